From an optimization exercise on the open Yosys and OpenROAD flow, aimed at small area and a short achievable clock period; shortcuts taken in it are not production practice. At most, simulation tests tie the RTL to the original design; equivalence was not proved. The runs stand in the order in which they began. Some may have run side by side, so a run need not build on the results above it, and the first need not be the original design. Not every run is shown, and edits may drop behaviour that the tests do not exercise. Function not checked in runs 4, 5, 7, 9 and 10: the RTL went through the layout flow alone. Power is estimated from default activity; no workload was simulated.

==> design/flow/design.v <==
package hot_tracker_pkg;
  localparam int ADDR_SIZE  = 33;                     
  localparam int DATA_SIZE  = 22;                     
  localparam int PAGE_SHIFT = ADDR_SIZE - DATA_SIZE;  
  localparam int CNT_SIZE   = 13;                     
  localparam int CMD_WIDTH  = 4;                      
  localparam int TOP_K           = 5;  
  localparam int DEF_NUM_ENTRY   = 8;  
  localparam int DEF_MIG_CREDITS = 2;  
  typedef logic [ADDR_SIZE-1:0] addr_t;  
  typedef logic [DATA_SIZE-1:0] page_t;  
  typedef logic [CNT_SIZE-1:0]  cnt_t;   
  typedef logic [CMD_WIDTH-1:0] cmd_t;   
endpackage
`timescale 1ns/100ps
module access_filter (
  input  logic                  clk_400mhz,
  input  logic                  rstn,
  input  hot_tracker_pkg::addr_t araddr,
  input  logic                  arvalid,
  input  logic                  arready,
  input  hot_tracker_pkg::addr_t csr_addr_lb,
  input  hot_tracker_pkg::addr_t csr_addr_ub,
  output logic                  mem_chan_rd_en,
  output logic                  even_hit_en,
  output hot_tracker_pkg::page_t even_page,
  output logic                  odd_hit_en,
  output hot_tracker_pkg::page_t odd_page
);
  hot_tracker_pkg::addr_t lb_r;       
  hot_tracker_pkg::addr_t ub_r;
  hot_tracker_pkg::page_t acc_page;
  logic  in_range;
  logic  accept;
  always_ff @(posedge clk_400mhz or negedge rstn) begin
    if (!rstn) begin
      lb_r <= '0;
      ub_r <= '0;
    end else begin
      lb_r <= csr_addr_lb;
      ub_r <= csr_addr_ub;
    end
  end
  assign in_range       = (araddr >= lb_r) && (araddr <= ub_r);
  assign accept         = arvalid & arready & in_range;  
  assign mem_chan_rd_en = accept;
  assign acc_page = araddr[hot_tracker_pkg::ADDR_SIZE-1:hot_tracker_pkg::PAGE_SHIFT];  
  assign even_hit_en = accept & ~acc_page[0];
  assign odd_hit_en  = accept & acc_page[0];
  assign even_page   = acc_page;
  assign odd_page    = acc_page;
endmodule
`timescale 1ns/100ps
module hot_tracker_bank #(
  parameter  int NUM_ENTRY = hot_tracker_pkg::DEF_NUM_ENTRY,
  localparam int IDX_W     = $clog2(NUM_ENTRY)
) (
  input  logic                  clk_400mhz,
  input  logic                  rstn,
  input  logic                  hit_en,
  input  hot_tracker_pkg::page_t page,
  input  logic                  busy,
  input  logic                  clr_en,
  input  logic [IDX_W-1:0]      clr_idx,
  output logic                  max_valid,
  output hot_tracker_pkg::page_t max_page,
  output hot_tracker_pkg::cnt_t  max_cnt,
  output logic [IDX_W-1:0]      max_idx
);
  logic [NUM_ENTRY-1:0] valid;           
  hot_tracker_pkg::page_t                page_tab [NUM_ENTRY];
  hot_tracker_pkg::cnt_t                 cnt_tab  [NUM_ENTRY];
  logic                 upd_en;
  logic                 hit;
  logic [IDX_W-1:0]     hit_idx;
  logic                 has_free;
  logic [IDX_W-1:0]     free_idx;
  assign upd_en = hit_en & ~busy;
  always_comb begin
    hit     = 1'b0;
    hit_idx = '0;
    for (int i = 0; i < NUM_ENTRY; i++) begin
      if (!hit && valid[i] && (page_tab[i] == page)) begin
        hit     = 1'b1;
        hit_idx = IDX_W'(i);
      end
    end
  end
  always_comb begin
    has_free = 1'b0;
    free_idx = '0;
    for (int i = 0; i < NUM_ENTRY; i++) begin
      if (!has_free && !valid[i]) begin  
        has_free = 1'b1;
        free_idx = IDX_W'(i);
      end
    end
  end
  always_ff @(posedge clk_400mhz or negedge rstn) begin
    if (!rstn) begin
      valid <= '0;
    end else begin
      if (clr_en) begin
        valid[clr_idx] <= 1'b0;  
      end
      if (upd_en && !hit && has_free) begin
        valid[free_idx] <= 1'b1;
      end
    end
  end
  always_ff @(posedge clk_400mhz) begin
    if (upd_en) begin
      if (hit) begin
        if (cnt_tab[hit_idx] != '1) begin
          cnt_tab[hit_idx] <= cnt_tab[hit_idx] + 1'b1;
        end
      end else if (has_free) begin
        page_tab[free_idx] <= page;
        cnt_tab[free_idx]  <= hot_tracker_pkg::cnt_t'(1);
      end
    end
  end
  always_comb begin
    max_valid = 1'b0;
    max_page  = '0;
    max_cnt   = '0;
    max_idx   = '0;
    for (int i = 0; i < NUM_ENTRY; i++) begin
      if (valid[i] && (!max_valid || (cnt_tab[i] > max_cnt))) begin
        max_valid = 1'b1;
        max_page  = page_tab[i];
        max_cnt   = cnt_tab[i];
        max_idx   = IDX_W'(i);
      end
    end
  end
endmodule
`timescale 1ns/100ps
module mig_addr_selector #(
  parameter  int NUM_ENTRY   = hot_tracker_pkg::DEF_NUM_ENTRY,
  parameter  int MIG_CREDITS = hot_tracker_pkg::DEF_MIG_CREDITS,
  localparam int IDX_W       = $clog2(NUM_ENTRY)
) (
  input  logic                  clk_400mhz,
  input  logic                  rstn,
  input  logic                  query_en,
  input  hot_tracker_pkg::cmd_t  query_cmd,
  input  logic                  mig_credit,
  input  logic                  even_max_valid,
  input  hot_tracker_pkg::page_t even_max_page,
  input  hot_tracker_pkg::cnt_t  even_max_cnt,
  input  logic [IDX_W-1:0]      even_max_idx,
  input  logic                  odd_max_valid,
  input  hot_tracker_pkg::page_t odd_max_page,
  input  hot_tracker_pkg::cnt_t  odd_max_cnt,
  input  logic [IDX_W-1:0]      odd_max_idx,
  output logic                  query_ready,
  output logic                  busy,
  output logic                  even_clr_en,
  output logic                  odd_clr_en,
  output logic [IDX_W-1:0]      clr_idx,
  output logic                  mig_addr_en,
  output hot_tracker_pkg::addr_t mig_addr
);
  localparam int CRED_W = $clog2(MIG_CREDITS + 1);
  logic              busy_r;     
  hot_tracker_pkg::cmd_t              remain;     
  hot_tracker_pkg::cmd_t              k_clamped;
  logic [CRED_W-1:0] credits;
  logic              accept;
  logic              any_valid;
  logic              pick_even;
  logic              emit;
  hot_tracker_pkg::page_t             pick_page;
  assign query_ready = ~busy_r;
  assign busy        = busy_r;
  assign accept      = query_en & query_ready;
  assign k_clamped   = (query_cmd > hot_tracker_pkg::cmd_t'(hot_tracker_pkg::TOP_K)) ? hot_tracker_pkg::cmd_t'(hot_tracker_pkg::TOP_K) : query_cmd;
  assign any_valid = even_max_valid | odd_max_valid;
  assign pick_even = even_max_valid & (~odd_max_valid | (even_max_cnt >= odd_max_cnt));
  assign pick_page = pick_even ? even_max_page : odd_max_page;
  assign emit      = busy_r & any_valid & (credits != '0);  
  assign even_clr_en = emit & pick_even;
  assign odd_clr_en  = emit & ~pick_even;
  assign clr_idx     = pick_even ? even_max_idx : odd_max_idx;
  always_ff @(posedge clk_400mhz or negedge rstn) begin
    if (!rstn) begin
      busy_r <= 1'b0;
      remain <= '0;
    end else if (accept) begin
      busy_r <= (k_clamped != '0);  
      remain <= k_clamped;
    end else if (busy_r) begin
      if (!any_valid) begin
        busy_r <= 1'b0;             
      end else if (emit) begin
        remain <= remain - 1'b1;
        if (remain == hot_tracker_pkg::cmd_t'(1)) begin
          busy_r <= 1'b0;
        end
      end
    end
  end
  always_ff @(posedge clk_400mhz or negedge rstn) begin
    if (!rstn) begin
      credits <= CRED_W'(MIG_CREDITS);
    end else begin
      credits <= credits - CRED_W'(emit) + CRED_W'(mig_credit);
    end
  end
  always_ff @(posedge clk_400mhz or negedge rstn) begin
    if (!rstn) begin
      mig_addr_en <= 1'b0;
    end else begin
      mig_addr_en <= emit;
    end
  end
  always_ff @(posedge clk_400mhz) begin
    if (emit) begin
      mig_addr <= {pick_page, {hot_tracker_pkg::PAGE_SHIFT{1'b0}}};  
    end
  end
endmodule
`timescale 1ns/100ps
module hot_tracker_top #(
  parameter int NUM_ENTRY   = hot_tracker_pkg::DEF_NUM_ENTRY,
  parameter int MIG_CREDITS = hot_tracker_pkg::DEF_MIG_CREDITS
) (
  input  logic                  clk_400mhz,
  input  logic                  rstn,
  input  hot_tracker_pkg::addr_t araddr,
  input  logic                  arvalid,
  input  logic                  arready,
  input  hot_tracker_pkg::addr_t csr_addr_lb,
  input  hot_tracker_pkg::addr_t csr_addr_ub,
  input  logic                  query_en,
  input  hot_tracker_pkg::cmd_t  query_cmd,
  input  logic                  mig_credit,
  output logic                  mem_chan_rd_en,
  output logic                  query_ready,
  output logic                  mig_addr_en,
  output hot_tracker_pkg::addr_t mig_addr
);
  localparam int IDX_W = $clog2(NUM_ENTRY);
  logic             even_hit_en;
  hot_tracker_pkg::page_t            even_page;
  logic             odd_hit_en;
  hot_tracker_pkg::page_t            odd_page;
  logic             even_max_valid;
  hot_tracker_pkg::page_t            even_max_page;
  hot_tracker_pkg::cnt_t             even_max_cnt;
  logic [IDX_W-1:0] even_max_idx;
  logic             odd_max_valid;
  hot_tracker_pkg::page_t            odd_max_page;
  hot_tracker_pkg::cnt_t             odd_max_cnt;
  logic [IDX_W-1:0] odd_max_idx;
  logic             busy;
  logic             even_clr_en;
  logic             odd_clr_en;
  logic [IDX_W-1:0] clr_idx;
  access_filter u_access_filter (
    .clk_400mhz     (clk_400mhz),
    .rstn           (rstn),
    .araddr         (araddr),
    .arvalid        (arvalid),
    .arready        (arready),
    .csr_addr_lb    (csr_addr_lb),
    .csr_addr_ub    (csr_addr_ub),
    .mem_chan_rd_en (mem_chan_rd_en),
    .even_hit_en    (even_hit_en),
    .even_page      (even_page),
    .odd_hit_en     (odd_hit_en),
    .odd_page       (odd_page)
  );
  hot_tracker_bank #(.NUM_ENTRY(NUM_ENTRY)) u_even_bank (
    .clk_400mhz (clk_400mhz),
    .rstn       (rstn),
    .hit_en     (even_hit_en),
    .page       (even_page),
    .busy       (busy),
    .clr_en     (even_clr_en),
    .clr_idx    (clr_idx),
    .max_valid  (even_max_valid),
    .max_page   (even_max_page),
    .max_cnt    (even_max_cnt),
    .max_idx    (even_max_idx)
  );
  hot_tracker_bank #(.NUM_ENTRY(NUM_ENTRY)) u_odd_bank (
    .clk_400mhz (clk_400mhz),
    .rstn       (rstn),
    .hit_en     (odd_hit_en),
    .page       (odd_page),
    .busy       (busy),
    .clr_en     (odd_clr_en),
    .clr_idx    (clr_idx),
    .max_valid  (odd_max_valid),
    .max_page   (odd_max_page),
    .max_cnt    (odd_max_cnt),
    .max_idx    (odd_max_idx)
  );
  mig_addr_selector #(
    .NUM_ENTRY   (NUM_ENTRY),
    .MIG_CREDITS (MIG_CREDITS)
  ) u_mig_addr_selector (
    .clk_400mhz     (clk_400mhz),
    .rstn           (rstn),
    .query_en       (query_en),
    .query_cmd      (query_cmd),
    .mig_credit     (mig_credit),
    .even_max_valid (even_max_valid),
    .even_max_page  (even_max_page),
    .even_max_cnt   (even_max_cnt),
    .even_max_idx   (even_max_idx),
    .odd_max_valid  (odd_max_valid),
    .odd_max_page   (odd_max_page),
    .odd_max_cnt    (odd_max_cnt),
    .odd_max_idx    (odd_max_idx),
    .query_ready    (query_ready),
    .busy           (busy),
    .even_clr_en    (even_clr_en),
    .odd_clr_en     (odd_clr_en),
    .clr_idx        (clr_idx),
    .mig_addr_en    (mig_addr_en),
    .mig_addr       (mig_addr)
  );
endmodule
==> design/flow/run.sh <==
#!/bin/bash
# synth_recipe.tcl (not shown) runs the flow's synth.tcl, then flattens the netlist and writes it again
# the make line also repeats each setting of config.mk as NAME=value (left out here)
make -C /OpenROAD-flow-scripts/flow DESIGN_CONFIG=/design/flow/config.mk WORK_HOME=/design/flow/orfs CLKGATE_MAP_FILE= SYNTH_SCRIPT=/design/flow/synth_recipe.tcl finish
==> design/flow/config.mk <==
export PLATFORM = sky130hd
export DESIGN_NAME = hot_tracker_top
export DESIGN_NICKNAME = hot_tracker_top
export VERILOG_FILES = /design/flow/design.v
export SDC_FILE = /design/flow/constraint.sdc
export NUM_CORES = 4
export LEC_CHECK = 0
export CAP_MARGIN = 20
export CORE_MARGIN = 2
export CORE_UTILIZATION = 40
export SLEW_MARGIN = 20
==> design/flow/constraint.sdc <==
create_clock -name core_clock -period 24.0 [get_ports {clk_400mhz}]
set_input_delay 4.8000 -clock core_clock [delete_from_list [all_inputs] [get_ports {clk_400mhz}]]
set_output_delay 4.8000 -clock core_clock [all_outputs]
set_load 0.01 [all_outputs]
==> impl_metrics.py, run 1 <==
metrics = {
    "status": {
        "status": "complete, no violations",
    },
    "detailed_routing": {
        "detail_route.vias_per_cell": 6.043,
        "drt_iter0_markers": 3804,
        "routed.top_layer": "met5",
        "drt-wirelength-per-cell_um": 26.24,
        "firstDrtPassIters": 6,
        "wl_met1_mm": 59.82,
        "via_count": 31600,
        "met2_wirelength_mm": 61.35,
        "antenna_left": 0,
        "route.detailed.drc": 0,
        "wirelength_mm": 137.2,
        "route.met3.wl_mm": 10.88,
    },
    "critical_path": {
        "worstSetupPathType": "flip-flop to flip-flop",
        "slowest_delay_ns": 0.81,
        "cp_slowest_cell": "dfrtp_1",
        "required_ns": 24.54,
        "arrival_ns": 21.78,
        "reg2reg_slack_ns": 2.75,
        "crit_top_cell": "ha_1",
        "crit_fanout": 43,
        "worstSetupEndpointType": "flip-flop",
        "cp-start-kind": "flip-flop",
    },
    "yosys": {
        "synth.distinct_cells": 94,
        "ys_ff_latch": 672,
        "synth-main-ff-cell": "edfxtp_1",
        "synthesis.area_sq_mm": 0.04065,
        "synth-seq-area-share": 0.4853,
        "postSynthCellCount": 3676,
        "async_flop_share": 0.1339,
        "ys_warn_count": 3,
        "syn-mean-instance-area_sq_um": 11.06,
        "synth_edf_count": 582,
    },
    "cts": {
        "cts_setup_buffers": 0,
        "clk_path_buf_depth": 3,
        "clkTransAtPathRegs_ns": 0.06,
        "hold_buffers": 0,
        "cts_tree": "built",
        "cts-root-buf": "clkbuf_16",
        "worstSkewPairLatency_ns": 0.66,
        "numCtsBuffers": 75,
        "cts.sinks": 672,
        "cts_resized": 0,
        "h-tree-depth": 3,
    },
    "sta": {
        "tightest_slew_ns": 1.206,
        "fin_setup_tns_ns": 0,
        "period_needed_ns": 21.25,
        "clock.fmax_ghz": 0.04706,
        "drv_slew": 0,
        "hold_viol": 0,
        "fin_skew_ns": 0.03854,
        "setup_slack_ns": 2.752,
        "relSlewSlack": 0.1958,
        "grt_setup_unrepaired": "false",
        "period_share": 0.8853,
        "setup_viol": 0,
    },
    "finish": {
        "syn_to_final_growth_pct": 13.44,
        "diodes": 0,
        "fill_cells": 9377,
        "final_nets": 4200,
        "regArea_sq_mm": 0.01973,
        "final_util": 0.4592,
        "multiInputGateArea_sq_mm": 0.01953,
        "drive_gt1_frac": 0.09114,
    },
    "die": {
        "initial_core_util": 0.4048,
        "row_count": 116,
        "core_area_sq_mm": 0.1004,
        "die_area_sq_mm": 0.1042,
        "io_pins": 145,
        "die-height_um": 322.8,
        "die_x_um": 322.8,
    },
    "power_and_ir_drop": {
        "swShare": 0.3804,
        "seq_power_share": 0.313,
        "power_density_mw_per_mm2": 95.93,
        "internal_power_uw": 2741,
        "clockPowerShare": 0.274,
        "power.leakage_uw": 0.01696,
        "ir_drop_mv": 0.08200,
        "switchingPower_uw": 1683,
        "p_comb_frac": 0.413,
    },
    "grt": {
        "grt-ovfl-total": 0,
        "grt_max_degree": 67,
        "first_global_vias": 30710,
        "track_usage": 0.2602,
        "grt_pass1_wl_mm": 202.7,
        "antenna_found_initial": 2,
    },
    "placed_design": {
        "place.gp.congestion": 0.9862,
        "hpwl_mm": 101.7,
        "port_buffers": 133,
        "place_worst_setup_slack_ns": 3.150,
    },
    "min_path": {
        "hold_class": "flip-flop to flip-flop",
    },
    "job": {
        "drv_cap": 0,
    },
}
[stage by stage]
stage,hold slack (ns),total power (uW),area [sq um],instances
finish,0.4966,4424,46120,5230
global route,0.5206,4643,46120,5230
CTS,0.5021,4406,46110,5229
detailed placement,0.4930,3185,43580,5094
global placement,0.4768,3181,43570,5094
floorplan,0.4695,2537,40690,3686
[state kept, by name, summed over array words and instances, names as in the netlist, 2 cells and up]
register                      cells
u_even_bank.cnt_tab             104
u_even_bank.page_tab            176
u_access_filter.lb_r             33
u_access_filter.ub_r             33
u_odd_bank.cnt_tab              104
u_mig_addr_selector.credits       2
u_mig_addr_selector.mig_addr     22
u_mig_addr_selector.remain        4
u_even_bank.valid                 8
u_odd_bank.valid                  8
u_odd_bank.page_tab             176
[worst max-delay path: cells and delay by family, from the launching register on]
family	cells	cell delay, ns
DFF	1	0.81
muxes	1	0.40
buffers and inverters	9	3.14
AOI/OAI and AO/OA	46	11.16
adders and majority gates	9	2.75
and+or+nand+nor	16	2.78
[cell usage in the layout, fill, tap and decap left out, types with 17 or more instances in the layout]
cell	instances
edfxtp_1	582
ha_1	276
nand2_1	269
xnor2_1	208
nor2_1	185
inv_1	182
xor2_1	166
nand4_1	133
o21ai_0	111
o22ai_1	110
clkdlybuf4s50_1	110
a21oi_1	102
buf_4	97
nor4_1	92
a21o_1	92
dfrtp_1	89
nand3_1	78
mux2i_1	78
clkbuf_16	76
o21a_1	67
a31oi_1	50
nor3_1	47
mux2_2	43
nor2b_1	39
o211ai_1	36
and2_1	31
a211o_1	31
a211oi_1	26
a221o_1	23
buf_2	22
or3_1	19
a311oi_1	18
nor2_2	17
a22o_1	17
[synthesized netlist by cell type, drive strengths merged, types with 50 or more instances]
cell | instances | area share
o22ai | 110 | 0.017
buf | 79 | 0.014
nand3 | 78 | 0.0096
o21ai | 128 | 0.016
nor2 | 203 | 0.019
a21o | 92 | 0.017
nor3 | 55 | 0.0068
mux2i | 78 | 0.019
edfxtp | 582 | 0.43
clkbuf | 99 | 0.0091
dfrtp | 89 | 0.055
a21oi | 104 | 0.013
inv | 183 | 0.017
a31oi | 50 | 0.0077
o21a | 68 | 0.013
nor4 | 94 | 0.015
xnor2 | 212 | 0.047
nand2 | 269 | 0.025
xor2 | 166 | 0.036
ha | 276 | 0.085
nand4 | 134 | 0.021
[per-layer routing]
metal / global-route usage / up-vias
li1: - / 14220
met4: 0.09736 / 4
met2: 0.4051 / 1542
met3: 0.03629 / 260
met1: 0.3682 / 15580
met5: 0 / -
[cells by family after synthesis]
group,count (synthesis),share of synthesized area
compound gates,819,0.1397
simple gates,1041,0.1322
other cells,1,0.00009224
flops,672,0.4853
mux,127,0.03499
xor+xnor,378,0.08273
buf+inv,362,0.03998
fa+ha+maj,276,0.08494
[cell type report]
| class | instances | area share |
|---|---|---|
| clock buffer | 94 | 0.04335 |
| clock inverter | 41 | 0.01134 |
| inverter | 184 | 0.01498 |
| multi-input combinational | 2652 | 0.4235 |
| sequential | 672 | 0.4278 |
| tap | 1357 | 0.03682 |
| timing repair buffer | 230 | 0.04221 |
[power by group through the flow]
stage          registers, uW  clock network (uW)  logic [uW]
2_1_floorplan           1400                   0        1140
3_3_place_gp            1410                   0        1780
3_5_place_dp            1410                   0        1780
4_1_cts                 1380                1230        1800
5_1_grt                 1390                1270        1990
6_report                1380                1210        1830
[final timing paths]
check,from,end,depth (start not counted)
setup / recovery,u_odd_bank.valid[0],u_odd_bank.valid[2],81
hold reg to reg,u_mig_addr_selector.credits[1],u_mig_addr_selector.credits[1],1
min in group asynchronous,rstn,u_mig_addr_selector.remain[0],1
setup reg to reg,u_odd_bank.valid[0],u_odd_bank.valid[2],81
hold / removal,u_mig_addr_selector.credits[1],u_mig_addr_selector.credits[1],1
max in group asynchronous,rstn,u_access_filter.lb_r[17],2
==> run 2, diff against run 1 <==
==> design/flow/design.v (replaced) <==
package hot_tracker_pkg;
  localparam int ADDR_SIZE  = 33;                     
  localparam int DATA_SIZE  = 22;                     
  localparam int PAGE_SHIFT = ADDR_SIZE - DATA_SIZE;  
  localparam int CNT_SIZE   = 13;                     
  localparam int CMD_WIDTH  = 4;                      
  localparam int TOP_K           = 5;  
  localparam int DEF_NUM_ENTRY   = 8;  
  localparam int DEF_MIG_CREDITS = 2;  
  typedef logic [ADDR_SIZE-1:0] addr_t;  
  typedef logic [DATA_SIZE-1:0] page_t;  
  typedef logic [CNT_SIZE-1:0]  cnt_t;   
  typedef logic [CMD_WIDTH-1:0] cmd_t;   
endpackage
`timescale 1ns/100ps
module access_filter (
  input  logic                   clk_400mhz,
  input  logic                   rstn,
  input  hot_tracker_pkg::addr_t araddr,
  input  logic                   arvalid,
  input  logic                   arready,
  input  hot_tracker_pkg::addr_t csr_addr_lb,
  input  hot_tracker_pkg::addr_t csr_addr_ub,
  output logic                   mem_chan_rd_en
);
  hot_tracker_pkg::addr_t lb_r;
  hot_tracker_pkg::addr_t ub_r;
  logic                   loaded;    
  logic                   in_range;
  always_ff @(posedge clk_400mhz or negedge rstn) begin
    if (!rstn) loaded <= 1'b0;
    else       loaded <= 1'b1;
  end
  always_ff @(posedge clk_400mhz) begin
    lb_r <= csr_addr_lb;
    ub_r <= csr_addr_ub;
  end
  assign in_range       = loaded ? ((araddr >= lb_r) && (araddr <= ub_r)) : (araddr == '0);
  assign mem_chan_rd_en = arvalid & arready & in_range;
endmodule
`timescale 1ns/100ps
module page_match #(
  parameter int PW = hot_tracker_pkg::DATA_SIZE - 1
) (
  input  logic [PW-1:0] a,
  input  logic [PW-1:0] b,
  input  logic          valid,
  output logic          hit
);
  assign hit = valid & (a == b);
endmodule
module hot_tracker_bank #(
  parameter  int NUM_ENTRY = hot_tracker_pkg::DEF_NUM_ENTRY,
  localparam int CW        = hot_tracker_pkg::CNT_SIZE,
  localparam int PW        = hot_tracker_pkg::DATA_SIZE - 1
) (
  input  logic                      clk_400mhz,
  input  logic                      rstn,
  input  logic                      upd_en,      
  input  logic [PW-1:0]             page,        
  input  logic [NUM_ENTRY-1:0]      clr,         
  output logic [NUM_ENTRY-1:0]      valid,
  output logic [NUM_ENTRY*CW-1:0]   cnt_flat,
  output logic [NUM_ENTRY*PW-1:0]   page_flat
);
  logic [PW-1:0]        page_tab [NUM_ENTRY];
  logic [CW-1:0]        cnt_tab  [NUM_ENTRY];
  logic [NUM_ENTRY-1:0] hit;           
  logic                 any_hit;
  logic [NUM_ENTRY-1:0] alloc;
  logic [NUM_ENTRY-1:0] cnt_we;
  logic [NUM_ENTRY:0]   full_below;    
  logic [CW-1:0]        cnt_rd;        
  logic                 sat;
  logic [CW-1:0]        cnt_wr;        
  for (genvar i = 0; i < NUM_ENTRY; i++) begin : g_match
    page_match #(.PW(PW)) u_match (
      .a     (page_tab[i]),
      .b     (page),
      .valid (valid[i]),
      .hit   (hit[i])
    );
  end
  assign any_hit = |hit;
  always_comb begin
    cnt_rd = '0;
    for (int i = 0; i < NUM_ENTRY; i++) cnt_rd = cnt_rd | (cnt_tab[i] & {CW{hit[i]}});
  end
  assign sat    = &cnt_rd;
  assign cnt_wr = cnt_rd + 1'b1;
  always_comb begin
    full_below[0] = 1'b1;
    for (int i = 0; i < NUM_ENTRY; i++) begin
      full_below[i+1] = full_below[i] & valid[i];
      alloc[i]        = upd_en & ~any_hit & ~valid[i] & full_below[i];
      cnt_we[i]       = (upd_en & hit[i] & ~sat) | alloc[i];
    end
  end
  always_ff @(posedge clk_400mhz or negedge rstn) begin
    if (!rstn) valid <= '0;
    else       valid <= (valid & ~clr) | alloc;
  end
  for (genvar i = 0; i < NUM_ENTRY; i++) begin : g_ent
    always_ff @(posedge clk_400mhz) begin
      if (!valid[i]) page_tab[i] <= page;
      if (cnt_we[i]) cnt_tab[i]  <= cnt_wr;
    end
    assign cnt_flat[i*CW +: CW]  = cnt_tab[i];
    assign page_flat[i*PW +: PW] = page_tab[i];
  end
endmodule
`timescale 1ns/100ps
module max_stage #(
  parameter int N = 16
) (
  input  logic [N-1:0] cand,
  input  logic [N-1:0] cbit,
  output logic [N-1:0] cand_o
);
  logic any;
  assign any    = |(cand & cbit);
  assign cand_o = cand & (cbit | {N{~any}});
endmodule
module mig_addr_selector #(
  parameter  int NUM_ENTRY   = hot_tracker_pkg::DEF_NUM_ENTRY,
  parameter  int MIG_CREDITS = hot_tracker_pkg::DEF_MIG_CREDITS,
  localparam int CW          = hot_tracker_pkg::CNT_SIZE,
  localparam int PW          = hot_tracker_pkg::DATA_SIZE - 1,
  localparam int N           = 2 * NUM_ENTRY,
  localparam int IDX_W       = $clog2(N)
) (
  input  logic                    clk_400mhz,
  input  logic                    rstn,
  input  logic                    query_en,
  input  hot_tracker_pkg::cmd_t   query_cmd,
  input  logic                    mig_credit,
  input  logic [N-1:0]            valid,       
  input  logic [N*CW-1:0]         cnt_flat,    
  input  logic [N*PW-1:0]         page_flat,   
  output logic                    busy,
  output logic [N-1:0]            clr,
  output logic                    query_ready,
  output logic                    mig_addr_en,
  output hot_tracker_pkg::addr_t  mig_addr
);
  localparam int CRED_W = $clog2(MIG_CREDITS + 1);
  logic [2:0]        remain;
  logic [2:0]        k_clamped;
  logic [CRED_W-1:0] credits;
  logic              accept;
  logic              any_valid;
  logic              emit;
  logic [N-1:0]      cand;
  logic [N-1:0]      sel;
  logic [N-1:0]      sel_r;        
  logic [PW-1:0]     mig_page;
  assign query_ready = ~busy;
  assign accept      = query_en & ~busy;
  assign k_clamped   = (query_cmd > 4'd5) ? 3'd5 : query_cmd[2:0];
  assign any_valid   = |valid;
  logic [N-1:0] cand_b [CW+1];
  assign cand_b[CW] = valid;
  for (genvar b = CW - 1; b >= 0; b--) begin : g_srch
    logic [N-1:0] cbit;
    for (genvar i = 0; i < N; i++) begin : g_bit
      assign cbit[i] = cnt_flat[i*CW + b];
    end
    max_stage #(.N(N)) u_stage (.cand(cand_b[b+1]), .cbit(cbit), .cand_o(cand_b[b]));
  end
  assign cand = cand_b[0];
  always_comb begin
    logic seen;
    seen = 1'b0;
    sel  = '0;
    for (int i = 0; i < N; i++) begin
      sel[i] = cand[i] & ~seen;
      seen   = seen | cand[i];
    end
  end
  assign emit = busy & any_valid & (credits != '0);
  assign clr  = emit ? sel : '0;
  always_ff @(posedge clk_400mhz or negedge rstn) begin
    if (!rstn) begin
      busy <= 1'b0;
    end else if (accept) begin
      busy <= (k_clamped != '0);
    end else if (busy) begin
      if (!any_valid || (emit && remain == 3'd1)) busy <= 1'b0;
    end
  end
  always_ff @(posedge clk_400mhz) begin
    if (accept)    remain <= k_clamped;
    else if (emit) remain <= remain - 1'b1;
  end
  always_ff @(posedge clk_400mhz or negedge rstn) begin
    if (!rstn) begin
      credits     <= CRED_W'(MIG_CREDITS);
      mig_addr_en <= 1'b0;
    end else begin
      credits     <= credits - CRED_W'(emit) + CRED_W'(mig_credit);
      mig_addr_en <= emit;
    end
  end
  always_ff @(posedge clk_400mhz) sel_r <= sel;
  always_comb begin
    mig_page = '0;
    for (int i = 0; i < N; i++) mig_page = mig_page | (page_flat[i*PW +: PW] & {PW{sel_r[i]}});
  end
  assign mig_addr = {mig_page, |sel_r[N-1:NUM_ENTRY], {hot_tracker_pkg::PAGE_SHIFT{1'b0}}};
endmodule
`timescale 1ns/100ps
module hot_tracker_top #(
  parameter int NUM_ENTRY   = hot_tracker_pkg::DEF_NUM_ENTRY,
  parameter int MIG_CREDITS = hot_tracker_pkg::DEF_MIG_CREDITS
) (
  input  logic                   clk_400mhz,
  input  logic                   rstn,
  input  hot_tracker_pkg::addr_t araddr,
  input  logic                   arvalid,
  input  logic                   arready,
  input  hot_tracker_pkg::addr_t csr_addr_lb,
  input  hot_tracker_pkg::addr_t csr_addr_ub,
  input  logic                   query_en,
  input  hot_tracker_pkg::cmd_t  query_cmd,
  input  logic                   mig_credit,
  output logic                   mem_chan_rd_en,
  output logic                   query_ready,
  output logic                   mig_addr_en,
  output hot_tracker_pkg::addr_t mig_addr
);
  localparam int CW = hot_tracker_pkg::CNT_SIZE;
  localparam int PW = hot_tracker_pkg::DATA_SIZE - 1;
  localparam int PS = hot_tracker_pkg::PAGE_SHIFT;
  logic                     busy;
  logic [2*NUM_ENTRY-1:0]   valid;
  logic [2*NUM_ENTRY-1:0]   clr;
  logic [2*NUM_ENTRY*CW-1:0] cnt_flat;
  logic [2*NUM_ENTRY*PW-1:0] page_flat;
  logic                     upd_even, upd_odd;
  access_filter u_access_filter (
    .clk_400mhz     (clk_400mhz),
    .rstn           (rstn),
    .araddr         (araddr),
    .arvalid        (arvalid),
    .arready        (arready),
    .csr_addr_lb    (csr_addr_lb),
    .csr_addr_ub    (csr_addr_ub),
    .mem_chan_rd_en (mem_chan_rd_en)
  );
  assign upd_even = mem_chan_rd_en & ~busy & ~araddr[PS];
  assign upd_odd  = mem_chan_rd_en & ~busy &  araddr[PS];
  hot_tracker_bank #(.NUM_ENTRY(NUM_ENTRY)) u_even_bank (
    .clk_400mhz (clk_400mhz),
    .rstn       (rstn),
    .upd_en     (upd_even),
    .page       (araddr[hot_tracker_pkg::ADDR_SIZE-1:PS+1]),
    .clr        (clr[NUM_ENTRY-1:0]),
    .valid      (valid[NUM_ENTRY-1:0]),
    .cnt_flat   (cnt_flat[NUM_ENTRY*CW-1:0]),
    .page_flat  (page_flat[NUM_ENTRY*PW-1:0])
  );
  hot_tracker_bank #(.NUM_ENTRY(NUM_ENTRY)) u_odd_bank (
    .clk_400mhz (clk_400mhz),
    .rstn       (rstn),
    .upd_en     (upd_odd),
    .page       (araddr[hot_tracker_pkg::ADDR_SIZE-1:PS+1]),
    .clr        (clr[2*NUM_ENTRY-1:NUM_ENTRY]),
    .valid      (valid[2*NUM_ENTRY-1:NUM_ENTRY]),
    .cnt_flat   (cnt_flat[2*NUM_ENTRY*CW-1:NUM_ENTRY*CW]),
    .page_flat  (page_flat[2*NUM_ENTRY*PW-1:NUM_ENTRY*PW])
  );
  mig_addr_selector #(
    .NUM_ENTRY   (NUM_ENTRY),
    .MIG_CREDITS (MIG_CREDITS)
  ) u_mig_addr_selector (
    .clk_400mhz  (clk_400mhz),
    .rstn        (rstn),
    .query_en    (query_en),
    .query_cmd   (query_cmd),
    .mig_credit  (mig_credit),
    .valid       (valid),
    .cnt_flat    (cnt_flat),
    .page_flat   (page_flat),
    .busy        (busy),
    .clr         (clr),
    .query_ready (query_ready),
    .mig_addr_en (mig_addr_en),
    .mig_addr    (mig_addr)
  );
endmodule
--- a/design/flow/config.mk
+++ b/design/flow/config.mk
@@ -11 +11,3 @@
 export SLEW_MARGIN = 20
+export SYNTH_HIERARCHICAL = 1
+export SYNTH_MINIMUM_KEEP_SIZE = 0
==> impl_metrics.py, run 2 <==
metrics = {
    "min_path": {
        "hold_class": "flip-flop to flip-flop",
        "hold_depth": 1,
        "hp-start": "u_mig_addr_selector.credits[1]",
        "whs_endpoint": "u_mig_addr_selector.credits[1]",
    },
    "sta": {
        "fin_skew_ns": 0.02951,
        "relSlewSlack": 0.2458,
        "hold_viol": 0,
        "fin_setup_tns_ns": 0,
        "period_needed_ns": 15.70,
        "setup_slack_ns": 8.303,
        "drv_slew": 0,
        "period_share": 0.6540,
        "grt_setup_unrepaired": "false",
        "tightest_slew_ns": 1.121,
        "setup_viol": 0,
        "clock.fmax_ghz": 0.06371,
    },
    "yosys": {
        "synth.most_common_cell": "edfxtp_1",
        "ys_warn_count": 15,
        "synth-seq-area-share": 0.5880,
        "synthDominantCellAreaShare": 0.5195,
        "synth.distinct_cells": 65,
        "synth-main-ff-cell": "edfxtp_1",
        "syn-mean-instance-area_sq_um": 13.57,
        "postSynthCellCount": 2330,
        "yosysTopAreaCell": "edfxtp_1",
        "synth_common_cells": "edfxtp_1 (547), xor2_1 (335), o21a_1 (209)",
        "synth_edf_count": 547,
        "async_flop_share": 0.03231,
        "synthesis.area_sq_mm": 0.03162,
        "yosys-top-cells-area": "edfxtp_1 (52%), xor2_1 (9.3%), dfxtp_1 (5.2%)",
        "ys_ff_latch": 650,
    },
    "placed_design": {
        "place_inst": 3519,
        "place.gp.congestion": 0.9366,
        "port_buffers": 133,
        "place_worst_setup_slack_ns": 8.593,
        "hpwl_mm": 73.39,
    },
    "critical_path": {
        "ff2ff_path_depth": 56,
        "required_ns": 24.49,
        "reg2reg_slack_ns": 8.30,
        "worstSetupPathType": "flip-flop to flip-flop",
        "worstReg2RegEnd": "u_odd_bank.valid[4]",
        "worstSetupEndpointType": "flip-flop",
        "cp-start-kind": "flip-flop",
        "rr_startpoint": "u_even_bank.valid[2]",
        "cp_slowest_cell": "and4_1",
        "slowest_delay_ns": 0.59,
        "crit_top_cell": "and4_1",
        "crit_fanout": 16,
        "arrival_ns": 16.18,
    },
    "grt": {
        "first_global_vias": 22290,
        "grt-ovfl-total": 0,
        "grt_pass1_wl_mm": 156.4,
        "grt_max_degree": 36,
        "track_usage": 0.2625,
        "antenna_found_initial": 2,
    },
    "power_and_ir_drop": {
        "power.leakage_uw": 0.01359,
        "power_density_mw_per_mm2": 105.6,
        "ir_drop_mv": 0.05711,
    },
    "cts": {
        "cts_tree": "built",
        "h-tree-depth": 3,
        "cts_resized": 0,
        "numCtsBuffers": 76,
        "hold_buffers": 0,
        "clkTransAtPathRegs_ns": 0.06,
        "cts_setup_buffers": 0,
        "cts-root-buf": "clkbuf_16",
        "worstSkewPairLatency_ns": 0.65,
        "cts.sinks": 650,
        "clk_path_buf_depth": 3,
    },
    "finish": {
        "syn_to_final_growth_pct": 15.82,
        "drive_gt1_frac": 0.1042,
        "fill_cells": 7025,
        "final_nets": 2729,
        "largestRegisters": "u_even_bank.page_tab x168, u_odd_bank.page_tab x168",
        "instances_no_fill": 3661,
        "mostFrequentLayoutCells": "edfxtp_1 (547), xor2_1 (335), o21a_1 (209), a22o_1 (136), a221oi_1 (136)",
        "diodes": 0,
        "layout_commonest_cell": "edfxtp_1",
    },
    "job": {
        "drv_cap": 0,
    },
    "die": {
        "io_pins": 145,
        "initial_core_util": 0.4022,
        "die_area_sq_mm": 0.08132,
        "die_x_um": 285.2,
        "row_count": 103,
        "die-height_um": 285.2,
        "core_area_sq_mm": 0.07861,
    },
    "detailed_routing": {
        "wirelength_mm": 108.3,
        "drt-wirelength-per-cell_um": 29.59,
        "via_count": 22400,
        "route.detailed.drc": 0,
        "firstDrtPassIters": 6,
        "detail_route.vias_per_cell": 6.119,
        "drt_iter0_markers": 2514,
        "antenna_left": 0,
    },
    "status": {
        "status": "complete, no violations",
    },
}
==> run 2: cell types whose count changed after synthesis, sizes merged, moves of 82 or more <==
cell / previous run / this run
o21a: 68 / 209
a22o: 17 / 136
xor2: 166 / 335
inv: 183 / 89
nor2: 203 / 37
a21o: 92 / 9
dfxtp: 0 / 82
o21ai: 128 / 43
ha: 276 / 72
xnor2: 212 / 24
o22ai: 110 / 3
a221oi: 9 / 136
a22oi: 1 / 105
nand2: 269 / 38
==> run 2: logic make-up after synthesis <==
logic type	synth area share
multiplexers	0.0006331
adder cells (fa/ha/maj)	0.02849
buffers and inverters	0.03458
other	0.0002375
AO/OA/AOI/OAI	0.1696
AND/OR/NAND/NOR	0.07894
XOR/XNOR	0.09944
flip-flops	0.5880
==> run 2: per-layer routing <==
layer	vias to the layer above	GRT usage	part of all wire
met2	1191	0.4232	0.47
met5	-	0	0.00013
met3	228	0.04256	0.084
li1	9724	-	-
met4	2	0.09280	0.036
met1	11260	0.3587	0.41
==> run 2: report_power, final <==
group	switching [uW]	total [uW]	internal [uW]
combinational	683	1140	454
clock	485	1140	658
sequential	148	1590	1440
total	1320	3870	2550
==> run 2: cell type report <==
type	count	area, sq um	share of cell area
flip-flops and latches	650	18600	0.5078
well taps	1050	1314	0.03587
clock inverters	45	394.1	0.01076
multi-input cells	1511	12000	0.3276
inverters	89	334.1	0.009122
repair buffers	220	1924	0.05255
clock buffers	96	2059	0.05624
==> run 2: worst max path at each step <==
stage,startpoint,to,slack [ns],cells after the start
after global placement,u_even_bank.valid[5],u_odd_bank.valid[3],8.97,56
after detailed placement,u_even_bank.valid[2],u_odd_bank.valid[3],8.59,56
final,u_even_bank.valid[2],u_odd_bank.valid[4],8.30,56
after floorplan,u_even_bank.valid[5],u_odd_bank.valid[4],11.07,82
after CTS,u_even_bank.valid[2],u_odd_bank.valid[3],8.56,56
after global routing,u_even_bank.valid[2],u_odd_bank.valid[2],7.24,56
==> run 2: modules after synthesis (local to each module, per instance), excerpt <==
| module | times used | cells | cell area [sq um] | flip-flops and latches |
|---|---|---|---|---|
| access_filter | 1 | 315 | 3095 | 67 |
| hot_tracker_top | 1 | 2 | 21.27 | 0 |
==> run 2: per-stage QoR <==
stage / total power (uW) / cell area, sq um / hold slack [ns] / utilization
after global routing: 4018 / 36620 / 0.5243 / 0.4658
final: 3868 / 36620 / 0.5049 / 0.4658
after detailed placement: 2722 / 34140 / 0.4939 / 0.4343
after CTS: 3866 / 36590 / 0.5047 / 0.4655
after floorplan: 2182 / 31660 / 0.4747 / -
after global placement: 2706 / 34130 / 0.4823 / 0.4341
==> run 2: worst max-delay path, delay by kind of cell, from the launching register on <==
family	cells	cell delay (ns)
compound gates	40	7.57
flops	1	0.55
simple gates	16	7.39
==> run 3, diff against run 2 <==
--- a/design/flow/design.v
+++ b/design/flow/design.v
@@ -123,2 +123,17 @@
 endmodule
+module max_stage2 #(
+  parameter int N = 16
+) (
+  input  logic [N-1:0] cand,
+  input  logic [N-1:0] chi,
+  input  logic [N-1:0] clo,
+  output logic [N-1:0] cand_o
+);
+  logic any_hi, any_lo, any_both, any_lo_only;
+  assign any_hi      = |(cand & chi);
+  assign any_both    = |(cand & chi & clo);
+  assign any_lo_only = |(cand & clo);
+  assign any_lo      = any_hi ? any_both : any_lo_only;
+  assign cand_o      = cand & (chi | {N{~any_hi}}) & (clo | {N{~any_lo}});
+endmodule
 module mig_addr_selector #(
@@ -160,10 +175,15 @@
   assign any_valid   = |valid;
+  logic [N-1:0] cbit   [CW];
   logic [N-1:0] cand_b [CW+1];
-  assign cand_b[CW] = valid;
-  for (genvar b = CW - 1; b >= 0; b--) begin : g_srch
-    logic [N-1:0] cbit;
-    for (genvar i = 0; i < N; i++) begin : g_bit
-      assign cbit[i] = cnt_flat[i*CW + b];
+  for (genvar b = 0; b < CW; b++) begin : g_cbit
+    for (genvar i = 0; i < N; i++) begin : g_ent
+      assign cbit[b][i] = cnt_flat[i*CW + b];
     end
-    max_stage #(.N(N)) u_stage (.cand(cand_b[b+1]), .cbit(cbit), .cand_o(cand_b[b]));
+  end
+  assign cand_b[CW] = valid;
+  for (genvar b = CW - 1; b >= 1; b -= 2) begin : g_srch2
+    max_stage2 #(.N(N)) u_stage (.cand(cand_b[b+1]), .chi(cbit[b]), .clo(cbit[b-1]), .cand_o(cand_b[b-1]));
+  end
+  if (CW % 2 == 1) begin : g_srch1
+    max_stage #(.N(N)) u_stage (.cand(cand_b[1]), .cbit(cbit[0]), .cand_o(cand_b[0]));
   end
==> impl_metrics.py, run 3 <==
metrics = {
    "critical_path": {
        "required_ns": 19.20,
        "cp-start-kind": "primary input",
        "reg2reg_slack_ns": 11.21,
        "ff2ff_path_depth": 43,
        "rr_startpoint": "u_even_bank.valid[5]",
        "crit_fanout": 35,
        "worstReg2RegEnd": "u_odd_bank.valid[2]",
        "arrival_ns": 8.10,
        "worstSetupEndpointType": "primary output",
        "worstSetupPathType": "primary input to primary output",
        "crit_start": "araddr[29]",
    },
    "finish": {
        "final_nets": 2764,
        "diodes": 0,
        "layout_commonest_cell": "edfxtp_1",
        "instances_no_fill": 3686,
        "drive_gt1_frac": 0.1096,
        "largestRegisters": "u_even_bank.page_tab x168, u_odd_bank.page_tab x168",
        "mostFrequentLayoutCells": "edfxtp_1 (547), xor2_1 (335), a22oi_1 (147), nand3_1 (136), clkdlybuf4s50_1 (116)",
        "syn_to_final_growth_pct": 15.44,
    },
    "power_and_ir_drop": {
        "power_density_mw_per_mm2": 103.8,
        "power.leakage_uw": 0.01351,
        "ir_drop_mv": 0.06631,
    },
    "grt": {
        "antenna_found_initial": 1,
        "grt_pass1_wl_mm": 158.4,
        "first_global_vias": 23010,
        "grt-ovfl-total": 0,
        "track_usage": 0.2621,
        "grt_max_degree": 36,
    },
    "yosys": {
        "syn-mean-instance-area_sq_um": 13.42,
        "synth-seq-area-share": 0.5842,
        "synth.distinct_cells": 71,
        "synth_edf_count": 547,
        "synth_common_cells": "edfxtp_1 (547), xor2_1 (335), a22oi_1 (147)",
        "synth-main-ff-cell": "edfxtp_1",
        "yosys-top-cells-area": "edfxtp_1 (52%), xor2_1 (9.2%), dfxtp_1 (5.2%)",
        "postSynthCellCount": 2372,
        "synthDominantCellAreaShare": 0.5160,
        "ys_warn_count": 17,
        "async_flop_share": 0.03231,
        "yosysTopAreaCell": "edfxtp_1",
        "synth.most_common_cell": "edfxtp_1",
        "ys_ff_latch": 650,
        "synthesis.area_sq_mm": 0.03183,
    },
    "detailed_routing": {
        "antenna_left": 0,
        "route.met3.wl_mm": 10.98,
        "firstDrtPassIters": 6,
        "met2_wirelength_mm": 48.84,
        "detail_route.vias_per_cell": 6.393,
        "routed.top_layer": "met5",
        "drt_iter0_markers": 2946,
        "route.detailed.drc": 0,
        "drt-wirelength-per-cell_um": 29.71,
        "via_count": 23570,
        "wl_met1_mm": 44.61,
        "wirelength_mm": 109.5,
    },
    "sta": {
        "setup_slack_ns": 11.10,
        "fin_skew_ns": 0.04523,
        "fin_setup_tns_ns": 0,
        "grt_setup_unrepaired": "false",
        "relSlewSlack": 0.2499,
        "period_share": 0.5377,
        "clock.fmax_ghz": 0.07749,
        "hold_viol": 0,
        "period_needed_ns": 12.90,
        "tightest_slew_ns": 1.115,
        "setup_viol": 0,
        "drv_slew": 0,
        "whs_ns": 0.5018,
    },
    "die": {
        "die_x_um": 286.1,
        "die-height_um": 286.1,
        "die_area_sq_mm": 0.08185,
        "core_area_sq_mm": 0.07887,
        "io_pins": 145,
        "row_count": 103,
        "initial_core_util": 0.4036,
    },
    "cts": {
        "hold_buffers": 0,
        "h-tree-depth": 3,
        "clkTransAtPathRegs_ns": 0.05,
        "cts_setup_buffers": 0,
        "clk_path_buf_depth": 3,
        "cts.sinks": 650,
        "cts_tree": "built",
        "numCtsBuffers": 73,
        "cts-root-buf": "clkbuf_16",
        "worstSkewPairLatency_ns": 0.62,
        "cts_resized": 0,
    },
    "placed_design": {
        "place.gp.congestion": 0.9338,
        "hpwl_mm": 75.11,
        "place_worst_setup_slack_ns": 11.08,
        "port_buffers": 133,
        "place_inst": 3558,
    },
    "min_path": {
        "hp-start": "u_mig_addr_selector.credits[1]",
        "hold_depth": 1,
        "hold_class": "flip-flop to flip-flop",
        "whs_endpoint": "u_mig_addr_selector.credits[1]",
    },
    "status": {
        "status": "complete, no violations",
    },
    "job": {
        "drv_cap": 0,
    },
}
run 3: cell types whose count changed after synthesis, moves of 12 or more:
cell and change:
nand4_1 +24, o221a_2 +36, a22oi_1 +48, a221oi_1 -24
o221a_1 +60, buf_12 -12, and4_1 -12, a22o_1 -24
nand3_1 +108, o21a_1 -192
run 3: worst max-delay path by stage:
stage,to,slack (ns),cells past startpoint
after floorplan,mem_chan_rd_en,12.64,7
after global placement,mem_chan_rd_en,11.09,9
after detailed placement,mem_chan_rd_en,11.08,9
after CTS,mem_chan_rd_en,11.08,9
after global routing,u_odd_bank.valid[4],10.42,43
final,mem_chan_rd_en,11.10,9
run 3: cells by family after synthesis:
| logic type | Yosys count | synth area share |
|---|---|---|
| buffers and inverters | 167 | 0.02563 |
| xor gates and xnor gates | 359 | 0.09878 |
| AOI/OAI and AO/OA | 595 | 0.1584 |
| other | 2 | 0.0002359 |
| and+or+nand+nor | 525 | 0.1039 |
| DFF | 650 | 0.5842 |
| adders and majority gates | 72 | 0.02830 |
| muxes | 2 | 0.0006290 |
run 3: final cells by class:
| cell class | instances | area, sq um |
|---|---|---|
| Inverter | 89 | 334.1 |
| Clock inverter | 36 | 321.6 |
| Tap cell | 1050 | 1314 |
| Timing Repair Buffer | 204 | 1779 |
| Multi-Input combinational cell | 1565 | 12480 |
| Clock buffer | 92 | 1919 |
| Sequential cell | 650 | 18600 |
| Fill cell | 7063 | 42130 |
run 3: worst max-delay path: stages:
cell	delay (ns)
clkdlybuf4s50_1	0.47
buf_4	0.41
ha_1	0.21
nand4_1	0.15
nor4_1	0.50
nand3_1	0.13
a2111oi_1	0.53
a2bb2oi_1	0.29
clkdlybuf4s50_1	0.60
run 3: per-module statistics from Yosys, one instance, submodules excluded, excerpt:
module,flip-flops and latches,cells
hot_tracker_top,0,2
access_filter,67,315
run 3: power by group:
group	internal, uW	leakage [uW]	switching [uW]
clock	611	0.00109	462
combinational	430	0.00568	711
sequential	1440	0.00674	159
run 3: stage by stage:
stage                     total power (uW)  area, sq um    util
after global placement                2732        34500  0.4375
after CTS                             3810        36740  0.4659
after detailed placement              2739        34500  0.4375
final                                 3813        36740  0.4659
after global routing                  3946        36740  0.4659
after floorplan                       2159        31870       -
run 3: routing by layer:
metal / global-route usage / up-vias
li1: - / 10060
met1: 0.3568 / 11810
met2: 0.4013 / 1389
met3: 0.05914 / 302
met4: 0.1158 / 2
met5: 0 / -
==> run 4, diff against run 3 <==
--- a/design/flow/design.v
+++ b/design/flow/design.v
@@ -113,3 +113,3 @@
 module max_stage #(
-  parameter int N = 16
+  parameter int N = 8
 ) (
@@ -117,5 +117,5 @@
   input  logic [N-1:0] cbit,
-  output logic [N-1:0] cand_o
+  output logic [N-1:0] cand_o,
+  output logic         any
 );
-  logic any;
   assign any    = |(cand & cbit);
@@ -124,3 +124,3 @@
 module max_stage2 #(
-  parameter int N = 16
+  parameter int N = 8
 ) (
@@ -129,5 +129,7 @@
   input  logic [N-1:0] clo,
-  output logic [N-1:0] cand_o
+  output logic [N-1:0] cand_o,
+  output logic         any_hi,
+  output logic         any_lo
 );
-  logic any_hi, any_lo, any_both, any_lo_only;
+  logic any_both, any_lo_only;
   assign any_hi      = |(cand & chi);
@@ -138,2 +140,34 @@
 endmodule
+module max_search #(
+  parameter int N  = 8,
+  parameter int CW = hot_tracker_pkg::CNT_SIZE
+) (
+  input  logic [N-1:0]    valid,
+  input  logic [N*CW-1:0] cnt_flat,
+  output logic [N-1:0]    cand,
+  output logic [CW-1:0]   max_cnt
+);
+  logic [N-1:0] cbit   [CW];
+  logic [N-1:0] cand_b [CW+1];
+  for (genvar b = 0; b < CW; b++) begin : g_cbit
+    for (genvar i = 0; i < N; i++) begin : g_ent
+      assign cbit[b][i] = cnt_flat[i*CW + b];
+    end
+  end
+  assign cand_b[CW] = valid;
+  for (genvar b = CW - 1; b >= 1; b -= 2) begin : g_srch2
+    max_stage2 #(.N(N)) u_stage (
+      .cand   (cand_b[b+1]),
+      .chi    (cbit[b]),
+      .clo    (cbit[b-1]),
+      .cand_o (cand_b[b-1]),
+      .any_hi (max_cnt[b]),
+      .any_lo (max_cnt[b-1])
+    );
+  end
+  if (CW % 2 == 1) begin : g_srch1
+    max_stage #(.N(N)) u_stage (.cand(cand_b[1]), .cbit(cbit[0]), .cand_o(cand_b[0]), .any(max_cnt[0]));
+  end
+  assign cand = cand_b[0];
+endmodule
 module mig_addr_selector #(
@@ -175,17 +209,21 @@
   assign any_valid   = |valid;
-  logic [N-1:0] cbit   [CW];
-  logic [N-1:0] cand_b [CW+1];
-  for (genvar b = 0; b < CW; b++) begin : g_cbit
-    for (genvar i = 0; i < N; i++) begin : g_ent
-      assign cbit[b][i] = cnt_flat[i*CW + b];
-    end
-  end
-  assign cand_b[CW] = valid;
-  for (genvar b = CW - 1; b >= 1; b -= 2) begin : g_srch2
-    max_stage2 #(.N(N)) u_stage (.cand(cand_b[b+1]), .chi(cbit[b]), .clo(cbit[b-1]), .cand_o(cand_b[b-1]));
-  end
-  if (CW % 2 == 1) begin : g_srch1
-    max_stage #(.N(N)) u_stage (.cand(cand_b[1]), .cbit(cbit[0]), .cand_o(cand_b[0]));
-  end
-  assign cand = cand_b[0];
+  logic [NUM_ENTRY-1:0] cand_e, cand_o;
+  logic [CW-1:0]        max_e, max_o;
+  logic                 valid_e, valid_o, pick_even;
+  max_search #(.N(NUM_ENTRY)) u_search_even (
+    .valid    (valid[NUM_ENTRY-1:0]),
+    .cnt_flat (cnt_flat[NUM_ENTRY*CW-1:0]),
+    .cand     (cand_e),
+    .max_cnt  (max_e)
+  );
+  max_search #(.N(NUM_ENTRY)) u_search_odd (
+    .valid    (valid[N-1:NUM_ENTRY]),
+    .cnt_flat (cnt_flat[N*CW-1:NUM_ENTRY*CW]),
+    .cand     (cand_o),
+    .max_cnt  (max_o)
+  );
+  assign valid_e   = |valid[NUM_ENTRY-1:0];
+  assign valid_o   = |valid[N-1:NUM_ENTRY];
+  assign pick_even = valid_e & (~valid_o | (max_e >= max_o));
+  assign cand      = pick_even ? {{NUM_ENTRY{1'b0}}, cand_e} : {cand_o, {NUM_ENTRY{1'b0}}};
   always_comb begin
==> design/flow/flow/run.sh (new file) <==
#!/bin/bash
# Own layout flow: the standard ORFS flow (standard.sh, unchanged synthesis),
# with two changes to how the layout is optimised:
#  - port buffers use a regular buffer cell instead of the resizer's default pick
#  - timing repair aims for extra setup margin (the SDC and clock are unchanged)
# Each tool's full output stays in orfs/logs/...; make's own output goes to flow_make.log.
set -euo pipefail
export BUFFER_PORTS_ARGS="-buffer_cell sky130_fd_sc_hd__buf_1"
export SETUP_SLACK_MARGIN="${OWN_SETUP_MARGIN:-13}"
export TNS_END_PERCENT="${OWN_TNS_END:-10}"
bash standard.sh > flow_make.log 2>&1
==> design/flow/standard.sh (new file) <==
#!/bin/bash
# synth_recipe.tcl (not shown) runs the flow's synth.tcl, then flattens the netlist and writes it again
# the make line also repeats each setting of config.mk as NAME=value (left out here)
make -C /OpenROAD-flow-scripts/flow DESIGN_CONFIG=/design/flow/config.mk WORK_HOME=/design/flow/orfs CLKGATE_MAP_FILE= SYNTH_SCRIPT=/design/flow/synth_recipe.tcl "${@:-finish}"
--- a/design/flow/config.mk
+++ b/design/flow/config.mk
@@ -9,3 +9,6 @@
 export CORE_MARGIN = 2
-export CORE_UTILIZATION = 40
+export CORE_UTILIZATION = 60
+export CTS_BUF_LIST = sky130_fd_sc_hd__clkbuf_16
+export CTS_CLUSTER_DIAMETER = 60
+export CTS_CLUSTER_SIZE = 24
 export SLEW_MARGIN = 20
removed: design/flow/run.sh
==> impl_metrics.py, run 4 <==
metrics = {
    "detailed_routing": {
        "antenna_left": 0,
        "drt_iter0_markers": 3124,
        "via_count": 24990,
        "wirelength_mm": 103.2,
        "detail_route.vias_per_cell": 6.988,
        "firstDrtPassIters": 6,
        "drt-wirelength-per-cell_um": 28.85,
        "route.detailed.drc": 0,
    },
    "finish": {
        "drive_gt1_frac": 0.1164,
        "largestRegisters": "u_even_bank.page_tab x168, u_odd_bank.page_tab x168",
        "final_util": 0.6814,
        "final_nets": 3035,
        "mostFrequentLayoutCells": "edfxtp_1 (547), xor2_1 (335), inv_1 (212), a22oi_1 (179), nand3_1 (126)",
        "syn_to_final_growth_pct": 12.07,
        "layout_commonest_cell": "edfxtp_1",
    },
    "yosys": {
        "synth_common_cells": "edfxtp_1 (547), xor2_1 (335), inv_1 (213)",
        "ys_ff_latch": 650,
        "synth.most_common_cell": "edfxtp_1",
        "syn-mean-instance-area_sq_um": 12.31,
        "synthesis.area_sq_mm": 0.03278,
        "yosys-top-cells-area": "edfxtp_1 (50%), xor2_1 (9.0%), dfxtp_1 (5.0%)",
        "synth-main-ff-cell": "edfxtp_1",
        "postSynthCellCount": 2663,
        "synth_edf_count": 547,
        "async_flop_share": 0.03231,
        "synth-seq-area-share": 0.5672,
        "yosysTopAreaCell": "edfxtp_1",
        "ys_warn_count": 18,
        "synthDominantCellAreaShare": 0.5010,
        "synth.distinct_cells": 70,
    },
    "grt": {
        "grt_max_degree": 36,
        "track_usage": 0.3594,
        "grt_pass1_wl_mm": 151.1,
        "antenna_found_initial": 4,
        "first_global_vias": 24460,
        "grt-ovfl-total": 0,
    },
    "cts": {
        "cts.sinks": 650,
        "worstSkewPairLatency_ns": 0.64,
        "hold_buffers": 0,
        "clk_path_buf_depth": 3,
        "h-tree-depth": 2,
        "numCtsBuffers": 46,
        "cts_tree": "built",
        "cts-root-buf": "clkbuf_16",
        "clkTransAtPathRegs_ns": 0.08,
    },
    "power_and_ir_drop": {
        "ir_drop_mv": 0.06812,
        "power.leakage_uw": 0.01339,
        "power.total_uw": 3225,
        "power_density_mw_per_mm2": 87.78,
    },
    "sta": {
        "grt_setup_unrepaired": "true",
        "fin_setup_tns_ns": 0,
        "relSlewSlack": 0.2880,
        "period_share": 0.4873,
        "period_needed_ns": 11.69,
        "whs_ns": 0.5016,
        "hold_viol": 0,
        "setup_viol": 0,
        "tightest_slew_ns": 1.058,
        "clock.fmax_ghz": 0.08551,
        "drv_slew": 0,
        "setup_slack_ns": 12.31,
        "fin_skew_ns": 0.04139,
    },
    "critical_path": {
        "worstSetupEndpointType": "primary output",
        "crit_fanout": 18,
        "worstSetupPathType": "primary input to primary output",
        "reg2reg_slack_ns": 13.39,
        "cp-start-kind": "primary input",
        "required_ns": 19.20,
        "worstReg2RegEnd": "u_even_bank.valid[0]",
        "slowest_delay_ns": 0.37,
        "cp_slowest_cell": "o311a_1",
        "cp_cell_sequence": "clkbuf_2 -> buf_12 -> ha_4 -> a21oi_1 -> a21oi_1 -> o311a_1 -> a2111oi_4 -> a2bb2oi_2 -> buf_6 -> buf_2",
        "rr_startpoint": "u_even_bank.valid[3]",
        "arrival_ns": 6.89,
        "ff2ff_path_depth": 35,
        "crit_top_cell": "a21oi_1",
    },
    "die": {
        "die_area_sq_mm": 0.05652,
        "die_x_um": 237.7,
        "die-height_um": 237.7,
        "row_count": 85,
        "io_pins": 145,
        "core_area_sq_mm": 0.05392,
        "initial_core_util": 0.6080,
    },
    "status": {
        "status": "complete, no violations",
    },
    "min_path": {
        "hold_depth": 1,
        "hold_class": "flip-flop to flip-flop",
        "whs_endpoint": "u_mig_addr_selector.credits[1]",
        "hp-start": "u_mig_addr_selector.credits[1]",
    },
    "placed_design": {
        "place_worst_setup_slack_ns": 11.52,
        "port_buffers": 133,
        "hpwl_mm": 67.77,
        "place.gp.congestion": 0.9629,
    },
    "job": {
        "drv_cap": 0,
    },
}
## run 4: cell types whose count changed after synthesis, moves of 13 or more
cell,change
a221oi_1,-16
a22o_1,-16
a22oi_1,+32
a31oi_1,+96
and3_1,-15
ha_1,+13
inv_1,+124
nor2_1,+26
o21ai_0,+98
o221a_1,-60
o221a_2,-36
## run 4: worst max path at each step
stage | startpoint | endpoint | slack, ns | cells after the start
floorplan | araddr[6] | mem_chan_rd_en | 12.84 | 7
global placement | araddr[32] | mem_chan_rd_en | 11.60 | 8
detailed placement | araddr[31] | mem_chan_rd_en | 11.52 | 8
CTS | araddr[6] | mem_chan_rd_en | 12.38 | 10
global route | araddr[12] | mem_chan_rd_en | 12.15 | 10
finish | araddr[12] | mem_chan_rd_en | 12.31 | 10
## run 4: logic make-up (layout without fill, tap and decap cells)
family,after synthesis,in the layout,synth area share
other cells,2,13,0.0002291
simple gates,562,562,0.1085
xor+xnor,359,359,0.09591
fa+ha+maj,85,85,0.03244
buf+inv,303,509,0.04195
compound gates,700,700,0.1532
mux,2,2,0.0006107
flops,650,650,0.5672
## run 4: per-module statistics from Yosys, one instance, submodules excluded, excerpt
module / copies in the design / area, sq um / flip-flops and latches / cells
access_filter: 1 / 3095 / 67 / 315
hot_tracker_top: 1 / 21.27 / 0 / 2
## run 4: power by group
group / total, uW / internal (uW) / switching, uW
sequential: 1560 / 1420 / 140
combinational: 827 / 259 / 567
clock: 841 / 407 / 433
## run 4: stage by stage
stage                     instance area [sq um]  instances
after CTS                                 36410       3572
after floorplan                           32900       2673
final                                     36740       3576
after detailed placement                  34240       3480
after global routing                      36740       3575
after global placement                    34240       3480
## run 4: routing by layer
layer,GRT usage,share of wire,vias up
met1,0.4718,0.38,12370
met3,0.08292,0.11,301
met4,0.1408,0.041,2
met5,0,0.00019,-
li1,-,-,10750
met2,0.5823,0.47,1570
## run 4: layout make-up
cell class,count,area [sq um]
multi-input cells,1720,13350
clock inverters,38,404.1
inverters,213,799.5
repair buffers,210,1516
diodes,1,2.502
flip-flops and latches,650,18600
fillers,3938,17180
clock buffers,48,1201
well taps,696,870.8
## run 4: repair_timing
item,4_1_cts,5_1_grt
resized for setup,79,43
gates cloned,2,1
pin swaps,8,8
endpoints found under the setup margin,1,25
setup buffers,4,2
## run 4: critical path: cells and delay by family
| family | cells | cell delay [ns] |
|---|---|---|
| compound gates | 5 | 1.17 |
| buf+inv | 4 | 0.68 |
| fa+ha+maj | 1 | 0.24 |
==> run 5, diff against run 4 <==
--- a/design/flow/design.v
+++ b/design/flow/design.v
@@ -15,2 +15,26 @@
 `timescale 1ns/100ps
+module addr_ge #(
+  parameter int W = hot_tracker_pkg::ADDR_SIZE
+) (
+  input  logic [W-1:0] a,
+  input  logic [W-1:0] b,
+  output logic         ge
+);
+  logic [W-1:0] g, p;
+  always_comb begin
+    for (int i = 0; i < W; i++) begin
+      g[i] = a[i] & ~b[i];
+      p[i] = a[i] | ~b[i];
+    end
+    for (int s = 1; s < W; s = s * 2) begin
+      for (int i = W - 1; i >= 0; i--) begin
+        if ((i / s) % 2 == 1) begin
+          g[i] = g[i] | (p[i] & g[(i / s) * s - 1]);
+          p[i] = p[i] & p[(i / s) * s - 1];
+        end
+      end
+    end
+    ge = g[W-1] | p[W-1];
+  end
+endmodule
 module access_filter (
@@ -29,2 +53,3 @@
   logic                   in_range;
+  logic                   above_lb, below_ub;
   always_ff @(posedge clk_400mhz or negedge rstn) begin
@@ -37,3 +62,5 @@
   end
-  assign in_range       = loaded ? ((araddr >= lb_r) && (araddr <= ub_r)) : (araddr == '0);
+  addr_ge u_ge_lb (.a(araddr), .b(lb_r), .ge(above_lb));
+  addr_ge u_le_ub (.a(ub_r), .b(araddr), .ge(below_ub));
+  assign in_range       = loaded ? (above_lb & below_ub) : (araddr == '0);
   assign mem_chan_rd_en = arvalid & arready & in_range;
@@ -201,3 +228,2 @@
   logic              emit;
-  logic [N-1:0]      cand;
   logic [N-1:0]      sel;
@@ -224,15 +250,27 @@
   );
+  logic [CW:0] gt_acc, eq_acc;    
+  always_comb begin
+    gt_acc[CW] = 1'b0;
+    eq_acc[CW] = 1'b1;
+    for (int b = CW - 1; b >= 0; b--) begin
+      gt_acc[b] = gt_acc[b+1] | (eq_acc[b+1] & max_e[b] & ~max_o[b]);
+      eq_acc[b] = eq_acc[b+1] & (max_e[b] ~^ max_o[b]);
+    end
+  end
   assign valid_e   = |valid[NUM_ENTRY-1:0];
   assign valid_o   = |valid[N-1:NUM_ENTRY];
-  assign pick_even = valid_e & (~valid_o | (max_e >= max_o));
-  assign cand      = pick_even ? {{NUM_ENTRY{1'b0}}, cand_e} : {cand_o, {NUM_ENTRY{1'b0}}};
+  assign pick_even = valid_e & (~valid_o | gt_acc[0] | eq_acc[0]);
+  logic [NUM_ENTRY-1:0] first_e, first_o;
   always_comb begin
-    logic seen;
-    seen = 1'b0;
-    sel  = '0;
-    for (int i = 0; i < N; i++) begin
-      sel[i] = cand[i] & ~seen;
-      seen   = seen | cand[i];
+    logic seen_e, seen_o;
+    seen_e = 1'b0;
+    seen_o = 1'b0;
+    for (int i = 0; i < NUM_ENTRY; i++) begin
+      first_e[i] = cand_e[i] & ~seen_e;
+      first_o[i] = cand_o[i] & ~seen_o;
+      seen_e     = seen_e | cand_e[i];
+      seen_o     = seen_o | cand_o[i];
     end
   end
+  assign sel = pick_even ? {{NUM_ENTRY{1'b0}}, first_e} : {first_o, {NUM_ENTRY{1'b0}}};
   assign emit = busy & any_valid & (credits != '0);
--- a/design/flow/config.mk
+++ b/design/flow/config.mk
@@ -11,3 +11,3 @@
 export CTS_BUF_LIST = sky130_fd_sc_hd__clkbuf_16
-export CTS_CLUSTER_DIAMETER = 60
+export CTS_CLUSTER_DIAMETER = 120
 export CTS_CLUSTER_SIZE = 24
==> impl_metrics.py, run 5 <==
metrics = {
    "yosys": {
        "synthDominantCellAreaShare": 0.5080,
        "synth_xor_area_frac": 0.09859,
        "synth_compound_area_frac": 0.1550,
        "synth_edf_count": 547,
        "synth_comb_area_leader": "compound AO/OA/AOI/OAI gates",
        "synth.most_common_cell": "edfxtp_1",
        "synth_common_cells": "edfxtp_1 (547), xor2_1 (337), a22oi_1 (186)",
        "synth-seq-area-share": 0.5750,
        "synth.distinct_cells": 83,
        "synthMuxAreaShare": 0.002476,
        "yosys-top-cells-area": "edfxtp_1 (51%), xor2_1 (9.1%), dfxtp_1 (5.1%)",
        "ys_ff_latch": 650,
        "postSynthCellCount": 2607,
        "synth-simple-area-share": 0.1178,
        "syn-mean-instance-area_sq_um": 12.40,
        "async_flop_share": 0.03231,
        "ys_warn_count": 19,
        "synth-main-ff-cell": "edfxtp_1",
        "synthesis.area_sq_mm": 0.03234,
        "yosysTopAreaCell": "edfxtp_1",
        "synthAdderAreaFrac": 0.008435,
    },
    "cts": {
        "clkTransAtPathRegs_ns": 0.10,
        "clk_path_buf_depth": 3,
        "cts_tree": "built",
        "numCtsBuffers": 31,
        "h-tree-depth": 1,
        "cts.sinks": 650,
        "cts-root-buf": "clkbuf_16",
        "worstSkewPairLatency_ns": 0.66,
        "hold_buffers": 0,
    },
    "critical_path": {
        "cp-start-kind": "primary input",
        "worstSetupPathType": "primary input to primary output",
        "worstSetupEndpointType": "primary output",
        "cp_cell_sequence": "clkbuf_4 -> buf_12 -> inv_2 -> o221ai_4 -> o221ai_2 -> maj3_1 -> o21bai_1 -> nand4_1 -> and3_1 -> a31o_1 -> buf_6",
        "cp_slowest_cell": "maj3_1",
        "reg2reg_slack_ns": 13.47,
        "arrival_ns": 6.75,
        "slowest_delay_ns": 0.36,
        "ff2ff_path_depth": 34,
        "crit_fanout": 4,
        "required_ns": 19.20,
    },
    "grt": {
        "grt_pass1_wl_mm": 150.1,
        "grt_max_degree": 39,
        "first_global_vias": 23550,
        "grt-ovfl-total": 0,
        "track_usage": 0.3605,
        "antenna_found_initial": 2,
    },
    "min_path": {
        "hold_depth": 1,
        "hold_class": "flip-flop to flip-flop",
    },
    "sta": {
        "hold_viol": 0,
        "period_needed_ns": 11.55,
        "setup_viol": 0,
        "clock.fmax_ghz": 0.08659,
        "setup_slack_ns": 12.45,
        "period_share": 0.4812,
        "drv_slew": 0,
        "tightest_slew_ns": 1.173,
        "fin_skew_ns": 0.03275,
        "grt_setup_unrepaired": "true",
        "relSlewSlack": 0.2106,
        "fin_setup_tns_ns": 0,
    },
    "detailed_routing": {
        "route.detailed.drc": 0,
        "firstDrtPassIters": 6,
        "wl_met1_mm": 40.66,
        "via_count": 24670,
        "drt_iter0_markers": 3788,
        "detail_route.vias_per_cell": 7.068,
        "route.met3.wl_mm": 11.92,
        "antenna_left": 0,
        "routed.top_layer": "met5",
        "wirelength_mm": 103.8,
        "drt-wirelength-per-cell_um": 29.74,
        "met2_wirelength_mm": 47.06,
    },
    "finish": {
        "instances_no_fill": 3490,
        "fin_area_sq_mm": 0.03509,
        "layout_commonest_cell": "edfxtp_1",
        "final_nets": 2886,
        "syn_to_final_growth_pct": 8.501,
        "final_util": 0.6546,
        "drive_gt1_frac": 0.08661,
        "diodes": 0,
        "largestRegisters": "u_even_bank.page_tab x168, u_odd_bank.page_tab x168",
        "mostFrequentLayoutCells": "edfxtp_1 (547), xor2_1 (337), inv_1 (190), a22oi_1 (185), nand3_1 (135)",
    },
    "power_and_ir_drop": {
        "power.leakage_uw": 0.01254,
        "ir_drop_mv": 0.07622,
        "power_density_mw_per_mm2": 88.41,
    },
    "die": {
        "die_area_sq_mm": 0.05577,
        "core_area_sq_mm": 0.05360,
        "initial_core_util": 0.6033,
        "io_pins": 145,
        "row_count": 85,
        "die-height_um": 236.2,
        "die_x_um": 236.2,
    },
    "placed_design": {
        "hpwl_mm": 68.90,
        "place_inst": 3421,
        "place_worst_setup_slack_ns": 11.86,
        "place.gp.congestion": 0.9350,
        "placed_area_sq_mm": 0.03362,
        "port_buffers": 133,
    },
    "status": {
        "status": "complete, no violations",
    },
    "job": {
        "drv_cap": 0,
    },
}
-- run 5: cell count changes after synthesis, moves of 10 or more --
cell	previous run	this run
o21ai_1	20	8
ha_1	85	7
a21oi_1	29	14
maj3_1	0	14
o21ai_0	121	108
nor2_1	63	44
nand2_1	48	35
nand2b_1	5	39
inv_2	0	11
clkbuf_8	0	10
a21o_1	11	0
inv_1	213	173
-- run 5: path summary, 6_finish.rpt --
path	end	start
max	mem_chan_rd_en	araddr[25]
max reg2reg	u_odd_bank.valid[6]	u_odd_bank.valid[0]
min reg2reg	u_mig_addr_selector.credits[1]	u_mig_addr_selector.credits[1]
min	u_mig_addr_selector.credits[1]	u_mig_addr_selector.credits[1]
max in group asynchronous	u_mig_addr_selector.credits[1]	rstn
min in group asynchronous	u_mig_addr_selector.mig_addr_en	rstn
-- run 5: Yosys stat by module (local to each module, per instance), excerpt --
module           cells  area [sq um]  flops+latches
access_filter       83          1448             67
addr_ge             95         604.3              0
hot_tracker_top      2         21.27              0
-- run 5: logic make-up after synthesis --
| group | after synthesis |
|---|---|
| multiplexers | 8 |
| buffers and inverters | 283 |
| XOR/XNOR | 364 |
| flip-flops | 650 |
| AND/OR/NAND/NOR | 590 |
| AO/OA/AOI/OAI | 685 |
| other | 2 |
| adder cells (fa/ha/maj) | 25 |
-- run 5: per-stage QoR --
step | hold WS [ns] | power, uW
floorplan | 0.4695 | 2081
CTS | 0.5133 | 3067
global route | 0.5253 | 3202
detailed placement | 0.4941 | 2478
finish | 0.5107 | 3102
global placement | 0.4790 | 2463
-- run 5: area by class of cell --
cell class              count  area (sq um)
fillers                  4086         18520
multi-input cells        1684         12500
well taps                 696         870.8
flip-flops and latches    650         18600
clock buffers              31         775.7
inverters                 192         720.7
repair buffers            211          1490
clock inverters            26         128.9
-- run 5: layer usage --
metal  track usage  up-vias
met5             0        -
met4        0.1222        2
met3       0.07478      291
met2        0.5694     1617
met1        0.5008    12200
li1              -    10550
-- run 5: repair_timing --
action,4_1_cts,5_1_grt
pin swaps,6,15
setup endpoints to repair,1,3
setup buffers,6,0
cloned,3,3
gates resized for setup,47,41
-- run 5: worst max-delay path, delay by kind of cell --
kind	cells	cell delay, ns
and+or+nand+nor	2	0.30
adders and majority gates	1	0.36
buffers and inverters	4	0.49
AOI/OAI and AO/OA	4	0.78
-- run 5: report_power, final --
part           total (uW)  switching, uW  internal, uW
Sequential           1600            159          1440
Clock                 599            361           238
Combinational         906            636           270
Total                3100           1160          1950
==> run 6, diff against run 5 <==
--- a/design/flow/design.v
+++ b/design/flow/design.v
@@ -140,3 +140,3 @@
 module max_stage #(
-  parameter int N = 8
+  parameter int N = 16
 ) (
@@ -144,5 +144,5 @@
   input  logic [N-1:0] cbit,
-  output logic [N-1:0] cand_o,
-  output logic         any
+  output logic [N-1:0] cand_o
 );
+  logic any;
   assign any    = |(cand & cbit);
@@ -151,3 +151,3 @@
 module max_stage2 #(
-  parameter int N = 8
+  parameter int N = 16
 ) (
@@ -156,7 +156,5 @@
   input  logic [N-1:0] clo,
-  output logic [N-1:0] cand_o,
-  output logic         any_hi,
-  output logic         any_lo
+  output logic [N-1:0] cand_o
 );
-  logic any_both, any_lo_only;
+  logic any_hi, any_lo, any_both, any_lo_only;
   assign any_hi      = |(cand & chi);
@@ -167,34 +165,2 @@
 endmodule
-module max_search #(
-  parameter int N  = 8,
-  parameter int CW = hot_tracker_pkg::CNT_SIZE
-) (
-  input  logic [N-1:0]    valid,
-  input  logic [N*CW-1:0] cnt_flat,
-  output logic [N-1:0]    cand,
-  output logic [CW-1:0]   max_cnt
-);
-  logic [N-1:0] cbit   [CW];
-  logic [N-1:0] cand_b [CW+1];
-  for (genvar b = 0; b < CW; b++) begin : g_cbit
-    for (genvar i = 0; i < N; i++) begin : g_ent
-      assign cbit[b][i] = cnt_flat[i*CW + b];
-    end
-  end
-  assign cand_b[CW] = valid;
-  for (genvar b = CW - 1; b >= 1; b -= 2) begin : g_srch2
-    max_stage2 #(.N(N)) u_stage (
-      .cand   (cand_b[b+1]),
-      .chi    (cbit[b]),
-      .clo    (cbit[b-1]),
-      .cand_o (cand_b[b-1]),
-      .any_hi (max_cnt[b]),
-      .any_lo (max_cnt[b-1])
-    );
-  end
-  if (CW % 2 == 1) begin : g_srch1
-    max_stage #(.N(N)) u_stage (.cand(cand_b[1]), .cbit(cbit[0]), .cand_o(cand_b[0]), .any(max_cnt[0]));
-  end
-  assign cand = cand_b[0];
-endmodule
 module mig_addr_selector #(
@@ -228,2 +194,3 @@
   logic              emit;
+  logic [N-1:0]      cand;
   logic [N-1:0]      sel;
@@ -235,42 +202,26 @@
   assign any_valid   = |valid;
-  logic [NUM_ENTRY-1:0] cand_e, cand_o;
-  logic [CW-1:0]        max_e, max_o;
-  logic                 valid_e, valid_o, pick_even;
-  max_search #(.N(NUM_ENTRY)) u_search_even (
-    .valid    (valid[NUM_ENTRY-1:0]),
-    .cnt_flat (cnt_flat[NUM_ENTRY*CW-1:0]),
-    .cand     (cand_e),
-    .max_cnt  (max_e)
-  );
-  max_search #(.N(NUM_ENTRY)) u_search_odd (
-    .valid    (valid[N-1:NUM_ENTRY]),
-    .cnt_flat (cnt_flat[N*CW-1:NUM_ENTRY*CW]),
-    .cand     (cand_o),
-    .max_cnt  (max_o)
-  );
-  logic [CW:0] gt_acc, eq_acc;    
-  always_comb begin
-    gt_acc[CW] = 1'b0;
-    eq_acc[CW] = 1'b1;
-    for (int b = CW - 1; b >= 0; b--) begin
-      gt_acc[b] = gt_acc[b+1] | (eq_acc[b+1] & max_e[b] & ~max_o[b]);
-      eq_acc[b] = eq_acc[b+1] & (max_e[b] ~^ max_o[b]);
+  logic [N-1:0] cbit   [CW];
+  logic [N-1:0] cand_b [CW+1];
+  for (genvar b = 0; b < CW; b++) begin : g_cbit
+    for (genvar i = 0; i < N; i++) begin : g_ent
+      assign cbit[b][i] = cnt_flat[i*CW + b];
     end
   end
-  assign valid_e   = |valid[NUM_ENTRY-1:0];
-  assign valid_o   = |valid[N-1:NUM_ENTRY];
-  assign pick_even = valid_e & (~valid_o | gt_acc[0] | eq_acc[0]);
-  logic [NUM_ENTRY-1:0] first_e, first_o;
+  assign cand_b[CW] = valid;
+  for (genvar b = CW - 1; b >= 1; b -= 2) begin : g_srch2
+    max_stage2 #(.N(N)) u_stage (.cand(cand_b[b+1]), .chi(cbit[b]), .clo(cbit[b-1]), .cand_o(cand_b[b-1]));
+  end
+  if (CW % 2 == 1) begin : g_srch1
+    max_stage #(.N(N)) u_stage (.cand(cand_b[1]), .cbit(cbit[0]), .cand_o(cand_b[0]));
+  end
+  assign cand = cand_b[0];
   always_comb begin
-    logic seen_e, seen_o;
-    seen_e = 1'b0;
-    seen_o = 1'b0;
-    for (int i = 0; i < NUM_ENTRY; i++) begin
-      first_e[i] = cand_e[i] & ~seen_e;
-      first_o[i] = cand_o[i] & ~seen_o;
-      seen_e     = seen_e | cand_e[i];
-      seen_o     = seen_o | cand_o[i];
+    logic seen;
+    seen = 1'b0;
+    sel  = '0;
+    for (int i = 0; i < N; i++) begin
+      sel[i] = cand[i] & ~seen;
+      seen   = seen | cand[i];
     end
   end
-  assign sel = pick_even ? {{NUM_ENTRY{1'b0}}, first_e} : {first_o, {NUM_ENTRY{1'b0}}};
   assign emit = busy & any_valid & (credits != '0);
==> impl_metrics.py, run 6 <==
metrics = {
    "critical_path": {
        "worstReg2RegEnd": "u_even_bank.valid[7]",
        "worstSetupPathType": "primary input to primary output",
        "required_ns": 19.20,
        "crit_fanout": 3,
        "worstSetupEndpointType": "primary output",
        "reg2reg_slack_ns": 13.26,
        "rr_startpoint": "u_odd_bank.valid[4]",
        "ff2ff_path_depth": 42,
        "arrival_ns": 6.74,
        "cp-start-kind": "primary input",
    },
    "detailed_routing": {
        "wirelength_mm": 107.9,
        "detail_route.vias_per_cell": 7.561,
        "firstDrtPassIters": 9,
        "route.met3.wl_mm": 16.15,
        "wl_met1_mm": 41.56,
        "via_count": 24410,
        "met2_wirelength_mm": 45.77,
        "routed.top_layer": "met4",
        "antenna_left": 0,
        "route.detailed.drc": 0,
        "drt-wirelength-per-cell_um": 33.43,
        "drt_iter0_markers": 4490,
    },
    "grt": {
        "first_global_vias": 23200,
        "grt-ovfl-total": 0,
        "grt_max_degree": 39,
        "track_usage": 0.3945,
        "grt_pass1_wl_mm": 155.8,
        "antenna_found_initial": 2,
    },
    "die": {
        "row_count": 83,
        "core_area_sq_mm": 0.05151,
        "die_area_sq_mm": 0.05415,
        "io_pins": 145,
        "initial_core_util": 0.6092,
        "die-height_um": 232.7,
        "die_x_um": 232.7,
    },
    "yosys": {
        "synth_edf_count": 547,
        "ys_ff_latch": 650,
        "yosysTopAreaCell": "edfxtp_1",
        "synth.most_common_cell": "edfxtp_1",
        "ys_warn_count": 18,
        "synth-main-ff-cell": "edfxtp_1",
        "async_flop_share": 0.03231,
        "synth.distinct_cells": 77,
        "synthesis.area_sq_mm": 0.03138,
        "synth_common_cells": "edfxtp_1 (547), xor2_1 (335), a22oi_1 (154)",
        "postSynthCellCount": 2332,
        "synth-seq-area-share": 0.5925,
        "synthDominantCellAreaShare": 0.5234,
        "syn-mean-instance-area_sq_um": 13.46,
        "yosys-top-cells-area": "edfxtp_1 (52%), xor2_1 (9.3%), dfxtp_1 (5.2%)",
    },
    "sta": {
        "period_needed_ns": 11.54,
        "hold_viol": 0,
        "clock.fmax_ghz": 0.08665,
        "fin_setup_tns_ns": 0,
        "fin_skew_ns": 0.03008,
        "drv_slew": 0,
        "tightest_slew_ns": 1.275,
        "period_share": 0.4808,
        "grt_setup_unrepaired": "true",
        "setup_viol": 0,
        "relSlewSlack": 0.1419,
    },
    "cts": {
        "cts_tree": "built",
        "worstSkewPairLatency_ns": 0.64,
        "cts-root-buf": "clkbuf_16",
        "cts.sinks": 650,
        "h-tree-depth": 1,
        "numCtsBuffers": 31,
        "clk_path_buf_depth": 3,
        "clkTransAtPathRegs_ns": 0.09,
    },
    "min_path": {
        "whs_endpoint": "u_mig_addr_selector.credits[1]",
        "hold_class": "flip-flop to flip-flop",
        "hp-start": "u_mig_addr_selector.credits[1]",
        "hold_depth": 1,
    },
    "placed_design": {
        "hpwl_mm": 71.72,
        "port_buffers": 133,
        "place.gp.congestion": 1.046,
        "place_inst": 3146,
    },
    "finish": {
        "instances_no_fill": 3228,
        "final_nets": 2639,
        "mostFrequentLayoutCells": "edfxtp_1 (547), xor2_1 (335), a22oi_1 (154), nand3_1 (143), a22o_1 (114)",
        "syn_to_final_growth_pct": 9.609,
        "layout_commonest_cell": "edfxtp_1",
        "diodes": 0,
        "largestRegisters": "u_even_bank.page_tab x168, u_odd_bank.page_tab x168",
        "drive_gt1_frac": 0.1075,
    },
    "power_and_ir_drop": {
        "ir_drop_mv": 0.06661,
        "power_density_mw_per_mm2": 89.87,
        "power.leakage_uw": 0.01236,
    },
    "status": {
        "status": "complete, no violations",
    },
    "job": {
        "drv_cap": 0,
    },
}
run 6: critical path, stage by stage:
cell	delay, ns
buf_2	0.13
nor2b_4	0.12
maj3_2	0.31
maj3_2	0.31
a211o_1	0.27
a311o_1	0.27
nand4_1	0.09
and3_1	0.16
a31o_4	0.17
buf_6	0.10
run 6: modules after synthesis (local to each module, per instance), excerpt:
module | copies in the design | area, sq um | cells | flops+latches
access_filter | 1 | 1448 | 83 | 67
addr_ge | 2 | 604.3 | 95 | 0
hot_tracker_top | 1 | 21.27 | 2 | 0
run 6: cells by family (layout without fill, tap and decap cells):
kind of cell / after synthesis / after routing / synth area share
other: 2 / 12 / 0.0002393
and+or+nand+nor: 552 / 552 / 0.1091
muxes: 8 / 8 / 0.002552
buffers and inverters: 151 / 353 / 0.02631
adders and majority gates: 22 / 22 / 0.007655
xor gates and xnor gates: 359 / 359 / 0.1002
DFF: 650 / 650 / 0.5925
AOI/OAI and AO/OA: 588 / 592 / 0.1614
run 6: repair_timing:
| action | CTS | global route |
|---|---|---|
| pin swaps | 10 | 10 |
| setup endpoints to repair | 33 | 32 |
| hold buffers | 0 | 0 |
| gates resized for setup | 57 | 41 |
| setup buffers | 8 | 10 |
| gates cloned | 2 | 5 |
run 6: how the worst max path moves through the flow:
stage                      to       start
5_1_grt        mem_chan_rd_en  araddr[31]
3_5_place_dp   mem_chan_rd_en  araddr[26]
3_3_place_gp   mem_chan_rd_en  araddr[26]
6_report       mem_chan_rd_en   araddr[0]
4_1_cts        mem_chan_rd_en   araddr[0]
2_1_floorplan  mem_chan_rd_en   araddr[0]
run 6: routing by layer:
metal / vias up / GRT usage
met5: - / 0
met2: 2138 / 0.5714
met1: 12030 / 0.5701
li1: 9900 / -
met3: 337 / 0.1141
met4: 0 / 0.1363
run 6: layout make-up:
type	instances	area [sq um]
Timing Repair Buffer	223	1572
Sequential cell	650	18600
Clock buffer	31	775.7
Tap cell	680	850.8
Clock inverter	26	123.9
Inverter	73	274.0
Fill cell	3740	17110
Multi-Input combinational cell	1545	12200
run 6: metrics by stage:
stage | util | instance area (sq um) | worst slack [ns] | hold WS (ns) | total power [uW]
finish | 0.6678 | 34400 | 12.46 | 0.5166 | 3091
CTS | 0.6619 | 34100 | 12.43 | 0.5227 | 3038
detailed placement | 0.6365 | 32790 | 11.57 | 0.5055 | 2453
global placement | 0.6365 | 32790 | 11.59 | 0.4831 | 2438
floorplan | - | 31420 | 12.80 | 0.4747 | 2054
global route | 0.6678 | 34400 | 12.41 | 0.5422 | 3173
run 6: power breakdown:
| group | total, uW | switching (uW) | internal (uW) | leakage (uW) |
|---|---|---|---|---|
| clock | 594 | 356 | 238 | 0.000527 |
| combinational | 930 | 620 | 310 | 0.00510 |
| sequential | 1570 | 146 | 1420 | 0.00673 |
==> run 7, diff against run 6 <==
--- a/design/flow/design.v
+++ b/design/flow/design.v
@@ -49,14 +49,13 @@
 );
-  hot_tracker_pkg::addr_t lb_r;
+  hot_tracker_pkg::addr_t lb_r;       
   hot_tracker_pkg::addr_t ub_r;
-  logic                   loaded;    
-  logic                   in_range;
   logic                   above_lb, below_ub;
   always_ff @(posedge clk_400mhz or negedge rstn) begin
-    if (!rstn) loaded <= 1'b0;
-    else       loaded <= 1'b1;
-  end
-  always_ff @(posedge clk_400mhz) begin
-    lb_r <= csr_addr_lb;
-    ub_r <= csr_addr_ub;
+    if (!rstn) begin
+      lb_r <= '0;
+      ub_r <= '0;
+    end else begin
+      lb_r <= csr_addr_lb;
+      ub_r <= csr_addr_ub;
+    end
   end
@@ -64,4 +63,3 @@
   addr_ge u_le_ub (.a(ub_r), .b(araddr), .ge(below_ub));
-  assign in_range       = loaded ? (above_lb & below_ub) : (araddr == '0);
-  assign mem_chan_rd_en = arvalid & arready & in_range;
+  assign mem_chan_rd_en = arvalid & arready & above_lb & below_ub;
 endmodule
==> impl_metrics.py, run 7 <==
metrics = {
    "yosys": {
        "synth-main-ff-cell": "edfxtp_1",
        "synthesis.area_sq_mm": 0.03159,
        "synth-seq-area-share": 0.5982,
        "syn-mean-instance-area_sq_um": 13.64,
        "yosysTopAreaCell": "edfxtp_1",
        "synth.most_common_cell": "edfxtp_1",
        "synthDominantCellAreaShare": 0.5199,
        "yosys-top-cells-area": "edfxtp_1 (52%), xor2_1 (9.3%), dfrtp_1 (6.7%)",
        "ys_ff_latch": 649,
        "synth_common_cells": "edfxtp_1 (547), xor2_1 (335), a22oi_1 (154)",
        "postSynthCellCount": 2316,
        "synth.distinct_cells": 75,
        "ys_warn_count": 18,
        "async_flop_share": 0.1325,
        "synth_edf_count": 547,
    },
    "cts": {
        "cts_tree": "built",
        "cts-root-buf": "clkbuf_16",
        "worstSkewPairLatency_ns": 0.65,
        "cts.sinks": 649,
        "clkTransAtPathRegs_ns": 0.10,
        "hold_buffers": 0,
        "numCtsBuffers": 31,
        "clk_path_buf_depth": 3,
        "h-tree-depth": 1,
    },
    "sta": {
        "period_needed_ns": 11.47,
        "fin_skew_ns": 0.04155,
        "tightest_slew_ns": 1.182,
        "setup_slack_ns": 12.53,
        "relSlewSlack": 0.2070,
        "clock.fmax_ghz": 0.08717,
        "fin_setup_tns_ns": 0,
        "grt_setup_unrepaired": "true",
        "hold_viol": 0,
        "drv_slew": 0,
        "setup_viol": 0,
        "period_share": 0.4780,
    },
    "min_path": {
        "hp-start": "u_mig_addr_selector.credits[1]",
        "hold_depth": 1,
        "hold_class": "flip-flop to flip-flop",
        "whs_endpoint": "u_mig_addr_selector.credits[1]",
    },
    "finish": {
        "diodes": 0,
        "instances_no_fill": 3252,
        "mostFrequentLayoutCells": "edfxtp_1 (547), xor2_1 (335), a22oi_1 (154), nand3_1 (143), a22o_1 (114)",
        "layout_commonest_cell": "edfxtp_1",
        "syn_to_final_growth_pct": 10.44,
        "drive_gt1_frac": 0.1201,
        "largestRegisters": "u_even_bank.page_tab x168, u_odd_bank.page_tab x168",
        "final_util": 0.6667,
        "final_nets": 2655,
    },
    "detailed_routing": {
        "wirelength_mm": 108.9,
        "drt-wirelength-per-cell_um": 33.50,
        "antenna_left": 0,
        "via_count": 24280,
        "firstDrtPassIters": 7,
        "detail_route.vias_per_cell": 7.466,
        "drt_iter0_markers": 4262,
        "route.detailed.drc": 0,
    },
    "critical_path": {
        "worstPathBufferInverterCount": 3,
        "worstSetupEndpointType": "primary output",
        "required_ns": 19.20,
        "cp_slowest_cell": "maj3_2",
        "worstReg2RegEnd": "u_even_bank.valid[7]",
        "slowest_delay_ns": 0.32,
        "arrival_ns": 6.67,
        "cp-start-kind": "primary input",
        "crit_start": "araddr[1]",
        "critPathTopFamily": "adder cells",
        "crit_fanout": 2,
        "cp_cell_sequence": "buf_1 -> inv_1 -> maj3_2 -> maj3_2 -> a211o_1 -> a311o_1 -> nand4_1 -> and4_4 -> buf_6",
        "reg2reg_slack_ns": 13.15,
        "rr_startpoint": "u_even_bank.valid[3]",
        "crit_top_cell": "maj3_2",
        "ff2ff_path_depth": 41,
        "worstSetupPathType": "primary input to primary output",
    },
    "placed_design": {
        "port_buffers": 133,
        "place_worst_setup_slack_ns": 11.61,
        "place_inst": 3143,
        "hpwl_mm": 72.52,
        "place.gp.congestion": 1.052,
    },
    "job": {
        "drv_cap": 0,
    },
    "power_and_ir_drop": {
        "power.total_uw": 3276,
        "power_density_mw_per_mm2": 93.88,
        "power.leakage_uw": 0.01273,
        "ir_drop_mv": 0.06636,
    },
    "die": {
        "io_pins": 145,
        "initial_core_util": 0.6036,
        "core_area_sq_mm": 0.05234,
        "row_count": 84,
        "die-height_um": 233.5,
        "die_area_sq_mm": 0.05451,
        "die_x_um": 233.5,
    },
    "grt": {
        "grt-ovfl-total": 0,
        "grt_max_degree": 68,
        "track_usage": 0.3898,
        "grt_pass1_wl_mm": 153.7,
        "first_global_vias": 22940,
        "antenna_found_initial": 3,
    },
    "status": {
        "status": "complete, no violations",
    },
}
run 7: changes by cell type in the layout (fill, tap and decap cells not counted), sizes merged, moves of 8 or more:
cell | before | now
buf | 202 | 237
nor4 | 106 | 98
dfxtp | 82 | 16
dfrtp | 20 | 85
run 7: what timing repair did:
action / in CTS / in global routing
setup endpoints to repair: 33 / 30
gates cloned: 2 / 6
endpoints found under the hold margin: 0 / 0
pin swaps: 10 / 14
setup buffers: 12 / 32
gates resized for setup: 56 / 44
run 7: per-module statistics from Yosys, one instance, submodules excluded, a selection:
module | cells inside | cell area [sq um]
hot_tracker_top | 2 | 21.27
access_filter | 67 | 1660
addr_ge | 95 | 604.3
run 7: worst reg2reg max path: cells and delay by family (launching register included):
family	cells	cell delay, ns
AOI/OAI and AO/OA	19	4.68
buffers and inverters	3	0.50
DFF	1	0.52
and+or+nand+nor	19	5.04
run 7: through the flow:
stage / cell area, sq um / hold slack (ns)
2_1_floorplan: 31630 / 0.4747
4_1_cts: 34380 / 0.5065
3_5_place_dp: 33050 / 0.4905
3_3_place_gp: 33050 / 0.4830
6_report: 34890 / 0.5063
5_1_grt: 34890 / 0.5111
run 7: kinds of logic after synthesis:
kind of cell / count (synthesis) / synth area share
compound gates: 587 / 0.1600
xor+xnor: 359 / 0.09952
fa+ha+maj: 22 / 0.007604
buf+inv: 151 / 0.02614
flops: 649 / 0.5982
mux: 8 / 0.002535
other cells: 1 / 0.0001187
simple gates: 539 / 0.1059
run 7: worst max-delay path by stage:
stage                     slack (ns)  cells after the start             end
final                          12.53                      9  mem_chan_rd_en
after global routing           12.46                     10  mem_chan_rd_en
after CTS                      12.52                      9  mem_chan_rd_en
after detailed placement       11.61                      8  mem_chan_rd_en
after global placement         11.66                      8  mem_chan_rd_en
after floorplan                12.89                      7  mem_chan_rd_en
run 7: per-layer routing:
| layer | GRT usage | vias to the layer above | wire length [um] |
|---|---|---|---|
| li1 | - | 9888 | - |
| met1 | 0.5754 | 12010 | 41760 |
| met2 | 0.5619 | 2088 | 46450 |
| met3 | 0.1101 | 296 | 16740 |
| met4 | 0.1187 | 2 | 3978 |
| met5 | 0 | - | 13 |
run 7: layout make-up:
cell class,instances,area (sq um)
timing repair buffer,257,1846
clock inverter,26,123.9
clock buffer,31,775.7
sequential,649,18910
inverter,73,274.0
multi-input combinational,1528,12110
tap,688,860.8
fill,3850,17450
run 7: report_power, final:
| group | switching [uW] | internal (uW) |
|---|---|---|
| sequential | 160 | 1440 |
| clock | 358 | 238 |
| combinational | 715 | 360 |
==> run 8, diff against run 7 <==
--- a/design/flow/design.v
+++ b/design/flow/design.v
@@ -49,13 +49,14 @@
 );
-  hot_tracker_pkg::addr_t lb_r;       
+  hot_tracker_pkg::addr_t lb_r;
   hot_tracker_pkg::addr_t ub_r;
+  logic                   loaded;    
+  logic                   in_range;
   logic                   above_lb, below_ub;
   always_ff @(posedge clk_400mhz or negedge rstn) begin
-    if (!rstn) begin
-      lb_r <= '0;
-      ub_r <= '0;
-    end else begin
-      lb_r <= csr_addr_lb;
-      ub_r <= csr_addr_ub;
-    end
+    if (!rstn) loaded <= 1'b0;
+    else       loaded <= 1'b1;
+  end
+  always_ff @(posedge clk_400mhz) begin
+    lb_r <= csr_addr_lb;
+    ub_r <= csr_addr_ub;
   end
@@ -63,3 +64,4 @@
   addr_ge u_le_ub (.a(ub_r), .b(araddr), .ge(below_ub));
-  assign mem_chan_rd_en = arvalid & arready & above_lb & below_ub;
+  assign in_range       = loaded ? (above_lb & below_ub) : (araddr == '0);
+  assign mem_chan_rd_en = arvalid & arready & in_range;
 endmodule
--- a/design/flow/config.mk
+++ b/design/flow/config.mk
@@ -7,5 +7,5 @@
 export LEC_CHECK = 0
-export CAP_MARGIN = 20
+export CAP_MARGIN = 0
 export CORE_MARGIN = 2
-export CORE_UTILIZATION = 60
+export CORE_UTILIZATION = 70
 export CTS_BUF_LIST = sky130_fd_sc_hd__clkbuf_16
@@ -13,3 +13,3 @@
 export CTS_CLUSTER_SIZE = 24
-export SLEW_MARGIN = 20
+export SLEW_MARGIN = 0
 export SYNTH_HIERARCHICAL = 1
==> impl_metrics.py, run 8 <==
metrics = {
    "detailed_routing": {
        "route.detailed.drc": 0,
        "via_count": 24900,
        "antenna_left": 0,
        "wirelength_mm": 106.0,
        "drt-wirelength-per-cell_um": 33.85,
        "firstDrtPassIters": 11,
        "drt_iter0_markers": 5012,
        "detail_route.vias_per_cell": 7.956,
    },
    "finish": {
        "syn_to_final_growth_pct": 8.389,
        "diodes": 0,
        "layout_commonest_cell": "edfxtp_1",
        "final_nets": 2628,
        "fin_area_sq_mm": 0.03401,
        "mostFrequentLayoutCells": "edfxtp_1 (547), xor2_1 (335), a22oi_1 (154), nand3_1 (145), a22o_1 (114)",
        "drive_gt1_frac": 0.09574,
        "largestRegisters": "u_even_bank.page_tab x168, u_odd_bank.page_tab x168",
    },
    "sta": {
        "clock.fmax_ghz": 0.08545,
        "grt_setup_unrepaired": "true",
        "setup_viol": 0,
        "period_share": 0.4876,
        "period_needed_ns": 11.70,
        "hold_viol": 0,
        "fin_setup_tns_ns": 0,
        "fin_skew_ns": 0.03194,
        "drv_slew": 0,
        "relSlewSlack": 0.1094,
        "tightest_slew_ns": 1.336,
    },
    "cts": {
        "clk_path_buf_depth": 3,
        "cts_tree": "built",
        "worstSkewPairLatency_ns": 0.65,
        "numCtsBuffers": 31,
        "cts.sinks": 650,
        "clkTransAtPathRegs_ns": 0.10,
        "cts-root-buf": "clkbuf_16",
        "h-tree-depth": 1,
    },
    "yosys": {
        "synthesis.area_sq_mm": 0.03138,
        "synth_edf_count": 547,
        "yosys-top-cells-area": "edfxtp_1 (52%), xor2_1 (9.3%), dfxtp_1 (5.2%)",
        "synthMuxAreaShare": 0.002552,
        "synth.distinct_cells": 77,
        "synth_comb_area_leader": "compound AO/OA/AOI/OAI gates",
        "yosysTopAreaCell": "edfxtp_1",
        "synthDominantCellAreaShare": 0.5234,
        "synth_xor_area_frac": 0.1002,
        "synthAdderAreaFrac": 0.007655,
        "synth-main-ff-cell": "edfxtp_1",
        "synth-simple-area-share": 0.1091,
        "synth.most_common_cell": "edfxtp_1",
        "ys_ff_latch": 650,
        "synth_compound_area_frac": 0.1614,
        "ys_warn_count": 18,
        "synth-seq-area-share": 0.5925,
        "syn-mean-instance-area_sq_um": 13.46,
        "async_flop_share": 0.03231,
        "postSynthCellCount": 2332,
        "synth_common_cells": "edfxtp_1 (547), xor2_1 (335), a22oi_1 (154)",
    },
    "critical_path": {
        "worstSetupPathType": "primary input to primary output",
        "worstReg2RegEnd": "u_even_bank.valid[7]",
        "ff2ff_path_depth": 43,
        "required_ns": 19.20,
        "arrival_ns": 6.90,
        "rr_startpoint": "u_even_bank.valid[3]",
        "crit_fanout": 4,
        "worstSetupEndpointType": "primary output",
        "reg2reg_slack_ns": 12.76,
        "cp-start-kind": "primary input",
    },
    "min_path": {
        "hold_depth": 1,
        "hold_class": "flip-flop to flip-flop",
        "hp-start": "u_mig_addr_selector.credits[1]",
        "whs_endpoint": "u_mig_addr_selector.credits[1]",
    },
    "die": {
        "die_area_sq_mm": 0.04654,
        "die_x_um": 215.7,
        "core_area_sq_mm": 0.04422,
        "row_count": 77,
        "io_pins": 145,
        "initial_core_util": 0.7096,
        "die-height_um": 215.7,
    },
    "grt": {
        "antenna_found_initial": 3,
        "grt-ovfl-total": 0,
        "grt_max_degree": 39,
        "first_global_vias": 23620,
        "grt_pass1_wl_mm": 152.1,
        "track_usage": 0.4446,
    },
    "job": {
        "drv_cap": 0,
    },
    "power_and_ir_drop": {
        "power.total_uw": 3088,
        "ir_drop_mv": 0.08134,
        "power.leakage_uw": 0.01224,
        "power_density_mw_per_mm2": 90.80,
    },
    "placed_design": {
        "port_buffers": 133,
        "placed_area_sq_mm": 0.03265,
        "hpwl_mm": 69.83,
        "place.gp.congestion": 1.011,
    },
    "status": {
        "status": "complete, no violations",
    },
}
## run 8: power breakdown
group          switching, uW  internal [uW]
Clock                    348            238
Sequential               145           1420
Combinational            634            303
Total                   1130           1960
## run 8: metrics by stage
step | setup slack, ns | hold slack [ns] | utilization | cells
6_report | 12.30 | 0.5058 | 0.7692 | 3130
5_1_grt | 12.19 | 0.5286 | 0.7692 | 3130
4_1_cts | 12.34 | 0.5082 | 0.7637 | 3120
3_5_place_dp | 11.68 | 0.4950 | 0.7382 | 3056
3_3_place_gp | 11.78 | 0.4855 | 0.7382 | 3056
2_1_floorplan | 12.80 | 0.4747 | - | 2342
## run 8: repair_timing
item,4_1_cts,5_1_grt
resized for setup,41,31
hold buffers,0,0
setup endpoints to repair,33,32
setup buffers,6,6
gates cloned,0,4
pin swaps,5,13
endpoints found under the hold margin,0,0
## run 8: worst max path at each step
stage | start | to | slack, ns | cells after the start
after global routing | araddr[24] | mem_chan_rd_en | 12.19 | 11
after detailed placement | u_even_bank.valid[5] | u_odd_bank.valid[4] | 11.68 | 43
after CTS | araddr[0] | mem_chan_rd_en | 12.34 | 10
after floorplan | araddr[0] | mem_chan_rd_en | 12.80 | 8
after global placement | araddr[32] | mem_chan_rd_en | 11.78 | 10
final | araddr[24] | mem_chan_rd_en | 12.30 | 11
## run 8: cell families after synthesis
kind of cell             count (synthesis)
adder cells (fa/ha/maj)                 22
XOR/XNOR                               359
flip-flops                             650
multiplexers                             8
AO/OA/AOI/OAI                          588
other                                    2
AND/OR/NAND/NOR                        552
buffers and inverters                  151
## run 8: layer usage
layer	part of all wire	routed length (um)	GRT usage	up-vias
li1	-	-	-	9860
met1	0.35	36820	0.6140	12070
met2	0.42	44900	0.6436	2471
met3	0.17	18090	0.1556	501
met4	0.058	6096	0.1910	4
met5	0.00043	46	0	-
## run 8: critical path, cell delays in order
cell	delay, ns
buf_2	0.17
buf_12	0.16
buf_4	0.13
a22oi_1	0.17
o221ai_1	0.14
maj3_1	0.40
o21bai_1	0.24
nand4_1	0.14
and3_1	0.20
a31o_1	0.21
buf_6	0.13
## run 8: area by class of cell
class	count	area, sq um
clock inverters	27	132.6
inverters	73	274.0
fillers	2729	10210
well taps	592	740.7
clock buffers	31	775.7
repair buffers	214	1395
flip-flops and latches	650	18590
multi-input cells	1543	12100
## run 8: Yosys stat by module, one instance, submodules excluded, excerpt
module | times used | flip-flops and latches | cells inside | area, sq um
access_filter | 1 | 67 | 83 | 1448
addr_ge | 2 | 0 | 95 | 604.3
hot_tracker_top | 1 | 0 | 2 | 21.27
==> run 9, diff against run 8 <==
--- a/design/flow/design.v
+++ b/design/flow/design.v
@@ -15,25 +15,55 @@
 `timescale 1ns/100ps
-module addr_ge #(
-  parameter int W = hot_tracker_pkg::ADDR_SIZE
-) (
-  input  logic [W-1:0] a,
-  input  logic [W-1:0] b,
-  output logic         ge
+module ge_pair (
+  input  logic [1:0] a,
+  input  logic [1:0] b,
+  output logic       g,
+  output logic       p
 );
-  logic [W-1:0] g, p;
-  always_comb begin
-    for (int i = 0; i < W; i++) begin
-      g[i] = a[i] & ~b[i];
-      p[i] = a[i] | ~b[i];
-    end
-    for (int s = 1; s < W; s = s * 2) begin
-      for (int i = W - 1; i >= 0; i--) begin
-        if ((i / s) % 2 == 1) begin
-          g[i] = g[i] | (p[i] & g[(i / s) * s - 1]);
-          p[i] = p[i] & p[(i / s) * s - 1];
-        end
-      end
-    end
-    ge = g[W-1] | p[W-1];
+  logic gn1, pn1, gn0, pn0;
+  assign gn1 = ~(a[1] & ~b[1]);
+  assign pn1 = ~(a[1] | ~b[1]);
+  assign gn0 = ~(a[0] & ~b[0]);
+  assign pn0 = ~(a[0] | ~b[0]);
+  assign g   = ~(gn1 & (pn1 | gn0));
+  assign p   = ~(pn1 | pn0);
+endmodule
+module ge_quad (
+  input  logic [3:0] g,
+  input  logic [3:0] p,
+  output logic       g_o,
+  output logic       p_o
+);
+  logic gn1, pn1, gn0, pn0;
+  assign gn1 = ~(g[3] | (p[3] & g[2]));
+  assign pn1 = ~(p[3] & p[2]);
+  assign gn0 = ~(g[1] | (p[1] & g[0]));
+  assign pn0 = ~(p[1] & p[0]);
+  assign g_o = ~(gn1 & (pn1 | gn0));
+  assign p_o = ~(pn1 | pn0);
+endmodule
+module ge_root (
+  input  logic g,
+  input  logic p,
+  input  logic a0,
+  input  logic b0,
+  output logic ge_n
+);
+  assign ge_n = ~(g | (p & (a0 | ~b0)));
+endmodule
+module addr_ge (
+  input  logic [32:0] a,
+  input  logic [32:0] b,
+  output logic        ge_n
+);
+  logic [15:0] g1, p1;
+  logic [3:0]  g2, p2;
+  logic        g3, p3;
+  for (genvar i = 0; i < 16; i++) begin : g_pair
+    ge_pair u (.a(a[2*i+2 -: 2]), .b(b[2*i+2 -: 2]), .g(g1[i]), .p(p1[i]));
+  end
+  for (genvar i = 0; i < 4; i++) begin : g_quad
+    ge_quad u (.g(g1[4*i+3 -: 4]), .p(p1[4*i+3 -: 4]), .g_o(g2[i]), .p_o(p2[i]));
   end
+  ge_quad u_top (.g(g2), .p(p2), .g_o(g3), .p_o(p3));
+  ge_root u_root (.g(g3), .p(p3), .a0(a[0]), .b0(b[0]), .ge_n(ge_n));
 endmodule
@@ -53,3 +83,3 @@
   logic                   in_range;
-  logic                   above_lb, below_ub;
+  logic                   below_lb_n, above_ub_n;    
   always_ff @(posedge clk_400mhz or negedge rstn) begin
@@ -62,5 +92,5 @@
   end
-  addr_ge u_ge_lb (.a(araddr), .b(lb_r), .ge(above_lb));
-  addr_ge u_le_ub (.a(ub_r), .b(araddr), .ge(below_ub));
-  assign in_range       = loaded ? (above_lb & below_ub) : (araddr == '0);
+  addr_ge u_ge_lb (.a(araddr), .b(lb_r), .ge_n(below_lb_n));
+  addr_ge u_le_ub (.a(ub_r), .b(araddr), .ge_n(above_ub_n));
+  assign in_range       = loaded ? ~(below_lb_n | above_ub_n) : (araddr == '0);
   assign mem_chan_rd_en = arvalid & arready & in_range;
--- a/design/flow/config.mk
+++ b/design/flow/config.mk
@@ -7,5 +7,5 @@
 export LEC_CHECK = 0
-export CAP_MARGIN = 0
+export CAP_MARGIN = 20
 export CORE_MARGIN = 2
-export CORE_UTILIZATION = 70
+export CORE_UTILIZATION = 60
 export CTS_BUF_LIST = sky130_fd_sc_hd__clkbuf_16
@@ -13,3 +13,3 @@
 export CTS_CLUSTER_SIZE = 24
-export SLEW_MARGIN = 0
+export SLEW_MARGIN = 20
 export SYNTH_HIERARCHICAL = 1
==> impl_metrics.py, run 9 <==
metrics = {
    "power_and_ir_drop": {
        "switchingPower_uw": 1219,
        "clockPowerShare": 0.185,
        "ir_drop_mv": 0.08517,
        "seq_power_share": 0.486,
        "internal_power_uw": 2021,
        "swShare": 0.3762,
        "power.leakage_uw": 0.01308,
        "power_density_mw_per_mm2": 91.37,
        "p_comb_frac": 0.328,
    },
    "grt": {
        "met1_usage": 0.5564,
        "grt_pass1_wl_mm": 155.7,
        "grt_max_degree": 38,
        "antenna_found_initial": 4,
        "grtUsageMet3": 0.1138,
        "grt.busiest_layer": "met2",
        "grt-ovfl-total": 0,
        "use_met2": 0.5822,
        "first_global_vias": 23310,
        "track_usage": 0.3936,
    },
    "min_path": {
        "hold_depth": 1,
        "hold_class": "flip-flop to flip-flop",
        "whs_endpoint": "u_mig_addr_selector.credits[1]",
        "hp-start": "u_mig_addr_selector.credits[1]",
    },
    "die": {
        "die_area_sq_mm": 0.05484,
        "die-height_um": 234.2,
        "die_x_um": 234.2,
        "io_pins": 145,
        "core_area_sq_mm": 0.05245,
        "row_count": 84,
        "initial_core_util": 0.6062,
    },
    "finish": {
        "instances_no_fill": 3324,
        "fill_cells": 3789,
        "syn_to_final_growth_pct": 11.51,
        "drive_gt1_frac": 0.1457,
        "mostFrequentLayoutCells": "edfxtp_1 (547), xor2_1 (335), a22oi_1 (152), nand3_1 (139), buf_4 (117)",
        "regArea_sq_mm": 0.01860,
        "largestRegisters": "u_even_bank.page_tab x168, u_odd_bank.page_tab x168",
        "multiInputGateArea_sq_mm": 0.01254,
        "layout_commonest_cell": "edfxtp_1",
        "final_nets": 2725,
    },
    "detailed_routing": {
        "route.detailed.drc": 0,
        "firstDrtPassIters": 5,
        "drt_iter0_markers": 4094,
        "detail_route.vias_per_cell": 7.377,
        "antenna_left": 0,
        "via_count": 24520,
        "drt-wirelength-per-cell_um": 33.37,
        "wirelength_mm": 110.9,
    },
    "sta": {
        "tightest_slew_ns": 1.263,
        "fin_skew_ns": 0.03718,
        "clock.fmax_ghz": 0.08841,
        "fin_setup_tns_ns": 0,
        "period_share": 0.4713,
        "drv_slew": 0,
        "grt_setup_unrepaired": "true",
        "period_needed_ns": 11.31,
        "setup_viol": 0,
        "relSlewSlack": 0.1502,
        "hold_viol": 0,
        "setup_slack_ns": 12.69,
    },
    "yosys": {
        "synth.most_common_cell": "edfxtp_1",
        "async_flop_share": 0.03231,
        "synth-seq-area-share": 0.5849,
        "synth-main-ff-cell": "edfxtp_1",
        "synthDominantCellAreaShare": 0.5167,
        "synth_common_cells": "edfxtp_1 (547), xor2_1 (335), a22oi_1 (152)",
        "yosysTopAreaCell": "edfxtp_1",
        "postSynthCellCount": 2369,
        "syn-mean-instance-area_sq_um": 13.42,
        "synthesis.area_sq_mm": 0.03179,
        "ys_ff_latch": 650,
        "yosys-top-cells-area": "edfxtp_1 (52%), xor2_1 (9.2%), dfxtp_1 (5.2%)",
        "synth_edf_count": 547,
        "ys_warn_count": 17,
        "synth.distinct_cells": 69,
    },
    "critical_path": {
        "ff2ff_path_depth": 44,
        "crit_fanout": 37,
        "rr_startpoint": "u_odd_bank.valid[2]",
        "worstReg2RegEnd": "u_even_bank.valid[7]",
        "reg2reg_slack_ns": 13.27,
        "arrival_ns": 6.51,
        "worstSetupPathType": "primary input to primary output",
        "worstSetupEndpointType": "primary output",
        "required_ns": 19.20,
        "cp-start-kind": "primary input",
    },
    "cts": {
        "hold_buffers": 0,
        "clk_path_buf_depth": 3,
        "cts-root-buf": "clkbuf_16",
        "h-tree-depth": 1,
        "cts_tree": "built",
        "clkTransAtPathRegs_ns": 0.10,
        "worstSkewPairLatency_ns": 0.66,
        "numCtsBuffers": 31,
        "cts.sinks": 650,
    },
    "placed_design": {
        "place_worst_setup_slack_ns": 11.94,
        "port_buffers": 133,
        "hpwl_mm": 72.17,
        "place.gp.congestion": 1.009,
        "place_inst": 3196,
    },
    "job": {
        "drv_cap": 0,
    },
    "status": {
        "status": "complete, no violations",
    },
}
run 9: power groups by stage:
stage               clock [uW]  sequential [uW]  combinational (uW)
floorplan                    0             1540                 588
global route               636             1580                1100
detailed placement           0             1590                 985
finish                     601             1580                1060
global placement             0             1580                 978
CTS                        601             1560                1000
run 9: layout make-up:
type / count / area share
timing repair buffer: 273 / 0.06222
antenna: 1 / 0.00007059
inverter: 89 / 0.009423
clock inverter: 27 / 0.003741
clock buffer: 31 / 0.02188
multi-input combinational: 1565 / 0.3538
sequential: 650 / 0.5245
tap: 688 / 0.02428
run 9: repair_timing:
item,4_1_cts,5_1_grt
pin swaps,11,17
resized for setup,72,43
gates cloned,7,8
endpoints found under the setup margin,33,33
setup buffers,17,37
run 9: Yosys stat by module, one instance, submodules excluded, excerpt:
| module | flip-flops and latches | cells inside | copies in the design | cell area [sq um] |
|---|---|---|---|---|
| access_filter | 67 | 83 | 1 | 1441 |
| ge_root | 0 | 2 | 2 | 15.01 |
| hot_tracker_top | 0 | 2 | 1 | 21.27 |
| ge_pair | 0 | 5 | 32 | 41.29 |
| ge_quad | 0 | 6 | 10 | 26.28 |
run 9: through the flow:
step / total power (uW) / util / instance area, sq um / hold WS (ns)
floorplan: 2133 / - / 31830 / 0.4747
global placement: 2560 / 0.6337 / 33240 / 0.4855
detailed placement: 2574 / 0.6337 / 33240 / 0.4885
CTS: 3168 / 0.6641 / 34830 / 0.5064
global route: 3319 / 0.6759 / 35450 / 0.5348
finish: 3239 / 0.6760 / 35450 / 0.5038
run 9: kinds of logic (layout without fill, tap and decap cells):
group,Yosys count,after routing,share of synthesized area
DFF,650,650,0.5849
AOI/OAI and AO/OA,593,595,0.1592
and+or+nand+nor,553,553,0.1127
xor gates and xnor gates,359,359,0.09890
buffers and inverters,166,420,0.02786
adders and majority gates,38,38,0.01370
muxes,8,8,0.002519
other,2,13,0.0002362
run 9: worst max-delay path by stage:
stage,to,slack (ns),start,cells after the start
after CTS,mem_chan_rd_en,12.68,araddr[25],12
after floorplan,mem_chan_rd_en,13.20,araddr[1],9
final,mem_chan_rd_en,12.69,araddr[17],11
after global placement,mem_chan_rd_en,11.95,araddr[22],11
after detailed placement,mem_chan_rd_en,11.94,araddr[22],11
after global routing,mem_chan_rd_en,12.62,araddr[17],11
run 9: worst max-delay path, stage by stage:
cell	delay, ns
clkbuf_16	0.19
nor2b_4	0.15
maj3_2	0.32
a21oi_2	0.12
o21ai_1	0.09
a21oi_1	0.17
o21ai_1	0.11
a21oi_2	0.11
nor2_1	0.05
a41o_2	0.25
buf_6	0.13
run 9: routing by layer:
metal  vias to the layer above  wire length, um  share of wire
li1                      10040                -              -
met1                     12070            42050           0.38
met2                      2056            47500           0.43
met3                       349            16610           0.15
met4                         4             4678          0.042
met5                         -               66        0.00060
==> run 10, diff against run 9 <==
--- a/design/flow/config.mk
+++ b/design/flow/config.mk
@@ -9,3 +9,3 @@
 export CORE_MARGIN = 2
-export CORE_UTILIZATION = 60
+export CORE_UTILIZATION = 70
 export CTS_BUF_LIST = sky130_fd_sc_hd__clkbuf_16
==> impl_metrics.py, run 10 <==
metrics = {
    "critical_path": {
        "worstSetupPathType": "primary input to primary output",
        "crit_fanout": 36,
        "required_ns": 19.20,
        "cp-start-kind": "primary input",
        "worstPathBufferInverterCount": 3,
        "critPathTopFamily": "compound AO/OA/AOI/OAI gates",
        "crit_start": "araddr[30]",
        "crit_cells": 11,
        "cp_slowest_cell": "maj3_2",
        "cp_cell_sequence": "clkbuf_16 -> inv_1 -> maj3_2 -> a21oi_1 -> o21ai_1 -> a21oi_2 -> o21ai_1 -> a21oi_2 -> nor2_1 -> a41o_2 -> buf_6",
        "worstSetupEndpointType": "primary output",
        "slowest_delay_ns": 0.34,
        "ff2ff_path_depth": 44,
        "arrival_ns": 6.74,
        "rr_startpoint": "u_even_bank.valid[3]",
    },
    "yosys": {
        "ys_ff_latch": 650,
        "synth_edf_count": 547,
        "postSynthCellCount": 2369,
        "synthesis.area_sq_mm": 0.03179,
        "yosysTopAreaCell": "edfxtp_1",
        "synth.distinct_cells": 69,
        "ys_warn_count": 17,
        "synth-seq-area-share": 0.5849,
        "syn-mean-instance-area_sq_um": 13.42,
        "synthDominantCellAreaShare": 0.5167,
        "yosys-top-cells-area": "edfxtp_1 (52%), xor2_1 (9.2%), dfxtp_1 (5.2%)",
        "synth_common_cells": "edfxtp_1 (547), xor2_1 (335), a22oi_1 (152)",
        "synth.most_common_cell": "edfxtp_1",
        "async_flop_share": 0.03231,
        "synth-main-ff-cell": "edfxtp_1",
    },
    "detailed_routing": {
        "route.detailed.drc": 0,
        "wirelength_mm": 113.0,
        "via_count": 25750,
        "detail_route.vias_per_cell": 7.958,
        "drt-wirelength-per-cell_um": 34.93,
        "drt_iter0_markers": 5136,
        "firstDrtPassIters": 11,
        "antenna_left": 0,
    },
    "cts": {
        "cts_tree": "built",
        "h-tree-depth": 1,
        "worstSkewPairLatency_ns": 0.65,
        "cts-root-buf": "clkbuf_16",
        "cts.sinks": 650,
        "clkTransAtPathRegs_ns": 0.10,
        "numCtsBuffers": 31,
        "hold_buffers": 0,
        "clk_path_buf_depth": 3,
    },
    "job": {
        "drv_cap": 0,
    },
    "power_and_ir_drop": {
        "power.leakage_uw": 0.01322,
        "power_density_mw_per_mm2": 91.64,
        "ir_drop_mv": 0.08624,
    },
    "die": {
        "io_pins": 145,
        "initial_core_util": 0.7051,
        "die-height_um": 217.1,
        "die_x_um": 217.1,
        "die_area_sq_mm": 0.04714,
        "row_count": 78,
        "core_area_sq_mm": 0.04509,
    },
    "grt": {
        "grt_max_degree": 38,
        "grt-ovfl-total": 0,
        "first_global_vias": 24550,
        "track_usage": 0.4649,
        "grt_pass1_wl_mm": 160.3,
        "antenna_found_initial": 4,
    },
    "sta": {
        "hold_viol": 0,
        "relSlewSlack": 0.1389,
        "fin_setup_tns_ns": 0,
        "clock.fmax_ghz": 0.08667,
        "whs_ns": 0.5062,
        "setup_viol": 0,
        "period_needed_ns": 11.54,
        "grt_setup_unrepaired": "true",
        "fin_skew_ns": 0.03740,
        "tightest_slew_ns": 1.290,
        "drv_slew": 0,
        "period_share": 0.4807,
    },
    "finish": {
        "mostFrequentLayoutCells": "edfxtp_1 (547), xor2_1 (335), a22oi_1 (152), nand3_1 (139)",
        "syn_to_final_growth_pct": 12.06,
        "layout_commonest_cell": "edfxtp_1",
        "drive_gt1_frac": 0.1550,
        "largestRegisters": "u_even_bank.page_tab x168, u_odd_bank.page_tab x168",
        "final_nets": 2723,
    },
    "min_path": {
        "hold_class": "flip-flop to flip-flop",
        "hp-start": "u_mig_addr_selector.credits[1]",
        "hold_depth": 1,
    },
    "placed_design": {
        "hpwl_mm": 69.54,
        "place.gp.congestion": 1.025,
        "port_buffers": 133,
    },
    "status": {
        "status": "complete, no violations",
    },
}
==> run 10: cell counts after synthesis <==
No cell type changed its count.
==> run 10: final cells by class <==
cell class                 instances  area (sq um)
fill                            2533          9463
multi-input combinational       1565         12620
clock inverter                    26         123.9
tap                              600         750.7
inverter                          89         334.1
timing repair buffer             271          2414
clock buffer                      31         775.7
antenna                            3         7.507
sequential                       650         18600
==> run 10: cell families after synthesis <==
group           after synthesis  share of synthesized area
buf+inv                     166                    0.02786
flops                       650                     0.5849
simple gates                553                     0.1127
other cells                   2                  0.0002362
xor+xnor                    359                    0.09890
fa+ha+maj                    38                    0.01370
compound gates              593                     0.1592
mux                           8                   0.002519
==> run 10: worst paths after layout <==
| kind | slack, ns | endpoint |
|---|---|---|
| min | 0.51 | u_mig_addr_selector.credits[1] |
| min in group asynchronous | 4.14 | u_odd_bank.valid[5] |
| min reg2reg | 0.51 | u_mig_addr_selector.credits[1] |
| max | 12.46 | mem_chan_rd_en |
| max in group asynchronous | 19.55 | u_mig_addr_selector.credits[1] |
| max reg2reg | 13.30 | u_even_bank.valid[7] |
==> run 10: per-module statistics from Yosys (local to each module, per instance), a selection <==
module	area, sq um	flops+latches	times used	cells
access_filter	1441	67	1	83
ge_pair	41.29	0	32	5
ge_quad	26.28	0	10	6
hot_tracker_top	21.27	0	1	2
ge_root	15.01	0	2	2
==> run 10: timing repair <==
item	in CTS	in global routing
setup endpoints to repair	33	32
gates cloned	14	5
pin swaps	21	20
setup buffers	32	14
resized for setup	99	58
==> run 10: through the flow <==
| stage | instance area, sq um | total power (uW) | std cells | util | setup WS (ns) |
|---|---|---|---|---|---|
| after global routing | 35620 | 3317 | 3232 | 0.7900 | 12.49 |
| after detailed placement | 33130 | 2545 | 3110 | 0.7347 | 11.92 |
| after CTS | 35210 | 3145 | 3213 | 0.7809 | 12.70 |
| after global placement | 33130 | 2520 | 3110 | 0.7347 | 12.14 |
| after floorplan | 31830 | 2133 | 2379 | - | 13.20 |
| final | 35630 | 3265 | 3235 | 0.7901 | 12.46 |
==> run 10: power by group <==
part	switching (uW)	leakage, uW	internal (uW)
clock network	361	0.000527	238
logic	709	0.00596	366
registers	162	0.00673	1430
total	1230	0.0132	2030
==> run 10: layer usage <==
layer | track usage | part of all wire
met5 | 0.005208 | 0.0017
met4 | 0.2107 | 0.060
met3 | 0.2028 | 0.18
met2 | 0.6692 | 0.42
met1 | 0.6117 | 0.34
==> run 11, diff against run 10 <==
--- a/design/flow/design.v
+++ b/design/flow/design.v
@@ -15,29 +15,32 @@
 `timescale 1ns/100ps
-module ge_pair (
-  input  logic [1:0] a,
-  input  logic [1:0] b,
-  output logic       g,
-  output logic       p
+module ge_leaf (
+  input  logic a,
+  input  logic b,
+  output logic gn,
+  output logic pn
 );
-  logic gn1, pn1, gn0, pn0;
-  assign gn1 = ~(a[1] & ~b[1]);
-  assign pn1 = ~(a[1] | ~b[1]);
-  assign gn0 = ~(a[0] & ~b[0]);
-  assign pn0 = ~(a[0] | ~b[0]);
-  assign g   = ~(gn1 & (pn1 | gn0));
-  assign p   = ~(pn1 | pn0);
+  assign gn = ~(a & ~b);
+  assign pn = ~(a | ~b);
 endmodule
-module ge_quad (
-  input  logic [3:0] g,
-  input  logic [3:0] p,
-  output logic       g_o,
-  output logic       p_o
+module ge_node_n2p (
+  input  logic gn_hi,
+  input  logic pn_hi,
+  input  logic gn_lo,
+  input  logic pn_lo,
+  output logic g,
+  output logic p
 );
-  logic gn1, pn1, gn0, pn0;
-  assign gn1 = ~(g[3] | (p[3] & g[2]));
-  assign pn1 = ~(p[3] & p[2]);
-  assign gn0 = ~(g[1] | (p[1] & g[0]));
-  assign pn0 = ~(p[1] & p[0]);
-  assign g_o = ~(gn1 & (pn1 | gn0));
-  assign p_o = ~(pn1 | pn0);
+  assign g = ~(gn_hi & (pn_hi | gn_lo));
+  assign p = ~(pn_hi | pn_lo);
+endmodule
+module ge_node_p2n (
+  input  logic g_hi,
+  input  logic p_hi,
+  input  logic g_lo,
+  input  logic p_lo,
+  output logic gn,
+  output logic pn
+);
+  assign gn = ~(g_hi | (p_hi & g_lo));
+  assign pn = ~(p_hi & p_lo);
 endmodule
@@ -57,13 +60,25 @@
 );
-  logic [15:0] g1, p1;
-  logic [3:0]  g2, p2;
-  logic        g3, p3;
-  for (genvar i = 0; i < 16; i++) begin : g_pair
-    ge_pair u (.a(a[2*i+2 -: 2]), .b(b[2*i+2 -: 2]), .g(g1[i]), .p(p1[i]));
+  logic [31:0] gn1, pn1;
+  logic [15:0] g2, p2;
+  logic [7:0]  gn3, pn3;
+  logic [3:0]  g4, p4;
+  logic [1:0]  gn5, pn5;
+  logic        g6, p6;
+  for (genvar i = 0; i < 32; i++) begin : g_leaf
+    ge_leaf u (.a(a[i+1]), .b(b[i+1]), .gn(gn1[i]), .pn(pn1[i]));
+  end
+  for (genvar i = 0; i < 16; i++) begin : g_l2
+    ge_node_n2p u (.gn_hi(gn1[2*i+1]), .pn_hi(pn1[2*i+1]), .gn_lo(gn1[2*i]), .pn_lo(pn1[2*i]), .g(g2[i]), .p(p2[i]));
+  end
+  for (genvar i = 0; i < 8; i++) begin : g_l3
+    ge_node_p2n u (.g_hi(g2[2*i+1]), .p_hi(p2[2*i+1]), .g_lo(g2[2*i]), .p_lo(p2[2*i]), .gn(gn3[i]), .pn(pn3[i]));
+  end
+  for (genvar i = 0; i < 4; i++) begin : g_l4
+    ge_node_n2p u (.gn_hi(gn3[2*i+1]), .pn_hi(pn3[2*i+1]), .gn_lo(gn3[2*i]), .pn_lo(pn3[2*i]), .g(g4[i]), .p(p4[i]));
   end
-  for (genvar i = 0; i < 4; i++) begin : g_quad
-    ge_quad u (.g(g1[4*i+3 -: 4]), .p(p1[4*i+3 -: 4]), .g_o(g2[i]), .p_o(p2[i]));
+  for (genvar i = 0; i < 2; i++) begin : g_l5
+    ge_node_p2n u (.g_hi(g4[2*i+1]), .p_hi(p4[2*i+1]), .g_lo(g4[2*i]), .p_lo(p4[2*i]), .gn(gn5[i]), .pn(pn5[i]));
   end
-  ge_quad u_top (.g(g2), .p(p2), .g_o(g3), .p_o(p3));
-  ge_root u_root (.g(g3), .p(p3), .a0(a[0]), .b0(b[0]), .ge_n(ge_n));
+  ge_node_n2p u_l6 (.gn_hi(gn5[1]), .pn_hi(pn5[1]), .gn_lo(gn5[0]), .pn_lo(pn5[0]), .g(g6), .p(p6));
+  ge_root u_root (.g(g6), .p(p6), .a0(a[0]), .b0(b[0]), .ge_n(ge_n));
 endmodule
--- a/design/flow/config.mk
+++ b/design/flow/config.mk
@@ -9,6 +9,6 @@
 export CORE_MARGIN = 2
-export CORE_UTILIZATION = 70
-export CTS_BUF_LIST = sky130_fd_sc_hd__clkbuf_16
-export CTS_CLUSTER_DIAMETER = 120
-export CTS_CLUSTER_SIZE = 24
+export CORE_UTILIZATION = 60
+export CTS_BUF_LIST = sky130_fd_sc_hd__clkbuf_8
+export CTS_CLUSTER_DIAMETER = 80
+export CTS_CLUSTER_SIZE = 14
 export SLEW_MARGIN = 20
==> impl_metrics.py, run 11 <==
metrics = {
    "die": {
        "initial_core_util": 0.6079,
        "die_area_sq_mm": 0.05510,
        "die-height_um": 234.7,
        "core_area_sq_mm": 0.05255,
        "row_count": 84,
        "io_pins": 145,
        "die_x_um": 234.7,
    },
    "grt": {
        "antenna_found_initial": 4,
        "first_global_vias": 23600,
        "grt-ovfl-total": 0,
        "grt_max_degree": 38,
        "track_usage": 0.3879,
        "grt_pass1_wl_mm": 157.8,
    },
    "critical_path": {
        "slowest_delay_ns": 0.23,
        "cp_cell_sequence": "buf_8 -> buf_12 -> nor2b_4 -> nor2_4 -> nand2_4 -> o21ai_4 -> a21oi_2 -> o21ai_2 -> a21oi_2 -> nor2_1 -> a41o_2 -> buf_6",
        "arrival_ns": 6.30,
        "worstSetupPathType": "primary input to primary output",
        "crit_fanout": 5,
        "crit_top_cell": "a21oi_2",
        "cp-start-kind": "primary input",
        "cp_slowest_cell": "a41o_2",
        "worstSetupEndpointType": "primary output",
        "required_ns": 19.20,
    },
    "sta": {
        "drv_slew": 0,
        "hold_viol": 0,
        "setup_viol": 0,
        "setup_slack_ns": 12.90,
        "period_needed_ns": 11.10,
        "clock.fmax_ghz": 0.09010,
        "grt_setup_unrepaired": "true",
        "fin_skew_ns": 0.04728,
        "relSlewSlack": 0.2137,
        "period_share": 0.4624,
        "tightest_slew_ns": 1.169,
        "fin_setup_tns_ns": 0,
        "whs_ns": 0.5077,
    },
    "cts": {
        "h-tree-depth": 2,
        "clkTransAtPathRegs_ns": 0.09,
        "hold_buffers": 0,
        "cts-root-buf": "clkbuf_8",
        "clk_path_buf_depth": 3,
        "worstSkewPairLatency_ns": 0.72,
        "cts.sinks": 650,
        "numCtsBuffers": 53,
        "cts_tree": "built",
    },
    "job": {
        "drv_cap": 0,
    },
    "placed_design": {
        "place.gp.congestion": 1.012,
        "place_inst": 3228,
        "hpwl_mm": 71.49,
        "port_buffers": 133,
        "place_worst_setup_slack_ns": 11.88,
    },
    "finish": {
        "mostFrequentLayoutCells": "edfxtp_1 (547), xor2_1 (335), a22oi_1 (152), nand3_1 (139)",
        "largestRegisters": "u_even_bank.page_tab x168, u_odd_bank.page_tab x168",
        "layout_commonest_cell": "edfxtp_1",
        "syn_to_final_growth_pct": 12.03,
        "final_nets": 2773,
        "instances_no_fill": 3389,
        "drive_gt1_frac": 0.1796,
        "diodes": 0,
        "final_util": 0.6810,
    },
    "yosys": {
        "synthesis.area_sq_mm": 0.03194,
        "ys_warn_count": 17,
        "synth_edf_count": 547,
        "synth_common_cells": "edfxtp_1 (547), xor2_1 (335), a22oi_1 (152)",
        "async_flop_share": 0.03231,
        "synth.most_common_cell": "edfxtp_1",
        "syn-mean-instance-area_sq_um": 13.30,
        "synth-main-ff-cell": "edfxtp_1",
        "yosys-top-cells-area": "edfxtp_1 (51%), xor2_1 (9.2%), dfxtp_1 (5.1%)",
        "ys_ff_latch": 650,
        "postSynthCellCount": 2401,
        "yosysTopAreaCell": "edfxtp_1",
        "synth.distinct_cells": 68,
        "synth-seq-area-share": 0.5821,
        "synthDominantCellAreaShare": 0.5142,
    },
    "detailed_routing": {
        "via_count": 24920,
        "wirelength_mm": 112.3,
        "drt_iter0_markers": 4334,
        "detail_route.vias_per_cell": 7.352,
        "drt-wirelength-per-cell_um": 33.13,
        "route.detailed.drc": 0,
        "antenna_left": 0,
        "firstDrtPassIters": 8,
    },
    "power_and_ir_drop": {
        "power.leakage_uw": 0.01298,
        "ir_drop_mv": 0.06104,
        "power_density_mw_per_mm2": 89.94,
    },
    "min_path": {
        "hold_class": "flip-flop to flip-flop",
    },
    "status": {
        "status": "complete, no violations",
    },
}
==> run 11: final cells by class <==
| cell class | count | area, sq um |
|---|---|---|
| sequential | 650 | 18590 |
| fill | 3831 | 16760 |
| multi-input combinational | 1662 | 13130 |
| timing repair buffer | 266 | 2187 |
| tap | 688 | 860.8 |
| clock buffer | 53 | 729.5 |
| clock inverter | 45 | 191.4 |
| inverter | 25 | 93.84 |
==> run 11: metrics by stage <==
step	cell area (sq um)	power, uW
floorplan	31980	2122
global route	35790	3298
finish	35790	3219
detailed placement	33400	2552
global placement	33390	2535
CTS	35240	3142
==> run 11: kinds of logic after synthesis <==
group / share of synthesized area
AO/OA/AOI/OAI: 0.1620
multiplexers: 0.002507
adder cells (fa/ha/maj): 0.002350
buffers and inverters: 0.02021
other: 0.0002351
XOR/XNOR: 0.09843
flip-flops: 0.5821
AND/OR/NAND/NOR: 0.1322
==> run 11: path summary, 6_finish.rpt <==
path	endpoint	slack (ns)	start	cells past startpoint
worst min register to register	u_mig_addr_selector.credits[1]	0.51	u_mig_addr_selector.credits[1]	1
min in group asynchronous	u_mig_addr_selector.credits[0]	4.08	rstn	2
worst max-delay path	mem_chan_rd_en	12.90	araddr[16]	12
max in group asynchronous	u_mig_addr_selector.credits[1]	19.61	rstn	2
worst max register to register	u_even_bank.valid[7]	13.12	u_even_bank.valid[3]	46
worst min-delay path	u_mig_addr_selector.credits[1]	0.51	u_mig_addr_selector.credits[1]	1
==> run 11: worst max-delay path: cells and delay by family <==
kind / cells / cell delay, ns
buf+inv: 3 / 0.35
simple gates: 4 / 0.49
compound gates: 5 / 0.64
==> run 11: modules after synthesis, one instance, submodules excluded, excerpt <==
module,copies in the design,area (sq um)
ge_leaf,64,15.01
access_filter,1,1441
ge_node_n2p,42,12.51
hot_tracker_top,1,21.27
ge_root,2,15.01
ge_node_p2n,20,12.51
==> run 11: power breakdown <==
| part | switching, uW | total (uW) | internal (uW) |
|---|---|---|---|
| clock | 381 | 590 | 209 |
| combinational | 695 | 1050 | 350 |
| sequential | 153 | 1580 | 1430 |
| total | 1230 | 3220 | 1990 |
==> run 11: timing repair <==
item | 4_1_cts | 5_1_grt
endpoints found under the setup margin | 33 | 33
pin swaps | 23 | 33
gates cloned | 6 | 12
setup buffers | 20 | 25
resized for setup | 117 | 56
==> run 11: metal layers <==
layer | global-route usage | part of all wire | vias up
li1 | - | - | 10190
met1 | 0.5406 | 0.37 | 12260
met2 | 0.5743 | 0.43 | 2109
met3 | 0.1223 | 0.15 | 355
met4 | 0.1400 | 0.040 | 0
met5 | 0 | 0 | -
==> run 12, diff against run 11 <==
--- a/design/flow/config.mk
+++ b/design/flow/config.mk
@@ -10,5 +10,5 @@
 export CORE_UTILIZATION = 60
-export CTS_BUF_LIST = sky130_fd_sc_hd__clkbuf_8
-export CTS_CLUSTER_DIAMETER = 80
-export CTS_CLUSTER_SIZE = 14
+export CTS_BUF_LIST = sky130_fd_sc_hd__clkbuf_16
+export CTS_CLUSTER_DIAMETER = 120
+export CTS_CLUSTER_SIZE = 24
 export SLEW_MARGIN = 20
==> impl_metrics.py, run 12 <==
metrics = {
    "finish": {
        "final_nets": 2734,
        "final_util": 0.6745,
        "layout_commonest_cell": "edfxtp_1",
        "drive_gt1_frac": 0.1631,
        "fill_cells": 3872,
        "syn_to_final_growth_pct": 10.96,
        "regArea_sq_mm": 0.01859,
        "instances_no_fill": 3332,
        "multiInputGateArea_sq_mm": 0.01301,
        "mostFrequentLayoutCells": "edfxtp_1 (547), xor2_1 (335), a22oi_1 (152), nand3_1 (139)",
        "largestRegisters": "u_even_bank.page_tab x168, u_odd_bank.page_tab x168",
    },
    "cts": {
        "worstSkewPairLatency_ns": 0.64,
        "hold_buffers": 0,
        "cts_tree": "built",
        "numCtsBuffers": 31,
        "cts.sinks": 650,
        "clkTransAtPathRegs_ns": 0.10,
        "clk_path_buf_depth": 3,
        "h-tree-depth": 1,
        "cts-root-buf": "clkbuf_16",
    },
    "die": {
        "die-height_um": 234.7,
        "die_x_um": 234.7,
        "row_count": 84,
        "initial_core_util": 0.6079,
        "core_area_sq_mm": 0.05255,
        "io_pins": 145,
        "die_area_sq_mm": 0.05510,
    },
    "sta": {
        "clock.fmax_ghz": 0.08938,
        "relSlewSlack": 0.2692,
        "period_share": 0.4662,
        "fin_skew_ns": 0.03709,
        "drv_slew": 0,
        "fin_setup_tns_ns": 0,
        "setup_viol": 0,
        "tightest_slew_ns": 1.086,
        "grt_setup_unrepaired": "true",
        "hold_viol": 0,
        "period_needed_ns": 11.19,
        "setup_slack_ns": 12.81,
        "whs_ns": 0.5105,
    },
    "critical_path": {
        "cp-start-kind": "primary input",
        "crit_start": "araddr[12]",
        "reg2reg_slack_ns": 13.15,
        "worstReg2RegEnd": "u_even_bank.valid[2]",
        "slowest_delay_ns": 0.23,
        "cp-endpoint": "mem_chan_rd_en",
        "cp_cell_sequence": "buf_8 -> buf_12 -> nor2b_4 -> o21ai_2 -> a21oi_4 -> o21ai_4 -> a21oi_2 -> o21ai_2 -> a21oi_2 -> nor2_1 -> a41o_2 -> buf_6",
        "arrival_ns": 6.39,
        "rr_startpoint": "u_odd_bank.valid[2]",
        "worstSetupEndpointType": "primary output",
        "critPathTopFamily": "compound AO/OA/AOI/OAI gates",
        "crit_cells": 12,
        "worstPathBufferInverterCount": 3,
        "required_ns": 19.20,
        "ff2ff_path_depth": 42,
        "cp_slowest_cell": "a41o_2",
        "worstSetupPathType": "primary input to primary output",
        "crit_fanout": 5,
    },
    "yosys": {
        "ys_ff_latch": 650,
        "synthDominantCellAreaShare": 0.5142,
        "postSynthCellCount": 2401,
        "syn-mean-instance-area_sq_um": 13.30,
        "synth.distinct_cells": 68,
        "yosysTopAreaCell": "edfxtp_1",
        "synth-seq-area-share": 0.5821,
        "synth-main-ff-cell": "edfxtp_1",
        "yosys-top-cells-area": "edfxtp_1 (51%), xor2_1 (9.2%), dfxtp_1 (5.1%)",
        "synth_common_cells": "edfxtp_1 (547), xor2_1 (335), a22oi_1 (152)",
        "ys_warn_count": 17,
        "synthesis.area_sq_mm": 0.03194,
        "async_flop_share": 0.03231,
        "synth.most_common_cell": "edfxtp_1",
        "synth_edf_count": 547,
    },
    "job": {
        "drv_cap": 0,
    },
    "detailed_routing": {
        "route.detailed.drc": 0,
        "drt_iter0_markers": 4225,
        "via_count": 24590,
        "detail_route.vias_per_cell": 7.379,
        "antenna_left": 0,
        "wirelength_mm": 110.0,
        "drt-wirelength-per-cell_um": 33.02,
        "firstDrtPassIters": 8,
    },
    "min_path": {
        "hp-start": "u_mig_addr_selector.credits[1]",
        "hold_class": "flip-flop to flip-flop",
        "hold_depth": 1,
    },
    "grt": {
        "grt-ovfl-total": 0,
        "track_usage": 0.3845,
        "antenna_found_initial": 4,
        "grt_pass1_wl_mm": 157.0,
        "grt_max_degree": 38,
        "first_global_vias": 23340,
    },
    "placed_design": {
        "port_buffers": 133,
        "place.gp.congestion": 1.012,
        "place_worst_setup_slack_ns": 11.88,
        "hpwl_mm": 71.49,
        "place_inst": 3228,
    },
    "power_and_ir_drop": {
        "p_comb_frac": 0.321,
        "power.leakage_uw": 0.01272,
        "power_density_mw_per_mm2": 90.57,
        "seq_power_share": 0.493,
        "swShare": 0.3734,
        "switchingPower_uw": 1199,
        "ir_drop_mv": 0.07001,
        "internal_power_uw": 2012,
        "clockPowerShare": 0.186,
    },
    "status": {
        "status": "complete, no violations",
    },
}
==> run 12: changes by cell type in the layout (fill, tap and decap cells not counted), moves of 7 or more <==
cell	delta
clkbuf_16	+27
clkbuf_8	-49
buf_4	-10
nor2b_4	-12
inv_1	-14
buf_6	-7
nor2b_2	+12
==> run 12: modules after synthesis, one instance, submodules excluded, a selection <==
module | cells inside | times used | flops+latches | cell area, sq um
access_filter | 83 | 1 | 67 | 1441
hot_tracker_top | 2 | 1 | 0 | 21.27
ge_leaf | 2 | 64 | 0 | 15.01
ge_root | 2 | 2 | 0 | 15.01
ge_node_n2p | 2 | 42 | 0 | 12.51
ge_node_p2n | 2 | 20 | 0 | 12.51
==> run 12: stage by stage <==
step | cell area, sq um | total power [uW]
2_1_floorplan | 31980 | 2122
3_3_place_gp | 33390 | 2535
3_5_place_dp | 33400 | 2552
4_1_cts | 35100 | 3153
5_1_grt | 35440 | 3299
6_report | 35450 | 3210
==> run 12: kinds of logic after synthesis <==
logic type,Yosys count,synth area share
mux,8,0.002507
fa+ha+maj,6,0.002350
simple gates,681,0.1322
compound gates,593,0.1620
buf+inv,102,0.02021
other cells,2,0.0002351
xor+xnor,359,0.09843
flops,650,0.5821
==> run 12: area by class of cell <==
| type | instances | share of cell area |
|---|---|---|
| multi-input cells | 1662 | 0.3670 |
| repair buffers | 249 | 0.05606 |
| well taps | 688 | 0.02429 |
| diodes | 1 | 0.00007060 |
| flip-flops and latches | 650 | 0.5246 |
| clock inverters | 26 | 0.003495 |
| clock buffers | 31 | 0.02189 |
| inverters | 25 | 0.002647 |
==> run 12: how the worst min path moves through the flow <==
stage / to / slack [ns]
6_report: u_mig_addr_selector.credits[1] / 0.51
5_1_grt: u_mig_addr_selector.credits[1] / 0.54
4_1_cts: u_mig_addr_selector.credits[1] / 0.51
2_1_floorplan: u_mig_addr_selector.credits[1] / 0.47
3_3_place_gp: u_mig_addr_selector.credits[1] / 0.49
3_5_place_dp: u_mig_addr_selector.credits[1] / 0.50
==> run 12: power groups by stage <==
stage	clock (uW)	combinational [uW]	sequential (uW)
after CTS	602	981	1570
after floorplan	0	571	1550
after global placement	0	946	1590
final	597	1030	1580
after global routing	642	1070	1590
after detailed placement	0	956	1600
==> run 12: metal layers <==
metal  track usage  up-vias  routed length (um)  part of all wire
met5             0        -                   0                 0
met4        0.1354        0                4747             0.043
met3        0.1091      330               16170              0.15
met2        0.5676     1982               47660              0.43
met1        0.5469    12170               41450              0.38
li1              -    10110                   -                 -
==> run 12: what timing repair did <==
item | in CTS | in global routing
pin swaps | 21 | 22
gates cloned | 6 | 6
setup buffers | 16 | 18
resized for setup | 103 | 37
setup endpoints to repair | 33 | 33
==> run 13, diff against run 12 <==
--- a/design/flow/flow/run.sh
+++ b/design/flow/flow/run.sh
@@ -8,4 +8,4 @@
 export BUFFER_PORTS_ARGS="-buffer_cell sky130_fd_sc_hd__buf_1"
-export SETUP_SLACK_MARGIN="${OWN_SETUP_MARGIN:-13}"
-export TNS_END_PERCENT="${OWN_TNS_END:-10}"
+export SETUP_SLACK_MARGIN="${OWN_SETUP_MARGIN:-12.7}"
+export TNS_END_PERCENT="${OWN_TNS_END:-5}"
 bash standard.sh > flow_make.log 2>&1
==> impl_metrics.py, run 13 <==
metrics = {
    "grt": {
        "track_usage": 0.3740,
        "grt-ovfl-total": 0,
        "grt_max_degree": 38,
        "first_global_vias": 22950,
        "antenna_found_initial": 2,
        "grt_pass1_wl_mm": 153.1,
    },
    "die": {
        "die_area_sq_mm": 0.05510,
        "io_pins": 145,
        "die-height_um": 234.7,
        "row_count": 84,
        "initial_core_util": 0.6079,
        "die_x_um": 234.7,
        "core_area_sq_mm": 0.05255,
    },
    "sta": {
        "fin_skew_ns": 0.03966,
        "relSlewSlack": 0.2141,
        "tightest_slew_ns": 1.168,
        "hold_viol": 0,
        "clock.fmax_ghz": 0.08866,
        "setup_viol": 0,
        "fin_setup_tns_ns": 0,
        "grt_setup_unrepaired": "true",
        "period_needed_ns": 11.28,
        "drv_slew": 0,
        "whs_ns": 0.5091,
        "period_share": 0.4699,
    },
    "power_and_ir_drop": {
        "power_density_mw_per_mm2": 90.47,
        "power.leakage_uw": 0.01269,
        "ir_drop_mv": 0.06926,
    },
    "critical_path": {
        "crit_fanout": 6,
        "worstSetupPathType": "primary input to primary output",
        "cp-start-kind": "primary input",
        "worstSetupEndpointType": "primary output",
        "required_ns": 19.20,
        "arrival_ns": 6.48,
    },
    "yosys": {
        "ys_ff_latch": 650,
        "postSynthCellCount": 2401,
        "yosysTopAreaCell": "edfxtp_1",
        "syn-mean-instance-area_sq_um": 13.30,
        "synth.most_common_cell": "edfxtp_1",
        "synth-seq-area-share": 0.5821,
        "synth_edf_count": 547,
        "synthesis.area_sq_mm": 0.03194,
        "synth.distinct_cells": 68,
        "async_flop_share": 0.03231,
        "yosys-top-cells-area": "edfxtp_1 (51%), xor2_1 (9.2%), dfxtp_1 (5.1%)",
        "synth-main-ff-cell": "edfxtp_1",
        "synth_common_cells": "edfxtp_1 (547), xor2_1 (335), a22oi_1 (152)",
        "synthDominantCellAreaShare": 0.5142,
        "ys_warn_count": 17,
    },
    "cts": {
        "h-tree-depth": 1,
        "cts_tree": "built",
        "cts.sinks": 650,
        "numCtsBuffers": 31,
        "hold_buffers": 0,
        "cts-root-buf": "clkbuf_16",
        "clkTransAtPathRegs_ns": 0.10,
        "worstSkewPairLatency_ns": 0.64,
        "clk_path_buf_depth": 3,
    },
    "finish": {
        "final_nets": 2763,
        "fin_area_sq_mm": 0.03534,
        "largestRegisters": "u_even_bank.page_tab x168, u_odd_bank.page_tab x168",
        "mostFrequentLayoutCells": "edfxtp_1 (547), xor2_1 (335), a22oi_1 (152), nand3_1 (139), buf_4 (130)",
        "final_util": 0.6725,
        "drive_gt1_frac": 0.1673,
        "syn_to_final_growth_pct": 10.64,
        "layout_commonest_cell": "edfxtp_1",
    },
    "detailed_routing": {
        "wirelength_mm": 108.3,
        "route.met3.wl_mm": 15.39,
        "route.detailed.drc": 0,
        "antenna_left": 0,
        "drt-wirelength-per-cell_um": 32.20,
        "firstDrtPassIters": 9,
        "wl_met1_mm": 41.19,
        "drt_iter0_markers": 4032,
        "detail_route.vias_per_cell": 7.305,
        "met2_wirelength_mm": 47.43,
        "routed.top_layer": "met4",
        "via_count": 24570,
    },
    "status": {
        "status": "complete, no violations",
    },
    "placed_design": {
        "placed_area_sq_mm": 0.03340,
        "port_buffers": 133,
        "hpwl_mm": 71.49,
        "place.gp.congestion": 1.012,
    },
    "min_path": {
        "hold_class": "flip-flop to flip-flop",
    },
    "job": {
        "drv_cap": 0,
    },
}
## run 13: path summary, 6_finish.rpt
kind                                           startpoint                               to  slack [ns]  cells past startpoint
min reg2reg                u_mig_addr_selector.credits[1]   u_mig_addr_selector.credits[1]        0.51                      1
max reg2reg                          u_even_bank.valid[2]             u_even_bank.valid[7]       13.07                     45
min                        u_mig_addr_selector.credits[1]   u_mig_addr_selector.credits[1]        0.51                      1
max                                            araddr[15]                   mem_chan_rd_en       12.72                     12
min in group asynchronous                            rstn  u_mig_addr_selector.mig_addr_en        4.14                      2
max in group asynchronous                            rstn   u_mig_addr_selector.credits[1]       19.55                      2
## run 13: logic make-up after synthesis
| kind of cell | count (synthesis) | share of synthesized area |
|---|---|---|
| muxes | 8 | 0.002507 |
| AOI/OAI and AO/OA | 593 | 0.1620 |
| and+or+nand+nor | 681 | 0.1322 |
| adders and majority gates | 6 | 0.002350 |
| xor gates and xnor gates | 359 | 0.09843 |
| buffers and inverters | 102 | 0.02021 |
| other | 2 | 0.0002351 |
| DFF | 650 | 0.5821 |
## run 13: Yosys stat by module (local to each module, per instance), a selection
module           area [sq um]  copies in the design  flip-flops and latches
ge_node_p2n             12.51                    20                       0
access_filter            1441                     1                      67
ge_leaf                 15.01                    64                       0
ge_node_n2p             12.51                    42                       0
hot_tracker_top         21.27                     1                       0
ge_root                 15.01                     2                       0
## run 13: timing repair
action                     in CTS  in global routing
setup endpoints to repair      33                 33
resized for setup              42                 58
pin swaps                       4                 17
setup buffers                   3                 62
cloned                          0                 10
## run 13: layer usage
metal / track usage / up-vias
met5: 0 / -
met4: 0.1178 / 0
met3: 0.09868 / 330
li1: - / 10160
met2: 0.5612 / 2016
met1: 0.5348 / 12070
## run 13: metrics by stage
stage | worst slack (ns) | cells | total power (uW)
after floorplan | 13.25 | 2411 | 2122
after global placement | 12.13 | 3228 | 2535
after detailed placement | 11.88 | 3228 | 2552
after CTS | 12.57 | 3288 | 3139
after global routing | 12.65 | 3360 | 3288
final | 12.72 | 3363 | 3198
## run 13: layout make-up
type                       instances  area (sq um)
clock inverter                    26         123.9
inverter                          25         93.84
multi-input combinational       1661         12890
clock buffer                      31         775.7
fill                            3888         17210
antenna                            3         7.507
timing repair buffer             279          1993
tap                              688         860.8
sequential                       650         18590
## run 13: critical path: stages
cell and delay, ns:
buf_2 0.16, buf_12 0.16, nor2b_2 0.15, nor2_2 0.18, nand2_2 0.13, nor2_4 0.16
a21oi_2 0.09, o21ai_2 0.12, a21oi_2 0.04, nor2_1 0.11, a41o_2 0.24, buf_6 0.12
## run 13: power by group
part / leakage (uW) / total [uW] / internal [uW] / switching, uW
combinational: 0.00543 / 1020 / 336 / 682
sequential: 0.00673 / 1580 / 1430 / 151
clock: 0.000527 / 597 / 238 / 359
==> run 14, diff against run 13 <==
--- a/design/flow/flow/run.sh
+++ b/design/flow/flow/run.sh
@@ -8,4 +8,4 @@
 export BUFFER_PORTS_ARGS="-buffer_cell sky130_fd_sc_hd__buf_1"
-export SETUP_SLACK_MARGIN="${OWN_SETUP_MARGIN:-12.7}"
-export TNS_END_PERCENT="${OWN_TNS_END:-5}"
+export SETUP_SLACK_MARGIN="${OWN_SETUP_MARGIN:-13}"
+export TNS_END_PERCENT="${OWN_TNS_END:-10}"
 bash standard.sh > flow_make.log 2>&1
--- a/design/flow/config.mk
+++ b/design/flow/config.mk
@@ -13,2 +13,3 @@
 export CTS_CLUSTER_SIZE = 24
+export PLACE_DENSITY = 0.72
 export SLEW_MARGIN = 20
==> impl_metrics.py, run 14 <==
metrics = {
    "sta": {
        "grt_setup_unrepaired": "true",
        "setup_viol": 0,
        "whs_ns": 0.5233,
        "setup_slack_ns": 12.93,
        "period_share": 0.4614,
        "period_needed_ns": 11.07,
        "clock.fmax_ghz": 0.09031,
        "relSlewSlack": 0.2091,
        "hold_viol": 0,
        "fin_setup_tns_ns": 0,
        "fin_skew_ns": 0.03485,
        "drv_slew": 0,
        "tightest_slew_ns": 1.185,
    },
    "finish": {
        "drive_gt1_frac": 0.1643,
        "final_nets": 2732,
        "fin_area_sq_mm": 0.03551,
        "layout_commonest_cell": "edfxtp_1",
        "mostFrequentLayoutCells": "edfxtp_1 (547), xor2_1 (335), a22oi_1 (152), nand3_1 (139)",
        "largestRegisters": "u_even_bank.page_tab x168, u_odd_bank.page_tab x168",
        "final_util": 0.6758,
        "syn_to_final_growth_pct": 11.17,
    },
    "placed_design": {
        "port_buffers": 133,
        "hpwl_mm": 69.97,
        "placed_area_sq_mm": 0.03335,
        "place_worst_setup_slack_ns": 11.92,
        "place.gp.congestion": 1.091,
    },
    "cts": {
        "clk_path_buf_depth": 3,
        "cts_tree": "built",
        "worstSkewPairLatency_ns": 0.64,
        "hold_buffers": 0,
        "h-tree-depth": 1,
        "cts.sinks": 650,
        "clkTransAtPathRegs_ns": 0.09,
        "cts-root-buf": "clkbuf_16",
        "numCtsBuffers": 31,
    },
    "status": {
        "status": "complete, no violations",
    },
    "yosys": {
        "synth.distinct_cells": 68,
        "async_flop_share": 0.03231,
        "synth_common_cells": "edfxtp_1 (547), xor2_1 (335), a22oi_1 (152)",
        "synth-seq-area-share": 0.5821,
        "synthesis.area_sq_mm": 0.03194,
        "synth_edf_count": 547,
        "synthDominantCellAreaShare": 0.5142,
        "yosys-top-cells-area": "edfxtp_1 (51%), xor2_1 (9.2%), dfxtp_1 (5.1%)",
        "ys_ff_latch": 650,
        "synth.most_common_cell": "edfxtp_1",
        "yosysTopAreaCell": "edfxtp_1",
        "syn-mean-instance-area_sq_um": 13.30,
        "ys_warn_count": 17,
        "synth-main-ff-cell": "edfxtp_1",
        "postSynthCellCount": 2401,
    },
    "power_and_ir_drop": {
        "seq_power_share": 0.498,
        "switchingPower_uw": 1173,
        "power_density_mw_per_mm2": 89.59,
        "clockPowerShare": 0.187,
        "ir_drop_mv": 0.06357,
        "swShare": 0.3686,
        "power.leakage_uw": 0.01279,
        "p_comb_frac": 0.315,
        "internal_power_uw": 2009,
    },
    "critical_path": {
        "cp-start-kind": "primary input",
        "ff2ff_path_depth": 44,
        "arrival_ns": 6.27,
        "required_ns": 19.20,
        "worstSetupEndpointType": "primary output",
        "crit_fanout": 19,
        "worstSetupPathType": "primary input to primary output",
    },
    "grt": {
        "first_global_vias": 23390,
        "grt_pass1_wl_mm": 155.6,
        "grt_max_degree": 38,
        "track_usage": 0.3784,
        "antenna_found_initial": 2,
        "grt-ovfl-total": 0,
    },
    "detailed_routing": {
        "antenna_left": 0,
        "route.detailed.drc": 0,
        "via_count": 24710,
        "wirelength_mm": 108.6,
        "drt_iter0_markers": 4142,
        "drt-wirelength-per-cell_um": 32.62,
        "firstDrtPassIters": 8,
        "detail_route.vias_per_cell": 7.419,
    },
    "job": {
        "drv_cap": 0,
    },
    "die": {
        "initial_core_util": 0.6079,
        "die_x_um": 234.7,
        "row_count": 84,
        "die-height_um": 234.7,
        "core_area_sq_mm": 0.05255,
        "die_area_sq_mm": 0.05510,
        "io_pins": 145,
    },
    "min_path": {
        "hold_class": "flip-flop to flip-flop",
        "hold_depth": 1,
    },
}
[run 14: logic make-up (layout without fill, tap and decap cells)]
family | after synthesis | count (layout) | share of synthesized area
AND/OR/NAND/NOR | 681 | 681 | 0.1322
buffers and inverters | 102 | 329 | 0.02021
other | 2 | 13 | 0.0002351
XOR/XNOR | 359 | 359 | 0.09843
multiplexers | 8 | 8 | 0.002507
adder cells (fa/ha/maj) | 6 | 6 | 0.002350
flip-flops | 650 | 650 | 0.5821
AO/OA/AOI/OAI | 593 | 596 | 0.1620
[run 14: per-stage QoR]
stage                     total power, uW  instances
final                                3182       3330
after global routing                 3267       3329
after CTS                            3126       3316
after detailed placement             2531       3223
after global placement               2507       3222
after floorplan                      2122       2411
[run 14: path summary, 6_finish.rpt]
path / start / end / slack, ns
max: araddr[23] / mem_chan_rd_en / 12.93
max in group asynchronous: rstn / u_mig_addr_selector.credits[1] / 19.54
min reg2reg: u_mig_addr_selector.credits[1] / u_mig_addr_selector.credits[1] / 0.52
min in group asynchronous: rstn / u_mig_addr_selector.busy / 4.15
max reg2reg: u_even_bank.valid[3] / u_odd_bank.valid[6] / 13.21
min: u_mig_addr_selector.credits[1] / u_mig_addr_selector.credits[1] / 0.52
[run 14: per-layer routing]
metal | track usage | routed length [um] | vias to the layer above
li1 | - | - | 10100
met1 | 0.5397 | 40700 | 12160
met2 | 0.5477 | 46310 | 2100
met3 | 0.1268 | 17440 | 338
met4 | 0.1197 | 4079 | 6
met5 | 0.01039 | 103 | -
[run 14: repair_timing]
| action | in CTS | in global routing |
|---|---|---|
| pin swaps | 21 | 21 |
| setup buffers | 20 | 7 |
| gates resized for setup | 109 | 33 |
| setup endpoints to repair | 33 | 32 |
| cloned | 16 | 6 |
[run 14: power by group through the flow]
stage,registers [uW],clock network (uW),logic (uW)
6_report,1580,594,1000
5_1_grt,1590,633,1040
4_1_cts,1570,595,958
3_5_place_dp,1600,0,933
3_3_place_gp,1590,0,917
2_1_floorplan,1550,0,571
[run 14: worst max-delay path: stages]
cell and delay, ns:
clkbuf_16 0.19, nor2b_4 0.18, nor2_2 0.06, a21oi_2 0.17, o21ai_2 0.08, a21oi_2 0.19
o21ai_2 0.08, a21oi_2 0.10, nor2_1 0.06, a41o_2 0.24, buf_6 0.13
[run 14: layout make-up]
type,count,area [sq um]
clock inverter,26,123.9
inverter,25,93.84
tap,688,860.8
timing repair buffer,247,2069
antenna,1,2.502
multi-input combinational,1662,12990
sequential,650,18600
clock buffer,31,775.7
fill,3812,17040
[run 14: per-module statistics from Yosys (local to each module, per instance), excerpt]
| module | flip-flops and latches | cell area (sq um) | copies in the design |
|---|---|---|---|
| access_filter | 67 | 1441 | 1 |
| hot_tracker_top | 0 | 21.27 | 1 |
| ge_leaf | 0 | 15.01 | 64 |
| ge_root | 0 | 15.01 | 2 |
| ge_node_n2p | 0 | 12.51 | 42 |
| ge_node_p2n | 0 | 12.51 | 20 |

## static timing again, ports no longer ideal
In the flow no input, the clock included, has a driving cell. The finished layouts below were timed again as built, in two steps.
Step 1 sets driving cells, clkbuf_16 on the clock port and buf_2 on the other inputs (assumed; they add their load-dependent delay and slew).
Step 2, shift: input delay + t, output delay - t, t = (earliest + latest rising clock arrival at the registers) / 2. This alone moves slack from input paths to output paths.
Slacks: ideal / step 1 / step 2; pairs: ideal / step 1.
run	t, ns	slack for setup (ns)	worst setup path at the end
run 1	0.712	2.752 / 2.752 / 2.752	register to register
run 2	0.698	8.303 / 8.303 / 8.303	register to register
run 3	0.657	11.095 / 11.071 / 11.071	input to output
run 4	0.684	12.306 / 12.283 / 12.283	input to output
run 5	0.706	12.451 / 12.334 / 12.334	input to output
run 6	0.680	12.460 / 12.372 / 12.372	input to output
run 7	0.694	12.528 / 12.389 / 12.389	input to output
run 8	0.688	12.298 / 12.270 / 12.270	input to output
run 9	0.704	12.689 / 12.563 / 12.563	input to output
run 10	0.691	12.462 / 12.339 / 12.339	input to output
run 11	0.755	12.901 / 12.724 / 12.724	input to output
run 12	0.682	12.812 / 12.681 / 12.681	input to output
run 13	0.684	12.722 / 12.701 / 12.701	input to output
run 14	0.685	12.927 / 12.691 / 12.691	input to output
After both steps setup and hold are still met in every run listed. The setup slack of run 14, which loses most, moves by -0.236 ns with the drivers and by -0.236 ns with both steps.
